This design comes from an exercise in tuning for small area and a short achievable clock period on the open sky130 flow, not from production work. Where RTL was checked, it was by simulation tests only, not by an equivalence proof against the original. Runs are listed by start time; runs that overlapped did not see each other's results, and the first one shown may already differ from the original design. Some runs may be left out. An edit can pass the tests and still lose a function that they never use. For runs 2 to 8, 10 to 12, 15, 20, 21 and 23, only the layout was checked, not whether the RTL still works. The clock port is modelled as an ideal driver; clocking choices that lean on that would not hold on a real chip. Power and IR drop assume default switching activity.

[flow/design.v]
package mips_pkg;
    localparam logic [5:0] opSpecial = 6'b000000;
    localparam logic [5:0] opRegimm  = 6'b000001;
    localparam logic [5:0] opJ       = 6'b000010;
    localparam logic [5:0] opJal     = 6'b000011;
    localparam logic [5:0] opBeq     = 6'b000100;
    localparam logic [5:0] opBne     = 6'b000101;
    localparam logic [5:0] opBlez    = 6'b000110;
    localparam logic [5:0] opBgtz    = 6'b000111;
    localparam logic [5:0] opAddi    = 6'b001000;
    localparam logic [5:0] opAddiu   = 6'b001001;
    localparam logic [5:0] opSlti    = 6'b001010;
    localparam logic [5:0] opSltiu   = 6'b001011;
    localparam logic [5:0] opOri     = 6'b001101;
    localparam logic [5:0] opLui     = 6'b001111;
    localparam logic [5:0] opLw      = 6'b100011;
    localparam logic [5:0] opSw      = 6'b101011;
    localparam logic [5:0] fnJr      = 6'b001000;
    localparam logic [5:0] fnJalr    = 6'b001001;
    localparam logic [5:0] fnAddu    = 6'b100001;
    localparam logic [5:0] fnSlt     = 6'b101010;
    localparam logic [5:0] fnSltu    = 6'b101011;
    localparam logic [4:0] rtBltz    = 5'b00000;
    localparam logic [4:0] rtBgez    = 5'b00001;
    localparam logic [4:0] rtBltzal  = 5'b10000;
    localparam logic [4:0] rtBgezal  = 5'b10001;
    localparam logic [1:0] dselLink  = 2'b00;
    localparam logic [1:0] dselLui   = 2'b01;
    localparam logic [1:0] dselSet   = 2'b10;
    typedef enum logic [2:0] {
        cmpNe   = 3'd0,
        cmpLtz  = 3'd1,
        cmpLez  = 3'd2,
        cmpEq   = 3'd3,
        cmpGez  = 3'd4,
        cmpGtz  = 3'd5,
        cmpTrue = 3'd6,   
        cmpLt   = 3'd7    
    } cmpMode;
    typedef struct packed {
        logic [5:0]                      opcode;
        logic [5-1:0] rs;
        logic [5-1:0] rt;
        logic [5-1:0] rd;
        logic [4:0]                      shamt;
        logic [5:0]                      funct;
    } rFormat;
    typedef struct packed {
        logic [5:0]                      opcode;
        logic [5-1:0] rs;
        logic [5-1:0] rt;
        logic [15:0]                     imm16;
    } iFormat;
    typedef struct packed {
        logic [5:0]  opcode;
        logic [25:0] index26;
    } jFormat;
    typedef union packed {
        rFormat rView;
        iFormat iView;
        jFormat jView;
    } instrUnion;
endpackage
`timescale 1ns/100ps
import mips_pkg::*;
module idController (
    input  mips_pkg::instrUnion              inst,
    output logic [5-1:0]  readAddrB,
    output logic                             bSelImm,
    output logic [1:0]                       dataSel,
    output logic                             signedCmp,
    output mips_pkg::cmpMode                 cmpSel,
    output logic                             signedExt,
    output logic                             jumpReg,
    output logic                             jumpImm,
    output logic                             isBranch
);
    logic [5:0] op;
    logic [4:0] rt;
    logic [5:0] fn;
    logic       isBltzAny;   
    logic       isBgezAny;   
    logic       isJr;
    logic       isJalr;
    logic       isSlt;
    logic       isSltu;
    assign op = inst.rView.opcode;
    assign rt = inst.rView.rt;
    assign fn = inst.rView.funct;
    assign isBltzAny = (op == opRegimm) && (rt == rtBltz || rt == rtBltzal);
    assign isBgezAny = (op == opRegimm) && (rt == rtBgez || rt == rtBgezal);
    assign isJr      = (op == opSpecial) && (fn == fnJr);
    assign isJalr    = (op == opSpecial) && (fn == fnJalr);
    assign isSlt     = (op == opSpecial) && (fn == fnSlt);
    assign isSltu    = (op == opSpecial) && (fn == fnSltu);
    assign readAddrB = (isBltzAny || isBgezAny || op == opBlez || op == opBgtz) ?
                       '0 : inst.iView.rt;
    assign bSelImm   = (op == opSlti) || (op == opSltiu);
    assign signedCmp = ~(isSltu || op == opSltiu);   
    always_comb begin
        if (op == opLui) begin
            dataSel = dselLui;
        end else if (isSlt || isSltu || op == opSlti || op == opSltiu) begin
            dataSel = dselSet;
        end else begin
            dataSel = dselLink;   
        end
    end
    always_comb begin
        cmpSel = cmpTrue;
        if (op == opBne) begin
            cmpSel = cmpNe;
        end else if (isBltzAny) begin
            cmpSel = cmpLtz;
        end else if (op == opBlez) begin
            cmpSel = cmpLez;
        end else if (op == opBeq) begin
            cmpSel = cmpEq;
        end else if (isBgezAny) begin
            cmpSel = cmpGez;
        end else if (op == opBgtz) begin
            cmpSel = cmpGtz;
        end else if (isSlt || isSltu || op == opSlti || op == opSltiu) begin
            cmpSel = cmpLt;
        end
    end
    assign signedExt = (op == opAddi)  || (op == opAddiu) ||   
                       (op == opBeq)   || (op == opBne)   ||
                       (op == opBlez)  || (op == opBgtz)  ||
                       (op == opRegimm) ||                     
                       (op == opSlti)  || (op == opSltiu) ||
                       (op == opLw)    || (op == opSw);        
    assign jumpReg  = isJr || isJalr;
    assign jumpImm  = (op == opJ) || (op == opJal);
    assign isBranch = (op == opBeq) || (op == opBne)  ||
                      (op == opBlez) || (op == opBgtz) ||
                      (op == opRegimm) ||
                      jumpImm || jumpReg;
endmodule
`timescale 1ns/100ps
import mips_pkg::*;
module idComparer (
    input  logic [32-1:0] a,
    input  logic [32-1:0] b,
    input  mips_pkg::cmpMode            cmpSel,
    input  logic                        signedCmp,
    output logic                        cmpResult
);
    logic eq;
    logic lt;
    assign eq = (a == b);
    assign lt = signedCmp ? ($signed(a) < $signed(b)) : (a < b);
    always_comb begin
        case (cmpSel)
            cmpNe:   cmpResult = ~eq;
            cmpLtz:  cmpResult = lt;
            cmpLez:  cmpResult = lt | eq;
            cmpEq:   cmpResult = eq;
            cmpGez:  cmpResult = ~lt;
            cmpGtz:  cmpResult = ~(lt | eq);
            cmpLt:   cmpResult = lt;
            default: cmpResult = 1'b1;   
        endcase
    end
endmodule
`timescale 1ns/100ps
import mips_pkg::*;
module idOperand (
    input  mips_pkg::instrUnion          inst,
    input  logic [32-1:0]  pc,
    input  logic [32-1:0]  rtValue,
    input  logic                         signedExt,
    input  logic                         bSelImm,
    input  logic [1:0]                   dataSel,
    input  logic                         cmpResult,
    output logic [32-1:0]  cmpB,
    output logic [32-1:0]  extImm,
    output logic [32-1:0]  idData
);
    logic [15:0] imm;
    assign imm = inst.iView.imm16;
    assign extImm = signedExt ? {{(32-16){imm[15]}}, imm} :
                                {{(32-16){1'b0}}, imm};
    assign cmpB = bSelImm ? extImm : rtValue;
    always_comb begin
        case (dataSel)
            dselLui: idData = {imm, {(32-16){1'b0}}};
            dselSet: idData = {{(32-1){1'b0}}, cmpResult};
            default: idData = pc + 32'd8;   
        endcase
    end
endmodule
`timescale 1ns/100ps
module idNextPc (
    input  mips_pkg::instrUnion          inst,
    input  logic [32-1:0]  pc,
    input  logic [32-1:0]  extImm,
    input  logic [32-1:0]  rsValue,
    input  logic                         jumpReg,
    input  logic                         jumpImm,
    input  logic                         isBranch,
    input  logic                         cmpResult,
    output logic [32-1:0]  branchTarget,
    output logic                         branchTaken
);
    logic [32-1:0] pcPlus4;
    logic [32-1:0] jumpTarget;
    logic [32-1:0] relTarget;
    assign pcPlus4    = pc + 32'd4;
    assign jumpTarget = {pcPlus4[32-1 -: 4], inst.jView.index26, 2'b00};
    assign relTarget  = pcPlus4 + (extImm << 2);   
    always_comb begin
        if (jumpReg) begin
            branchTarget = rsValue;   
        end else if (jumpImm) begin
            branchTarget = jumpTarget;
        end else begin
            branchTarget = relTarget;
        end
    end
    assign branchTaken = isBranch & cmpResult;
endmodule
`timescale 1ns/100ps
module regFile (
    input  logic                            clk,
    input  logic                            rst,
    input  logic [5-1:0] readAddrA,
    input  logic [5-1:0] readAddrB,
    output logic [32-1:0]     readDataA,
    output logic [32-1:0]     readDataB,
    input  logic                            writeEnable,
    input  logic [5-1:0] writeAddr,
    input  logic [32-1:0]     writeData
);
    logic [32-1:0][32-1:0] regs;
    logic                        writeLive;
    assign writeLive = writeEnable && (writeAddr != '0);   
    always_ff @(posedge clk) begin
        if (rst) begin
            for (int i = 0; i < 32; i++) begin
                regs[i] <= 32'(0);
            end
        end else if (writeLive) begin
            regs[writeAddr] <= writeData;
        end
    end
    always_comb begin
        if (readAddrA == '0) begin
            readDataA = '0;
        end else if (writeLive && writeAddr == readAddrA) begin
            readDataA = writeData;
        end else begin
            readDataA = regs[readAddrA];
        end
        if (readAddrB == '0) begin
            readDataB = '0;
        end else if (writeLive && writeAddr == readAddrB) begin
            readDataB = writeData;
        end else begin
            readDataB = regs[readAddrB];
        end
    end
endmodule
`timescale 1ns/100ps
import mips_pkg::*;
module idStage (
    input  logic                            clk,
    input  logic                            rst,
    input  mips_pkg::instrUnion             inst,
    input  logic [32-1:0]     pc,
    input  logic                            wbWriteEnable,
    input  logic [5-1:0] wbWriteAddr,
    input  logic [32-1:0]     wbWriteData,
    output logic [32-1:0]     rsValue,
    output logic [32-1:0]     rtValue,
    output logic [32-1:0]     extImm,
    output logic [32-1:0]     idData,
    output logic [32-1:0]     branchTarget,
    output logic                            branchTaken,
    output logic                            isBranch
);
    logic [5-1:0] readAddrB;
    logic                            bSelImm;
    logic [1:0]                      dataSel;
    logic                            signedCmp;
    mips_pkg::cmpMode                cmpSel;
    logic                            signedExt;
    logic                            jumpReg;
    logic                            jumpImm;
    logic [32-1:0]     cmpB;
    logic                            cmpResult;
    idController ctrl (
        .inst(inst), .readAddrB(readAddrB), .bSelImm(bSelImm), .dataSel(dataSel),
        .signedCmp(signedCmp), .cmpSel(cmpSel), .signedExt(signedExt),
        .jumpReg(jumpReg), .jumpImm(jumpImm), .isBranch(isBranch)
    );
    regFile grf (
        .clk(clk), .rst(rst),
        .readAddrA(inst.rView.rs), .readAddrB(readAddrB),   
        .readDataA(rsValue), .readDataB(rtValue),
        .writeEnable(wbWriteEnable), .writeAddr(wbWriteAddr), .writeData(wbWriteData)
    );
    idOperand operand (
        .inst(inst), .pc(pc), .rtValue(rtValue), .signedExt(signedExt),
        .bSelImm(bSelImm), .dataSel(dataSel), .cmpResult(cmpResult),
        .cmpB(cmpB), .extImm(extImm), .idData(idData)
    );
    idComparer comparer (
        .a(rsValue), .b(cmpB), .cmpSel(cmpSel), .signedCmp(signedCmp),
        .cmpResult(cmpResult)
    );
    idNextPc nextPc (
        .inst(inst), .pc(pc), .extImm(extImm), .rsValue(rsValue),
        .jumpReg(jumpReg), .jumpImm(jumpImm), .isBranch(isBranch),
        .cmpResult(cmpResult), .branchTarget(branchTarget), .branchTaken(branchTaken)
    );
endmodule
[flow/run.sh]
#!/bin/bash
# synth_recipe.tcl (not shown) runs the flow's synth.tcl, then flattens the netlist and writes it again
# the make line also repeats each setting of config.mk as NAME=value (left out here)
make -C /OpenROAD-flow-scripts/flow DESIGN_CONFIG=/design/flow/config.mk WORK_HOME=/design/flow/orfs CLKGATE_MAP_FILE= SYNTH_SCRIPT=/design/flow/synth_recipe.tcl finish
[flow/config.mk]
export PLATFORM = sky130hd
export DESIGN_NAME = idStage
export DESIGN_NICKNAME = idStage
export VERILOG_FILES = /design/flow/design.v
export SDC_FILE = /design/flow/constraint.sdc
export NUM_CORES = 4
export LEC_CHECK = 0
export CAP_MARGIN = 20
export CORE_MARGIN = 2
export CORE_UTILIZATION = 40
export SETUP_SLACK_MARGIN = 0.2
export SLEW_MARGIN = 20
[flow/constraint.sdc]
create_clock -name core_clock -period 11.0 [get_ports {clk}]
set_input_delay 2.2000 -clock core_clock [delete_from_list [all_inputs] [get_ports {clk}]]
set_output_delay 2.2000 -clock core_clock [all_outputs]
set_load 0.01 [all_outputs]
==> flow_summary.toml, run 1 <==
[die]
dieArea_um2 = 147000
die_y_um = 384
core_area_um2 = 143000
fp.dieW_um = 384
start_util_pct = 40.2
rows = 139
io_pins = 266

[global_route]
grt_max_degree = 206
grt_pass1_wl_mm = 390
globalRouteOverflowTotal = 0
grt_util_all_layers_pct = 35.9
grt_pass1_vias = 54800
antenna_found_initial = 9

[route]
wirelength_mm = 274
drc = 0
antenna_left = 0
num_vias = 59300
drt-pass1-iter-count = 7
via_per_inst = 6.42
wl_per_cell_um = 29.7
first_iter_violations = 8474

[critical_path]
crit_path_end_kind = "output pin"
required_ps = 8800
timing.critical_path.buf_inv = 6
start_kind = "input pin"
path_class = "input pin to output pin"
crit_chain = "clkdlybuf4s50_1 -> nor4b_4 -> buf_4 -> nand2_2 -> buf_4 -> nand2_4 -> buf_4 -> nor2_2 -> buf_4 -> a22oi_1 -> nor3_2 -> mux2i_1 -> o22ai_1 -> o21ai_1 -> ha_1 -> nand2_1 -> nor2_1 -> nand3_1 -> or3_1 -> o31ai_1 -> nor3_2 -> a211oi_1 -> clkdlybuf4s50_1"
worstPathArrival_ps = 8510
cpMaxStageDelayCell = "clkdlybuf4s50_1"
crit_family = "buffers and inverters"
crit_fanout = 31
crit_top_cell = "buf_4"
worst_path_largest_cell_delay_ps = 770

[cells_and_area]
reg_top3 = "grf.regs: 1024 flops"
layout-drive-gt1-share_pct = 12.9
largest_reg_flops = 1024
synthToLayoutAreaGrowth_pct = 15.1
top_register = "grf.regs"
nNetsFinal = 7411

[sta]
tightestPinTransition_ps = 1100
drv_slew = 0
slew_headroom_pct = 26.6
min_period_over_period_pct = 97.4
setup_tns_ps = 0
period_minus_slack_ps = 10710
setup_viol = 0
rsz0062_at_grt = "no"
worst_clock_skew_ps = 0
whs_ps = 467
max_freq_mhz = 93.3
hold_viol = 0

[synth]
synth_top_flop_cell = "dfxtp_1"
yosys.area.top_type = "dfxtp_1"
synth_seq_cells = 1024
synth-seq-area-share_pct = 35.6
synthTopCellsByArea = "dfxtp_1 36%, nand2_1 15%, mux4_2 13%"
ys_warn_count = 5
syn_area_um2 = 57700
synthCells = 7352
yosysTopAreaCellShare_pct = 35.6
synth_cell_types = 78
synth.avg_cell_area_um2 = 7.84
ys_async_sr_fraction_pct = 0
synth_edf_count = 0

[run_status]
status = "timing/DRC/antenna clean"

[run]
maxCapViolCount = 0

[clocking]
cts-root-buf = "clkbuf_16"
clk_pin_slew_ps = 60
clock_latency_ps = 760
numClockSinks = 1024
hold_buffers = 0
cts_tree = "built"
cts_buffers = 111
cts.path.max_buffers = 3
htreeDepth = 3

[power_and_ir_drop]
leakage_nw = 21.9
p_per_area_nw_per_um2 = 137
ir_drop_uv = 136

[placement]
numPortBuffers = 265
place_congestion = 1.03
hpwl_mm = 172

[min_path]
hold_class = "flop to flop"
==> cell type report <==
type	count	area (µm²)
diodes	7	17.5
inverters	26	97.6
flip-flops and latches	1024	20500
fillers	14000	77000
clock buffers	162	3310
repair buffers	568	5380
multi-input cells	5510	34200
clock inverters	38	448
well taps	1903	2380
==> cell usage after synthesis (4+ instances only) <==
cell type and n:
nand2_1 2379, a21oi_1 1123, dfxtp_1 1024, clkbuf_1 595
mux4_2 324, nor2_1 220, a221oi_1 195, mux2i_1 164
nand3_1 164, o21ai_0 132, buf_2 120, nor3_1 89
ha_1 65, a31oi_1 55, nand4_1 54, xnor2_1 50
a211oi_1 48, buf_4 42, nor2b_1 38, xor2_1 36
o22ai_1 34, and3_1 32, o21ai_1 29, inv_1 25
or2_2 25, a211oi_2 21, a32oi_1 21, o221ai_1 21
a21o_1 20, buf_1 20, o311ai_1 19, a22oi_1 14
nand2b_1 14, o21a_1 13, a2bb2oi_1 12, o211ai_1 11
o31ai_1 11, clkbuf_2 10, or3_1 8, a211o_1 6
and2_1 6, buf_6 5, a32o_1 4, o21bai_1 4
==> metrics by stage <==
step | instances | setup slack, ps | cell area, µm² | total power [W] | utilization (%)
after floorplan | 7352 | 1070 | 57700 | 0.00459 | -
after global placement | 9016 | 260 | 62400 | 0.00520 | 43.5
after detailed placement | 9016 | 203 | 62400 | 0.00520 | 43.5
after CTS | 9216 | 260 | 66200 | 0.00905 | 46.2
after global routing | 9233 | 208 | 66300 | 0.00930 | 46.3
final | 9238 | 285 | 66300 | 0.00910 | 46.3
==> repair_timing <==
action | in CTS | in global routing
endpoints found under the setup margin | 1 | 2
resized for setup | 1 | 7
pin swaps | 0 | 6
setup buffers | 0 | 15
gates cloned | 0 | 0
==> cell families (layout without fill, tap and decap cells) <==
| kind of cell | count (synthesis) | count (layout) | synth area share (%) |
|---|---|---|---|
| adders and majority gates | 66 | 66 | 1.45 |
| muxes | 490 | 490 | 15.5 |
| xor gates and xnor gates | 86 | 86 | 1.31 |
| DFF | 1024 | 1024 | 35.6 |
| buffers and inverters | 818 | 794 | 5.95 |
| AOI/OAI and AO/OA | 1818 | 1818 | 18.8 |
| and+or+nand+nor | 3050 | 3050 | 21.4 |
| other | 0 | 7 | 0 |
==> tightest hold or removal path, cell delays in order, from the launching register on <==
cell and delay (ps):
dfxtp_1 310, nand2_1 50, a21oi_1 50
==> cell usage in the layout, fill, tap and decap left out, drive strengths merged, types with 32 or more instances in the layout <==
cell type      count
a211oi            70
a21oi           1124
a221oi           195
a31oi             55
and3              32
buf              310
clkbuf           162
clkdlybuf4s50    258
dfxtp           1024
ha                65
mux2i            164
mux4             324
nand2           2380
nand3            165
nand4             54
nor2             221
nor2b             38
nor3              89
o21ai            162
o22ai             35
xnor2             50
xor2              36
==> power breakdown <==
part / internal [W] / total (W) / switching, W
sequential: 0.00374 / 0.00377 / 0.0000252
clock: 0.00222 / 0.00392 / 0.00169
combinational: 0.000477 / 0.00142 / 0.000940
total: 0.00644 / 0.00910 / 0.00266
==> final timing paths <==
check	startpoint	endpoint	slack, ps	cells after the start
hold reg to reg	grf.regs[477]	grf.regs[477]	470	2
setup reg to reg	grf.regs[492]	grf.regs[492]	10280	2
setup / recovery	inst[30]	idData[0]	290	23
hold / removal	grf.regs[477]	grf.regs[477]	470	2
==> routing by layer <==
metal | global-route usage [%] | vias up | routed length (µm)
met1 | 44.6 | 28300 | 98500
met5 | 0 | - | 41
met3 | 10.4 | 1075 | 37000
met2 | 53.9 | 4404 | 117000
met4 | 24.2 | 6 | 22000
li1 | - | 25500 | -
==> inputs of run 2 (changes only) <==
==> flow/design.v (replaced) <==
package mips_pkg;
    localparam logic [5:0] opSpecial = 6'b000000;
    localparam logic [5:0] opRegimm  = 6'b000001;
    localparam logic [5:0] opJ       = 6'b000010;
    localparam logic [5:0] opJal     = 6'b000011;
    localparam logic [5:0] opBeq     = 6'b000100;
    localparam logic [5:0] opBne     = 6'b000101;
    localparam logic [5:0] opBlez    = 6'b000110;
    localparam logic [5:0] opBgtz    = 6'b000111;
    localparam logic [5:0] opAddi    = 6'b001000;
    localparam logic [5:0] opAddiu   = 6'b001001;
    localparam logic [5:0] opSlti    = 6'b001010;
    localparam logic [5:0] opSltiu   = 6'b001011;
    localparam logic [5:0] opOri     = 6'b001101;
    localparam logic [5:0] opLui     = 6'b001111;
    localparam logic [5:0] opLw      = 6'b100011;
    localparam logic [5:0] opSw      = 6'b101011;
    localparam logic [5:0] fnJr      = 6'b001000;
    localparam logic [5:0] fnJalr    = 6'b001001;
    localparam logic [5:0] fnAddu    = 6'b100001;
    localparam logic [5:0] fnSlt     = 6'b101010;
    localparam logic [5:0] fnSltu    = 6'b101011;
    localparam logic [4:0] rtBltz    = 5'b00000;
    localparam logic [4:0] rtBgez    = 5'b00001;
    localparam logic [4:0] rtBltzal  = 5'b10000;
    localparam logic [4:0] rtBgezal  = 5'b10001;
    localparam logic [1:0] dselLink  = 2'b00;
    localparam logic [1:0] dselLui   = 2'b01;
    localparam logic [1:0] dselSet   = 2'b10;
    typedef enum logic [2:0] {
        cmpNe   = 3'd0,
        cmpLtz  = 3'd1,
        cmpLez  = 3'd2,
        cmpEq   = 3'd3,
        cmpGez  = 3'd4,
        cmpGtz  = 3'd5,
        cmpTrue = 3'd6,   
        cmpLt   = 3'd7    
    } cmpMode;
    typedef struct packed {
        logic [5:0]                      opcode;
        logic [5-1:0] rs;
        logic [5-1:0] rt;
        logic [5-1:0] rd;
        logic [4:0]                      shamt;
        logic [5:0]                      funct;
    } rFormat;
    typedef struct packed {
        logic [5:0]                      opcode;
        logic [5-1:0] rs;
        logic [5-1:0] rt;
        logic [15:0]                     imm16;
    } iFormat;
    typedef struct packed {
        logic [5:0]  opcode;
        logic [25:0] index26;
    } jFormat;
    typedef union packed {
        rFormat rView;
        iFormat iView;
        jFormat jView;
    } instrUnion;
endpackage
`timescale 1ns/100ps
import mips_pkg::*;
module idController (
    input  mips_pkg::instrUnion inst,
    output logic                zeroB,       
    output logic                signedExt,
    output logic                isBranch,
    output logic                jumpReg,     
    output logic                jumpImm,     
    output logic                isLui,
    output logic                isSet,       
    output logic                setImm,      
    output logic                setSigned,   
    output logic                cEq,         
    output logic                cNe,         
    output logic                cLtz,        
    output logic                cGez,        
    output logic                cLez,        
    output logic                cGtz,        
    output logic                cAlways      
);
    logic [5:0] op;
    logic [4:0] rt;
    logic [5:0] fn;
    logic       isSpecial;
    logic       isRegimm;
    logic       rtLtz;
    logic       rtGez;
    assign op = inst.rView.opcode;
    assign rt = inst.rView.rt;
    assign fn = inst.rView.funct;
    assign isSpecial = (op == opSpecial);
    assign isRegimm  = (op == opRegimm);
    assign rtLtz     = (rt == rtBltz) || (rt == rtBltzal);
    assign rtGez     = (rt == rtBgez) || (rt == rtBgezal);
    assign zeroB     = (isRegimm && (rtLtz || rtGez)) || op == opBlez || op == opBgtz;
    assign signedExt = (op == opAddi)  || (op == opAddiu) ||
                       (op == opBeq)   || (op == opBne)   ||
                       (op == opBlez)  || (op == opBgtz)  ||
                       (op == opRegimm) ||
                       (op == opSlti)  || (op == opSltiu) ||
                       (op == opLw)    || (op == opSw);
    assign jumpReg   = isSpecial && (fn == fnJr || fn == fnJalr);
    assign jumpImm   = (op == opJ) || (op == opJal);
    assign isBranch  = (op == opBeq) || (op == opBne) || (op == opBlez) || (op == opBgtz) ||
                       isRegimm || jumpImm || jumpReg;
    assign isLui     = (op == opLui);
    assign setImm    = (op == opSlti) || (op == opSltiu);
    assign isSet     = setImm || (isSpecial && (fn == fnSlt || fn == fnSltu));
    assign setSigned = (op == opSlti) || (isSpecial && fn == fnSlt);
    assign cEq       = (op == opBeq);
    assign cNe       = (op == opBne);
    assign cLtz      = isRegimm && rtLtz;
    assign cGez      = isRegimm && rtGez;
    assign cLez      = (op == opBlez);
    assign cGtz      = (op == opBgtz);
    assign cAlways   = jumpImm || jumpReg || (isRegimm && !rtLtz && !rtGez);
endmodule
`timescale 1ns/100ps
module idComparer (
    input  logic [32-1:0] a,
    input  logic [32-1:0] b,
    input  logic                        signedCmp,
    output logic                        lt
);
    localparam int W = 32;
    logic [W-2:0] l0, e0;
    assign l0 = ~a[W-2:0] & b[W-2:0];
    assign e0 = ~(a[W-2:0] ^ b[W-2:0]);
    logic ltLow;
    idLtTree #(.N(W-1)) tree (.l(l0), .e(e0), .lt(ltLow));
    assign lt = (a[W-1] == b[W-1]) ? ltLow : (signedCmp ? a[W-1] : b[W-1]);
endmodule
module idLtTree #(
    parameter int N = 31
) (
    input  logic [N-1:0] l,
    input  logic [N-1:0] e,
    output logic         lt
);
    generate
        if (N == 1) begin : g_leaf
            assign lt = l[0];
        end else begin : g_node
            localparam int NL = N / 2;        
            localparam int NH = N - NL;       
            logic ltH, ltL;
            idLtTree #(.N(NH)) hi (.l(l[N-1:NL]), .e(e[N-1:NL]), .lt(ltH));
            idLtTree #(.N(NL)) lo (.l(l[NL-1:0]), .e(e[NL-1:0]), .lt(ltL));
            assign lt = ltH | (&e[N-1:NL] & ltL);
        end
    endgenerate
endmodule
`timescale 1ns/100ps
module idOperand (
    input  logic [15:0]                  imm,
    input  logic [32-1:0]  pc,
    input  logic                         signedExt,
    input  logic                         isLui,
    input  logic                         isSet,
    input  logic                         setBit,
    output logic [32-1:0]  extImm,
    output logic [32-1:0]  idData
);
    logic [32-1:0] pcPlus8;
    assign extImm  = {{(32-16){signedExt & imm[15]}}, imm};
    assign pcPlus8 = {pc[32-1:3] + 1'b1, pc[2:0]};   
    always_comb begin
        if (isLui) begin
            idData = {imm, {(32-16){1'b0}}};
        end else if (isSet) begin
            idData = {{(32-1){1'b0}}, setBit};
        end else begin
            idData = pcPlus8;
        end
    end
endmodule
`timescale 1ns/100ps
module idNextPc (
    input  logic [25:0]                  index26,
    input  logic [32-1:0]  pc,
    input  logic                         signedExt,
    input  logic [32-1:0]  rsValue,
    input  logic                         jumpReg,
    input  logic                         jumpImm,
    output logic [32-1:0]  branchTarget
);
    logic [15:0] imm;
    logic [16:0] lowSum;     
    logic        negImm;
    logic [13:0] hi;         
    logic [13:0] hiInc;
    logic [13:0] hiDec;
    logic [3:0]  region;     
    logic [32-1:0] relTarget;
    assign imm    = index26[15:0];
    assign negImm = signedExt & imm[15];
    assign lowSum = {1'b0, pc[17:2]} + {1'b0, imm} + 17'd1;
    assign hiInc  = pc[31:18] + 14'd1;
    assign hiDec  = pc[31:18] - 14'd1;
    always_comb begin
        case ({lowSum[16], negImm})
            2'b10:   hi = hiInc;
            2'b01:   hi = hiDec;
            default: hi = pc[31:18];
        endcase
    end
    assign relTarget = {hi, lowSum[15:0], pc[1:0]};
    assign region    = pc[31:28] + {3'b0, &pc[27:2]};
    always_comb begin
        if (jumpReg) begin
            branchTarget = rsValue;
        end else if (jumpImm) begin
            branchTarget = {region, index26, 2'b00};
        end else begin
            branchTarget = relTarget;
        end
    end
endmodule
`timescale 1ns/100ps
module regFile (
    input  logic                            clk,
    input  logic                            rst,
    input  logic [5-1:0] readAddrA,
    input  logic [5-1:0] readAddrB,
    output logic [32-1:0]     readDataA,
    output logic [32-1:0]     readDataB,
    input  logic                            writeEnable,
    input  logic [5-1:0] writeAddr,
    input  logic [32-1:0]     writeData
);
    localparam int N = 32;
    localparam int W = 32;
    logic [N-1:1][W-1:0] regs;
    logic [N-1:1][W-1:0] regsNext;
    logic [N-1:1]        wLive;    
    logic [N-1:1]        wSet;     
    logic [N-1:1]        wHold;    
    logic [N-1:1]        selA, selB;
    logic                bypA, bypB;
    always_comb begin
        for (int i = 1; i < N; i++) begin
            wLive[i] = writeEnable && (writeAddr == i);
            selA[i]  = (readAddrA == i) && !wLive[i];
            selB[i]  = (readAddrB == i) && !wLive[i];
        end
    end
    assign bypA = writeEnable && (writeAddr == readAddrA) && (readAddrA != '0);
    assign bypB = writeEnable && (writeAddr == readAddrB) && (readAddrB != '0);
    assign wSet  = wLive & {(N-1){~rst}};
    assign wHold = ~wLive & {(N-1){~rst}};
    for (genvar i = 1; i < N; i++) begin : g_row
        for (genvar j = 0; j < W; j++) begin : g_bit
            rfHoldBit hb (.q(regs[i][j]), .hold(wHold[i]), .d(writeData[j]), .set(wSet[i]),
                          .y(regsNext[i][j]));
        end
    end
    always_ff @(posedge clk) begin
        regs <= regsNext;
    end
    for (genvar j = 0; j < W; j++) begin : g_read
        logic [N-2:0] col;
        for (genvar i = 1; i < N; i++) begin : g_col
            assign col[i-1] = regs[i][j];
        end
        rfReadBit ra (.d(col), .sel(selA), .wd(writeData[j]), .byp(bypA), .y(readDataA[j]));
        rfReadBit rb (.d(col), .sel(selB), .wd(writeData[j]), .byp(bypB), .y(readDataB[j]));
    end
endmodule
module rfHoldBit (
    input  logic q,
    input  logic hold,
    input  logic d,
    input  logic set,
    output logic y
);
    assign y = (q & hold) | (d & set);
endmodule
module rfReadBit (
    input  logic [32-2:0] d,
    input  logic [32-2:0] sel,
    input  logic                       wd,
    input  logic                       byp,
    output logic                       y
);
    assign y = (|(d & sel)) | (wd & byp);
endmodule
`timescale 1ns/100ps
import mips_pkg::*;
module idStage (
    input  logic                            clk,
    input  logic                            rst,
    input  mips_pkg::instrUnion             inst,
    input  logic [32-1:0]     pc,
    input  logic                            wbWriteEnable,
    input  logic [5-1:0] wbWriteAddr,
    input  logic [32-1:0]     wbWriteData,
    output logic [32-1:0]     rsValue,
    output logic [32-1:0]     rtValue,
    output logic [32-1:0]     extImm,
    output logic [32-1:0]     idData,
    output logic [32-1:0]     branchTarget,
    output logic                            branchTaken,
    output logic                            isBranch
);
    logic zeroB, signedExt, jumpReg, jumpImm, isLui, isSet, setImm, setSigned;
    logic cEq, cNe, cLtz, cGez, cLez, cGtz, cAlways;
    logic [32-1:0] rtRaw;      
    logic [32-1:0] immExt;
    logic eq, rsNeg, rsZero, ltReg, ltImm, setBit;
    idController ctrl (
        .inst(inst), .zeroB(zeroB), .signedExt(signedExt), .isBranch(isBranch),
        .jumpReg(jumpReg), .jumpImm(jumpImm), .isLui(isLui), .isSet(isSet),
        .setImm(setImm), .setSigned(setSigned),
        .cEq(cEq), .cNe(cNe), .cLtz(cLtz), .cGez(cGez), .cLez(cLez), .cGtz(cGtz),
        .cAlways(cAlways)
    );
    regFile grf (
        .clk(clk), .rst(rst),
        .readAddrA(inst.rView.rs), .readAddrB(inst.rView.rt),
        .readDataA(rsValue), .readDataB(rtRaw),
        .writeEnable(wbWriteEnable), .writeAddr(wbWriteAddr), .writeData(wbWriteData)
    );
    assign rtValue = zeroB ? '0 : rtRaw;
    assign eq     = (rsValue == rtRaw);
    assign rsNeg  = rsValue[32-1];
    assign rsZero = (rsValue == '0);
    idComparer cmpReg (.a(rsValue), .b(rtRaw),  .signedCmp(setSigned), .lt(ltReg));
    idComparer cmpImm (.a(rsValue), .b(immExt), .signedCmp(setSigned), .lt(ltImm));
    assign setBit = setImm ? ltImm : ltReg;
    assign branchTaken = (cEq  & eq) | (cNe & ~eq) |
                         (cLtz & rsNeg) | (cGez & ~rsNeg) |
                         (cLez & (rsNeg | rsZero)) | (cGtz & ~(rsNeg | rsZero)) |
                         cAlways;
    idOperand operand (
        .imm(inst.iView.imm16), .pc(pc), .signedExt(signedExt), .isLui(isLui),
        .isSet(isSet), .setBit(setBit), .extImm(immExt), .idData(idData)
    );
    assign extImm = immExt;
    idNextPc nextPc (
        .index26(inst.jView.index26), .pc(pc), .signedExt(signedExt), .rsValue(rsValue),
        .jumpReg(jumpReg), .jumpImm(jumpImm), .branchTarget(branchTarget)
    );
endmodule
--- a/flow/config.mk
+++ b/flow/config.mk
@@ -12 +12,2 @@
 export SLEW_MARGIN = 20
+export SYNTH_HIERARCHICAL = 1
==> run 2 against run 1 <==
- design area decreased by 11%
- worst setup slack improved by 220 ps
- global-route usage increased by 3.6 points
- sequential power decreased by 3%
- synthesized cell count decreased by 38%
- sequential cell count decreased by 32
- via count decreased by 18%
- die area decreased by 19%
- non-clock buffer count increased by 121
- sequential share of layout area increased by 2.9 points
- clock power decreased by 2%
==> flow_summary.toml, run 2 <==
[critical_path]
timing.critical_path.buf_inv = 6
rrSetupSlack_ps = 10280
crit_top_cell = "buf_4"
r2r_end = "grf.regs[186]"
path_class = "input pin to output pin"
worstPathArrival_ps = 8290
required_ps = 8800
timing.rr.start = "grf.regs[186]"
rr_worst_depth = 1
crit_family = "simple AND/OR/NAND/NOR gates"
start_kind = "input pin"
worst_path_largest_cell_delay_ps = 750
cpMaxStageDelayCell = "or4_4"
crit_path_end_kind = "output pin"
crit_chain = "clkdlybuf4s50_1 -> nand2b_1 -> buf_4 -> nor2_2 -> nor3_4 -> buf_4 -> a22oi_1 -> nand4_1 -> or4_4 -> buf_4 -> inv_1 -> ha_1 -> a31o_1 -> and3_1 -> a31o_1 -> a41o_1 -> a41o_1 -> nor2b_1 -> a211oi_1 -> a21oi_1 -> mux2_2 -> mux2i_1 -> nor2_1 -> dlymetal6s2s_1"
crit_fanout = 15

[cells_and_area]
final_core_util_pct = 50.8
nNetsFinal = 5365
synthToLayoutAreaGrowth_pct = 26.2
final_cell_mix = "996 x a22o_1, 992 x dfxtp_1, 963 x a22oi_1"
reg_top3 = "grf.regs: 992 flops"
top_register = "grf.regs"
final_common_cell = "a22o_1"
layout-drive-gt1-share_pct = 16.6
largest_reg_flops = 992

[min_path]
worstHoldPathCells = 1
worstHoldEndpoint = "grf.regs[45]"
min_from = "grf.regs[45]"
hold_class = "flop to flop"

[sta]
whs_ps = 510
setup_tns_ps = 0
setup_viol = 0
rsz0062_at_grt = "no"
hold_viol = 0
tightestPinTransition_ps = 1250
period_minus_slack_ps = 10490
setup_slack_ps = 510
min_period_over_period_pct = 95.4
worst_clock_skew_ps = 0
max_freq_mhz = 95.3
slew_headroom_pct = 16.6
drv_slew = 0

[global_route]
globalRouteOverflowTotal = 0
grt_pass1_vias = 45200
grt_pass1_wl_mm = 347
grt_util_all_layers_pct = 39.5
antenna_found_initial = 31
grt_max_degree = 49

[power_and_ir_drop]
p_per_area_nw_per_um2 = 143
leakage_nw = 21.7
ir_drop_uv = 143

[synth]
yosys.area.top_type = "dfxtp_1"
synth_top_flop_cell = "dfxtp_1"
synth_seq_cells = 992
syn_area_um2 = 46600
synth_edf_count = 0
ys_async_sr_fraction_pct = 0
yosysMostFrequentCell = "a22o_1"
yosysTopAreaCellShare_pct = 42.7
synthCells = 4525
synth-seq-area-share_pct = 42.7
synth.avg_cell_area_um2 = 10.3
synth_cell_types = 80
synth_commonest_cells = "996 x a22o_1, 992 x dfxtp_1, 963 x a22oi_1"
ys_warn_count = 9
synthTopCellsByArea = "dfxtp_1 43%, a22o_1 19%, a22oi_1 16%"

[placement]
hpwl_mm = 169
pre_cts_slack_ps = -29.9
place_congestion = 1.01
numPortBuffers = 265

[die]
die_y_um = 345
start_util_pct = 40.2
dieArea_um2 = 119000
core_area_um2 = 116000
io_pins = 266
fp.dieW_um = 345
rows = 125

[clocking]
cts-root-buf = "clkbuf_16"
cts_buffers = 105
cts.path.max_buffers = 3
clk_pin_slew_ps = 60
numClockSinks = 992
clock_latency_ps = 720
htreeDepth = 3
cts_tree = "built"

[route]
first_iter_violations = 6835
drc = 0
drt-pass1-iter-count = 7
num_vias = 48800
wl_per_cell_um = 36.3
via_per_inst = 7.20
antenna_left = 0
wirelength_mm = 246

[run_status]
status = "timing/DRC/antenna clean"

[run]
maxCapViolCount = 0
[run 2: worst max path at each step]
stage	startpoint	to	slack, ps	depth (start not counted)
after floorplan	wbWriteAddr[1]	idData[0]	250	23
after global placement	wbWriteAddr[3]	idData[0]	-50	26
after detailed placement	wbWriteAddr[3]	idData[0]	-30	26
after CTS	wbWriteAddr[4]	idData[0]	220	25
after global routing	wbWriteAddr[0]	idData[0]	440	25
final	wbWriteAddr[0]	idData[0]	510	24
[run 2: stage by stage]
stage,instances,total power (W),cell area [µm²]
floorplan,4525,0.00407,46600
global placement,6557,0.00457,54400
detailed placement,6562,0.00457,54500
CTS,6757,0.00835,58300
global route,6779,0.00856,58700
finish,6784,0.00838,58700
[run 2: timing repair]
| action | in CTS | in global routing |
|---|---|---|
| gates resized for setup | 9 | 44 |
| endpoints found under the setup margin | 1 | 1 |
| hold buffers | 0 | 0 |
| setup buffers | 0 | 13 |
| pin swaps | 2 | 11 |
[run 2: power by group]
| part | internal (W) | leakage (nW) | switching [W] |
|---|---|---|---|
| Clock | 0.00226 | 1.84 | 0.00159 |
| Combinational | 0.000304 | 11.9 | 0.000590 |
| Sequential | 0.00362 | 8.00 | 0.0000226 |
[run 2: Yosys stat by module (local to each module, per instance), a selection]
module	copies in the design	cells	cell area, µm²
idComparer	2	67	532
idController	1	40	233
idNextPc	1	338	2260
idOperand	1	192	1210
idStage	1	96	706
regFile	1	1241	21200
rfHoldBit	992	1	8.76
rfReadBit	64	21	158
[run 2: routing by layer]
| metal | GRT usage, % | share of wire, % |
|---|---|---|
| met5 | 0 | 0.043 |
| met3 | 13.3 | 13 |
| met4 | 26.8 | 8.2 |
| met2 | 57.4 | 41 |
| met1 | 49.4 | 37 |
[run 2: cell type report]
type                       count  area (µm²)
fill                       10700       57000
timing repair buffer         689        6540
antenna                        7        17.5
clock buffer                 149        3090
clock inverter                46         621
sequential                   992       19900
tap                         1524        1910
inverter                      85         319
multi-input combinational   3292       26400
[run 2: kinds of logic (layout without fill, tap and decap cells)]
group	Yosys count	count (layout)	synth area share, %
and+or+nand+nor	849	849	10.6
xor gates and xnor gates	69	69	1.30
adders and majority gates	96	96	2.61
buffers and inverters	241	969	2.79
muxes	8	8	0.177
AOI/OAI and AO/OA	2270	2270	39.8
other	0	7	0
DFF	992	992	42.7
==> inputs of run 3 (changes only) <==
--- a/flow/config.mk
+++ b/flow/config.mk
@@ -9,4 +9,5 @@
 export CORE_MARGIN = 2
-export CORE_UTILIZATION = 40
-export SETUP_SLACK_MARGIN = 0.2
+export CORE_UTILIZATION = 60
+export CTS_BUF_LIST = sky130_fd_sc_hd__clkbuf_4 sky130_fd_sc_hd__clkbuf_8
+export SETUP_SLACK_MARGIN = 3
 export SLEW_MARGIN = 20
==> run 3 against run 2 <==
- still clean on timing, DRC and antenna
- clock skew did not move
- register-to-register slack got worse by 60 ps
- routed wire length rose by 2.5%
- critical endpoint unchanged
==> flow_summary.toml, run 3 <==
[route]
drt-pass1-iter-count = 14
num_vias = 54900
drc = 0
wirelength_mm = 252
antenna_left = 0
first_iter_violations = 10200
via_per_inst = 8.35
wl_per_cell_um = 38.4

[power_and_ir_drop]
p_sw_w = 0.00230
p_per_area_nw_per_um2 = 133
leakage_nw = 23.1
ir_drop_uv = 150
power.share.clock_pct = 42.8
power_frac_seq_pct = 44.5
comb_power_share_pct = 12.7
cellInternalPower_w = 0.00588
swShare_pct = 28.1

[global_route]
globalRouteOverflowTotal = 0
antenna_found_initial = 25
grt_pass1_vias = 49200
grt_pass1_wl_mm = 348
grt_util_all_layers_pct = 59.8
grt_max_degree = 59

[synth]
synth_seq_cells = 992
yosysTopAreaCellShare_pct = 42.7
synth_edf_count = 0
synth_top_flop_cell = "dfxtp_1"
synth_cell_types = 80
yosysMostFrequentCell = "a22o_1"
synth_commonest_cells = "996 x a22o_1, 992 x dfxtp_1, 963 x a22oi_1"
syn_area_um2 = 46600
synth.avg_cell_area_um2 = 10.3
synthTopCellsByArea = "dfxtp_1 43%, a22o_1 19%, a22oi_1 16%"
synthCells = 4525
ys_warn_count = 9
synth-seq-area-share_pct = 42.7
ys_async_sr_fraction_pct = 0
yosys.area.top_type = "dfxtp_1"

[cells_and_area]
final_area_um2 = 61400
reg_top3 = "grf.regs: 992 flops"
final_cell_mix = "996 x a22o_1, 992 x dfxtp_1, 941 x a22oi_1"
layout-drive-gt1-share_pct = 25.3
synthToLayoutAreaGrowth_pct = 31.9
largest_reg_flops = 992
nNetsFinal = 5592
top_register = "grf.regs"
final_common_cell = "a22o_1"

[placement]
dpl-instance-area_um2 = 53900
place_congestion = 1.10
numPortBuffers = 265
hpwl_mm = 153

[sta]
hold_viol = 0
slew_headroom_pct = 16.9
worst_clock_skew_ps = 0
rsz0062_at_grt = "yes"
min_period_over_period_pct = 92.0
max_freq_mhz = 98.9
drv_slew = 0
period_minus_slack_ps = 10120
setup_tns_ps = 0
tightestPinTransition_ps = 1240
setup_viol = 0

[clocking]
htreeDepth = 4
hold_buffers = 0
numClockSinks = 992
clk_pin_slew_ps = 60
clock_latency_ps = 860
cts.path.max_buffers = 3
cts-root-buf = "clkbuf_8"
cts_tree = "built"
cts_buffers = 154

[min_path]
hold_class = "flop to flop"
worstHoldPathCells = 1

[critical_path]
critPathLaunch = "inst[17]"
rrSetupSlack_ps = 10220
required_ps = 8800
r2r_end = "grf.regs[41]"
start_kind = "input pin"
crit_fanout = 18
path_class = "input pin to output pin"
rr_worst_depth = 1
crit_path_end_kind = "output pin"
worstPathArrival_ps = 7920
timing.rr.start = "grf.regs[41]"
crit_end = "idData[0]"

[die]
start_util_pct = 60.4
fp.dieW_um = 283
core_area_um2 = 77100
io_pins = 266
die_y_um = 283
dieArea_um2 = 79800
rows = 102

[run]
maxCapViolCount = 0

[run_status]
status = "timing/DRC/antenna clean"
-- run 3: cell counts after synthesis --
Identical to the previous run, type by type.
-- run 3: metrics by stage --
step | total power (W) | hold WS [ps] | cells | setup slack [ps] | utilization, %
after global placement | 0.00454 | 489 | 6011 | 375 | 69.8
after global routing | 0.00829 | 523 | 6558 | 1100 | 79.6
after detailed placement | 0.00455 | 495 | 6014 | 307 | 69.9
after floorplan | 0.00409 | 478 | 4525 | 2320 | -
after CTS | 0.00799 | 511 | 6462 | 1550 | 78.1
final | 0.00819 | 511 | 6573 | 885 | 79.7
-- run 3: how the worst min path moves through the flow --
stage                       start       endpoint  slack (ps)
finish               grf.regs[47]   grf.regs[47]         510
global route        grf.regs[132]  grf.regs[132]         520
CTS                 grf.regs[132]  grf.regs[132]         510
detailed placement  grf.regs[833]  grf.regs[833]         490
global placement    grf.regs[876]  grf.regs[876]         490
floorplan            grf.regs[18]   grf.regs[18]         480
-- run 3: logic make-up (layout without fill, tap and decap cells) --
kind of cell	Yosys count	in the layout	share of synthesized area, %
buffers and inverters	241	1217	2.79
muxes	8	8	0.177
DFF	992	992	42.7
and+or+nand+nor	849	853	10.6
xor gates and xnor gates	69	69	1.30
adders and majority gates	96	96	2.61
other	0	28	0
AOI/OAI and AO/OA	2270	2270	39.8
-- run 3: power by group through the flow --
| stage | clock [W] | combinational (W) | sequential, W |
|---|---|---|---|
| after floorplan | 0 | 0.000377 | 0.00371 |
| after global placement | 0 | 0.000824 | 0.00372 |
| after detailed placement | 0 | 0.000832 | 0.00372 |
| after CTS | 0.00345 | 0.000903 | 0.00364 |
| after global routing | 0.00361 | 0.00103 | 0.00364 |
| final | 0.00350 | 0.00104 | 0.00364 |
-- run 3: what timing repair did --
action	CTS	global route
pin swaps	142	110
setup buffers	167	75
gates resized for setup	372	194
endpoints found under the setup margin	98	50
gates cloned	12	4
endpoints found under the hold margin	0	0
-- run 3: per-layer routing --
| layer | vias to the layer above | GRT usage, % | part of all wire [%] | wire length [µm] |
|---|---|---|---|---|
| met3 | 2098 | 35.2 | 19 | 48100 |
| met2 | 6059 | 81.7 | 38 | 95100 |
| met5 | - | 5.56 | 0.19 | 472 |
| li1 | 20900 | - | - | - |
| met1 | 25700 | 66.0 | 31 | 78300 |
| met4 | 16 | 49.0 | 12 | 30300 |
-- run 3: cell type report --
cell class	instances	area, µm²
Multi-Input combinational cell	3296	28000
Antenna cell	28	70.1
Clock buffer	224	2880
Tap cell	1040	1300
Fill cell	5074	15700
Sequential cell	992	19900
Inverter	85	329
Clock inverter	45	553
Timing Repair Buffer	863	8410
-- run 3: worst max-delay path: stages --
cell and delay (ps):
clkdlybuf4s15_2 440, buf_4 310, or3_4 240, nor3_4 60
buf_4 240, buf_6 230, a22oi_1 240, nand4_1 560
or4_4 800, ha_4 250, a21o_1 170, a31o_1 170
and3_1 140, a31o_1 160, and4_1 170, a41o_1 170
a41o_1 240, nor2b_4 140, a211oi_2 180, a21oi_1 70
mux2_4 290, mux2i_1 170, nor2_1 80, buf_2 150
-- run 3: per-module statistics from Yosys, one instance, submodules excluded, excerpt --
module / times used / cell area [µm²] / cells / flip-flops and latches
idComparer: 2 / 532 / 67 / 0
idOperand: 1 / 1210 / 192 / 0
rfHoldBit: 992 / 8.76 / 1 / 0
regFile: 1 / 21200 / 1241 / 992
rfReadBit: 64 / 158 / 21 / 0
idStage: 1 / 706 / 96 / 0
idNextPc: 1 / 2260 / 338 / 0
idController: 1 / 233 / 40 / 0
==> inputs of run 4 (changes only) <==
--- a/flow/design.v
+++ b/flow/design.v
@@ -123,2 +123,28 @@
 module idComparer (
+    input  logic [32-1:0] a,           
+    input  logic [32-1:0] b,           
+    input  logic [32-1:0] imm,         
+    input  logic                        signedCmp,
+    input  logic                        setImm,      
+    input  logic                        isSet,       
+    input  logic                        data0Other,  
+    input  logic                        cEq, cNe, cLtz, cGez, cLez, cGtz, cAlways,
+    output logic                        branchTaken,
+    output logic                        data0
+);
+    localparam int W = 32;
+    logic eq, neg, zero, ltReg, ltImm, setBit;
+    assign eq   = (a == b);
+    assign neg  = a[W-1];
+    assign zero = ~|a;
+    idLess lr (.a(a), .b(b),   .signedCmp(signedCmp), .lt(ltReg));
+    idLess li (.a(a), .b(imm), .signedCmp(signedCmp), .lt(ltImm));
+    assign setBit = setImm ? ltImm : ltReg;
+    assign data0  = isSet ? setBit : data0Other;
+    assign branchTaken = (cEq  & eq) | (cNe & ~eq) |
+                         (cLtz & neg) | (cGez & ~neg) |
+                         (cLez & (neg | zero)) | (cGtz & ~(neg | zero)) |
+                         cAlways;
+endmodule
+module idLess (
     input  logic [32-1:0] a,
@@ -129,28 +155,21 @@
     localparam int W = 32;
-    logic [W-2:0] l0, e0;
-    assign l0 = ~a[W-2:0] & b[W-2:0];
-    assign e0 = ~(a[W-2:0] ^ b[W-2:0]);
-    logic ltLow;
-    idLtTree #(.N(W-1)) tree (.l(l0), .e(e0), .lt(ltLow));
-    assign lt = (a[W-1] == b[W-1]) ? ltLow : (signedCmp ? a[W-1] : b[W-1]);
-endmodule
-module idLtTree #(
-    parameter int N = 31
-) (
-    input  logic [N-1:0] l,
-    input  logic [N-1:0] e,
-    output logic         lt
-);
-    generate
-        if (N == 1) begin : g_leaf
-            assign lt = l[0];
-        end else begin : g_node
-            localparam int NL = N / 2;        
-            localparam int NH = N - NL;       
-            logic ltH, ltL;
-            idLtTree #(.N(NH)) hi (.l(l[N-1:NL]), .e(e[N-1:NL]), .lt(ltH));
-            idLtTree #(.N(NL)) lo (.l(l[NL-1:0]), .e(e[NL-1:0]), .lt(ltL));
-            assign lt = ltH | (&e[N-1:NL] & ltL);
+    localparam int LV = $clog2(W);
+    logic [LV:0][W-1:0] l, e;
+    always_comb begin
+        l[0] = ~a & b;
+        e[0] = ~(a ^ b);
+        l[0][W-1] = signedCmp ? (a[W-1] & ~b[W-1]) : (~a[W-1] & b[W-1]);
+        for (int k = 0; k < LV; k++) begin
+            for (int i = 0; i < W; i++) begin
+                if (((i >> k) & 1) == 1) begin
+                    l[k+1][i] = l[k][i] | (e[k][i] & l[k][((i >> k) << k) - 1]);
+                    e[k+1][i] = e[k][i] & e[k][((i >> k) << k) - 1];
+                end else begin
+                    l[k+1][i] = l[k][i];
+                    e[k+1][i] = e[k][i];
+                end
+            end
         end
-    endgenerate
+    end
+    assign lt = l[LV][W-1];
 endmodule
@@ -163,3 +182,2 @@
     input  logic                         isSet,
-    input  logic                         setBit,
     output logic [32-1:0]  extImm,
@@ -174,3 +192,3 @@
         end else if (isSet) begin
-            idData = {{(32-1){1'b0}}, setBit};
+            idData = '0;
         end else begin
@@ -243,8 +261,14 @@
     logic                bypA, bypB;
-    always_comb begin
-        for (int i = 1; i < N; i++) begin
-            wLive[i] = writeEnable && (writeAddr == i);
-            selA[i]  = (readAddrA == i) && !wLive[i];
-            selB[i]  = (readAddrB == i) && !wLive[i];
-        end
+    logic [3:0] nAh, nBh, nWh;
+    logic [7:0] nAl, nBl, nWl;
+    rfPredec2 pah (.a(readAddrA[4:3]),  .en(1'b1),        .n(nAh));
+    rfPredec3 pal (.a(readAddrA[2:0]),  .n(nAl));
+    rfPredec2 pbh (.a(readAddrB[4:3]),  .en(1'b1),        .n(nBh));
+    rfPredec3 pbl (.a(readAddrB[2:0]),  .n(nBl));
+    rfPredec2 pwh (.a(writeAddr[4:3]),  .en(writeEnable), .n(nWh));
+    rfPredec3 pwl (.a(writeAddr[2:0]),  .n(nWl));
+    for (genvar i = 1; i < N; i++) begin : g_dec
+        rfNor2 wl (.a(nWh[i / 8]), .b(nWl[i % 8]), .y(wLive[i]));
+        rfNor3 sa (.a(nAh[i / 8]), .b(nAl[i % 8]), .c(wLive[i]), .y(selA[i]));
+        rfNor3 sb (.a(nBh[i / 8]), .b(nBl[i % 8]), .c(wLive[i]), .y(selB[i]));
     end
@@ -288,3 +312,49 @@
 );
-    assign y = (|(d & sel)) | (wd & byp);
+    logic [31:0] dAll, sAll;
+    logic [3:0]  grp;
+    assign dAll = {wd, d};
+    assign sAll = {byp, sel};
+    for (genvar g = 0; g < 4; g++) begin : g_grp
+        rfRead8 r8 (.d(dAll[8*g +: 8]), .sel(sAll[8*g +: 8]), .y(grp[g]));
+    end
+    assign y = ~(~(grp[0] | grp[1]) & ~(grp[2] | grp[3]));
+endmodule
+module rfRead8 (
+    input  logic [7:0] d,
+    input  logic [7:0] sel,
+    output logic       y
+);
+    assign y = |(d & sel);
+endmodule
+module rfPredec2 (
+    input  logic [1:0] a,
+    input  logic       en,
+    output logic [3:0] n
+);
+    for (genvar k = 0; k < 4; k++) begin : g_k
+        assign n[k] = ~(en && a == k);
+    end
+endmodule
+module rfPredec3 (
+    input  logic [2:0] a,
+    output logic [7:0] n
+);
+    for (genvar k = 0; k < 8; k++) begin : g_k
+        assign n[k] = ~(a == k);
+    end
+endmodule
+module rfNor2 (
+    input  logic a,
+    input  logic b,
+    output logic y
+);
+    assign y = ~(a | b);
+endmodule
+module rfNor3 (
+    input  logic a,
+    input  logic b,
+    input  logic c,
+    output logic y
+);
+    assign y = ~(a | b | c);
 endmodule
@@ -312,3 +382,4 @@
     logic [32-1:0] immExt;
-    logic eq, rsNeg, rsZero, ltReg, ltImm, setBit;
+    logic data0Other, data0;
+    logic [32-1:0] idDataOther;
     idController ctrl (
@@ -327,16 +398,14 @@
     assign rtValue = zeroB ? '0 : rtRaw;
-    assign eq     = (rsValue == rtRaw);
-    assign rsNeg  = rsValue[32-1];
-    assign rsZero = (rsValue == '0);
-    idComparer cmpReg (.a(rsValue), .b(rtRaw),  .signedCmp(setSigned), .lt(ltReg));
-    idComparer cmpImm (.a(rsValue), .b(immExt), .signedCmp(setSigned), .lt(ltImm));
-    assign setBit = setImm ? ltImm : ltReg;
-    assign branchTaken = (cEq  & eq) | (cNe & ~eq) |
-                         (cLtz & rsNeg) | (cGez & ~rsNeg) |
-                         (cLez & (rsNeg | rsZero)) | (cGtz & ~(rsNeg | rsZero)) |
-                         cAlways;
+    idComparer comparer (
+        .a(rsValue), .b(rtRaw), .imm(immExt), .signedCmp(setSigned), .setImm(setImm),
+        .isSet(isSet), .data0Other(data0Other),
+        .cEq(cEq), .cNe(cNe), .cLtz(cLtz), .cGez(cGez), .cLez(cLez), .cGtz(cGtz),
+        .cAlways(cAlways), .branchTaken(branchTaken), .data0(data0)
+    );
     idOperand operand (
         .imm(inst.iView.imm16), .pc(pc), .signedExt(signedExt), .isLui(isLui),
-        .isSet(isSet), .setBit(setBit), .extImm(immExt), .idData(idData)
+        .isSet(isSet), .extImm(immExt), .idData(idDataOther)
     );
+    assign data0Other = idDataOther[0];
+    assign idData = {idDataOther[32-1:1], data0};
     assign extImm = immExt;
--- a/flow/config.mk
+++ b/flow/config.mk
@@ -9,3 +9,3 @@
 export CORE_MARGIN = 2
-export CORE_UTILIZATION = 60
+export CORE_UTILIZATION = 50
 export CTS_BUF_LIST = sky130_fd_sc_hd__clkbuf_4 sky130_fd_sc_hd__clkbuf_8
==> run 4 against run 3 <==
- count of clock-buffer cells in the layout is 18 higher
- maximum frequency rose by 11%
- core utilization is 14 points lower
- clock skew unchanged
- highest routed layer unchanged
- critical endpoint unchanged
- non-clock buffer count down 141
- design area down 2.9%
- combinational power decreased by 13%
- register-to-register slack gained 50 ps
- critical path depth shrank 3
- routed wire length is 1.7% lower
- critical path type unchanged
- final cell count increased by 0.20%
- sequential share of layout area rose by 0.98 points
- largest cell class unchanged
==> flow_summary.toml, run 4 <==
[power_and_ir_drop]
power_frac_seq_pct = 45.5
leakage_nw = 21.9
power.share.clock_pct = 43.2
ir_drop_uv = 129
swShare_pct = 27.5
p_sw_w = 0.00220
p_per_area_nw_per_um2 = 134
cellInternalPower_w = 0.00580
comb_power_share_pct = 11.3

[synth]
yosysMostFrequentCell = "a22oi_1"
synthTopCellsByArea = "dfxtp_1 43%, a22o_1 19%, a22oi_1 17%"
synth-seq-area-share_pct = 43.3
synth.avg_cell_area_um2 = 10.3
synth_commonest_cells = "1027 x a22oi_1, 995 x a22o_1, 992 x dfxtp_1"
yosysTopAreaCellShare_pct = 43.3
synth_seq_cells = 992
synth_top_flop_cell = "dfxtp_1"
synth_cell_types = 80
synthCells = 4440
yosys.area.top_type = "dfxtp_1"
ys_warn_count = 10
synth_edf_count = 0
syn_area_um2 = 45900
ys_async_sr_fraction_pct = 0

[critical_path]
crit_end = "idData[0]"
critPathLaunch = "inst[22]"
rr_worst_depth = 1
required_ps = 8800
path_class = "input pin to output pin"
rrSetupSlack_ps = 10270
crit_fanout = 22
crit_path_end_kind = "output pin"
timing.rr.start = "grf.regs[490]"
start_kind = "input pin"
r2r_end = "grf.regs[490]"
worstPathArrival_ps = 6950

[global_route]
grt_max_degree = 41
grt_pass1_wl_mm = 346
globalRouteOverflowTotal = 0
use_met3_pct = 21.7
grt_pass1_vias = 46400
met1_usage_pct = 59.8
grt_use_met2_pct = 72.5
grt_util_all_layers_pct = 50.6
antenna_found_initial = 22
top_usage_layer = "met2"

[clocking]
clk_pin_slew_ps = 60
cts.path.max_buffers = 3
numClockSinks = 992
cts_tree = "built"
hold_buffers = 0
cts_buffers = 160
cts-root-buf = "clkbuf_8"
htreeDepth = 4
clock_latency_ps = 850

[sta]
slew_headroom_pct = 11.8
setup_slack_ps = 1850
worst_clock_skew_ps = 0
rsz0062_at_grt = "yes"
min_period_over_period_pct = 83.2
setup_tns_ps = 0
setup_viol = 0
drv_slew = 0
period_minus_slack_ps = 9150
hold_viol = 0
max_freq_mhz = 109
tightestPinTransition_ps = 1320
whs_ps = 507

[placement]
place_congestion = 1.06
pre_cts_slack_ps = 466
numPortBuffers = 265
hpwl_mm = 161

[die]
fp.dieW_um = 307
rows = 111
dieArea_um2 = 94200
die_y_um = 307
start_util_pct = 50.3
core_area_um2 = 91200
io_pins = 266

[cells_and_area]
n_fill_cell = 7433
nNetsFinal = 5467
synthToLayoutAreaGrowth_pct = 30.0
final_common_cell = "a22oi_1"
layout-drive-gt1-share_pct = 22.3
reg_top3 = "grf.regs: 992 flops"
top_register = "grf.regs"
largest_reg_flops = 992
final_cell_mix = "1006 x a22oi_1, 995 x a22o_1, 992 x dfxtp_1"

[route]
via_per_inst = 7.67
drc = 0
first_iter_violations = 8089
wl_per_cell_um = 37.7
antenna_left = 0
wirelength_mm = 248
num_vias = 50500
drt-pass1-iter-count = 11

[run_status]
status = "timing/DRC/antenna clean"

[min_path]
hold_class = "flop to flop"

[run]
maxCapViolCount = 0
## run 4: cell type report
type / instances / area [µm²] / share of cell area (%)
repair inverters: 1 / 5.00 / 0.00839
diodes: 13 / 32.5 / 0.0546
well taps: 1186 / 1480 / 2.49
repair buffers: 722 / 6910 / 11.6
flip-flops and latches: 992 / 19900 / 33.3
clock inverters: 42 / 412 / 0.690
inverters: 88 / 357 / 0.598
multi-input cells: 3300 / 27600 / 46.2
clock buffers: 242 / 2990 / 5.02
## run 4: per-stage QoR
stage                     area (µm²)  utilization, %  total power [W]  std cells
after floorplan                46100               -          0.00402       4447
after global routing           59600            65.3          0.00816       6578
after CTS                      59000            64.6          0.00792       6541
after global placement         52500            57.5          0.00448       6063
final                          59600            65.3          0.00801       6586
after detailed placement       52500            57.6          0.00448       6067
## run 4: cells by family after synthesis
| kind of cell | synth area share, % |
|---|---|
| other | 0.00818 |
| multiplexers | 0.199 |
| buffers and inverters | 1.61 |
| AO/OA/AOI/OAI | 39.2 |
| flip-flops | 43.3 |
| adder cells (fa/ha/maj) | 2.71 |
| XOR/XNOR | 1.30 |
| AND/OR/NAND/NOR | 11.6 |
## run 4: critical path, stage by stage
cell,delay [ps]
clkdlybuf4s15_2,330
buf_6,200
nand3b_1,160
buf_6,170
nor3_4,50
buf_6,190
a22oi_1,180
nand4_1,570
or4_4,770
buf_6,150
inv_1,100
ha_4,220
nand3_2,80
a21oi_2,40
a221oi_2,310
o211ai_1,160
a311o_1,410
mux2i_4,300
buf_6,150
a21oi_2,40
buf_2,140
## run 4: layer usage
layer / share of wire (%) / up-vias
met5: 0.063 / -
met2: 40 / 4479
met3: 16 / 1086
li1: - / 20600
met1: 34 / 24300
met4: 9.6 / 20
## run 4: per-module statistics from Yosys (local to each module, per instance), a selection
module | flip-flops and latches | cells | area [µm²] | times used
idComparer | 0 | 63 | 502 | 1
idNextPc | 0 | 338 | 2260 | 1
idOperand | 0 | 194 | 1220 | 1
idStage | 0 | 36 | 230 | 1
regFile | 992 | 1082 | 20300 | 1
rfHoldBit | 0 | 1 | 8.76 | 992
rfNor2 | 0 | 1 | 3.75 | 31
rfNor3 | 0 | 1 | 10.0 | 62
rfReadBit | 0 | 1 | 7.51 | 64
## run 4: worst min-delay path by stage
stage	start	to	slack, ps	depth (start not counted)
detailed placement	grf.regs[909]	grf.regs[909]	490	1
global placement	grf.regs[809]	grf.regs[809]	490	1
CTS	grf.regs[803]	grf.regs[803]	510	1
global route	grf.regs[318]	grf.regs[318]	520	1
floorplan	grf.regs[128]	grf.regs[128]	480	1
finish	grf.regs[224]	grf.regs[224]	510	1
## run 4: repair_timing
action / CTS / global route
setup buffers: 180 / 25
gates resized for setup: 611 / 67
cloned: 10 / 1
pin swaps: 170 / 72
endpoints found under the hold margin: 0 / 0
endpoints found under the setup margin: 99 / 32
## run 4: power groups by stage
stage	registers, W	clock network (W)	logic, W
finish	0.00364	0.00346	0.000903
global route	0.00364	0.00361	0.000913
CTS	0.00364	0.00344	0.000838
detailed placement	0.00372	0	0.000764
global placement	0.00372	0	0.000762
floorplan	0.00371	0	0.000304
==> inputs of run 5 (changes only) <==
--- a/flow/config.mk
+++ b/flow/config.mk
@@ -11,3 +11,3 @@
 export CTS_BUF_LIST = sky130_fd_sc_hd__clkbuf_4 sky130_fd_sc_hd__clkbuf_8
-export SETUP_SLACK_MARGIN = 3
+export SETUP_SLACK_MARGIN = 0.2
 export SLEW_MARGIN = 20
==> run 5 against run 4 <==
- still clean
- sequential cell count unchanged
- critical path depth is 3 lower
- core utilization down 4.1 points
- worst setup slack worse by 1300 ps
- largest cell class unchanged
- highest routed layer unchanged
==> flow_summary.toml, run 5 <==
[route]
drt-pass1-iter-count = 8
antenna_left = 0
num_vias = 49000
wirelength_mm = 239
drc = 0
via_per_inst = 7.71
wl_per_cell_um = 37.7
first_iter_violations = 7789

[sta]
setup_tns_ps = 0
period_minus_slack_ps = 10450
drv_slew = 0
min_period_over_period_pct = 95.0
tightestPinTransition_ps = 1260
slew_headroom_pct = 15.8
rsz0062_at_grt = "no"
worst_clock_skew_ps = 0
max_freq_mhz = 95.7
hold_viol = 0
setup_viol = 0

[critical_path]
start_kind = "input pin"
cpMaxStageDelayCell = "or4_1"
required_ps = 8800
crit_fanout = 13
crit_family = "simple AND/OR/NAND/NOR gates"
timing.critical_path.buf_inv = 5
crit_path_end_kind = "output pin"
crit_chain = "clkdlybuf4s50_1 -> or3_1 -> nor2_1 -> nor3_4 -> buf_4 -> buf_4 -> a22oi_1 -> nand4_1 -> or4_1 -> inv_1 -> ha_1 -> a21oi_1 -> a21oi_1 -> o31a_1 -> a311o_1 -> mux2i_1 -> a21oi_1 -> clkdlybuf4s50_1"
rr_worst_depth = 1
critPathLaunch = "wbWriteAddr[1]"
timing.rr.start = "grf.regs[11]"
rrSetupSlack_ps = 10290
r2r_end = "grf.regs[11]"
path_class = "input pin to output pin"
crit_top_cell = "a21oi_1"
worst_path_largest_cell_delay_ps = 930
worstPathArrival_ps = 8250

[global_route]
grt_pass1_vias = 45100
antenna_found_initial = 38
globalRouteOverflowTotal = 0
grt_util_all_layers_pct = 48.9
grt_max_degree = 49
grt_pass1_wl_mm = 336

[min_path]
min_from = "grf.regs[501]"
worstHoldPathCells = 1
worstHoldEndpoint = "grf.regs[501]"
hold_class = "flop to flop"

[clocking]
clk_pin_slew_ps = 60
hold_buffers = 0
cts_resized = 0
cts_tree = "built"
cts-root-buf = "clkbuf_8"
cts_buffers = 158
htreeDepth = 4
post-cts-setup-buffers = 0
clock_latency_ps = 850
numClockSinks = 992
cts.path.max_buffers = 3

[power_and_ir_drop]
total_power_w = 0.00804
leakage_nw = 20.4
ir_drop_uv = 128
p_per_area_nw_per_um2 = 144

[synth]
synth_cell_types = 80
yosys.area.top_type = "dfxtp_1"
yosysMostFrequentCell = "a22oi_1"
syn_area_um2 = 45900
synth_edf_count = 0
synth_seq_cells = 992
synth_top_flop_cell = "dfxtp_1"
synthCells = 4440
ys_warn_count = 10
synth-seq-area-share_pct = 43.3
synth_commonest_cells = "1027 x a22oi_1, 995 x a22o_1, 992 x dfxtp_1"
ys_async_sr_fraction_pct = 0
yosysTopAreaCellShare_pct = 43.3
synthTopCellsByArea = "dfxtp_1 43%, a22o_1 19%, a22oi_1 17%"
synth.avg_cell_area_um2 = 10.3

[run_status]
status = "timing/DRC/antenna clean"

[die]
start_util_pct = 50.3
dieArea_um2 = 94200
core_area_um2 = 91200
rows = 111
fp.dieW_um = 307
io_pins = 266
die_y_um = 307

[cells_and_area]
final_common_cell = "a22oi_1"
layout-drive-gt1-share_pct = 12.9
reg_top3 = "grf.regs: 992 flops"
final_cell_mix = "1027 x a22oi_1, 995 x a22o_1, 992 x dfxtp_1"
synthToLayoutAreaGrowth_pct = 21.8
largest_reg_flops = 992
nNetsFinal = 5208
top_register = "grf.regs"

[placement]
place_congestion = 1.07
numPortBuffers = 265
hpwl_mm = 159

[run]
maxCapViolCount = 0
## run 5: cell types whose count changed in the layout (fill, tap and decap cells not counted), moves of 29 or more
cell             before  now
buf_4               357  188
clkdlybuf4s50_1     192  255
nor2_1               47   76
buf_12               53   13
buf_6                45    0
buf_2                36    7
or4_4                56    2
or4_1                12   66
## run 5: worst max-delay path by stage
stage	endpoint	slack [ps]	cells after the start
6_report	idData[0]	550	18
5_1_grt	idData[0]	310	18
4_1_cts	idData[0]	750	18
3_5_place_dp	idData[0]	760	18
3_3_place_gp	idData[0]	790	18
2_1_floorplan	idData[0]	2870	15
## run 5: cell families after synthesis
kind of cell / Yosys count / synth area share [%]
muxes: 9 / 0.199
DFF: 992 / 43.3
buffers and inverters: 158 / 1.61
adders and majority gates: 98 / 2.71
other: 1 / 0.00818
and+or+nand+nor: 865 / 11.6
xor gates and xnor gates: 68 / 1.30
AOI/OAI and AO/OA: 2249 / 39.2
## run 5: area by class of cell
cell class,count,area [µm²]
tap,1186,1480
timing repair buffer,469,4380
antenna,24,60.1
clock inverter,47,509
inverter,88,330
clock buffer,244,3130
fill,7810,35400
multi-input combinational,3297,26100
sequential,992,19900
## run 5: report_power, final
group | switching [W] | internal, W | total (W)
combinational | 0.000540 | 0.000251 | 0.000791
sequential | 0.0000223 | 0.00362 | 0.00364
clock | 0.00162 | 0.00199 | 0.00361
total | 0.00218 | 0.00586 | 0.00804
## run 5: metal layers
metal	GRT usage, %	part of all wire [%]
met5	1.40	0.068
met3	21.4	15
met1	57.7	35
met2	70.2	41
met4	36.1	9.2
## run 5: through the flow
step	instance area (µm²)	worst slack (ps)	utilization [%]	hold slack (ps)	std cells
after floorplan	45900	2870	-	479	4447
after CTS	55600	753	61.0	511	6317
after global placement	51900	789	56.9	489	6023
after global routing	55800	307	61.2	518	6330
after detailed placement	52000	764	57.0	495	6026
final	55900	549	61.2	510	6347
## run 5: per-module statistics from Yosys, one instance, submodules excluded
| module | flops+latches | area, µm² | copies in the design |
|---|---|---|---|
| idOperand | 0 | 1220 | 1 |
| rfHoldBit | 0 | 8.76 | 992 |
| idStage | 0 | 230 | 1 |
| rfRead8 | 0 | 36.3 | 256 |
| idNextPc | 0 | 2260 | 1 |
| idLess | 0 | 798 | 2 |
| rfNor3 | 0 | 10.0 | 62 |
| idController | 0 | 233 | 1 |
| rfPredec2 | 0 | 28.8 | 3 |
| rfReadBit | 0 | 7.51 | 64 |
| regFile | 992 | 20300 | 1 |
| rfNor2 | 0 | 3.75 | 31 |
| idComparer | 0 | 502 | 1 |
| rfPredec3 | 0 | 60.1 | 3 |
==> inputs of run 6 (changes only) <==
--- a/flow/design.v
+++ b/flow/design.v
@@ -319,3 +319,6 @@
     end
-    assign y = ~(~(grp[0] | grp[1]) & ~(grp[2] | grp[3]));
+    logic lo, hi;
+    rfNor2  o01 (.a(grp[0]), .b(grp[1]), .y(lo));
+    rfNor2  o23 (.a(grp[2]), .b(grp[3]), .y(hi));
+    rfNand2 oAll (.a(lo), .b(hi), .y(y));
 endmodule
@@ -352,2 +355,9 @@
 endmodule
+module rfNand2 (
+    input  logic a,
+    input  logic b,
+    output logic y
+);
+    assign y = ~(a & b);
+endmodule
 module rfNor3 (
--- a/flow/config.mk
+++ b/flow/config.mk
@@ -10,4 +10,3 @@
 export CORE_UTILIZATION = 50
-export CTS_BUF_LIST = sky130_fd_sc_hd__clkbuf_4 sky130_fd_sc_hd__clkbuf_8
-export SETUP_SLACK_MARGIN = 0.2
+export SETUP_SLACK_MARGIN = 3
 export SLEW_MARGIN = 20
==> run 6 against run 5 <==
- clock power rose by 9.1%
- worst setup slack improved by 1900 ps
- combinational power increased by 12%
- sequential power is essentially flat
- routed wire length grew 3.1%
- sequential cell count unchanged
- global-route usage up 0.77 points
- design area is 9.1% higher
- still clean on timing, DRC and antenna
- via count is 3.6% higher
- die area up 0.52%
- total power up 5.3%
- sequential share of layout area decreased by 3.0 points
==> flow_summary.toml, run 6 <==
[placement]
dpl-instance-area_um2 = 52400
hpwl_mm = 153
numPortBuffers = 265
place_congestion = 1.05

[synth]
synthTopCellsByArea = "dfxtp_1 43%, a22o_1 19%, a22oi_1 17%"
synth_cell_types = 80
synth-seq-area-share_pct = 43.1
synth_edf_count = 0
synth.avg_cell_area_um2 = 10.1
yosysTopAreaCellShare_pct = 43.1
synthCells = 4568
yosys.area.top_type = "dfxtp_1"
yosysMostFrequentCell = "a22oi_1"
ys_warn_count = 10
synth_commonest_cells = "1027 x a22oi_1, 995 x a22o_1, 992 x dfxtp_1"
synth_seq_cells = 992
ys_async_sr_fraction_pct = 0
syn_area_um2 = 46100
synth_top_flop_cell = "dfxtp_1"

[critical_path]
timing.rr.start = "grf.regs[57]"
crit_path_end_kind = "output pin"
path_class = "input pin to output pin"
start_kind = "input pin"
worst_path_largest_cell_delay_ps = 510
crit_fanout = 7
crit_chain = "buf_12 -> or3b_4 -> nor2_4 -> buf_6 -> buf_6 -> nor3_4 -> buf_12 -> buf_4 -> a22oi_1 -> nand4_1 -> nor2_1 -> nand2_1 -> ha_4 -> nand4_1 -> nor3_2 -> a221oi_2 -> o211ai_1 -> a311o_1 -> mux2i_2 -> a21oi_2 -> buf_2"
rr_worst_depth = 1
worstPathArrival_ps = 6380
rrSetupSlack_ps = 10280
r2r_end = "grf.regs[57]"
cpMaxStageDelayCell = "or3b_4"
required_ps = 8800

[die]
dieArea_um2 = 94600
core_area_um2 = 91500
rows = 111
die_y_um = 308
start_util_pct = 50.4
fp.dieW_um = 308
io_pins = 266

[clocking]
cts-root-buf = "clkbuf_16"
cts_tree = "built"
cts_buffers = 105
numClockSinks = 992
htreeDepth = 3
hold_buffers = 0
clock_latency_ps = 710
cts.path.max_buffers = 3
clk_pin_slew_ps = 60

[sta]
worst_clock_skew_ps = 0
min_period_over_period_pct = 78.0
hold_viol = 0
slew_headroom_pct = 13.9
setup_viol = 0
drv_slew = 0
setup_tns_ps = 0
rsz0062_at_grt = "yes"
max_freq_mhz = 117
tightestPinTransition_ps = 1290
period_minus_slack_ps = 8580

[min_path]
worstHoldEndpoint = "grf.regs[746]"
worstHoldPathCells = 1
min_from = "grf.regs[746]"
hold_class = "flop to flop"

[route]
num_vias = 50700
wirelength_mm = 247
first_iter_violations = 8895
via_per_inst = 7.66
drc = 0
drt-pass1-iter-count = 7
antenna_left = 0
wl_per_cell_um = 37.2

[global_route]
grt_util_all_layers_pct = 49.7
antenna_found_initial = 8
globalRouteOverflowTotal = 0
grt_pass1_wl_mm = 343
grt_pass1_vias = 45700
grt_max_degree = 51

[cells_and_area]
nNetsFinal = 5551
final_area_um2 = 60900
synthToLayoutAreaGrowth_pct = 32.2
final_cell_mix = "999 x a22oi_1, 995 x a22o_1, 992 x dfxtp_1"
layout-drive-gt1-share_pct = 21.8
top_register = "grf.regs"
largest_reg_flops = 992
final_common_cell = "a22oi_1"
reg_top3 = "grf.regs: 992 flops"

[power_and_ir_drop]
leakage_nw = 22.4
ir_drop_uv = 155
p_per_area_nw_per_um2 = 139

[run_status]
status = "timing/DRC/antenna clean"

[run]
maxCapViolCount = 0
[run 6: cell count changes in the layout (fill, tap and decap cells not counted), sizes merged, moves of 9 or more]
cell           before  now
buf               212  507
bufinv              6   21
clkbuf            246  154
clkdlybuf4s50     255  185
diode              24    4
dlygate4sd2         0   13
inv                99   90
nand2              71  135
nor2              109  237
or4                68    4
[run 6: power breakdown]
part | switching (W) | leakage, nW | internal, W
registers | 0.0000224 | 8.00 | 0.00362
logic | 0.000587 | 12.5 | 0.000302
clock network | 0.00157 | 1.88 | 0.00237
total | 0.00218 | 22.4 | 0.00629
[run 6: repair_timing]
action,CTS,global route
gates resized for setup,635,150
setup buffers,210,50
hold endpoints to repair,0,0
cloned,11,4
pin swaps,213,138
endpoints found under the setup margin,98,23
[run 6: metrics by stage]
step	util [%]	total power [W]	cells	hold slack, ps	setup WS [ps]
2_1_floorplan	-	0.00402	4575	479	3020
3_3_place_gp	57.1	0.00446	6147	490	778
3_5_place_dp	57.2	0.00446	6150	495	789
4_1_cts	65.4	0.00838	6567	510	2640
5_1_grt	66.6	0.00861	6624	521	2370
6_report	66.6	0.00847	6628	508	2420
[run 6: modules after synthesis, one instance, submodules excluded, excerpt]
module	cells	cell area, µm²
rfPredec2	4	28.8
rfHoldBit	1	8.76
rfNor2	1	3.75
rfNand2	1	3.75
idOperand	194	1220
regFile	1082	20300
rfRead8	5	36.3
idLess	111	798
idController	40	233
rfNor3	1	10.0
idStage	36	230
idComparer	63	502
rfPredec3	8	60.1
idNextPc	338	2260
[run 6: worst max-delay path: cells and delay by family]
| kind | cells | cell delay [ps] |
|---|---|---|
| simple gates | 8 | 1700 |
| mux | 1 | 280 |
| compound gates | 5 | 1140 |
| buf+inv | 6 | 750 |
| fa+ha+maj | 1 | 300 |
[run 6: worst max path at each step]
stage / start / endpoint / slack, ps / depth (start not counted)
after CTS: wbWriteAddr[3] / idData[0] / 2640 / 22
after detailed placement: inst[25] / idData[0] / 790 / 19
after global routing: wbWriteAddr[4] / idData[0] / 2370 / 21
after floorplan: inst[25] / idData[0] / 3020 / 16
after global placement: inst[25] / idData[0] / 780 / 19
final: wbWriteAddr[4] / idData[0] / 2420 / 21
[run 6: cell families after synthesis]
family,Yosys count,synth area share [%]
simple gates,993,12.1
flops,992,43.1
buf+inv,158,1.60
xor+xnor,68,1.29
other cells,1,0.00813
mux,9,0.198
fa+ha+maj,98,2.69
compound gates,2249,39.0
[run 6: metal layers]
| layer | share of wire [%] | up-vias | track usage [%] |
|---|---|---|---|
| met1 | 36 | 24700 | 63.1 |
| met4 | 8.3 | 8 | 30.6 |
| met5 | 0.024 | - | 0.155 |
| met3 | 15 | 964 | 18.5 |
| met2 | 40 | 4350 | 71.0 |
| li1 | - | 20800 | - |
[run 6: final cells by class]
class,count,area (µm²)
tap,1186,1480
clock buffer,141,2930
multi-input combinational,3429,28300
inverter,88,348
fill,7226,30600
sequential,992,19900
timing repair inverter,1,5.00
antenna,4,10.0
timing repair buffer,732,7190
clock inverter,55,866
==> inputs of run 7 (changes only) <==
==> flow/flow/run.sh (new file) <==
#!/bin/bash
# Layout flow: the standard ORFS flow (standard.sh, which also runs the
# standard synthesis), with one change: the buffers that buffer_ports puts on
# every input and output port are plain buf_2 cells instead of the delay
# cells it picks by default. make's full output goes to flow_make.log here;
# each ORFS step's log stays under orfs/logs/.
set -euo pipefail
bash standard.sh "BUFFER_PORTS_ARGS=-buffer_cell sky130_fd_sc_hd__buf_2" finish \
    > flow_make.log 2>&1
==> flow/standard.sh (new file) <==
#!/bin/bash
# synth_recipe.tcl (not shown) runs the flow's synth.tcl, then flattens the netlist and writes it again
# the make line also repeats each setting of config.mk as NAME=value (left out here)
make -C /OpenROAD-flow-scripts/flow DESIGN_CONFIG=/design/flow/config.mk WORK_HOME=/design/flow/orfs CLKGATE_MAP_FILE= SYNTH_SCRIPT=/design/flow/synth_recipe.tcl "${@:-finish}"
removed: flow/run.sh
==> run 7 against run 6 <==
- non-clock buffer count shrank 63
- clock power fell by 3%
- sequential power about the same
- final cell count shrank 1.1%
- highest routed layer unchanged
- critical path type unchanged
- design area shrank 3.0%
- critical endpoint unchanged
- worst setup slack better by 42 ps
- core utilization decreased by 2.0 points
- register-to-register slack is essentially flat
- via count down 1.7%
- clock skew unchanged
- critical path depth down 2
- maximum frequency rose by 0.49%
==> flow_summary.toml, run 7 <==
[run_status]
status = "timing/DRC/antenna clean"

[power_and_ir_drop]
comb_power_share_pct = 10.0
total_power_w = 0.00829
ir_drop_uv = 137
leakage_nw = 22.1
swShare_pct = 25.9
power_frac_seq_pct = 43.9
power.share.clock_pct = 46.1
p_per_area_nw_per_um2 = 140
cellInternalPower_w = 0.00615
p_sw_w = 0.00215

[die]
fp.dieW_um = 308
rows = 111
die_y_um = 308
io_pins = 266
dieArea_um2 = 94600
start_util_pct = 50.4
core_area_um2 = 91500

[synth]
synthTopCellsByArea = "dfxtp_1 43%, a22o_1 19%, a22oi_1 17%"
ys_async_sr_fraction_pct = 0
yosys.area.top_type = "dfxtp_1"
synth_top_flop_cell = "dfxtp_1"
ys_warn_count = 10
synth-seq-area-share_pct = 43.1
synth_seq_cells = 992
synthCells = 4568
synth_edf_count = 0
synth_cell_types = 80
synth_commonest_cells = "1027 x a22oi_1, 995 x a22o_1, 992 x dfxtp_1"
synth.avg_cell_area_um2 = 10.1
yosysMostFrequentCell = "a22oi_1"
syn_area_um2 = 46100
yosysTopAreaCellShare_pct = 43.1

[sta]
setup_viol = 0
setup_slack_ps = 2470
rsz0062_at_grt = "yes"
tightestPinTransition_ps = 1280
max_freq_mhz = 117
min_period_over_period_pct = 77.6
period_minus_slack_ps = 8530
drv_slew = 0
setup_tns_ps = 0
worst_clock_skew_ps = 0
slew_headroom_pct = 14.7
hold_viol = 0

[critical_path]
start_kind = "input pin"
timing.rr.start = "grf.regs[239]"
critPathLaunch = "wbWriteAddr[1]"
worstPathArrival_ps = 6330
required_ps = 8800
path_class = "input pin to output pin"
crit_fanout = 27
cpMaxStageDelayCell = "nand4_1"
worst_path_largest_cell_delay_ps = 680
crit_chain = "buf_12 -> or3b_4 -> nor2_4 -> buf_4 -> nor3_4 -> buf_12 -> a22oi_2 -> nand4_1 -> nor2_4 -> nand2_4 -> ha_4 -> a21oi_4 -> nor2b_4 -> o21ai_2 -> o211ai_1 -> a311o_1 -> mux2i_2 -> a21oi_1 -> buf_2"
crit_path_end_kind = "output pin"

[global_route]
grt_pass1_vias = 45000
globalRouteOverflowTotal = 0
grt_pass1_wl_mm = 334
grt_util_all_layers_pct = 48.2
antenna_found_initial = 3
grt_max_degree = 49

[cells_and_area]
final_area_um2 = 59100
final_cell_mix = "995 x a22o_1, 992 x a22oi_1, 992 x dfxtp_1"
top_register = "grf.regs"
largest_reg_flops = 992
layout-drive-gt1-share_pct = 25.1
reg_top3 = "grf.regs: 992 flops"
final_common_cell = "a22o_1"
synthToLayoutAreaGrowth_pct = 28.3
nNetsFinal = 5484

[route]
num_vias = 49900
via_per_inst = 7.61
wirelength_mm = 240
met1Wirelength_mm = 88.9
drt-pass1-iter-count = 7
antenna_left = 0
wl_per_cell_um = 36.6
dr_wl_met2_mm = 96.0
dr.max_layer_used = "met5"
first_iter_violations = 8040
met3_length_mm = 35.8
drc = 0

[min_path]
min_from = "grf.regs[738]"
hold_class = "flop to flop"

[placement]
place_congestion = 1.05
pre_cts_slack_ps = 1630
hpwl_mm = 148
dpl-instance-area_um2 = 50600
numPortBuffers = 265

[clocking]
hold_buffers = 0
cts_buffers = 106
numClockSinks = 992
cts-root-buf = "clkbuf_16"
clk_pin_slew_ps = 60
cts_tree = "built"
clock_latency_ps = 700
htreeDepth = 3
cts.path.max_buffers = 3

[run]
maxCapViolCount = 0
==> run 7: cell counts after synthesis <==
No cell type changed its count.
==> run 7: power by group through the flow <==
stage / clock network, W / registers (W) / logic (W)
2_1_floorplan: 0 / 0.00371 / 0.000304
3_3_place_gp: 0 / 0.00372 / 0.000664
3_5_place_dp: 0 / 0.00372 / 0.000667
4_1_cts: 0.00381 / 0.00364 / 0.000742
5_1_grt: 0.00396 / 0.00364 / 0.000847
6_report: 0.00382 / 0.00364 / 0.000831
==> run 7: layout make-up <==
type                    instances  area [µm²]
fillers                      7512       32400
inverters                      88         345
multi-input cells            3425       28400
repair buffers                669        5300
flip-flops and latches        992       19900
well taps                    1186        1480
clock buffers                 154        3160
clock inverters                35         548
diodes                          4        10.0
==> run 7: cell families (layout without fill, tap and decap cells) <==
group | count (synthesis) | in the layout | share of synthesized area (%)
other cells | 1 | 12 | 0.00813
mux | 9 | 9 | 0.198
flops | 992 | 992 | 43.1
compound gates | 2249 | 2249 | 39.0
simple gates | 993 | 993 | 12.1
xor+xnor | 68 | 68 | 1.29
fa+ha+maj | 98 | 98 | 2.69
buf+inv | 158 | 946 | 1.60
==> run 7: worst paths after layout <==
path / cells past startpoint / slack, ps / end
worst max-delay path: 19 / 2470 / idData[0]
worst min-delay path: 1 / 510 / grf.regs[738]
worst max register to register: 1 / 10290 / grf.regs[239]
worst min register to register: 1 / 510 / grf.regs[738]
==> run 7: per-layer routing <==
| layer | track usage (%) | up-vias |
|---|---|---|
| met5 | 0 | - |
| met4 | 29.4 | 4 |
| met3 | 18.5 | 891 |
| met2 | 67.7 | 4039 |
| met1 | 62.2 | 24400 |
| li1 | - | 20600 |
==> run 7: per-module statistics from Yosys, one instance, submodules excluded, a selection <==
module	cell area [µm²]	flip-flops and latches
regFile	20300	992
idOperand	1220	0
idComparer	502	0
idController	233	0
idStage	230	0
rfPredec2	28.8	0
rfNor3	10.0	0
rfHoldBit	8.76	0
rfNand2	3.75	0
==> run 7: repair_timing <==
action / in CTS / in global routing
cloned: 1 / 1
pin swaps: 179 / 149
setup buffers: 201 / 47
gates resized for setup: 438 / 186
endpoints found under the setup margin: 40 / 18
==> run 7: per-stage QoR <==
step                      std cells  hold slack, ps  util, %
after CTS                      6495             510     63.1
after global routing           6549             525     64.6
after floorplan                4575             479        -
after detailed placement       6104             495     55.3
after global placement         6098             489     55.2
final                          6553             510     64.6
==> run 7: critical path, delay by kind of cell <==
kind            cells  cell delay (ps)
fa+ha+maj           1              250
mux                 1              220
compound gates      6             1020
buf+inv             4              610
simple gates        7             2000
==> inputs of run 8 (changes only) <==
--- a/flow/design.v
+++ b/flow/design.v
@@ -336,5 +336,9 @@
 );
-    for (genvar k = 0; k < 4; k++) begin : g_k
-        assign n[k] = ~(en && a == k);
-    end
+    logic [1:0] an;
+    rfInv i0 (.a(a[0]), .y(an[0]));
+    rfInv i1 (.a(a[1]), .y(an[1]));
+    rfNand3 d0 (.a(en), .b(an[1]), .c(an[0]), .y(n[0]));
+    rfNand3 d1 (.a(en), .b(an[1]), .c(a[0]),  .y(n[1]));
+    rfNand3 d2 (.a(en), .b(a[1]),  .c(an[0]), .y(n[2]));
+    rfNand3 d3 (.a(en), .b(a[1]),  .c(a[0]),  .y(n[3]));
 endmodule
@@ -344,6 +348,25 @@
 );
+    logic [2:0] an;
+    for (genvar b = 0; b < 3; b++) begin : g_inv
+        rfInv ib (.a(a[b]), .y(an[b]));
+    end
     for (genvar k = 0; k < 8; k++) begin : g_k
-        assign n[k] = ~(a == k);
+        rfNand3 dk (.a(k[2] ? a[2] : an[2]), .b(k[1] ? a[1] : an[1]), .c(k[0] ? a[0] : an[0]),
+                    .y(n[k]));
     end
 endmodule
+module rfInv (
+    input  logic a,
+    output logic y
+);
+    assign y = ~a;
+endmodule
+module rfNand3 (
+    input  logic a,
+    input  logic b,
+    input  logic c,
+    output logic y
+);
+    assign y = ~(a & b & c);
+endmodule
 module rfNor2 (
==> run 8 against run 7 <==
- worst setup slack worse by 130 ps
- die area about the same
- core utilization down 0.14 points
- critical path depth unchanged
- largest power group unchanged
- highest routed layer unchanged
==> flow_summary.toml, run 8 <==
[cells_and_area]
multi_input_area_um2 = 28300
regArea_um2 = 19900
reg_top3 = "grf.regs: 992 flops"
nNetsFinal = 5472
top_register = "grf.regs"
synthToLayoutAreaGrowth_pct = 28.1
final_common_cell = "a22oi_1"
final_cell_mix = "1009 x a22oi_1, 995 x a22o_1, 992 x dfxtp_1"
layout-drive-gt1-share_pct = 23.8
final_area_um2 = 59000
n_fill_cell = 7414
largest_reg_flops = 992
final_core_util_pct = 64.5

[die]
fp.dieW_um = 308
start_util_pct = 50.3
dieArea_um2 = 94600
die_y_um = 308
core_area_um2 = 91500
rows = 111
io_pins = 266

[min_path]
worstHoldPathCells = 1
worstHoldEndpoint = "grf.regs[54]"
hold_class = "flop to flop"
min_from = "grf.regs[54]"

[sta]
setup_viol = 0
period_minus_slack_ps = 8670
max_freq_mhz = 115
drv_slew = 0
tightestPinTransition_ps = 1260
min_period_over_period_pct = 78.8
hold_viol = 0
worst_clock_skew_ps = 0
setup_tns_ps = 0
slew_headroom_pct = 16.0
rsz0062_at_grt = "yes"

[synth]
synth_cell_types = 79
synthCells = 4583
yosysMostFrequentCell = "a22oi_1"
synth_commonest_cells = "1027 x a22oi_1, 995 x a22o_1, 992 x dfxtp_1"
synthTopCellsByArea = "dfxtp_1 43%, a22o_1 19%, a22oi_1 17%"
synth_seq_cells = 992
synth-seq-area-share_pct = 43.1
synth.avg_cell_area_um2 = 10.1
yosysTopAreaCellShare_pct = 43.1
ys_async_sr_fraction_pct = 0
syn_area_um2 = 46100
synth_top_flop_cell = "dfxtp_1"
yosys.area.top_type = "dfxtp_1"
synth_edf_count = 0
ys_warn_count = 10

[route]
wl_per_cell_um = 37.1
first_iter_violations = 8763
drt-pass1-iter-count = 9
drc = 0
antenna_left = 0
num_vias = 50200
via_per_inst = 7.67
wirelength_mm = 243

[placement]
numPortBuffers = 265
dpl-instance-area_um2 = 50400
place_congestion = 1.04
hpwl_mm = 145

[critical_path]
worstPathArrival_ps = 6470
required_ps = 8800
crit_path_end_kind = "output pin"
rr_worst_depth = 1
crit_fanout = 7
cpMaxStageDelayCell = "nand4_1"
path_class = "input pin to output pin"
crit_family = "simple AND/OR/NAND/NOR gates"
rrSetupSlack_ps = 10270
timing.critical_path.buf_inv = 5
crit_chain = "buf_2 -> inv_1 -> nand3_4 -> nor3_4 -> buf_4 -> buf_4 -> a22oi_2 -> nand4_1 -> nor2_2 -> nand2_2 -> ha_1 -> nand4_1 -> nor3_4 -> a221oi_2 -> o211ai_1 -> a311o_1 -> mux2i_2 -> a21oi_2 -> buf_2"
timing.rr.start = "grf.regs[323]"
r2r_end = "grf.regs[323]"
start_kind = "input pin"
worst_path_largest_cell_delay_ps = 520

[global_route]
grt_pass1_vias = 45100
grt_util_all_layers_pct = 48.5
antenna_found_initial = 11
grt_pass1_wl_mm = 335
globalRouteOverflowTotal = 0
grt_use_met2_pct = 66.6
met1_usage_pct = 62.0
top_usage_layer = "met2"
grt_max_degree = 49
use_met3_pct = 17.3

[clocking]
clk_pin_slew_ps = 60
numClockSinks = 992
hold_buffers = 0
cts_buffers = 103
htreeDepth = 3
clock_latency_ps = 710
cts-root-buf = "clkbuf_16"
cts_tree = "built"
cts.path.max_buffers = 3

[power_and_ir_drop]
p_per_area_nw_per_um2 = 138
p_sw_w = 0.00215
power_frac_seq_pct = 44.7
ir_drop_uv = 148
cellInternalPower_w = 0.00599
swShare_pct = 26.4
total_power_w = 0.00814
power.share.clock_pct = 45.1
comb_power_share_pct = 10.2
leakage_nw = 22.0

[run_status]
status = "timing/DRC/antenna clean"

[run]
maxCapViolCount = 0
## run 8: what timing repair did
item	in CTS	in global routing
endpoints found under the hold margin	0	0
resized for setup	515	127
setup buffers	156	77
endpoints found under the setup margin	26	16
gates cloned	7	6
pin swaps	196	130
## run 8: cells by family (layout without fill, tap and decap cells)
family,after synthesis,after routing,synth area share [%]
other,1,11,0.00814
flip-flops,992,992,43.1
AO/OA/AOI/OAI,2249,2249,39.1
multiplexers,9,9,0.198
adder cells (fa/ha/maj),98,98,2.69
XOR/XNOR,68,68,1.29
buffers and inverters,173,938,1.72
AND/OR/NAND/NOR,993,994,11.9
## run 8: Yosys stat by module, one instance, submodules excluded, a selection
module,flip-flops and latches,cells
rfNor2,0,1
rfInv,0,1
idController,0,40
idNextPc,0,338
idStage,0,36
idComparer,0,63
## run 8: power groups by stage
stage | clock, W | combinational (W) | sequential [W]
2_1_floorplan | 0 | 0.000301 | 0.00371
3_3_place_gp | 0 | 0.000665 | 0.00372
3_5_place_dp | 0 | 0.000663 | 0.00372
4_1_cts | 0.00367 | 0.000739 | 0.00364
5_1_grt | 0.00381 | 0.000841 | 0.00364
6_report | 0.00367 | 0.000827 | 0.00364
## run 8: metal layers
metal,wire [µm],part of all wire (%)
met1,88200,36
met2,97300,40
met5,80,0.033
met4,21500,8.8
met3,36000,15
## run 8: cell type report
| class | instances | area share (%) |
|---|---|---|
| sequential | 992 | 33.6 |
| multi-input combinational | 3426 | 48.0 |
| tap | 1186 | 2.51 |
| timing repair buffer | 644 | 9.06 |
| inverter | 103 | 0.759 |
| clock inverter | 30 | 0.672 |
| clock buffer | 161 | 5.32 |
| antenna | 3 | 0.0127 |
## run 8: worst max path at each step
stage | slack, ps | startpoint | endpoint | cells past startpoint
final | 2330 | inst[20] | idData[0] | 19
after CTS | 2740 | wbWriteAddr[0] | idData[0] | 20
after floorplan | 3020 | inst[24] | idData[0] | 17
after global placement | 1410 | inst[24] | idData[0] | 17
after global routing | 2290 | wbWriteAddr[0] | idData[0] | 22
after detailed placement | 1540 | inst[24] | idData[0] | 18
## run 8: through the flow
step                hold WS [ps]  cells  setup slack, ps
finish                       509   6545             2330
global placement             489   6096             1410
floorplan                    479   4590             3020
detailed placement           495   6100             1540
global route                 521   6542             2290
CTS                          510   6454             2740
==> inputs of run 9 (changes only) <==
--- a/flow/design.v
+++ b/flow/design.v
@@ -155,3 +155,3 @@
     localparam int W = 32;
-    localparam int LV = $clog2(W);
+    localparam int LV = 5;   
     logic [LV:0][W-1:0] l, e;
@@ -336,9 +336,5 @@
 );
-    logic [1:0] an;
-    rfInv i0 (.a(a[0]), .y(an[0]));
-    rfInv i1 (.a(a[1]), .y(an[1]));
-    rfNand3 d0 (.a(en), .b(an[1]), .c(an[0]), .y(n[0]));
-    rfNand3 d1 (.a(en), .b(an[1]), .c(a[0]),  .y(n[1]));
-    rfNand3 d2 (.a(en), .b(a[1]),  .c(an[0]), .y(n[2]));
-    rfNand3 d3 (.a(en), .b(a[1]),  .c(a[0]),  .y(n[3]));
+    for (genvar k = 0; k < 4; k++) begin : g_k
+        assign n[k] = ~(en && a == k);
+    end
 endmodule
@@ -348,25 +344,6 @@
 );
-    logic [2:0] an;
-    for (genvar b = 0; b < 3; b++) begin : g_inv
-        rfInv ib (.a(a[b]), .y(an[b]));
-    end
     for (genvar k = 0; k < 8; k++) begin : g_k
-        rfNand3 dk (.a(k[2] ? a[2] : an[2]), .b(k[1] ? a[1] : an[1]), .c(k[0] ? a[0] : an[0]),
-                    .y(n[k]));
+        assign n[k] = ~(a == k);
     end
 endmodule
-module rfInv (
-    input  logic a,
-    output logic y
-);
-    assign y = ~a;
-endmodule
-module rfNand3 (
-    input  logic a,
-    input  logic b,
-    input  logic c,
-    output logic y
-);
-    assign y = ~(a & b & c);
-endmodule
 module rfNor2 (
==> run 9 against run 8 <==
- still clean
- critical path depth did not move
- design area rose by 0.21%
- register-to-register slack improved by 20 ps
- die area barely moved
- total power rose by 1.9%
==> flow_summary.toml, run 9 <==
[sta]
tightestPinTransition_ps = 1280
setup_viol = 0
whs_ps = 510
max_freq_mhz = 117
rsz0062_at_grt = "yes"
min_period_over_period_pct = 77.6
hold_viol = 0
setup_tns_ps = 0
drv_slew = 0
period_minus_slack_ps = 8530
slew_headroom_pct = 14.7
worst_clock_skew_ps = 0

[route]
via_per_inst = 7.61
drc = 0
num_vias = 49900
wirelength_mm = 240
wl_per_cell_um = 36.6
antenna_left = 0
drt-pass1-iter-count = 7
first_iter_violations = 8040

[cells_and_area]
final_cells = 6553
layout-drive-gt1-share_pct = 25.1
nNetsFinal = 5484
final_area_um2 = 59100
final_cell_mix = "995 x a22o_1, 992 x a22oi_1, 992 x dfxtp_1"
top_register = "grf.regs"
largest_reg_flops = 992
n_fill_cell = 7512
final_common_cell = "a22o_1"
synthToLayoutAreaGrowth_pct = 28.3
reg_top3 = "grf.regs: 992 flops"

[critical_path]
required_ps = 8800
start_kind = "input pin"
worst_path_largest_cell_delay_ps = 680
crit_path_end_kind = "output pin"
cpMaxStageDelayCell = "nand4_1"
worstPathArrival_ps = 6330
crit_chain = "buf_12 -> or3b_4 -> nor2_4 -> buf_4 -> nor3_4 -> buf_12 -> a22oi_2 -> nand4_1 -> nor2_4 -> nand2_4 -> ha_4 -> a21oi_4 -> nor2b_4 -> o21ai_2 -> o211ai_1 -> a311o_1 -> mux2i_2 -> a21oi_1 -> buf_2"
path_class = "input pin to output pin"
crit_fanout = 27

[synth]
ys_warn_count = 10
synthCells = 4568
synth-seq-area-share_pct = 43.1
yosysMostFrequentCell = "a22oi_1"
synth_edf_count = 0
synth.avg_cell_area_um2 = 10.1
synth_cell_types = 80
synth_top_flop_cell = "dfxtp_1"
yosys.area.top_type = "dfxtp_1"
synth_commonest_cells = "1027 x a22oi_1, 995 x a22o_1, 992 x dfxtp_1"
syn_area_um2 = 46100
synth_seq_cells = 992
synthTopCellsByArea = "dfxtp_1 43%, a22o_1 19%, a22oi_1 17%"
ys_async_sr_fraction_pct = 0
yosysTopAreaCellShare_pct = 43.1

[clocking]
cts-root-buf = "clkbuf_16"
htreeDepth = 3
cts.path.max_buffers = 3
cts_tree = "built"
clk_pin_slew_ps = 60
clock_latency_ps = 700
numClockSinks = 992
cts_buffers = 106
hold_buffers = 0

[die]
start_util_pct = 50.4
dieArea_um2 = 94600
fp.dieW_um = 308
io_pins = 266
rows = 111
core_area_um2 = 91500
die_y_um = 308

[placement]
numPortBuffers = 265
hpwl_mm = 148
place_congestion = 1.05
dpl-instance-area_um2 = 50600
dpl.cell_count = 6104

[power_and_ir_drop]
total_power_w = 0.00829
ir_drop_uv = 137
p_per_area_nw_per_um2 = 140
leakage_nw = 22.1

[global_route]
globalRouteOverflowTotal = 0
grt_util_all_layers_pct = 48.2
antenna_found_initial = 3
grt_pass1_vias = 45000
grt_pass1_wl_mm = 334
grt_max_degree = 49

[min_path]
hold_class = "flop to flop"

[run_status]
status = "timing/DRC/antenna clean"

[run]
maxCapViolCount = 0
[run 9: area by class of cell]
class / count / area (µm²) / share of cell area [%]
sequential: 992 / 19900 / 33.6
clock inverter: 35 / 548 / 0.927
tap: 1186 / 1480 / 2.51
multi-input combinational: 3425 / 28400 / 48.1
clock buffer: 154 / 3160 / 5.33
antenna: 4 / 10.0 / 0.0169
timing repair buffer: 669 / 5300 / 8.96
inverter: 88 / 345 / 0.584
[run 9: metal layers]
| layer | routed length (µm) | vias up | share of wire, % | track usage [%] |
|---|---|---|---|---|
| li1 | - | 20600 | - | - |
| met1 | 88900 | 24400 | 37 | 62.2 |
| met2 | 96000 | 4039 | 40 | 67.7 |
| met3 | 35800 | 891 | 15 | 18.5 |
| met4 | 19200 | 4 | 8.0 | 29.4 |
| met5 | 27 | - | 0.011 | 0 |
[run 9: per-module statistics from Yosys (local to each module, per instance), excerpt]
module        flops+latches  times used  cells inside  area [µm²]
idNextPc                  0           1           338        2260
rfHoldBit                 0         992             1        8.76
rfNor3                    0          62             1        10.0
idController              0           1            40         233
rfNand2                   0          64             1        3.75
rfRead8                   0         256             5        36.3
rfPredec3                 0           3             8        60.1
rfPredec2                 0           3             4        28.8
idStage                   0           1            36         230
idLess                    0           2           111         798
regFile                 992           1          1082       20300
idOperand                 0           1           194        1220
idComparer                0           1            63         502
rfNor2                    0         159             1        3.75
[run 9: what timing repair did]
item / 4_1_cts / 5_1_grt
setup buffers: 201 / 47
endpoints found under the setup margin: 40 / 18
pin swaps: 179 / 149
resized for setup: 438 / 186
cloned: 1 / 1
[run 9: worst paths after layout]
check / start / endpoint / slack [ps] / cells past startpoint
worst min register to register: grf.regs[738] / grf.regs[738] / 510 / 1
worst max-delay path: wbWriteAddr[1] / idData[0] / 2470 / 19
worst min-delay path: grf.regs[738] / grf.regs[738] / 510 / 1
worst max register to register: grf.regs[239] / grf.regs[239] / 10290 / 1
[run 9: worst max-delay path, delay by kind of cell]
family,cells,cell delay (ps)
buf+inv,4,610
mux,1,220
simple gates,7,2000
fa+ha+maj,1,250
compound gates,6,1020
[run 9: per-stage QoR]
step / util [%] / worst slack, ps
after floorplan: - / 3020
after global placement: 55.2 / 1610
after detailed placement: 55.3 / 1630
after CTS: 63.1 / 2690
after global routing: 64.6 / 2490
final: 64.6 / 2470
[run 9: cell families after synthesis]
| kind of cell | synth area share, % |
|---|---|
| flip-flops | 43.1 |
| other | 0.00813 |
| buffers and inverters | 1.60 |
| adder cells (fa/ha/maj) | 2.69 |
| XOR/XNOR | 1.29 |
| AND/OR/NAND/NOR | 12.1 |
| multiplexers | 0.198 |
| AO/OA/AOI/OAI | 39.0 |
[run 9: report_power, final]
group	internal, W	switching [W]
logic	0.000262	0.000569
clock network	0.00227	0.00155
registers	0.00362	0.0000222
==> inputs of run 10 (changes only) <==
--- a/flow/design.v
+++ b/flow/design.v
@@ -336,5 +336,9 @@
 );
-    for (genvar k = 0; k < 4; k++) begin : g_k
-        assign n[k] = ~(en && a == k);
-    end
+    logic [1:0] an;
+    rfInv i0 (.a(a[0]), .y(an[0]));
+    rfInv i1 (.a(a[1]), .y(an[1]));
+    rfNand3 d0 (.a(en), .b(an[1]), .c(an[0]), .y(n[0]));
+    rfNand3 d1 (.a(en), .b(an[1]), .c(a[0]),  .y(n[1]));
+    rfNand3 d2 (.a(en), .b(a[1]),  .c(an[0]), .y(n[2]));
+    rfNand3 d3 (.a(en), .b(a[1]),  .c(a[0]),  .y(n[3]));
 endmodule
@@ -344,6 +348,25 @@
 );
+    logic [2:0] an;
+    for (genvar b = 0; b < 3; b++) begin : g_inv
+        rfInv ib (.a(a[b]), .y(an[b]));
+    end
     for (genvar k = 0; k < 8; k++) begin : g_k
-        assign n[k] = ~(a == k);
+        rfNand3 dk (.a(k[2] ? a[2] : an[2]), .b(k[1] ? a[1] : an[1]), .c(k[0] ? a[0] : an[0]),
+                    .y(n[k]));
     end
 endmodule
+module rfInv (
+    input  logic a,
+    output logic y
+);
+    assign y = ~a;
+endmodule
+module rfNand3 (
+    input  logic a,
+    input  logic b,
+    input  logic c,
+    output logic y
+);
+    assign y = ~(a & b & c);
+endmodule
 module rfNor2 (
==> flow/flow/run.sh (replaced) <==
#!/bin/bash
# Layout flow: the standard ORFS flow (standard.sh, which also runs the
# standard synthesis), with two changes:
#  - the buffers that buffer_ports puts on every input and output port are
#    plain buf_2 cells instead of the delay cells it picks by default;
#  - clock tree synthesis clusters up to 20 sinks per leaf buffer and
#    inserts no dummy loads, for a smaller clock tree.
# make's full output goes to flow_make.log here; each ORFS step's log stays
# under orfs/logs/.
set -euo pipefail
bash standard.sh \
    "BUFFER_PORTS_ARGS=-buffer_cell sky130_fd_sc_hd__buf_2" \
    "CTS_ARGS=-sink_clustering_enable -repair_clock_nets -sink_clustering_size 20 -sink_clustering_max_diameter 100 -dont_use_dummy_load" \
    finish > flow_make.log 2>&1
--- a/flow/config.mk
+++ b/flow/config.mk
@@ -13 +13,2 @@
 export SYNTH_HIERARCHICAL = 1
+export TNS_END_PERCENT = 10
==> run 10 against run 9 <==
- still clean on timing, DRC and antenna
- final cell count is 2.3% lower
- sequential power hardly changed
- critical path depth is 2 higher
- synthesized cell count is 0.33% higher
- routed wire length is 0.66% higher
- clock power is 45% lower
- synthesized area hardly changed
- largest cell class unchanged
==> flow_summary.toml, run 10 <==
[run_status]
status = "timing/DRC/antenna clean"

[route]
drc = 0
first_iter_violations = 8656
wl_per_cell_um = 37.7
antenna_left = 0
wirelength_mm = 242
drt-pass1-iter-count = 9
via_per_inst = 7.76
num_vias = 49600

[sta]
hold_viol = 0
setup_viol = 0
period_minus_slack_ps = 8660
setup_slack_ps = 2340
setup_tns_ps = 0
drv_slew = 0
worst_clock_skew_ps = 0
min_period_over_period_pct = 78.7
slew_headroom_pct = 16.4
tightestPinTransition_ps = 1250
rsz0062_at_grt = "yes"
max_freq_mhz = 116

[placement]
hpwl_mm = 145
place_congestion = 1.04
numPortBuffers = 265
pre_cts_slack_ps = 1540

[global_route]
grt_max_degree = 49
globalRouteOverflowTotal = 0
antenna_found_initial = 10
grt_pass1_wl_mm = 335
grt_util_all_layers_pct = 48.5
grt_pass1_vias = 44800

[clocking]
htreeDepth = 2
cts-root-buf = "clkbuf_16"
cts_tree = "built"
numClockSinks = 992
cts_buffers = 55
clock_latency_ps = 680
hold_buffers = 0
cts.path.max_buffers = 3
clk_pin_slew_ps = 70

[power_and_ir_drop]
cellInternalPower_w = 0.00474
p_sw_w = 0.00181
p_per_area_nw_per_um2 = 115
comb_power_share_pct = 12.3
ir_drop_uv = 133
leakage_nw = 20.9
power.share.clock_pct = 32.2
swShare_pct = 27.6
power_frac_seq_pct = 55.6

[cells_and_area]
multi_input_area_um2 = 28200
nNetsFinal = 5417
reg_top3 = "grf.regs: 992 flops"
final_common_cell = "a22oi_1"
top_register = "grf.regs"
n_fill_cell = 7645
regArea_um2 = 19900
largest_reg_flops = 992
synthToLayoutAreaGrowth_pct = 23.2
final_cell_mix = "999 x a22oi_1, 995 x a22o_1, 992 x dfxtp_1"
layout-drive-gt1-share_pct = 22.2
final_core_util_pct = 62.0

[synth]
ys_async_sr_fraction_pct = 0
yosysMostFrequentCell = "a22oi_1"
ys_warn_count = 10
synth_commonest_cells = "1027 x a22oi_1, 995 x a22o_1, 992 x dfxtp_1"
synthTopCellsByArea = "dfxtp_1 43%, a22o_1 19%, a22oi_1 17%"
yosysTopAreaCellShare_pct = 43.1
synth_edf_count = 0
synth-seq-area-share_pct = 43.1
syn_area_um2 = 46100
synth_cell_types = 79
synthCells = 4583
synth_seq_cells = 992
synth.avg_cell_area_um2 = 10.1
synth_top_flop_cell = "dfxtp_1"
yosys.area.top_type = "dfxtp_1"

[die]
rows = 111
start_util_pct = 50.3
core_area_um2 = 91500
dieArea_um2 = 94600
io_pins = 266
fp.dieW_um = 308
die_y_um = 308

[critical_path]
rrSetupSlack_ps = 10240
crit_fanout = 16
path_class = "input pin to output pin"
worstPathArrival_ps = 6460
required_ps = 8800
crit_path_end_kind = "output pin"
start_kind = "input pin"

[run]
maxCapViolCount = 0

[min_path]
hold_class = "flop to flop"
==> run 10: cells by family after synthesis <==
kind of cell,Yosys count,share of synthesized area [%]
adders and majority gates,98,2.69
buffers and inverters,173,1.72
muxes,9,0.198
DFF,992,43.1
AOI/OAI and AO/OA,2249,39.1
and+or+nand+nor,993,11.9
xor gates and xnor gates,68,1.29
other,1,0.00814
==> run 10: stage by stage <==
step | total power [W] | std cells | hold slack [ps] | cell area [µm²]
2_1_floorplan | 0.00401 | 4590 | 479 | 46100
3_3_place_gp | 0.00438 | 6096 | 489 | 50300
3_5_place_dp | 0.00438 | 6100 | 495 | 50400
4_1_cts | 0.00647 | 6345 | 514 | 55900
5_1_grt | 0.00668 | 6399 | 526 | 56800
6_report | 0.00654 | 6400 | 510 | 56800
==> run 10: per-module statistics from Yosys, one instance, submodules excluded, excerpt <==
module,copies in the design,area [µm²],cells inside,flops+latches
idLess,2,798,111,0
regFile,1,20300,1082,992
rfRead8,256,36.3,5,0
idController,1,233,40,0
idStage,1,230,36,0
rfNand2,64,3.75,1,0
rfInv,15,3.75,1,0
==> run 10: layout make-up <==
cell class	count	share of cell area (%)
well taps	1186	2.61
multi-input cells	3426	49.7
inverters	103	0.765
diodes	1	0.00441
clock buffers	55	2.42
repair buffers	637	9.49
flip-flops and latches	992	35.0
==> run 10: worst paths after layout <==
kind / start / to / cells past startpoint
max: wbWriteAddr[2] / idData[0] / 21
min: grf.regs[54] / grf.regs[54] / 1
max reg2reg: grf.regs[323] / grf.regs[323] / 1
min reg2reg: grf.regs[54] / grf.regs[54] / 1
==> run 10: routing by layer <==
layer | vias up | share of wire [%] | GRT usage, %
met2 | 4018 | 40 | 67.0
met5 | - | 0.046 | 0.0517
li1 | 20400 | - | -
met4 | 14 | 9.3 | 35.1
met3 | 977 | 14 | 17.4
met1 | 24200 | 37 | 62.0
==> run 10: power by group through the flow <==
stage          sequential (W)  combinational, W  clock (W)
2_1_floorplan         0.00371          0.000301          0
3_3_place_gp          0.00372          0.000665          0
3_5_place_dp          0.00372          0.000663          0
4_1_cts               0.00363          0.000745    0.00209
5_1_grt               0.00364          0.000820    0.00222
6_report              0.00364          0.000804    0.00210
==> run 10: worst max-delay path, cell delays in order <==
cell and delay (ps):
buf_16 120, clkinvlp_4 80, buf_6 110, nand3_4 130, nor2_4 190, buf_6 120, nor3_4 40, buf_12 140
bufbuf_16 300, a22oi_1 180, nand4_1 530, nor2_4 440, nand2_2 200, ha_1 330, nand4_1 130, nor3_2 280
o31a_1 210, a311o_1 180, mux2i_2 120, a21oi_2 220, buf_2 150
==> run 10: repair_timing <==
| item | 4_1_cts | 5_1_grt |
|---|---|---|
| gates cloned | 10 | 4 |
| setup buffers | 180 | 44 |
| endpoints found under the setup margin | 25 | 18 |
| gates resized for setup | 570 | 56 |
| pin swaps | 222 | 81 |
| hold endpoints to repair | 0 | 0 |
==> inputs of run 11 (changes only) <==
--- a/flow/design.v
+++ b/flow/design.v
@@ -209,23 +209,13 @@
     logic [15:0] imm;
-    logic [16:0] lowSum;     
+    logic [15:0] lowSum;
+    logic        carry;
     logic        negImm;
-    logic [13:0] hi;         
-    logic [13:0] hiInc;
-    logic [13:0] hiDec;
+    logic [13:0] hiCarry;    
+    logic [13:0] hiNoCarry;  
     logic [3:0]  region;     
-    logic [32-1:0] relTarget;
     assign imm    = index26[15:0];
     assign negImm = signedExt & imm[15];
-    assign lowSum = {1'b0, pc[17:2]} + {1'b0, imm} + 17'd1;
-    assign hiInc  = pc[31:18] + 14'd1;
-    assign hiDec  = pc[31:18] - 14'd1;
-    always_comb begin
-        case ({lowSum[16], negImm})
-            2'b10:   hi = hiInc;
-            2'b01:   hi = hiDec;
-            default: hi = pc[31:18];
-        endcase
-    end
-    assign relTarget = {hi, lowSum[15:0], pc[1:0]};
-    assign region    = pc[31:28] + {3'b0, &pc[27:2]};
+    idLowAdd lowAdd (.a(pc[17:2]), .b(imm), .sum(lowSum), .carry(carry));
+    idHiAdjust hiAdj (.hi(pc[31:18]), .neg(negImm), .hiCarry(hiCarry), .hiNoCarry(hiNoCarry));
+    idRegion reg4 (.pc(pc[31:2]), .region(region));
     always_comb begin
@@ -236,3 +226,3 @@
         end else begin
-            branchTarget = relTarget;
+            branchTarget = {carry ? hiCarry : hiNoCarry, lowSum, pc[1:0]};
         end
@@ -240,2 +230,28 @@
 endmodule
+module idLowAdd (
+    input  logic [15:0] a,
+    input  logic [15:0] b,
+    output logic [15:0] sum,
+    output logic        carry
+);
+    assign {carry, sum} = {1'b0, a} + {1'b0, b} + 17'd1;
+endmodule
+module idHiAdjust (
+    input  logic [13:0] hi,
+    input  logic        neg,
+    output logic [13:0] hiCarry,
+    output logic [13:0] hiNoCarry
+);
+    logic [13:0] inc, dec;
+    assign inc       = hi + 14'd1;
+    assign dec       = hi - 14'd1;
+    assign hiCarry   = neg ? hi  : inc;
+    assign hiNoCarry = neg ? dec : hi;
+endmodule
+module idRegion (
+    input  logic [29:0] pc,      
+    output logic [3:0]  region
+);
+    assign region = pc[29:26] + {3'b0, &pc[25:0]};
+endmodule
 `timescale 1ns/100ps
@@ -261,14 +277,16 @@
     logic                bypA, bypB;
-    logic [3:0] nAh, nBh, nWh;
-    logic [7:0] nAl, nBl, nWl;
-    rfPredec2 pah (.a(readAddrA[4:3]),  .en(1'b1),        .n(nAh));
-    rfPredec3 pal (.a(readAddrA[2:0]),  .n(nAl));
-    rfPredec2 pbh (.a(readAddrB[4:3]),  .en(1'b1),        .n(nBh));
-    rfPredec3 pbl (.a(readAddrB[2:0]),  .n(nBl));
-    rfPredec2 pwh (.a(writeAddr[4:3]),  .en(writeEnable), .n(nWh));
-    rfPredec3 pwl (.a(writeAddr[2:0]),  .n(nWl));
+    logic [3:0] nAh, nBh, wH;
+    logic [7:0] nAl, nBl, wL;
+    rfPredec2 pah (.a(readAddrA[4:3]), .en(1'b1), .n(nAh));
+    rfPredec3 pal (.a(readAddrA[2:0]), .n(nAl));
+    rfPredec2 pbh (.a(readAddrB[4:3]), .en(1'b1), .n(nBh));
+    rfPredec3 pbl (.a(readAddrB[2:0]), .n(nBl));
+    rfPredec2H pwh (.a(writeAddr[4:3]), .en(writeEnable), .p(wH));
+    rfPredec3H pwl (.a(writeAddr[2:0]), .p(wL));
     for (genvar i = 1; i < N; i++) begin : g_dec
-        rfNor2 wl (.a(nWh[i / 8]), .b(nWl[i % 8]), .y(wLive[i]));
-        rfNor3 sa (.a(nAh[i / 8]), .b(nAl[i % 8]), .c(wLive[i]), .y(selA[i]));
-        rfNor3 sb (.a(nBh[i / 8]), .b(nBl[i % 8]), .c(wLive[i]), .y(selB[i]));
+        assign wLive[i] = wH[i / 8] & wL[i % 8];
+        rfA211oi sa (.a1(wH[i / 8]), .a2(wL[i % 8]), .b(nAh[i / 8]), .c(nAl[i % 8]),
+                     .y(selA[i]));
+        rfA211oi sb (.a1(wH[i / 8]), .a2(wL[i % 8]), .b(nBh[i / 8]), .c(nBl[i % 8]),
+                     .y(selB[i]));
     end
@@ -393,2 +411,39 @@
 endmodule
+module rfPredec2H (
+    input  logic [1:0] a,
+    input  logic       en,
+    output logic [3:0] p
+);
+    logic [1:0] an;
+    logic       enn;
+    rfInv ie (.a(en),   .y(enn));
+    rfInv i0 (.a(a[0]), .y(an[0]));
+    rfInv i1 (.a(a[1]), .y(an[1]));
+    rfNor3 d0 (.a(enn), .b(a[1]),  .c(a[0]),  .y(p[0]));
+    rfNor3 d1 (.a(enn), .b(a[1]),  .c(an[0]), .y(p[1]));
+    rfNor3 d2 (.a(enn), .b(an[1]), .c(a[0]),  .y(p[2]));
+    rfNor3 d3 (.a(enn), .b(an[1]), .c(an[0]), .y(p[3]));
+endmodule
+module rfPredec3H (
+    input  logic [2:0] a,
+    output logic [7:0] p
+);
+    logic [2:0] an;
+    for (genvar b = 0; b < 3; b++) begin : g_inv
+        rfInv ib (.a(a[b]), .y(an[b]));
+    end
+    for (genvar k = 0; k < 8; k++) begin : g_k
+        rfNor3 dk (.a(k[2] ? an[2] : a[2]), .b(k[1] ? an[1] : a[1]), .c(k[0] ? an[0] : a[0]),
+                   .y(p[k]));
+    end
+endmodule
+module rfA211oi (
+    input  logic a1,
+    input  logic a2,
+    input  logic b,
+    input  logic c,
+    output logic y
+);
+    assign y = ~((a1 & a2) | b | c);
+endmodule
 `timescale 1ns/100ps
--- a/flow/config.mk
+++ b/flow/config.mk
@@ -9,3 +9,3 @@
 export CORE_MARGIN = 2
-export CORE_UTILIZATION = 50
+export CORE_UTILIZATION = 60
 export SETUP_SLACK_MARGIN = 3
==> run 11 against run 10 <==
- still clean on timing, DRC and antenna
- worst setup slack got worse by 180 ps
- die area down 16%
- maximum frequency down 2.0%
- first-iteration DRC count rose by 6.5%
- sequential share of layout area is 0.36 points higher
- critical path depth is 3 lower
- via count rose by 2.0%
- final cell count is 2.9% lower
- routed wire length shrank 4.3%
- register-to-register slack got worse by 20 ps
- highest routed layer unchanged
==> flow_summary.toml, run 11 <==
[clocking]
cts.path.max_buffers = 3
clock_latency_ps = 690
cts_tree = "built"
clk_pin_slew_ps = 80
hold_buffers = 0
cts_buffers = 55
cts-root-buf = "clkbuf_16"
htreeDepth = 2
numClockSinks = 992

[synth]
synth_seq_cells = 992
synth.avg_cell_area_um2 = 10.2
yosysMostFrequentCell = "a22oi_1"
synth_top_flop_cell = "dfxtp_1"
synth-seq-area-share_pct = 42.7
yosys.area.top_type = "dfxtp_1"
ys_async_sr_fraction_pct = 0
yosysTopAreaCellShare_pct = 42.7
ys_warn_count = 10
synthCells = 4555
synth_commonest_cells = "1024 x a22oi_1, 994 x a22o_1, 992 x dfxtp_1"
syn_area_um2 = 46500
synth_edf_count = 0
synthTopCellsByArea = "dfxtp_1 43%, a22o_1 19%, a22oi_1 17%"
synth_cell_types = 91

[route]
via_per_inst = 8.14
wl_per_cell_um = 37.2
drt-pass1-iter-count = 10
num_vias = 50600
wirelength_mm = 231
first_iter_violations = 9222
drc = 0
antenna_left = 0

[critical_path]
rrSetupSlack_ps = 10220
timing.rr.start = "grf.regs[686]"
crit_path_end_kind = "output pin"
start_kind = "input pin"
crit_fanout = 16
worstPathArrival_ps = 6630
critPathLaunch = "inst[22]"
r2r_end = "grf.regs[686]"
rr_worst_depth = 1
required_ps = 8800
crit_end = "idData[0]"
path_class = "input pin to output pin"

[power_and_ir_drop]
comb_power_share_pct = 12.2
p_sw_w = 0.00177
swShare_pct = 27.2
cellInternalPower_w = 0.00474
ir_drop_uv = 164
power.share.clock_pct = 32.0
leakage_nw = 20.8
p_per_area_nw_per_um2 = 116
power_frac_seq_pct = 55.8

[cells_and_area]
regArea_um2 = 19900
final_cell_mix = "1006 x a22oi_1, 994 x a22o_1, 992 x dfxtp_1"
final_core_util_pct = 72.9
final_common_cell = "a22oi_1"
nNetsFinal = 5365
n_fill_cell = 5896
top_register = "grf.regs"
largest_reg_flops = 992
reg_top3 = "grf.regs: 992 flops"
multi_input_area_um2 = 27700
synthToLayoutAreaGrowth_pct = 20.8
layout-drive-gt1-share_pct = 20.5
final_area_um2 = 56200

[sta]
rsz0062_at_grt = "yes"
min_period_over_period_pct = 80.3
setup_viol = 0
hold_viol = 0
setup_slack_ps = 2170
period_minus_slack_ps = 8830
worst_clock_skew_ps = 0
drv_slew = 0
max_freq_mhz = 113
setup_tns_ps = 0
slew_headroom_pct = 13.2
tightestPinTransition_ps = 1300

[global_route]
globalRouteOverflowTotal = 0
antenna_found_initial = 15
grt_pass1_wl_mm = 325
grt_util_all_layers_pct = 55.5
grt_max_degree = 38
grt_pass1_vias = 45900

[die]
dieArea_um2 = 79800
die_y_um = 282
io_pins = 266
core_area_um2 = 77100
fp.dieW_um = 282
rows = 102
start_util_pct = 60.4

[placement]
numPortBuffers = 265
pre_cts_slack_ps = 1290
hpwl_mm = 138
place_congestion = 1.05
dpl-instance-area_um2 = 51000

[run]
maxCapViolCount = 0

[min_path]
hold_class = "flop to flop"

[run_status]
status = "timing/DRC/antenna clean"
[run 11: changes by cell type after synthesis, moves of 18 or more]
| cell | previous run | this run |
|---|---|---|
| nor3_2 | 64 | 15 |
| o21ai_0 | 33 | 15 |
| nor2_1 | 236 | 173 |
| a211oi_2 | 0 | 73 |
| and2_1 | 8 | 38 |
| nor2b_1 | 69 | 49 |
| xnor2_1 | 47 | 66 |
| mux2i_1 | 8 | 34 |
[run 11: logic make-up (layout without fill, tap and decap cells)]
kind of cell,count (synthesis),in the layout,synth area share (%)
simple gates,894,894,10.7
xor+xnor,91,91,1.71
fa+ha+maj,86,86,2.33
buf+inv,186,797,2.07
mux,35,35,0.756
compound gates,2270,2270,39.7
flops,992,992,42.7
other cells,1,12,0.00806
[run 11: how the worst min path moves through the flow]
stage                               end  slack, ps          start  cells past startpoint
after global routing      grf.regs[924]        530  grf.regs[924]                      1
after global placement    grf.regs[814]        490  grf.regs[814]                      1
final                     grf.regs[370]        520  grf.regs[370]                      1
after floorplan           grf.regs[128]        480  grf.regs[128]                      1
after CTS                 grf.regs[708]        520  grf.regs[708]                      1
after detailed placement  grf.regs[303]        490  grf.regs[303]                      1
[run 11: layout make-up]
cell class,instances,area share [%]
clock buffer,55,2.45
tap,1040,2.32
antenna,4,0.0178
inverter,101,0.708
multi-input combinational,3384,49.3
sequential,992,35.3
timing repair buffer,641,9.85
[run 11: stage by stage]
step           hold WS, ps  instances  total power (W)
6_report               515       6217          0.00652
2_1_floorplan          479       4562          0.00403
3_5_place_dp           495       5955          0.00438
5_1_grt                529       6215          0.00663
3_3_place_gp           490       5946          0.00436
4_1_cts                515       6181          0.00641
[run 11: Yosys stat by module (local to each module, per instance), a selection]
module | cells inside | copies in the design | cell area, µm²
rfNand3 | 1 | 24 | 5.00
rfNand2 | 1 | 64 | 3.75
idRegion | 14 | 1 | 109
rfInv | 1 | 16 | 3.75
regFile | 1087 | 1 | 20400
idHiAdjust | 87 | 1 | 674
rfHoldBit | 1 | 992 | 8.76
rfA211oi | 1 | 62 | 12.5
idLess | 111 | 2 | 798
idController | 40 | 1 | 233
idNextPc | 121 | 1 | 958
idStage | 36 | 1 | 230
[run 11: routing by layer]
layer	routed length (µm)	track usage (%)	vias to the layer above
li1	-	-	20200
met1	77200	66.3	24100
met2	87400	74.6	4897
met3	42500	29.0	1359
met4	24000	42.4	16
met5	132	0	-
[run 11: critical path, stage by stage]
cell	delay [ps]
buf_4	200
nor4_1	760
o21ai_0	220
and4_4	310
a22oi_1	200
nand4_1	180
nor2_4	560
nand2_4	220
inv_2	90
ha_1	240
a21o_1	180
nand3_1	80
a21oi_1	70
o31a_1	270
a311o_1	370
mux2i_1	180
a21oi_1	90
buf_2	150
[run 11: power by group through the flow]
stage,logic [W],clock network (W),registers (W)
floorplan,0.000315,0,0.00371
CTS,0.000718,0.00206,0.00363
detailed placement,0.000662,0,0.00372
global route,0.000805,0.00219,0.00364
global placement,0.000646,0,0.00372
finish,0.000795,0.00209,0.00364
[run 11: what timing repair did]
item | CTS | global route
setup buffers | 160 | 20
cloned | 11 | 0
gates resized for setup | 397 | 46
setup endpoints to repair | 51 | 2
pin swaps | 138 | 39
==> inputs of run 12 (changes only) <==
--- a/flow/config.mk
+++ b/flow/config.mk
@@ -9,3 +9,3 @@
 export CORE_MARGIN = 2
-export CORE_UTILIZATION = 60
+export CORE_UTILIZATION = 50
 export SETUP_SLACK_MARGIN = 3
==> run 12 against run 11 <==
- die area increased by 20%
- routed wire length is 4.8% higher
- first-iteration DRC count is 8.4% lower
- worst setup slack improved by 270 ps
- non-clock buffer count increased by 40
- sequential share of layout area fell by 0.92 points
- synthesized area unchanged
- sequential cell count did not move
- critical path type unchanged
- largest power group unchanged
==> flow_summary.toml, run 12 <==
[run_status]
status = "timing/DRC/antenna clean"

[cells_and_area]
n_fill_cell = 7626
final_core_util_pct = 62.8
reg_top3 = "grf.regs: 992 flops"
layout-drive-gt1-share_pct = 23.3
synthToLayoutAreaGrowth_pct = 24.0
top_register = "grf.regs"
largest_reg_flops = 992
nNetsFinal = 5406
final_common_cell = "a22o_1"
final_cell_mix = "994 x a22o_1, 992 x dfxtp_1, 969 x a22oi_1"

[critical_path]
rrSetupSlack_ps = 10280
crit_path_end_kind = "output pin"
path_class = "input pin to output pin"
critPathLaunch = "wbWriteAddr[2]"
required_ps = 8800
crit_fanout = 32
rr_worst_depth = 1
start_kind = "input pin"
worstPathArrival_ps = 6360
r2r_end = "grf.regs[145]"
timing.rr.start = "grf.regs[145]"

[min_path]
hold_class = "flop to flop"
worstHoldPathCells = 1
worstHoldEndpoint = "grf.regs[916]"
min_from = "grf.regs[916]"

[sta]
period_minus_slack_ps = 8560
worst_clock_skew_ps = 0
setup_viol = 0
setup_tns_ps = 0
hold_viol = 0
tightestPinTransition_ps = 1170
slew_headroom_pct = 21.9
min_period_over_period_pct = 77.9
max_freq_mhz = 117
rsz0062_at_grt = "yes"
drv_slew = 0

[synth]
yosysMostFrequentCell = "a22oi_1"
synth-seq-area-share_pct = 42.7
synth_cell_types = 91
synthTopCellsByArea = "dfxtp_1 43%, a22o_1 19%, a22oi_1 17%"
ys_async_sr_fraction_pct = 0
yosysTopAreaCellShare_pct = 42.7
yosys.area.top_type = "dfxtp_1"
ys_warn_count = 10
synth.avg_cell_area_um2 = 10.2
synthCells = 4555
synth_edf_count = 0
synth_commonest_cells = "1024 x a22oi_1, 994 x a22o_1, 992 x dfxtp_1"
synth_top_flop_cell = "dfxtp_1"
synth_seq_cells = 992
syn_area_um2 = 46500

[die]
io_pins = 266
core_area_um2 = 91900
fp.dieW_um = 309
dieArea_um2 = 95500
rows = 111
start_util_pct = 50.6
die_y_um = 309

[run]
maxCapViolCount = 0

[placement]
place_congestion = 0.999
numPortBuffers = 265
hpwl_mm = 147

[route]
num_vias = 49400
drt-pass1-iter-count = 7
first_iter_violations = 8447
wirelength_mm = 242
via_per_inst = 7.64
drc = 0
antenna_left = 0
wl_per_cell_um = 37.5

[power_and_ir_drop]
leakage_nw = 21.2
p_per_area_nw_per_um2 = 114
ir_drop_uv = 135

[global_route]
antenna_found_initial = 9
grt_pass1_vias = 44500
globalRouteOverflowTotal = 0
grt_max_degree = 37
grt_util_all_layers_pct = 47.9
grt_pass1_wl_mm = 334

[clocking]
cts_tree = "built"
numClockSinks = 992
clock_latency_ps = 690
hold_buffers = 0
cts-root-buf = "clkbuf_16"
cts_buffers = 56
htreeDepth = 2
clk_pin_slew_ps = 80
cts.path.max_buffers = 3
[run 12: per-stage QoR]
stage,setup WS [ps],cell area [µm²],instances,hold slack (ps),power (W)
4_1_cts,2660,55900,6364,514,0.00649
5_1_grt,2430,57700,6461,530,0.00670
6_report,2440,57700,6464,515,0.00658
3_5_place_dp,1470,51300,6170,495,0.00440
3_3_place_gp,1430,51100,6163,489,0.00440
2_1_floorplan,2930,46800,4562,479,0.00403
[run 12: worst max-delay path by stage]
stage,to
final,branchTaken
after global routing,idData[0]
after CTS,idData[0]
after detailed placement,idData[0]
after global placement,idData[0]
after floorplan,idData[0]
[run 12: final cells by class]
class	instances	area (µm²)	area share [%]
Tap cell	1243	1560	2.70
Antenna cell	7	17.5	0.0304
Timing Repair Buffer	681	6070	10.5
Sequential cell	992	19900	34.4
Multi-Input combinational cell	3384	28400	49.2
Inverter	101	410	0.711
Clock buffer	56	1400	2.43
[run 12: critical path, stage by stage]
cell        delay [ps]
buf_12             100
clkinvlp_4         110
buf_6              130
nor3_4             260
buf_6              150
buf_12             110
buf_4              120
buf_12             100
a211oi_4            50
buf_6              240
a22oi_1            250
nand4_1            400
nor2_1             490
nand2_4            210
buf_6              190
xnor2_1            120
nand4_1            140
nor4_2             320
a21boi_0           120
a2111o_1           360
buf_6              150
[run 12: power by group]
part / leakage (nW) / internal [W] / switching (W)
clock: 0.690 / 0.000901 / 0.00123
sequential: 8.00 / 0.00361 / 0.0000228
combinational: 12.5 / 0.000246 / 0.000565
[run 12: cells by family after synthesis]
logic type | synth area share, %
other | 0.00806
muxes | 0.756
xor gates and xnor gates | 1.71
AOI/OAI and AO/OA | 39.7
and+or+nand+nor | 10.7
adders and majority gates | 2.33
buffers and inverters | 2.07
DFF | 42.7
[run 12: per-module statistics from Yosys, one instance, submodules excluded, a selection]
module | copies in the design | cells inside
rfRead8 | 256 | 5
rfA211oi | 62 | 1
idComparer | 1 | 63
idNextPc | 1 | 121
regFile | 1 | 1087
idLowAdd | 1 | 113
rfNor3 | 12 | 1
rfNand3 | 24 | 1
rfHoldBit | 992 | 1
idOperand | 1 | 194
idStage | 1 | 36
idLess | 2 | 111
idRegion | 1 | 14
[run 12: routing by layer]
metal	global-route usage [%]	wire [µm]
met1	61.1	89800
met2	66.9	95400
met4	28.9	19200
met5	1.26	188
met3	19.9	37600
[run 12: what timing repair did]
action / 4_1_cts / 5_1_grt
setup endpoints to repair: 48 / 2
setup buffers: 126 / 83
pin swaps: 160 / 149
cloned: 12 / 8
resized for setup: 450 / 194
==> inputs of run 13 (changes only) <==
--- a/flow/design.v
+++ b/flow/design.v
@@ -275,18 +275,18 @@
     logic [N-1:1]        wHold;    
-    logic [N-1:1]        selA, selB;
+    logic [1:0][N-1:1]   selA, selB;     
     logic                bypA, bypB;
-    logic [3:0] nAh, nBh, wH;
-    logic [7:0] nAl, nBl, wL;
-    rfPredec2 pah (.a(readAddrA[4:3]), .en(1'b1), .n(nAh));
-    rfPredec3 pal (.a(readAddrA[2:0]), .n(nAl));
-    rfPredec2 pbh (.a(readAddrB[4:3]), .en(1'b1), .n(nBh));
-    rfPredec3 pbl (.a(readAddrB[2:0]), .n(nBl));
-    rfPredec2H pwh (.a(writeAddr[4:3]), .en(writeEnable), .p(wH));
-    rfPredec3H pwl (.a(writeAddr[2:0]), .p(wL));
+    logic [3:0] nAh, nBh, nWh;
+    logic [7:0] nAl, nBl, nWl;
+    rfPredec2 pah (.a(readAddrA[4:3]),  .en(1'b1),        .n(nAh));
+    rfPredec3 pal (.a(readAddrA[2:0]),  .n(nAl));
+    rfPredec2 pbh (.a(readAddrB[4:3]),  .en(1'b1),        .n(nBh));
+    rfPredec3 pbl (.a(readAddrB[2:0]),  .n(nBl));
+    rfPredec2 pwh (.a(writeAddr[4:3]),  .en(writeEnable), .n(nWh));
+    rfPredec3 pwl (.a(writeAddr[2:0]),  .n(nWl));
     for (genvar i = 1; i < N; i++) begin : g_dec
-        assign wLive[i] = wH[i / 8] & wL[i % 8];
-        rfA211oi sa (.a1(wH[i / 8]), .a2(wL[i % 8]), .b(nAh[i / 8]), .c(nAl[i % 8]),
-                     .y(selA[i]));
-        rfA211oi sb (.a1(wH[i / 8]), .a2(wL[i % 8]), .b(nBh[i / 8]), .c(nBl[i % 8]),
-                     .y(selB[i]));
+        rfNor2 wl (.a(nWh[i / 8]), .b(nWl[i % 8]), .y(wLive[i]));
+        for (genvar h = 0; h < 2; h++) begin : g_half
+            rfNor3 sa (.a(nAh[i / 8]), .b(nAl[i % 8]), .c(wLive[i]), .y(selA[h][i]));
+            rfNor3 sb (.a(nBh[i / 8]), .b(nBl[i % 8]), .c(wLive[i]), .y(selB[h][i]));
+        end
     end
@@ -310,4 +310,6 @@
         end
-        rfReadBit ra (.d(col), .sel(selA), .wd(writeData[j]), .byp(bypA), .y(readDataA[j]));
-        rfReadBit rb (.d(col), .sel(selB), .wd(writeData[j]), .byp(bypB), .y(readDataB[j]));
+        rfReadBit ra (.d(col), .sel(selA[j / 16]), .wd(writeData[j]), .byp(bypA),
+                      .y(readDataA[j]));
+        rfReadBit rb (.d(col), .sel(selB[j / 16]), .wd(writeData[j]), .byp(bypB),
+                      .y(readDataB[j]));
     end
@@ -411,39 +413,2 @@
 endmodule
-module rfPredec2H (
-    input  logic [1:0] a,
-    input  logic       en,
-    output logic [3:0] p
-);
-    logic [1:0] an;
-    logic       enn;
-    rfInv ie (.a(en),   .y(enn));
-    rfInv i0 (.a(a[0]), .y(an[0]));
-    rfInv i1 (.a(a[1]), .y(an[1]));
-    rfNor3 d0 (.a(enn), .b(a[1]),  .c(a[0]),  .y(p[0]));
-    rfNor3 d1 (.a(enn), .b(a[1]),  .c(an[0]), .y(p[1]));
-    rfNor3 d2 (.a(enn), .b(an[1]), .c(a[0]),  .y(p[2]));
-    rfNor3 d3 (.a(enn), .b(an[1]), .c(an[0]), .y(p[3]));
-endmodule
-module rfPredec3H (
-    input  logic [2:0] a,
-    output logic [7:0] p
-);
-    logic [2:0] an;
-    for (genvar b = 0; b < 3; b++) begin : g_inv
-        rfInv ib (.a(a[b]), .y(an[b]));
-    end
-    for (genvar k = 0; k < 8; k++) begin : g_k
-        rfNor3 dk (.a(k[2] ? an[2] : a[2]), .b(k[1] ? an[1] : a[1]), .c(k[0] ? an[0] : a[0]),
-                   .y(p[k]));
-    end
-endmodule
-module rfA211oi (
-    input  logic a1,
-    input  logic a2,
-    input  logic b,
-    input  logic c,
-    output logic y
-);
-    assign y = ~((a1 & a2) | b | c);
-endmodule
 `timescale 1ns/100ps
==> run 13 against run 12 <==
- via count about the same
- synthesized area rose by 0.97%
- register-to-register slack barely moved
- clock power barely moved
- design area is 3.6% lower
- total power is 0.79% lower
- sequential share of layout area increased by 1.3 points
- critical endpoint is now idData[0]
- final cell count is 0.14% higher
- still clean on timing, DRC and antenna
- critical path type unchanged
- sequential cell count unchanged
- global-route usage decreased by 2.8 points
- core utilization fell by 3.1 points
- die area up 0.96%
==> flow_summary.toml, run 13 <==
[min_path]
hold_class = "flop to flop"
min_from = "grf.regs[407]"
worstHoldPathCells = 1
worstHoldEndpoint = "grf.regs[407]"

[sta]
hold_viol = 0
setup_tns_ps = 0
tightestPinTransition_ps = 1280
period_minus_slack_ps = 8520
max_freq_mhz = 117
whs_ps = 515
drv_slew = 0
min_period_over_period_pct = 77.4
worst_clock_skew_ps = 0
setup_viol = 0
rsz0062_at_grt = "yes"
slew_headroom_pct = 14.8

[clocking]
numClockSinks = 992
clk_pin_slew_ps = 90
clock_latency_ps = 700
htreeDepth = 2
cts_tree = "built"
cts-root-buf = "clkbuf_16"
cts.path.max_buffers = 3
cts_buffers = 56

[placement]
numPortBuffers = 265
dpl-instance-area_um2 = 51300
hpwl_mm = 142
place_congestion = 1.00

[critical_path]
r2r_end = "grf.regs[933]"
crit_fanout = 16
worstPathArrival_ps = 6320
rr_worst_depth = 1
start_kind = "input pin"
timing.rr.start = "grf.regs[933]"
rrSetupSlack_ps = 10280
path_class = "input pin to output pin"
crit_path_end_kind = "output pin"
required_ps = 8800

[route]
antenna_left = 0
drc = 0
first_iter_violations = 7528
via_per_inst = 7.62
drt-pass1-iter-count = 9
wl_per_cell_um = 35.4
wirelength_mm = 229
num_vias = 49300

[power_and_ir_drop]
p_per_area_nw_per_um2 = 117
leakage_nw = 20.2
total_power_w = 0.00653
ir_drop_uv = 122

[global_route]
grt_pass1_vias = 45600
grt_util_all_layers_pct = 45.1
antenna_found_initial = 4
grt_max_degree = 37
globalRouteOverflowTotal = 0
grt_pass1_wl_mm = 325

[synth]
ys_warn_count = 10
synth_top_flop_cell = "dfxtp_1"
synth_xor_area_share_pct = 1.70
syn_area_um2 = 47000
synth_fa_ha_area_share_pct = 2.31
yosys.area.top_type = "dfxtp_1"
synth_seq_cells = 992
synth.avg_cell_area_um2 = 10.1
synthCells = 4640
synth_edf_count = 0
yosysMostFrequentCell = "a22oi_1"
ys_async_sr_fraction_pct = 0
synth-seq-area-share_pct = 42.3
synth_cell_types = 88
synthMuxAreaShare_pct = 0.748
synth-simple-area-share_pct = 13.5
synth-compound-area-share_pct = 37.4
yosysTopAreaCellShare_pct = 42.3
synth_commonest_cells = "1024 x a22oi_1, 994 x a22o_1, 992 x dfxtp_1"
synthTopCellsByArea = "dfxtp_1 42%, a22o_1 19%, a22oi_1 16%"
synth_comb_area_leader = "compound AO/OA/AOI/OAI gates"

[cells_and_area]
largest_reg_flops = 992
n_fill_cell = 8056
nNetsFinal = 5411
final_common_cell = "a22oi_1"
multi_input_area_um2 = 28000
final_cell_mix = "1011 x a22oi_1, 994 x a22o_1, 992 x dfxtp_1"
layout-drive-gt1-share_pct = 21.3
final_area_um2 = 55600
n_antenna_cell = 0
top_register = "grf.regs"
regArea_um2 = 19900
reg_top3 = "grf.regs: 992 flops"
synthToLayoutAreaGrowth_pct = 18.3

[run]
maxCapViolCount = 0

[die]
die_y_um = 311
io_pins = 266
fp.dieW_um = 311
core_area_um2 = 93200
dieArea_um2 = 96400
start_util_pct = 50.4
rows = 112

[run_status]
status = "timing/DRC/antenna clean"
run 13: worst max-delay path by stage:
stage	start	to	slack (ps)	cells after the start
3_5_place_dp	inst[19]	idData[0]	1550	19
2_1_floorplan	inst[24]	idData[0]	3180	17
4_1_cts	wbWriteAddr[2]	idData[0]	2730	19
3_3_place_gp	wbWriteAddr[3]	idData[0]	1590	20
6_report	wbWriteAddr[2]	idData[0]	2480	19
5_1_grt	wbWriteAddr[4]	idData[0]	2430	21
run 13: final cells by class:
type | count | share of cell area, %
inverter | 102 | 0.752
sequential | 992 | 35.7
clock buffer | 56 | 2.52
tap | 1254 | 2.82
multi-input combinational | 3469 | 50.4
timing repair buffer | 600 | 7.82
run 13: where the power goes:
part | internal, W | switching, W | total (W)
Combinational | 0.000211 | 0.000539 | 0.000750
Sequential | 0.00361 | 0.0000222 | 0.00364
Clock | 0.000901 | 0.00124 | 0.00214
Total | 0.00473 | 0.00180 | 0.00653
run 13: kinds of logic (layout without fill, tap and decap cells):
logic type      count (synthesis)  in the layout
xor+xnor                       91             91
mux                            35             35
compound gates               2180           2180
other cells                     1              8
simple gates                 1069           1069
fa+ha+maj                      86             86
flops                         992            992
buf+inv                       186            758
run 13: metal layers:
metal	global-route usage (%)	wire [µm]	part of all wire [%]
met1	57.9	86100	38
met5	1.83	295	0.13
met2	64.1	93400	41
met3	18.4	35000	15
met4	24.0	14400	6.3
run 13: through the flow:
stage	std cells	setup WS [ps]	utilization, %
floorplan	4647	3180	-
finish	6473	2480	59.7
global placement	6277	1590	55.0
global route	6473	2430	59.7
CTS	6444	2730	59.1
detailed placement	6280	1550	55.1
run 13: what timing repair did:
item,in CTS,in global routing
gates resized for setup,343,62
gates cloned,3,0
hold buffers,0,0
pin swaps,102,58
setup buffers,105,25
endpoints found under the setup margin,2,2
run 13: worst max-delay path: stages:
cell	delay (ps)
buf_6	150
clkinvlp_4	200
nand3_4	210
buf_12	190
nor2_4	190
nor3_2	50
buf_4	240
a22oi_1	220
nand4_1	390
nor2_2	280
nand2_4	100
ha_4	230
a21o_1	160
a221oi_2	270
o211ai_1	300
a311o_1	420
mux2i_2	200
a21oi_2	100
buf_2	180
run 13: modules after synthesis, one instance, submodules excluded, a selection:
module        cells inside  copies in the design
rfRead8                  5                   256
rfNor3                   1                   124
regFile               1082                     1
idLess                 111                     2
idHiAdjust              87                     1
idStage                 36                     1
rfHoldBit                1                   992
idController            40                     1
rfInv                    1                    15
idNextPc               121                     1
rfNor2                   1                   159
idComparer              63                     1
==> inputs of run 14 (changes only) <==
--- a/flow/design.v
+++ b/flow/design.v
@@ -275,3 +275,3 @@
     logic [N-1:1]        wHold;    
-    logic [1:0][N-1:1]   selA, selB;     
+    logic [N-1:1]        selA, selB;
     logic                bypA, bypB;
@@ -287,6 +287,4 @@
         rfNor2 wl (.a(nWh[i / 8]), .b(nWl[i % 8]), .y(wLive[i]));
-        for (genvar h = 0; h < 2; h++) begin : g_half
-            rfNor3 sa (.a(nAh[i / 8]), .b(nAl[i % 8]), .c(wLive[i]), .y(selA[h][i]));
-            rfNor3 sb (.a(nBh[i / 8]), .b(nBl[i % 8]), .c(wLive[i]), .y(selB[h][i]));
-        end
+        rfNor3 sa (.a(nAh[i / 8]), .b(nAl[i % 8]), .c(wLive[i]), .y(selA[i]));
+        rfNor3 sb (.a(nBh[i / 8]), .b(nBl[i % 8]), .c(wLive[i]), .y(selB[i]));
     end
@@ -310,6 +308,4 @@
         end
-        rfReadBit ra (.d(col), .sel(selA[j / 16]), .wd(writeData[j]), .byp(bypA),
-                      .y(readDataA[j]));
-        rfReadBit rb (.d(col), .sel(selB[j / 16]), .wd(writeData[j]), .byp(bypB),
-                      .y(readDataB[j]));
+        rfReadBit ra (.d(col), .sel(selA), .wd(writeData[j]), .byp(bypA), .y(readDataA[j]));
+        rfReadBit rb (.d(col), .sel(selB), .wd(writeData[j]), .byp(bypB), .y(readDataB[j]));
     end
==> run 14 against run 13 <==
- clock skew unchanged
- clock power is essentially flat
- sequential share of layout area shrank 0.19 points
- first-iteration DRC count rose by 8.3%
- final cell count fell by 1.5%
- routed wire length increased by 4.3%
- maximum frequency shrank 0.65%
- count of clock-buffer cells in the layout is 1 lower
- critical path type unchanged
- combinational power is 1% higher
- via count is 1.0% lower
==> flow_summary.toml, run 14 <==
[sta]
setup_viol = 0
tightestPinTransition_ps = 1280
setup_tns_ps = 0
min_period_over_period_pct = 77.9
drv_slew = 0
worst_clock_skew_ps = 0
hold_viol = 0
period_minus_slack_ps = 8570
slew_headroom_pct = 14.7
max_freq_mhz = 117
rsz0062_at_grt = "yes"

[die]
rows = 111
core_area_um2 = 91800
fp.dieW_um = 309
die_y_um = 309
dieArea_um2 = 95200
io_pins = 266
start_util_pct = 50.5

[route]
drt-pass1-iter-count = 9
wirelength_mm = 239
num_vias = 48800
drc = 0
via_per_inst = 7.66
first_iter_violations = 8156
wl_per_cell_um = 37.5
antenna_left = 0

[synth]
synth_xor_area_share_pct = 1.72
synth-compound-area-share_pct = 37.9
yosys.area.top_type = "dfxtp_1"
yosysTopAreaCellShare_pct = 42.8
synth_seq_cells = 992
synthMuxAreaShare_pct = 0.758
synth_comb_area_leader = "compound AO/OA/AOI/OAI gates"
synth-seq-area-share_pct = 42.8
ys_warn_count = 10
synth_edf_count = 0
synth_cell_types = 88
synth.avg_cell_area_um2 = 10.1
synth_commonest_cells = "1024 x a22oi_1, 994 x a22o_1, 992 x dfxtp_1"
synthCells = 4578
synth-simple-area-share_pct = 12.3
ys_async_sr_fraction_pct = 0
syn_area_um2 = 46400
synth_top_flop_cell = "dfxtp_1"
yosysMostFrequentCell = "a22oi_1"
synthTopCellsByArea = "dfxtp_1 43%, a22o_1 19%, a22oi_1 17%"
synth_fa_ha_area_share_pct = 2.34

[global_route]
grt_max_degree = 45
grt_pass1_wl_mm = 332
globalRouteOverflowTotal = 0
antenna_found_initial = 13
grt_util_all_layers_pct = 48.2
grt_pass1_vias = 43900

[run_status]
status = "timing/DRC/antenna clean"

[critical_path]
crit_chain = "buf_6 -> clkinvlp_4 -> nand3_4 -> nor3_4 -> buf_4 -> a22oi_1 -> nand4_1 -> nor2_2 -> nand2_1 -> ha_1 -> a221oi_2 -> o211ai_1 -> a311o_1 -> mux2i_2 -> a21oi_1 -> buf_2"
path_class = "input pin to output pin"
worst_path_largest_cell_delay_ps = 590
crit_path_end_kind = "output pin"
timing.rr.start = "grf.regs[571]"
start_kind = "input pin"
critPathLaunch = "inst[18]"
required_ps = 8800
crit_fanout = 32
cpMaxStageDelayCell = "nor2_2"
worstPathArrival_ps = 6370

[clocking]
cts.path.max_buffers = 3
clk_pin_slew_ps = 90
hold_buffers = 0
cts-root-buf = "clkbuf_16"
numClockSinks = 992
cts_tree = "built"
htreeDepth = 2
clock_latency_ps = 690
cts_buffers = 55

[min_path]
min_from = "grf.regs[61]"
hold_class = "flop to flop"

[cells_and_area]
reg_top3 = "grf.regs: 992 flops"
nNetsFinal = 5320
n_fill_cell = 7826
synthToLayoutAreaGrowth_pct = 20.6
layout-drive-gt1-share_pct = 21.1
top_register = "grf.regs"
largest_reg_flops = 992
final_common_cell = "a22o_1"
final_cell_mix = "994 x a22o_1, 992 x dfxtp_1, 989 x a22oi_1"

[placement]
place_congestion = 1.04
hpwl_mm = 149
numPortBuffers = 265

[power_and_ir_drop]
total_power_w = 0.00652
p_per_area_nw_per_um2 = 117
leakage_nw = 20.3
ir_drop_uv = 135

[run]
maxCapViolCount = 0
[run 14: critical path, delay by kind of cell]
kind	cells	cell delay [ps]
multiplexers	1	260
buffers and inverters	4	880
AND/OR/NAND/NOR	5	1550
adder cells (fa/ha/maj)	1	290
AO/OA/AOI/OAI	5	1110
[run 14: through the flow]
step / instance area, µm² / worst slack (ps) / util, % / hold WS [ps] / instances
3_5_place_dp: 50600 / 1190 / 55.1 / 495 / 6146
3_3_place_gp: 50600 / 1200 / 55.1 / 489 / 6146
2_1_floorplan: 46400 / 3030 / - / 479 / 4585
4_1_cts: 55300 / 2690 / 60.3 / 515 / 6339
5_1_grt: 55900 / 2450 / 60.9 / 525 / 6372
6_report: 55900 / 2430 / 60.9 / 512 / 6377
[run 14: path summary, 6_finish.rpt]
path                   endpoint  slack [ps]  cells after the start
hold / removal     grf.regs[61]         510                      1
hold reg to reg    grf.regs[61]         510                      1
setup / recovery      idData[0]        2430                     16
setup reg to reg  grf.regs[571]       10280                      1
[run 14: metal layers]
layer | routed length [µm] | vias to the layer above | GRT usage (%)
met2 | 92800 | 4040 | 65.1
met3 | 38300 | 785 | 20.0
met5 | 84 | - | 0
met4 | 18400 | 12 | 30.2
met1 | 89700 | 23900 | 62.9
li1 | - | 20100 | -
[run 14: cell families (layout without fill, tap and decap cells)]
logic type | count (synthesis) | count (layout)
AO/OA/AOI/OAI | 2180 | 2180
AND/OR/NAND/NOR | 1007 | 1007
flip-flops | 992 | 992
buffers and inverters | 186 | 729
XOR/XNOR | 91 | 91
adder cells (fa/ha/maj) | 86 | 86
multiplexers | 35 | 35
other | 1 | 14
[run 14: Yosys stat by module (local to each module, per instance), a selection]
module | flops+latches | times used
rfNand3 | 0 | 36
rfNor2 | 0 | 159
idController | 0 | 1
rfRead8 | 0 | 256
idHiAdjust | 0 | 1
idNextPc | 0 | 1
rfNand2 | 0 | 64
idOperand | 0 | 1
rfHoldBit | 0 | 992
rfInv | 0 | 15
rfNor3 | 0 | 62
idRegion | 0 | 1
regFile | 992 | 1
idComparer | 0 | 1
idStage | 0 | 1
idLess | 0 | 2
[run 14: what timing repair did]
action	CTS	global route
cloned	4	0
setup buffers	134	26
gates resized for setup	493	51
pin swaps	187	84
endpoints found under the setup margin	25	2
[run 14: layout make-up]
class                      count  area [µm²]  share of cell area, %
antenna                        6        15.0                 0.0269
clock buffer                  55        1380                   2.46
multi-input combinational   3407       28100                   50.4
timing repair buffer         572        4510                   8.07
tap                         1243        1560                   2.78
inverter                     102         429                  0.768
sequential                   992       19900                   35.5
[run 14: power breakdown]
part / switching (W) / internal [W]
registers: 0.0000224 / 0.00361
clock network: 0.00123 / 0.000887
logic: 0.000548 / 0.000212
total: 0.00180 / 0.00471
==> inputs of run 15 (changes only) <==
--- a/flow/design.v
+++ b/flow/design.v
@@ -123,4 +123,4 @@
 module idComparer (
-    input  logic [32-1:0] a,           
-    input  logic [32-1:0] b,           
+    input  logic [32-1:0] aCmp,        
+    input  logic [32-1:0] bCmp,        
     input  logic [32-1:0] imm,         
@@ -136,7 +136,7 @@
     logic eq, neg, zero, ltReg, ltImm, setBit;
-    assign eq   = (a == b);
-    assign neg  = a[W-1];
-    assign zero = ~|a;
-    idLess lr (.a(a), .b(b),   .signedCmp(signedCmp), .lt(ltReg));
-    idLess li (.a(a), .b(imm), .signedCmp(signedCmp), .lt(ltImm));
+    assign eq   = (aCmp == bCmp);
+    assign neg  = aCmp[W-1];
+    assign zero = ~|aCmp;
+    idLess lr (.a(aCmp), .b(bCmp), .signedCmp(signedCmp), .lt(ltReg));
+    idLess li (.a(aCmp), .b(imm),  .signedCmp(signedCmp), .lt(ltImm));
     assign setBit = setImm ? ltImm : ltReg;
@@ -264,2 +264,4 @@
     output logic [32-1:0]     readDataB,
+    output logic [32-1:0]     cmpDataA,     
+    output logic [32-1:0]     cmpDataB,     
     input  logic                            writeEnable,
@@ -275,3 +277,3 @@
     logic [N-1:1]        wHold;    
-    logic [N-1:1]        selA, selB;
+    logic [1:0][N-1:1]   selA, selB;     
     logic                bypA, bypB;
@@ -287,4 +289,6 @@
         rfNor2 wl (.a(nWh[i / 8]), .b(nWl[i % 8]), .y(wLive[i]));
-        rfNor3 sa (.a(nAh[i / 8]), .b(nAl[i % 8]), .c(wLive[i]), .y(selA[i]));
-        rfNor3 sb (.a(nBh[i / 8]), .b(nBl[i % 8]), .c(wLive[i]), .y(selB[i]));
+        for (genvar h = 0; h < 2; h++) begin : g_half
+            rfNor3 sa (.a(nAh[i / 8]), .b(nAl[i % 8]), .c(wLive[i]), .y(selA[h][i]));
+            rfNor3 sb (.a(nBh[i / 8]), .b(nBl[i % 8]), .c(wLive[i]), .y(selB[h][i]));
+        end
     end
@@ -308,4 +312,6 @@
         end
-        rfReadBit ra (.d(col), .sel(selA), .wd(writeData[j]), .byp(bypA), .y(readDataA[j]));
-        rfReadBit rb (.d(col), .sel(selB), .wd(writeData[j]), .byp(bypB), .y(readDataB[j]));
+        rfReadBit ra (.d(col), .sel(selA[j / 16]), .wd(writeData[j]), .byp(bypA),
+                      .y(readDataA[j]), .yCmp(cmpDataA[j]));
+        rfReadBit rb (.d(col), .sel(selB[j / 16]), .wd(writeData[j]), .byp(bypB),
+                      .y(readDataB[j]), .yCmp(cmpDataB[j]));
     end
@@ -326,3 +332,4 @@
     input  logic                       byp,
-    output logic                       y
+    output logic                       y,
+    output logic                       yCmp     
 );
@@ -339,2 +346,3 @@
     rfNand2 oAll (.a(lo), .b(hi), .y(y));
+    rfNand2 oCmp (.a(lo), .b(hi), .y(yCmp));
 endmodule
@@ -430,2 +438,4 @@
     logic [32-1:0] rtRaw;      
+    logic [32-1:0] rsCmp;      
+    logic [32-1:0] rtCmp;
     logic [32-1:0] immExt;
@@ -443,3 +453,3 @@
         .readAddrA(inst.rView.rs), .readAddrB(inst.rView.rt),
-        .readDataA(rsValue), .readDataB(rtRaw),
+        .readDataA(rsValue), .readDataB(rtRaw), .cmpDataA(rsCmp), .cmpDataB(rtCmp),
         .writeEnable(wbWriteEnable), .writeAddr(wbWriteAddr), .writeData(wbWriteData)
@@ -448,3 +458,4 @@
     idComparer comparer (
-        .a(rsValue), .b(rtRaw), .imm(immExt), .signedCmp(setSigned), .setImm(setImm),
+        .aCmp(rsCmp), .bCmp(rtCmp), .imm(immExt),
+        .signedCmp(setSigned), .setImm(setImm),
         .isSet(isSet), .data0Other(data0Other),
==> run 15 against run 14 <==
- synthesized cell count rose by 2.8%
- global-route usage fell by 4.6 points
- still clean on timing, DRC and antenna
- combinational power fell by 2%
- final cell count rose by 2.4%
- sequential power barely moved
- maximum frequency rose by 0.49%
- first-iteration DRC count fell by 7.4%
- non-clock buffer count rose by 12
- sequential cell count did not move
- die area rose by 1.8%
- largest power group unchanged
- design area fell by 0.23%
- critical path depth rose by 4
==> flow_summary.toml, run 15 <==
[cells_and_area]
final_cells = 6527
top_register = "grf.regs"
nNetsFinal = 5460
final_common_cell = "a22oi_1"
largest_reg_flops = 992
synthToLayoutAreaGrowth_pct = 18.1
reg_top3 = "grf.regs: 992 flops"
n_fill_cell = 8184
final_cell_mix = "1015 x a22oi_1, 994 x a22o_1, 992 x dfxtp_1"
layout-drive-gt1-share_pct = 20.0

[sta]
setup_tns_ps = 0
min_period_over_period_pct = 77.6
slew_headroom_pct = 15.8
rsz0062_at_grt = "yes"
tightestPinTransition_ps = 1260
max_freq_mhz = 117
setup_slack_ps = 2470
period_minus_slack_ps = 8530
setup_viol = 0
worst_clock_skew_ps = 0
hold_viol = 0
drv_slew = 0
whs_ps = 513

[critical_path]
worstPathArrival_ps = 6330
cpMaxStageDelayCell = "nand2_1"
timing.critical_path.buf_inv = 6
worst_path_largest_cell_delay_ps = 380
crit_chain = "buf_2 -> nand3_4 -> buf_4 -> nor2_4 -> buf_4 -> nor3_2 -> buf_4 -> a22oi_1 -> nand4_1 -> nor2_1 -> nand2_1 -> inv_1 -> ha_1 -> nand4_1 -> nor3_1 -> o31a_1 -> a311o_1 -> mux2i_4 -> a21oi_1 -> buf_2"
required_ps = 8800
crit_path_end_kind = "output pin"
start_kind = "input pin"
crit_fanout = 16
crit_top_cell = "buf_4"
path_class = "input pin to output pin"
crit_family = "simple AND/OR/NAND/NOR gates"

[clocking]
clock_latency_ps = 670
clk_pin_slew_ps = 50
cts_tree = "built"
numClockSinks = 992
cts_buffers = 57
cts-root-buf = "clkbuf_16"
cts.path.max_buffers = 3
htreeDepth = 2

[synth]
synth_commonest_cells = "1024 x a22oi_1, 994 x a22o_1, 992 x dfxtp_1"
synth_edf_count = 0
synth_cell_types = 88
ys_warn_count = 10
yosysMostFrequentCell = "a22oi_1"
yosys.area.top_type = "dfxtp_1"
syn_area_um2 = 47200
synth.avg_cell_area_um2 = 10.0
synth_top_flop_cell = "dfxtp_1"
synthTopCellsByArea = "dfxtp_1 42%, a22o_1 18%, a22oi_1 16%"
synth-seq-area-share_pct = 42.1
synth_seq_cells = 992
yosysTopAreaCellShare_pct = 42.1
synthCells = 4704
ys_async_sr_fraction_pct = 0

[placement]
dpl.cell_count = 6332
numPortBuffers = 265
place_congestion = 1.02
hpwl_mm = 143
pre_cts_slack_ps = 1690

[global_route]
grt_pass1_vias = 45200
grt_util_all_layers_pct = 43.6
antenna_found_initial = 10
grt_pass1_wl_mm = 318
grt_max_degree = 58
globalRouteOverflowTotal = 0

[die]
fp.dieW_um = 311
io_pins = 266
dieArea_um2 = 96900
die_y_um = 311
rows = 112
core_area_um2 = 93500
start_util_pct = 50.5

[route]
via_per_inst = 7.46
drt-pass1-iter-count = 7
wirelength_mm = 224
first_iter_violations = 7553
antenna_left = 0
drc = 0
wl_per_cell_um = 34.3
num_vias = 48700

[power_and_ir_drop]
comb_power_share_pct = 11.4
p_per_area_nw_per_um2 = 117
power_frac_seq_pct = 55.6
leakage_nw = 20.7
swShare_pct = 27.4
power.share.clock_pct = 33.0
ir_drop_uv = 118
cellInternalPower_w = 0.00475
p_sw_w = 0.00180

[run]
maxCapViolCount = 0

[run_status]
status = "timing/DRC/antenna clean"

[min_path]
hold_class = "flop to flop"
## run 15: stage by stage
stage | util (%) | cell area, µm² | total power (W)
2_1_floorplan | - | 47300 | 0.00402
3_3_place_gp | 55.0 | 51400 | 0.00436
3_5_place_dp | 55.2 | 51600 | 0.00437
4_1_cts | 58.6 | 54800 | 0.00648
5_1_grt | 59.7 | 55800 | 0.00668
6_report | 59.7 | 55800 | 0.00654
## run 15: Yosys stat by module, one instance, submodules excluded, excerpt
module        copies in the design  cells  flops+latches
idStage                          1     36              0
rfRead8                        256      5              0
idOperand                        1    192              0
rfNand3                         36      1              0
idController                     1     40              0
rfInv                           15      1              0
regFile                          1   1082            992
rfNand2                        128      1              0
idComparer                       1     63              0
## run 15: metal layers
metal	part of all wire (%)	GRT usage, %	up-vias
li1	-	-	20500
met4	7.7	29.5	8
met5	0.017	0	-
met1	38	57.2	23500
met3	12	12.2	819
met2	42	62.2	3837
## run 15: final cells by class
class	count	area, µm²	share of cell area [%]
Tap cell	1254	1570	2.81
Clock buffer	57	1430	2.56
Antenna cell	5	12.5	0.0224
Timing Repair Buffer	584	4500	8.07
Inverter	102	413	0.740
Sequential cell	992	19900	35.6
Multi-Input combinational cell	3533	28000	50.2
## run 15: final timing paths
kind | startpoint | to | slack (ps) | depth (start not counted)
max reg2reg | grf.regs[64] | grf.regs[64] | 10280 | 1
max | wbWriteAddr[3] | idData[0] | 2470 | 20
min | grf.regs[647] | grf.regs[647] | 510 | 1
min reg2reg | grf.regs[647] | grf.regs[647] | 510 | 1
## run 15: logic make-up (layout without fill, tap and decap cells)
group	count (synthesis)	after routing	share of synthesized area, %
and+or+nand+nor	1133	1133	13.9
other	1	13	0.00794
muxes	35	35	0.744
AOI/OAI and AO/OA	2180	2180	37.2
xor gates and xnor gates	91	91	1.69
DFF	992	992	42.1
adders and majority gates	86	86	2.29
buffers and inverters	186	743	2.11
## run 15: power by group through the flow
stage | combinational (W) | clock (W) | sequential (W)
after detailed placement | 0.000646 | 0 | 0.00372
after CTS | 0.000685 | 0.00216 | 0.00364
final | 0.000744 | 0.00216 | 0.00364
after global placement | 0.000639 | 0 | 0.00372
after global routing | 0.000762 | 0.00228 | 0.00364
after floorplan | 0.000311 | 0 | 0.00371
## run 15: what timing repair did
item | 4_1_cts | 5_1_grt
endpoints found under the setup margin | 2 | 2
resized for setup | 269 | 26
setup buffers | 72 | 42
hold buffers | 0 | 0
pin swaps | 91 | 33
cloned | 1 | 0
==> inputs of run 16 (changes only) <==
==> flow/design.v: back to that of run 13 <==
--- a/flow/config.mk
+++ b/flow/config.mk
@@ -10,3 +10,3 @@
 export CORE_UTILIZATION = 50
-export SETUP_SLACK_MARGIN = 3
+export SETUP_SLACK_MARGIN = 2.6
 export SLEW_MARGIN = 20
==> run 16 against run 15 <==
- still clean
- routed wire length grew 2.9%
- critical path depth decreased by 3
- non-clock buffer count increased by 29
- design area increased by 0.41%
- synthesized area is 0.51% lower
- sequential share of layout area is 0.14 points lower
- total power is essentially flat
- worst setup slack improved by 34 ps
==> flow_summary.toml, run 16 <==
[critical_path]
path_class = "input pin to output pin"
required_ps = 8800
worstPathArrival_ps = 6300
rrSetupSlack_ps = 10280
r2r_end = "grf.regs[805]"
start_kind = "input pin"
critPathLaunch = "inst[21]"
crit_path_end_kind = "output pin"
crit_fanout = 16
timing.rr.start = "grf.regs[805]"
crit_end = "idData[0]"
rr_worst_depth = 1

[cells_and_area]
reg_top3 = "grf.regs: 992 flops"
synthToLayoutAreaGrowth_pct = 19.2
top_register = "grf.regs"
nNetsFinal = 5425
n_fill_cell = 8030
layout-drive-gt1-share_pct = 22.4
largest_reg_flops = 992
final_cell_mix = "994 x a22o_1, 993 x a22oi_1, 992 x dfxtp_1"
final_common_cell = "a22o_1"

[sta]
period_minus_slack_ps = 8500
drv_slew = 0
tightestPinTransition_ps = 1270
hold_viol = 0
min_period_over_period_pct = 77.2
worst_clock_skew_ps = 0
setup_viol = 0
setup_tns_ps = 0
slew_headroom_pct = 15.4
rsz0062_at_grt = "yes"
max_freq_mhz = 118

[power_and_ir_drop]
leakage_nw = 20.3
total_power_w = 0.00654
p_per_area_nw_per_um2 = 117
ir_drop_uv = 122

[run_status]
status = "timing/DRC/antenna clean"

[route]
via_per_inst = 7.62
antenna_left = 0
drt-pass1-iter-count = 9
num_vias = 49500
wirelength_mm = 230
first_iter_violations = 7795
drc = 0
wl_per_cell_um = 35.5

[placement]
place_congestion = 1.00
numPortBuffers = 265
hpwl_mm = 142

[clocking]
cts.path.max_buffers = 3
clock_latency_ps = 700
cts-root-buf = "clkbuf_16"
htreeDepth = 2
clk_pin_slew_ps = 80
cts_tree = "built"
cts_buffers = 56
numClockSinks = 992

[global_route]
grt_pass1_wl_mm = 323
grt_util_all_layers_pct = 44.9
grt_pass1_vias = 45400
globalRouteOverflowTotal = 0
antenna_found_initial = 2
grt_max_degree = 37

[synth]
ys_warn_count = 10
ys_async_sr_fraction_pct = 0
synth.avg_cell_area_um2 = 10.1
syn_area_um2 = 47000
synth_cell_types = 88
yosys.area.top_type = "dfxtp_1"
synth-seq-area-share_pct = 42.3
yosysTopAreaCellShare_pct = 42.3
yosysMostFrequentCell = "a22oi_1"
synth_seq_cells = 992
synth_commonest_cells = "1024 x a22oi_1, 994 x a22o_1, 992 x dfxtp_1"
synthTopCellsByArea = "dfxtp_1 42%, a22o_1 19%, a22oi_1 16%"
synth_top_flop_cell = "dfxtp_1"
synthCells = 4640
synth_edf_count = 0

[die]
dieArea_um2 = 96400
die_y_um = 311
rows = 112
fp.dieW_um = 311
core_area_um2 = 93200
start_util_pct = 50.4
io_pins = 266

[min_path]
hold_class = "flop to flop"

[run]
maxCapViolCount = 0
-- run 16: cell count changes in the layout (fill, tap and decap cells not counted), sizes merged --
cell	before	now
clkbuf	57	58
and4	7	8
buf	584	611
diode	5	3
nand2	201	137
-- run 16: Yosys stat by module (local to each module, per instance), excerpt --
module,copies in the design,area (µm²),cells inside,flops+latches
idComparer,1,502,63,0
rfNor2,159,3.75,1,0
rfInv,15,3.75,1,0
idNextPc,1,958,121,0
rfNand2,64,3.75,1,0
idStage,1,230,36,0
rfRead8,256,36.3,5,0
rfNor3,124,10.0,1,0
idOperand,1,1240,192,0
idRegion,1,109,14,0
-- run 16: cells by family (layout without fill, tap and decap cells) --
family | count (synthesis) | count (layout) | share of synthesized area (%)
AO/OA/AOI/OAI | 2180 | 2180 | 37.4
AND/OR/NAND/NOR | 1069 | 1070 | 13.5
flip-flops | 992 | 992 | 42.3
buffers and inverters | 186 | 771 | 2.12
XOR/XNOR | 91 | 91 | 1.70
adder cells (fa/ha/maj) | 86 | 86 | 2.31
multiplexers | 35 | 35 | 0.748
other | 1 | 11 | 0.00798
-- run 16: critical path, stage by stage --
cell        delay [ps]
buf_6              190
clkinvlp_4         220
buf_4              190
nand3_4            180
nor3_2              80
buf_4              230
a22oi_1            210
nand4_1            340
nor2_2             370
nand2_2            310
o21ai_1            290
a221oi_2           100
o211ai_1           580
a311o_1            290
mux2i_2             90
a21oi_2            220
buf_2              160
-- run 16: layer usage --
layer	wire length [µm]	GRT usage, %	share of wire (%)	vias to the layer above
met2	93100	63.4	40	4255
met3	35600	17.9	15	920
met5	170	1.28	0.074	-
met4	14600	24.4	6.3	4
met1	86700	58.1	38	23900
li1	-	-	-	20400
-- run 16: layout make-up --
| type | instances | area, µm² | area share (%) |
|---|---|---|---|
| multi-input cells | 3470 | 28300 | 50.6 |
| flip-flops and latches | 992 | 19900 | 35.5 |
| repair buffers | 613 | 4400 | 7.86 |
| well taps | 1254 | 1570 | 2.80 |
| clock buffers | 56 | 1400 | 2.50 |
| inverters | 102 | 420 | 0.751 |
| diodes | 3 | 7.51 | 0.0134 |
-- run 16: worst min-delay path by stage --
| stage | from | end | slack [ps] | cells after the start |
|---|---|---|---|---|
| 2_1_floorplan | grf.regs[128] | grf.regs[128] | 480 | 1 |
| 3_3_place_gp | grf.regs[329] | grf.regs[329] | 490 | 1 |
| 3_5_place_dp | grf.regs[822] | grf.regs[822] | 490 | 1 |
| 4_1_cts | grf.regs[510] | grf.regs[510] | 520 | 1 |
| 5_1_grt | grf.regs[316] | grf.regs[316] | 530 | 1 |
| 6_report | grf.regs[754] | grf.regs[754] | 520 | 1 |
-- run 16: repair_timing --
item | 4_1_cts | 5_1_grt
hold endpoints to repair | 0 | 0
endpoints found under the setup margin | 2 | 2
hold buffers | 0 | 0
pin swaps | 65 | 134
gates resized for setup | 279 | 201
setup buffers | 80 | 62
cloned | 2 | 3
-- run 16: stage by stage --
step,setup slack [ps],area (µm²),hold slack [ps],utilization (%),instances
5_1_grt,2510,56000,527,60.1,6488
3_5_place_dp,1550,51300,495,55.1,6280
6_report,2500,56000,515,60.1,6490
3_3_place_gp,1590,51200,490,55.0,6277
4_1_cts,2600,54500,516,58.5,6418
2_1_floorplan,3180,47000,479,-,4647
-- run 16: report_power, final --
| part | internal (W) | switching, W | total (W) |
|---|---|---|---|
| registers | 0.00361 | 0.0000223 | 0.00364 |
| clock network | 0.000901 | 0.00124 | 0.00214 |
| logic | 0.000213 | 0.000545 | 0.000757 |
| total | 0.00473 | 0.00181 | 0.00654 |
==> inputs of run 17 (changes only) <==
--- a/flow/flow/run.sh
+++ b/flow/flow/run.sh
@@ -4,3 +4,3 @@
 #  - the buffers that buffer_ports puts on every input and output port are
-#    plain buf_2 cells instead of the delay cells it picks by default;
+#    plain buf_1 cells instead of the delay cells it picks by default;
 #  - clock tree synthesis clusters up to 20 sinks per leaf buffer and
@@ -11,3 +11,3 @@
 bash standard.sh \
-    "BUFFER_PORTS_ARGS=-buffer_cell sky130_fd_sc_hd__buf_2" \
+    "BUFFER_PORTS_ARGS=-buffer_cell sky130_fd_sc_hd__buf_1" \
     "CTS_ARGS=-sink_clustering_enable -repair_clock_nets -sink_clustering_size 20 -sink_clustering_max_diameter 100 -dont_use_dummy_load" \
--- a/flow/config.mk
+++ b/flow/config.mk
@@ -9,4 +9,4 @@
 export CORE_MARGIN = 2
-export CORE_UTILIZATION = 50
-export SETUP_SLACK_MARGIN = 2.6
+export CORE_UTILIZATION = 55
+export SETUP_SLACK_MARGIN = 3
 export SLEW_MARGIN = 20
==> run 17 against run 16 <==
- worst setup slack worse by 9.8 ps
- count of clock-buffer cells in the layout is the same
- critical path depth rose by 1
- sequential share of layout area up 0.13 points
- clock power about the same
- sequential power about the same
- register-to-register slack about the same
- still clean
- total power decreased by 0.41%
- global-route usage is 3.6 points higher
==> flow_summary.toml, run 17 <==
[cells_and_area]
n_fill_cell = 7094
top_register = "grf.regs"
final_area_um2 = 55800
layout-drive-gt1-share_pct = 18.1
final_common_cell = "a22oi_1"
nNetsFinal = 5427
final_cell_mix = "1002 x a22oi_1, 994 x a22o_1, 992 x dfxtp_1"
largest_reg_flops = 992
synthToLayoutAreaGrowth_pct = 18.7
reg_top3 = "grf.regs: 992 flops"

[synth]
yosysMostFrequentCell = "a22oi_1"
ys_warn_count = 10
synth_seq_cells = 992
synth_commonest_cells = "1024 x a22oi_1, 994 x a22o_1, 992 x dfxtp_1"
ys_async_sr_fraction_pct = 0
yosys.area.top_type = "dfxtp_1"
synthTopCellsByArea = "dfxtp_1 42%, a22o_1 19%, a22oi_1 16%"
syn_area_um2 = 47000
synth.avg_cell_area_um2 = 10.1
synth_top_flop_cell = "dfxtp_1"
synthCells = 4640
synth-seq-area-share_pct = 42.3
synth_edf_count = 0
yosysTopAreaCellShare_pct = 42.3
synth_cell_types = 88

[global_route]
grt_util_all_layers_pct = 48.5
grt_pass1_wl_mm = 316
grt_pass1_vias = 45300
use_met3_pct = 18.1
globalRouteOverflowTotal = 0
top_usage_layer = "met2"
met1_usage_pct = 63.9
grt_max_degree = 41
antenna_found_initial = 8
grt_use_met2_pct = 68.0

[clocking]
clock_latency_ps = 660
cts_buffers = 56
hold_buffers = 0
cts-root-buf = "clkbuf_16"
clk_pin_slew_ps = 90
cts.path.max_buffers = 3
cts_tree = "built"
numClockSinks = 992
htreeDepth = 2

[power_and_ir_drop]
ir_drop_uv = 139
p_per_area_nw_per_um2 = 117
leakage_nw = 19.6

[sta]
rsz0062_at_grt = "yes"
worst_clock_skew_ps = 0
max_freq_mhz = 118
hold_viol = 0
tightestPinTransition_ps = 1280
min_period_over_period_pct = 77.3
slew_headroom_pct = 14.5
period_minus_slack_ps = 8510
setup_viol = 0
drv_slew = 0
setup_tns_ps = 0
setup_slack_ps = 2490

[critical_path]
rr_worst_depth = 1
crit_path_end_kind = "output pin"
worstPathArrival_ps = 6310
start_kind = "input pin"
path_class = "input pin to output pin"
required_ps = 8800
crit_fanout = 16

[die]
fp.dieW_um = 296
io_pins = 266
die_y_um = 296
start_util_pct = 55.4
dieArea_um2 = 87800
rows = 107
core_area_um2 = 84900

[placement]
place_congestion = 1.06
numPortBuffers = 265
dpl-instance-area_um2 = 50900
pre_cts_slack_ps = 1420
hpwl_mm = 137

[run]
maxCapViolCount = 0

[route]
wirelength_mm = 223
first_iter_violations = 7619
drc = 0
num_vias = 49500
drt-pass1-iter-count = 9
via_per_inst = 7.75
antenna_left = 0
wl_per_cell_um = 34.9

[min_path]
hold_class = "flop to flop"
worstHoldPathCells = 1

[run_status]
status = "timing/DRC/antenna clean"
==> run 17: logic make-up after synthesis <==
| family | count (synthesis) | share of synthesized area [%] |
|---|---|---|
| compound gates | 2180 | 37.4 |
| xor+xnor | 91 | 1.70 |
| fa+ha+maj | 86 | 2.31 |
| buf+inv | 186 | 2.12 |
| flops | 992 | 42.3 |
| mux | 35 | 0.748 |
| other cells | 1 | 0.00798 |
| simple gates | 1069 | 13.5 |
==> run 17: timing repair <==
| item | CTS | global route |
|---|---|---|
| gates cloned | 12 | 0 |
| resized for setup | 495 | 3 |
| setup buffers | 133 | 2 |
| endpoints found under the setup margin | 14 | 2 |
| pin swaps | 195 | 10 |
==> run 17: worst max-delay path, stage by stage <==
cell,delay (ps)
buf_4,150
clkinvlp_4,180
nand3_1,160
buf_8,200
nor3_2,70
buf_4,220
a22oi_1,220
nand4_1,280
nor2_2,360
nand2_1,390
nand2_1,150
o21ai_1,90
a221oi_2,280
o211ai_1,360
a311o_1,450
mux2i_2,260
a21oi_1,100
buf_2,150
==> run 17: final timing paths <==
kind	from	end	slack, ps
hold / removal	grf.regs[806]	grf.regs[806]	520
setup reg to reg	grf.regs[495]	grf.regs[495]	10280
hold reg to reg	grf.regs[806]	grf.regs[806]	520
setup / recovery	inst[16]	idData[0]	2490
==> run 17: where the power goes <==
group,internal (W),switching [W]
Sequential,0.00361,0.0000225
Combinational,0.000208,0.000542
Clock,0.000901,0.00122
==> run 17: metal layers <==
| layer | routed length [µm] | vias up |
|---|---|---|
| met5 | 141 | - |
| met4 | 15100 | 12 |
| met3 | 34500 | 1016 |
| met2 | 90300 | 4202 |
| met1 | 82700 | 23800 |
| li1 | - | 20400 |
==> run 17: modules after synthesis, one instance, submodules excluded, excerpt <==
module        cells  area, µm²  flip-flops and latches
idComparer       63        502                       0
idController     40        233                       0
idHiAdjust       87        674                       0
idLess          111        798                       0
idLowAdd        113        806                       0
idNextPc        121        958                       0
idOperand       192       1240                       0
idRegion         14        109                       0
idStage          36        230                       0
regFile        1082      20300                     992
rfHoldBit         1       8.76                       0
rfNand2           1       3.75                       0
rfNand3           1       5.00                       0
rfNor2            1       3.75                       0
rfNor3            1       10.0                       0
rfRead8           5       36.3                       0
==> run 17: layout make-up <==
cell class	count	area [µm²]	area share, %
diodes	3	7.51	0.0135
clock buffers	56	1400	2.51
inverters	102	430	0.772
multi-input cells	3471	28200	50.5
flip-flops and latches	992	19900	35.6
well taps	1144	1430	2.57
repair buffers	614	4470	8.02
==> run 17: through the flow <==
step	std cells	hold slack [ps]	power [W]	utilization, %
2_1_floorplan	4647	479	0.00402	-
3_3_place_gp	6166	489	0.00435	59.9
3_5_place_dp	6170	495	0.00436	60.0
4_1_cts	6371	515	0.00644	65.5
5_1_grt	6380	526	0.00663	65.7
6_report	6382	516	0.00651	65.7
==> inputs of run 18 (changes only) <==
==> flow/flow/run.sh (replaced) <==
#!/bin/bash
# Layout flow: the standard ORFS flow (standard.sh, which also runs the
# standard synthesis), with these changes:
#  - the buffers that buffer_ports puts on every input and output port are
#    plain buf_2 cells instead of the delay cells it picks by default;
#  - clock tree synthesis clusters up to 20 sinks per leaf buffer and
#    inserts no dummy loads, for a smaller clock tree;
#  - after CTS, one more setup repair that may resize cells to any footprint
#    (flow/post_cts.tcl).
# make's full output goes to flow_make.log here; each ORFS step's log stays
# under orfs/logs/.
set -euo pipefail
bash standard.sh \
    "BUFFER_PORTS_ARGS=-buffer_cell sky130_fd_sc_hd__buf_2" \
    "CTS_ARGS=-sink_clustering_enable -repair_clock_nets -sink_clustering_size 20 -sink_clustering_max_diameter 100 -dont_use_dummy_load" \
    "POST_CTS_TCL=$(pwd)/flow/post_cts.tcl" \
    finish > flow_make.log 2>&1
==> flow/flow/post_cts.tcl (new file) <==
# Hook run by ORFS at the end of the CTS step (POST_CTS_TCL), before it
# writes 4_1_cts.odb: one more setup repair, this time free to resize cells
# to any footprint (the step's own repair keeps footprints), then legalize.
log_cmd estimate_parasitics -placement
log_cmd repair_timing -setup -setup_margin $::env(SETUP_SLACK_MARGIN) -repair_tns 100 -verbose
log_cmd detailed_placement
check_placement -verbose
report_worst_slack -max
--- a/flow/config.mk
+++ b/flow/config.mk
@@ -9,3 +9,3 @@
 export CORE_MARGIN = 2
-export CORE_UTILIZATION = 55
+export CORE_UTILIZATION = 50
 export SETUP_SLACK_MARGIN = 3
==> run 18 against run 17 <==
- synthesized area unchanged
- design area down 0.47%
- via count about the same
- die area up 9.9%
- critical path type unchanged
- highest routed layer unchanged
==> flow_summary.toml, run 18 <==
[critical_path]
crit_top_cell = "buf_6"
worstPathArrival_ps = 6390
start_kind = "input pin"
crit_fanout = 16
crit_chain = "buf_12 -> clkinvlp_4 -> buf_6 -> nand3_4 -> buf_6 -> nor2_4 -> nor3_2 -> buf_4 -> a22oi_1 -> nand4_1 -> nor2_2 -> nand2_4 -> ha_4 -> a21o_1 -> a221oi_2 -> o211ai_1 -> a311o_1 -> mux2i_2 -> a21oi_2 -> buf_2"
cpMaxStageDelayCell = "a311o_1"
path_class = "input pin to output pin"
worst_path_largest_cell_delay_ps = 460
required_ps = 8800
crit_path_end_kind = "output pin"

[cells_and_area]
reg_top3 = "grf.regs: 992 flops"
top_register = "grf.regs"
n_fill_cell = 8066
final_area_um2 = 55500
final_cell_mix = "1016 x a22oi_1, 994 x a22o_1, 992 x dfxtp_1"
synthToLayoutAreaGrowth_pct = 18.2
final_core_util_pct = 59.6
regArea_um2 = 19900
nNetsFinal = 5405
multi_input_area_um2 = 28000
layout-drive-gt1-share_pct = 21.0
final_common_cell = "a22oi_1"
largest_reg_flops = 992

[die]
die_y_um = 311
fp.dieW_um = 311
io_pins = 266
rows = 112
dieArea_um2 = 96400
start_util_pct = 50.4
core_area_um2 = 93200

[run]
maxCapViolCount = 0

[min_path]
hold_class = "flop to flop"

[placement]
dpl-instance-area_um2 = 51300
place_congestion = 1.00
hpwl_mm = 142
numPortBuffers = 265

[power_and_ir_drop]
ir_drop_uv = 122
p_per_area_nw_per_um2 = 118
leakage_nw = 20.2

[clocking]
numClockSinks = 992
clk_pin_slew_ps = 80
cts_tree = "built"
clock_latency_ps = 700

[run_status]
status = "timing/DRC/antenna clean"

[synth]
yosysMostFrequentCell = "a22oi_1"
ys_async_sr_fraction_pct = 0
yosys.area.top_type = "dfxtp_1"
synth_edf_count = 0
synth_top_flop_cell = "dfxtp_1"
yosysTopAreaCellShare_pct = 42.3
syn_area_um2 = 47000
synth_seq_cells = 992
ys_warn_count = 10
synth-seq-area-share_pct = 42.3
synthCells = 4640
synth_commonest_cells = "1024 x a22oi_1, 994 x a22o_1, 992 x dfxtp_1"
synth_cell_types = 88
synth.avg_cell_area_um2 = 10.1
synthTopCellsByArea = "dfxtp_1 42%, a22o_1 19%, a22oi_1 16%"

[sta]
setup_viol = 0
slew_headroom_pct = 14.2
worst_clock_skew_ps = 0
tightestPinTransition_ps = 1280
rsz0062_at_grt = "yes"
setup_tns_ps = 0
hold_viol = 0
drv_slew = 0
max_freq_mhz = 116
min_period_over_period_pct = 78.1
period_minus_slack_ps = 8590

[route]
wirelength_mm = 229
num_vias = 49500
drc = 0
drt-pass1-iter-count = 7
antenna_left = 0
wl_per_cell_um = 35.5
via_per_inst = 7.65
first_iter_violations = 7592

[global_route]
antenna_found_initial = 4
grt_max_degree = 37
grt_pass1_vias = 45700
grt_pass1_wl_mm = 326
grt_util_all_layers_pct = 45.2
globalRouteOverflowTotal = 0
[run 18: cell counts after synthesis]
No cell type changed its count.
[run 18: stage by stage]
step                hold WS, ps  worst slack, ps  instances  total power, W
floorplan                   479             3180       4647         0.00402
global placement            490             1590       6277         0.00437
detailed placement          495             1550       6280         0.00437
global route                527             2430       6467         0.00667
finish                      515             2410       6469         0.00653
[run 18: Yosys stat by module (local to each module, per instance), a selection]
module	copies in the design	flip-flops and latches	cells inside	area, µm²
idComparer	1	0	63	502
rfHoldBit	992	0	1	8.76
rfInv	15	0	1	3.75
idHiAdjust	1	0	87	674
rfRead8	256	0	5	36.3
idStage	1	0	36	230
rfNand2	64	0	1	3.75
rfNand3	36	0	1	5.00
rfNor3	124	0	1	10.0
regFile	1	992	1082	20300
idController	1	0	40	233
rfNor2	159	0	1	3.75
idRegion	1	0	14	109
[run 18: layout make-up]
cell class,count,area share [%]
Timing Repair Buffer,594,7.69
Inverter,102,0.757
Antenna cell,2,0.00901
Clock buffer,56,2.52
Multi-Input combinational cell,3469,50.4
Tap cell,1254,2.83
Sequential cell,992,35.8
[run 18: path summary, 6_finish.rpt]
kind | from | to | slack (ps) | cells after the start
max reg2reg | grf.regs[901] | grf.regs[901] | 10290 | 1
min | grf.regs[754] | grf.regs[754] | 510 | 1
max | wbWriteAddr[1] | idData[0] | 2410 | 20
min reg2reg | grf.regs[754] | grf.regs[754] | 510 | 1
[run 18: critical path: cells and delay by family]
family	cells	cell delay [ps]
buffers and inverters	6	990
AOI/OAI and AO/OA	6	1540
muxes	1	190
and+or+nand+nor	6	1200
adders and majority gates	1	230
[run 18: logic make-up (layout without fill, tap and decap cells)]
logic type	count (synthesis)	after routing	share of synthesized area (%)
AOI/OAI and AO/OA	2180	2180	37.4
xor gates and xnor gates	91	91	1.70
adders and majority gates	86	86	2.31
buffers and inverters	186	752	2.12
DFF	992	992	42.3
muxes	35	35	0.748
other	1	10	0.00798
and+or+nand+nor	1069	1069	13.5
[run 18: report_power, final]
part / leakage [nW] / switching, W / internal [W]
logic: 11.5 / 0.000539 / 0.000212
registers: 8.00 / 0.0000221 / 0.00361
clock network: 0.690 / 0.00124 / 0.000901
[run 18: routing by layer]
metal	global-route usage (%)	routed length, µm	part of all wire (%)
met5	1.83	245	0.11
met4	24.1	14600	6.4
met3	18.0	34700	15
met2	64.2	93100	41
met1	58.3	86800	38
==> inputs of run 19 (changes only) <==
==> flow/flow/run.sh (replaced) <==
#!/bin/bash
# Layout flow: the standard ORFS flow (standard.sh, which also runs the
# standard synthesis), with two changes:
#  - the buffers that buffer_ports puts on every input and output port are
#    plain buf_2 cells instead of the delay cells it picks by default;
#  - clock tree synthesis clusters up to 20 sinks per leaf buffer and
#    inserts no dummy loads, for a smaller clock tree.
# make's full output goes to flow_make.log here; each ORFS step's log stays
# under orfs/logs/.
set -euo pipefail
bash standard.sh \
    "BUFFER_PORTS_ARGS=-buffer_cell sky130_fd_sc_hd__buf_2" \
    "CTS_ARGS=-sink_clustering_enable -repair_clock_nets -sink_clustering_size 20 -sink_clustering_max_diameter 100 -dont_use_dummy_load" \
    finish > flow_make.log 2>&1
--- a/flow/config.mk
+++ b/flow/config.mk
@@ -9,3 +9,4 @@
 export CORE_MARGIN = 2
-export CORE_UTILIZATION = 50
+export CORE_UTILIZATION = 65
+export PLACE_DENSITY = 0.8
 export SETUP_SLACK_MARGIN = 3
removed: flow/flow/post_cts.tcl
==> run 19 against run 18 <==
- still clean on timing, DRC and antenna
- highest routed layer unchanged
- die area fell by 23%
- non-clock buffer count increased by 33
- total power is 0.45% lower
- critical path type unchanged
- sequential share of layout area shrank 0.43 points
- largest cell class unchanged
- hold slack better by 1.9 ps
==> flow_summary.toml, run 19 <==
[critical_path]
crit_path_end_kind = "output pin"
required_ps = 8800
start_kind = "input pin"
path_class = "input pin to output pin"
worstPathArrival_ps = 6500
crit_fanout = 16

[sta]
max_freq_mhz = 115
hold_viol = 0
worst_clock_skew_ps = 0
setup_tns_ps = 0
tightestPinTransition_ps = 1310
rsz0062_at_grt = "yes"
slew_headroom_pct = 12.7
setup_slack_ps = 2300
setup_viol = 0
period_minus_slack_ps = 8700
min_period_over_period_pct = 79.1
drv_slew = 0

[clocking]
cts_buffers = 55
hold_buffers = 0
cts-root-buf = "clkbuf_16"
cts_tree = "built"
clk_pin_slew_ps = 80
htreeDepth = 2
numClockSinks = 992
clock_latency_ps = 690
cts.path.max_buffers = 3

[die]
fp.dieW_um = 273
core_area_um2 = 71500
io_pins = 266
rows = 98
die_y_um = 273
start_util_pct = 65.7
dieArea_um2 = 74500

[global_route]
grt_max_degree = 64
antenna_found_initial = 7
grt_util_all_layers_pct = 55.3
globalRouteOverflowTotal = 0
grt_pass1_wl_mm = 313
grt_pass1_vias = 48400

[cells_and_area]
reg_top3 = "grf.regs: 992 flops"
nNetsFinal = 5438
regArea_um2 = 19900
final_cell_mix = "994 x a22o_1, 992 x dfxtp_1, 989 x a22oi_1"
largest_reg_flops = 992
synthToLayoutAreaGrowth_pct = 19.6
n_fill_cell = 4786
multi_input_area_um2 = 28400
final_core_util_pct = 78.6
layout-drive-gt1-share_pct = 22.9
final_common_cell = "a22o_1"
top_register = "grf.regs"

[power_and_ir_drop]
total_power_w = 0.00650
p_per_area_nw_per_um2 = 116
leakage_nw = 20.5
ir_drop_uv = 144

[placement]
numPortBuffers = 265
hpwl_mm = 130
place_congestion = 1.05
pre_cts_slack_ps = 1760

[route]
via_per_inst = 8.45
num_vias = 52400
wl_per_cell_um = 35.6
first_iter_violations = 10800
antenna_left = 0
wirelength_mm = 221
drc = 0
drt-pass1-iter-count = 22

[synth]
ys_async_sr_fraction_pct = 0
synth_commonest_cells = "1024 x a22oi_1, 994 x a22o_1, 992 x dfxtp_1"
synth_seq_cells = 992
ys_warn_count = 10
yosysTopAreaCellShare_pct = 42.3
syn_area_um2 = 47000
yosys.area.top_type = "dfxtp_1"
synth.avg_cell_area_um2 = 10.1
synthTopCellsByArea = "dfxtp_1 42%, a22o_1 19%, a22oi_1 16%"
synthCells = 4640
synth-seq-area-share_pct = 42.3
synth_edf_count = 0
synth_cell_types = 88
yosysMostFrequentCell = "a22oi_1"
synth_top_flop_cell = "dfxtp_1"

[run]
maxCapViolCount = 0

[min_path]
hold_class = "flop to flop"

[run_status]
status = "timing/DRC/antenna clean"
-- run 19: cell counts after synthesis --
Identical to the previous run, type by type.
-- run 19: cells by family (layout without fill, tap and decap cells) --
kind of cell	after synthesis	after routing	share of synthesized area (%)
adders and majority gates	86	86	2.31
muxes	35	35	0.748
and+or+nand+nor	1069	1070	13.5
xor gates and xnor gates	91	91	1.70
buffers and inverters	186	784	2.12
AOI/OAI and AO/OA	2180	2180	37.4
DFF	992	992	42.3
other	1	14	0.00798
-- run 19: Yosys stat by module, one instance, submodules excluded, excerpt --
module	copies in the design	area, µm²
rfNand3	36	5.00
rfNand2	64	3.75
rfHoldBit	992	8.76
rfNor3	124	10.0
idRegion	1	109
idComparer	1	502
idLess	2	798
rfRead8	256	36.3
idNextPc	1	958
idOperand	1	1240
rfInv	15	3.75
-- run 19: metal layers --
layer  track usage [%]  wire, µm  vias up
met3              26.0     40700     1900
met2              78.0     86200     5876
met4              36.9     21500       16
met5              4.56       405        -
met1              66.4     72000    24100
li1                  -         -    20500
-- run 19: metrics by stage --
| step | cells | area, µm² | hold slack [ps] |
|---|---|---|---|
| finish | 6202 | 56200 | 517 |
| CTS | 6144 | 55100 | 515 |
| global placement | 5940 | 50500 | 489 |
| detailed placement | 5942 | 50600 | 495 |
| global route | 6196 | 56200 | 529 |
| floorplan | 4647 | 47000 | 479 |
-- run 19: what timing repair did --
| item | in CTS | in global routing |
|---|---|---|
| resized for setup | 431 | 86 |
| setup buffers | 140 | 41 |
| cloned | 7 | 0 |
| endpoints found under the setup margin | 2 | 2 |
| pin swaps | 145 | 84 |
-- run 19: final cells by class --
class | instances | area share (%)
diodes | 6 | 0.0267
multi-input cells | 3470 | 50.5
inverters | 102 | 0.768
repair buffers | 627 | 8.84
clock buffers | 55 | 2.45
well taps | 950 | 2.11
flip-flops and latches | 992 | 35.3
-- run 19: report_power, final --
part | switching (W) | total, W | leakage (nW) | internal (W)
clock | 0.00121 | 0.00210 | 0.678 | 0.000885
sequential | 0.0000237 | 0.00364 | 8.00 | 0.00361
combinational | 0.000542 | 0.000764 | 11.8 | 0.000223
total | 0.00178 | 0.00650 | 20.5 | 0.00472
-- run 19: worst paths after layout --
check	start	endpoint	slack, ps	cells past startpoint
max reg2reg	grf.regs[985]	grf.regs[985]	10070	1
max	inst[23]	idData[0]	2300	18
min	grf.regs[802]	grf.regs[802]	520	1
min reg2reg	grf.regs[802]	grf.regs[802]	520	1
-- run 19: critical path, cell delays in order --
cell	delay, ps
buf_12	140
nor4_4	630
o21ai_1	130
and4_4	210
bufbuf_16	320
a22oi_1	150
nand4_1	170
nor2_1	450
nand2_1	340
inv_1	140
ha_1	140
nand4_1	120
nor3_1	380
o31a_1	200
a311o_1	190
mux2i_2	120
a21oi_2	250
buf_2	170
==> inputs of run 20 (changes only) <==
--- a/flow/design.v
+++ b/flow/design.v
@@ -186,11 +186,28 @@
     logic [32-1:0] pcPlus8;
-    assign extImm  = {{(32-16){signedExt & imm[15]}}, imm};
-    assign pcPlus8 = {pc[32-1:3] + 1'b1, pc[2:0]};   
-    always_comb begin
-        if (isLui) begin
-            idData = {imm, {(32-16){1'b0}}};
-        end else if (isSet) begin
-            idData = '0;
-        end else begin
-            idData = pcPlus8;
+    logic                        keepPc;    
+    assign extImm = {{(32-16){signedExt & imm[15]}}, imm};
+    idInc29 inc (.x(pc[32-1:3]), .sum(pcPlus8[32-1:3]));
+    assign pcPlus8[2:0] = pc[2:0];
+    assign keepPc = ~isLui & ~isSet;
+    assign idData = ({imm & {16{isLui}}, 16'h0}) | (pcPlus8 & {32{keepPc}});
+endmodule
+module idInc29 (
+    input  logic [28:0] x,
+    output logic [28:0] sum
+);
+    logic [7:0]  blkOnes;    
+    logic [7:0]  blkCin;     
+    for (genvar b = 0; b < 8; b++) begin : g_blk
+        localparam int LO = 4 * b;
+        localparam int HI = (4 * b + 3 > 28) ? 28 : 4 * b + 3;
+        logic [HI-LO+1:0] c;     
+        assign blkOnes[b] = &x[HI:LO];
+        if (b == 0) begin : g_first
+            assign blkCin[b] = 1'b1;
+        end else begin : g_next
+            opAnd2 ca (.a(blkCin[b-1]), .b(blkOnes[b-1]), .y(blkCin[b]));
+        end
+        assign c[0] = blkCin[b];
+        for (genvar k = 0; k <= HI - LO; k++) begin : g_bit
+            opHalfAdd ha (.a(x[LO+k]), .b(c[k]), .s(sum[LO+k]), .co(c[k+1]));
         end
@@ -198,2 +215,18 @@
 endmodule
+module opHalfAdd (
+    input  logic a,
+    input  logic b,
+    output logic s,
+    output logic co
+);
+    assign s  = a ^ b;
+    assign co = a & b;
+endmodule
+module opAnd2 (
+    input  logic a,
+    input  logic b,
+    output logic y
+);
+    assign y = a & b;
+endmodule
 `timescale 1ns/100ps
@@ -220,10 +253,17 @@
     idRegion reg4 (.pc(pc[31:2]), .region(region));
-    always_comb begin
-        if (jumpReg) begin
-            branchTarget = rsValue;
-        end else if (jumpImm) begin
-            branchTarget = {region, index26, 2'b00};
-        end else begin
-            branchTarget = {carry ? hiCarry : hiNoCarry, lowSum, pc[1:0]};
-        end
+    logic        selJr, selJ, selRel;
+    logic [32-1:0] jumpTarget;
+    logic [32-1:0] relTarget;
+    assign selJr  = jumpReg;
+    assign selJ   = ~jumpReg & jumpImm;
+    assign selRel = ~jumpReg & ~jumpImm;
+    assign jumpTarget = {region, index26, 2'b00};
+    for (genvar k = 0; k < 14; k++) begin : g_hi
+        opMux2 m (.s(carry), .a1(hiCarry[k]), .a0(hiNoCarry[k]), .y(relTarget[18+k]));
+    end
+    assign relTarget[17:0] = {lowSum, pc[1:0]};
+    for (genvar k = 0; k < 32; k++) begin : g_out
+        opAo222 o (.a1(rsValue[k]),    .a2(selJr),
+                   .b1(jumpTarget[k]), .b2(selJ),
+                   .c1(relTarget[k]),  .c2(selRel), .y(branchTarget[k]));
     end
@@ -256,2 +296,16 @@
 endmodule
+module opMux2 (
+    input  logic s,
+    input  logic a1,
+    input  logic a0,
+    output logic y
+);
+    assign y = s ? a1 : a0;
+endmodule
+module opAo222 (
+    input  logic a1, a2, b1, b2, c1, c2,
+    output logic y
+);
+    assign y = (a1 & a2) | (b1 & b2) | (c1 & c2);
+endmodule
 `timescale 1ns/100ps
==> flow/flow/run.sh (replaced) <==
#!/bin/bash
# Layout flow: the standard ORFS flow (standard.sh, which also runs the
# standard synthesis), with these changes:
#  - the buffers that buffer_ports puts on every input and output port are
#    plain buf_2 cells instead of the delay cells it picks by default;
#  - clock tree synthesis clusters up to 20 sinks per leaf buffer and
#    inserts no dummy loads, for a smaller clock tree;
#  - after CTS, one more setup repair that may resize cells to any footprint
#    (flow/post_cts.tcl).
# make's full output goes to flow_make.log here; each ORFS step's log stays
# under orfs/logs/.
set -euo pipefail
bash standard.sh \
    "BUFFER_PORTS_ARGS=-buffer_cell sky130_fd_sc_hd__buf_2" \
    "CTS_ARGS=-sink_clustering_enable -repair_clock_nets -sink_clustering_size 20 -sink_clustering_max_diameter 100 -dont_use_dummy_load" \
    "POST_CTS_TCL=$(pwd)/flow/post_cts.tcl" \
    finish > flow_make.log 2>&1
==> flow/flow/post_cts.tcl (new file) <==
# Hook run by ORFS at the end of the CTS step (POST_CTS_TCL), before it
# writes 4_1_cts.odb: one more setup repair, this time free to resize cells
# to any footprint (the step's own repair keeps footprints), then legalize.
log_cmd estimate_parasitics -placement
log_cmd repair_timing -setup -setup_margin $::env(SETUP_SLACK_MARGIN) -repair_tns 100 -verbose
log_cmd detailed_placement
check_placement -verbose
report_worst_slack -max
--- a/flow/config.mk
+++ b/flow/config.mk
@@ -9,4 +9,3 @@
 export CORE_MARGIN = 2
-export CORE_UTILIZATION = 65
-export PLACE_DENSITY = 0.8
+export CORE_UTILIZATION = 50
 export SETUP_SLACK_MARGIN = 3
==> run 20 against run 19 <==
- first-iteration DRC count decreased by 26%
- critical path type unchanged
- sequential power about the same
- maximum frequency up 4.0%
- still clean
- critical endpoint unchanged
- largest cell class unchanged
- routed wire length increased by 2.5%
==> flow_summary.toml, run 20 <==
[sta]
worst_clock_skew_ps = 0
tightestPinTransition_ps = 1350
max_freq_mhz = 120
slew_headroom_pct = 9.72
setup_viol = 0
rsz0062_at_grt = "yes"
period_minus_slack_ps = 8360
setup_slack_ps = 2640
setup_tns_ps = 0
hold_viol = 0
drv_slew = 0
min_period_over_period_pct = 76.0

[synth]
synth_top_flop_cell = "dfxtp_1"
yosys.area.top_type = "dfxtp_1"
synth_cell_types = 78
synth_seq_cells = 992
yosysMostFrequentCell = "a22oi_1"
syn_area_um2 = 46500
ys_warn_count = 8
ys_async_sr_fraction_pct = 0
yosysTopAreaCellShare_pct = 42.7
synth-seq-area-share_pct = 42.7
synth_edf_count = 0
synth.avg_cell_area_um2 = 10.3
synthTopCellsByArea = "dfxtp_1 43%, a22o_1 19%, a22oi_1 17%"
synthCells = 4535
synth_commonest_cells = "1024 x a22oi_1, 1008 x a22o_1, 992 x dfxtp_1"

[die]
dieArea_um2 = 95600
die_y_um = 309
core_area_um2 = 91900
fp.dieW_um = 309
io_pins = 266
rows = 111
start_util_pct = 50.6

[cells_and_area]
final_common_cell = "a22o_1"
layout-drive-gt1-share_pct = 24.4
final_area_um2 = 57000
nNetsFinal = 5427
reg_top3 = "grf.regs: 992 flops"
final_core_util_pct = 62.0
top_register = "grf.regs"
largest_reg_flops = 992
final_cell_mix = "1008 x a22o_1, 992 x dfxtp_1, 967 x a22oi_1"
synthToLayoutAreaGrowth_pct = 22.4

[route]
wirelength_mm = 226
wl_per_cell_um = 35.1
first_iter_violations = 8000
drc = 0
via_per_inst = 7.53
num_vias = 48600
drt-pass1-iter-count = 10
antenna_left = 0

[run]
maxCapViolCount = 0

[critical_path]
crit_path_end_kind = "output pin"
required_ps = 8800
rr_worst_depth = 1
worstPathArrival_ps = 6160
worst_path_largest_cell_delay_ps = 440
path_class = "input pin to output pin"
start_kind = "input pin"
crit_fanout = 16
critPathLaunch = "wbWriteAddr[2]"
cpMaxStageDelayCell = "a311o_1"
timing.rr.start = "grf.regs[608]"
crit_chain = "buf_12 -> clkinvlp_4 -> nand3_4 -> nor2_4 -> nor3_2 -> buf_4 -> a22oi_1 -> nand4_1 -> nor2_4 -> nand2_4 -> buf_4 -> inv_2 -> ha_4 -> nand4_1 -> nor3_2 -> a221oi_2 -> o211ai_1 -> a311o_1 -> mux2i_2 -> a21oi_2 -> buf_2"

[power_and_ir_drop]
leakage_nw = 21.1
p_per_area_nw_per_um2 = 115
ir_drop_uv = 129

[placement]
pre_cts_slack_ps = 1610
hpwl_mm = 143
numPortBuffers = 265
place_congestion = 1.06
dpl-instance-area_um2 = 51100

[global_route]
antenna_found_initial = 8
grt_util_all_layers_pct = 44.9
grt_max_degree = 37
globalRouteOverflowTotal = 0
grt_pass1_wl_mm = 316
grt_pass1_vias = 44100

[clocking]
numClockSinks = 992
clk_pin_slew_ps = 80
clock_latency_ps = 700
cts_tree = "built"

[min_path]
worstHoldPathCells = 1
min_from = "grf.regs[681]"
hold_class = "flop to flop"

[run_status]
status = "timing/DRC/antenna clean"
run 20: cell types whose count changed after synthesis, sizes merged, moves of 16 or more:
cell	delta
a211oi	-16
a222oi	+32
and2	+20
ha	+28
inv	+29
mux2i	-30
nand2	-33
nor3b	-16
o21ai	-23
run 20: worst max-delay path, delay by kind of cell:
family	cells	cell delay (ps)
and+or+nand+nor	8	1340
AOI/OAI and AO/OA	5	1180
buffers and inverters	6	910
muxes	1	280
adders and majority gates	1	210
run 20: worst paths after layout:
check / end / slack [ps]
hold reg to reg: grf.regs[681] / 510
setup / recovery: idData[0] / 2640
setup reg to reg: grf.regs[608] / 10280
hold / removal: grf.regs[681] / 510
run 20: metal layers:
metal / track usage (%) / wire [µm]
met4: 16.6 / 10700
met2: 65.5 / 94000
met1: 61.0 / 88000
met3: 15.7 / 33300
met5: 0.809 / 185
run 20: metrics by stage:
step	instances	hold WS [ps]	power, W
finish	6454	515	0.00657
global route	6451	530	0.00671
detailed placement	6175	495	0.00439
global placement	6166	490	0.00439
floorplan	4544	479	0.00402
run 20: report_power, final:
| part | internal (W) | total, W | switching, W | leakage (nW) |
|---|---|---|---|---|
| registers | 0.00361 | 0.00364 | 0.0000227 | 8.00 |
| logic | 0.000244 | 0.000807 | 0.000563 | 12.4 |
| clock network | 0.000902 | 0.00213 | 0.00123 | 0.690 |
run 20: area by class of cell:
class,instances,area [µm²]
fillers,7819,35000
multi-input cells,3358,28100
flip-flops and latches,992,19900
repair buffers,670,5470
well taps,1243,1560
clock buffers,56,1400
inverters,131,538
diodes,4,10.0
run 20: cell families after synthesis:
family,synth area share (%)
xor+xnor,1.43
buf+inv,2.09
mux,0.562
fa+ha+maj,3.08
other cells,0.0242
simple gates,12.4
flops,42.7
compound gates,37.8
run 20: modules after synthesis, one instance, submodules excluded, a selection:
module	cells inside	times used	cell area, µm²
idRegion	14	1	109
rfInv	1	15	3.75
rfRead8	5	256	36.3
opAo222	2	32	13.8
rfNor3	1	124	10.0
idHiAdjust	87	1	674
idStage	36	1	230
opMux2	1	14	15.0
opHalfAdd	1	29	12.5
==> inputs of run 21 (changes only) <==
--- a/flow/config.mk
+++ b/flow/config.mk
@@ -10,2 +10,3 @@
 export CORE_UTILIZATION = 50
+export PLACE_DENSITY = 0.85
 export SETUP_SLACK_MARGIN = 3
==> run 21 against run 20 <==
- still clean
- via count increased by 5.1%
- clock power fell by 2%
- die area stayed put
- count of clock-buffer cells in the layout down 1
- hold slack improved by 2.2 ps
- synthesized cell count did not move
- clock skew did not move
- global-route usage fell by 2.3 points
- critical path type unchanged
- largest cell class unchanged
- highest routed layer unchanged
==> flow_summary.toml, run 21 <==
[synth]
synth_comb_area_leader = "compound AO/OA/AOI/OAI gates"
syn_area_um2 = 46500
synth_top_flop_cell = "dfxtp_1"
synth.avg_cell_area_um2 = 10.3
synth_edf_count = 0
ys_warn_count = 8
synth-seq-area-share_pct = 42.7
synth_xor_area_share_pct = 1.43
synth_commonest_cells = "1024 x a22oi_1, 1008 x a22o_1, 992 x dfxtp_1"
synth_fa_ha_area_share_pct = 3.08
synthTopCellsByArea = "dfxtp_1 43%, a22o_1 19%, a22oi_1 17%"
synth_seq_cells = 992
synthMuxAreaShare_pct = 0.562
yosysTopAreaCellShare_pct = 42.7
synth_cell_types = 78
synth-simple-area-share_pct = 12.4
synthCells = 4535
synth-compound-area-share_pct = 37.8
yosysMostFrequentCell = "a22oi_1"
ys_async_sr_fraction_pct = 0
yosys.area.top_type = "dfxtp_1"

[die]
rows = 111
core_area_um2 = 91900
fp.dieW_um = 309
io_pins = 266
die_y_um = 309
start_util_pct = 50.6
dieArea_um2 = 95600

[cells_and_area]
synthToLayoutAreaGrowth_pct = 20.0
final_common_cell = "a22o_1"
reg_top3 = "grf.regs: 992 flops"
multi_input_area_um2 = 27600
final_cell_mix = "1008 x a22o_1, 1006 x a22oi_1, 992 x dfxtp_1"
final_area_um2 = 55900
nNetsFinal = 5409
largest_reg_flops = 992
top_register = "grf.regs"
regArea_um2 = 19900
layout-drive-gt1-share_pct = 22.9
n_fill_cell = 7464
final_cells = 6437

[critical_path]
cp.depth = 20
rr_worst_depth = 1
timing.critical_path.buf_inv = 7
path_class = "input pin to output pin"
required_ps = 8800
crit_chain = "buf_4 -> inv_4 -> nand3_4 -> buf_12 -> nor2_4 -> nor3_4 -> buf_12 -> buf_6 -> buf_4 -> a22oi_1 -> nand4_1 -> nor2_1 -> nand2_1 -> o21ai_1 -> a221oi_2 -> o211ai_1 -> a311o_1 -> mux2i_4 -> a21oi_4 -> buf_6"
crit_path_end_kind = "output pin"
crit_fanout = 8
cpMaxStageDelayCell = "o211ai_1"
crit_family = "compound AO/OA/AOI/OAI gates"
worst_path_largest_cell_delay_ps = 430
start_kind = "input pin"
worstPathArrival_ps = 6390

[global_route]
antenna_found_initial = 11
globalRouteOverflowTotal = 0
grt_util_all_layers_pct = 42.6
grt_pass1_vias = 47200
grt_pass1_wl_mm = 309
grt_max_degree = 57

[route]
first_iter_violations = 11500
antenna_left = 0
drt-pass1-iter-count = 15
wl_per_cell_um = 33.6
num_vias = 51100
via_per_inst = 7.94
drc = 0
wirelength_mm = 217

[power_and_ir_drop]
power_frac_seq_pct = 56.1
ir_drop_uv = 131
cellInternalPower_w = 0.00472
leakage_nw = 20.8
p_sw_w = 0.00176
power.share.clock_pct = 32.1
swShare_pct = 27.2
comb_power_share_pct = 11.8
p_per_area_nw_per_um2 = 116

[sta]
setup_tns_ps = 0
min_period_over_period_pct = 78.1
drv_slew = 0
hold_viol = 0
slew_headroom_pct = 17.3
rsz0062_at_grt = "yes"
worst_clock_skew_ps = 0
tightestPinTransition_ps = 1240
setup_viol = 0
period_minus_slack_ps = 8590
max_freq_mhz = 116
whs_ps = 517

[run]
maxCapViolCount = 0

[min_path]
worstHoldPathCells = 1
hold_class = "flop to flop"

[placement]
hpwl_mm = 136
dpl.cell_count = 6194
dpl-instance-area_um2 = 50900
place_congestion = 1.08
numPortBuffers = 265

[clocking]
clk_pin_slew_ps = 80
clock_latency_ps = 670
cts_tree = "built"
numClockSinks = 992

[run_status]
status = "timing/DRC/antenna clean"
-- run 21: power groups by stage --
stage	clock network [W]	registers, W	logic (W)
global route	0.00217	0.00364	0.000773
detailed placement	0	0.00372	0.000639
finish	0.00208	0.00364	0.000767
floorplan	0	0.00371	0.000309
global placement	0	0.00372	0.000632
-- run 21: kinds of logic (layout without fill, tap and decap cells) --
group                    after synthesis  after routing
flip-flops                           992            992
AO/OA/AOI/OAI                       2171           2171
multiplexers                          19             19
AND/OR/NAND/NOR                      965            965
XOR/XNOR                              76             76
other                                  3             17
adder cells (fa/ha/maj)              114            114
buffers and inverters                195            840
-- run 21: cell type report --
cell class	count	area share, %
Antenna cell	5	0.0224
Sequential cell	992	35.6
Inverter	131	0.943
Tap cell	1243	2.78
Multi-Input combinational cell	3357	49.4
Timing Repair Buffer	654	8.79
Clock buffer	55	2.46
-- run 21: modules after synthesis (local to each module, per instance), excerpt --
module / flip-flops and latches / cells
idLowAdd: 0 / 125
idLess: 0 / 111
idHiAdjust: 0 / 87
idOperand: 0 / 70
idController: 0 / 40
idStage: 0 / 36
idRegion: 0 / 14
idInc29: 0 / 8
opMux2: 0 / 1
opHalfAdd: 0 / 1
rfNor3: 0 / 1
rfHoldBit: 0 / 1
opAnd2: 0 / 1
rfNand3: 0 / 1
rfInv: 0 / 1
-- run 21: metrics by stage --
| step | util (%) | worst slack, ps | total power, W |
|---|---|---|---|
| floorplan | - | 3160 | 0.00402 |
| global route | 60.7 | 2560 | 0.00658 |
| finish | 60.8 | 2410 | 0.00649 |
| detailed placement | 55.3 | 1620 | 0.00436 |
| global placement | 55.2 | 1620 | 0.00435 |
-- run 21: final timing paths --
path	startpoint	end	slack [ps]
worst max-delay path	wbWriteAddr[4]	idData[0]	2410
worst min-delay path	grf.regs[507]	grf.regs[507]	520
worst max register to register	grf.regs[229]	grf.regs[229]	10220
worst min register to register	grf.regs[507]	grf.regs[507]	520
-- run 21: per-layer routing --
| layer | track usage, % | up-vias | routed length [µm] |
|---|---|---|---|
| met4 | 22.5 | 36 | 17700 |
| met2 | 58.7 | 5289 | 82900 |
| li1 | - | 20200 | - |
| met1 | 53.2 | 24000 | 74500 |
| met5 | 2.58 | - | 779 |
| met3 | 22.5 | 1534 | 40700 |
==> inputs of run 22 (changes only) <==
==> flow/design.v: back to that of run 13 <==
==> flow/flow/run.sh (replaced) <==
#!/bin/bash
# Layout flow: the standard ORFS flow (standard.sh, which also runs the
# standard synthesis), with two changes:
#  - the buffers that buffer_ports puts on every input and output port are
#    plain buf_2 cells instead of the delay cells it picks by default;
#  - clock tree synthesis clusters up to 20 sinks per leaf buffer and
#    inserts no dummy loads, for a smaller clock tree.
# make's full output goes to flow_make.log here; each ORFS step's log stays
# under orfs/logs/.
set -euo pipefail
bash standard.sh \
    "BUFFER_PORTS_ARGS=-buffer_cell sky130_fd_sc_hd__buf_2" \
    "CTS_ARGS=-sink_clustering_enable -repair_clock_nets -sink_clustering_size 20 -sink_clustering_max_diameter 100 -dont_use_dummy_load" \
    finish > flow_make.log 2>&1
removed: flow/flow/post_cts.tcl
==> run 22 against run 21 <==
- routed wire length shrank 6.1%
- via count shrank 2.0%
- synthesized area grew 0.94%
- global-route usage shrank 3.2 points
- total power shrank 0.76%
- die area grew 0.93%
- maximum frequency grew 1.8%
- register-to-register slack gained 20 ps
- design area shrank 0.73%
- sequential cell count is the same
- synthesized cell count grew 2.3%
- still clean
- clock power is essentially flat
==> flow_summary.toml, run 22 <==
[critical_path]
worstPathArrival_ps = 6240
required_ps = 8800
crit_fanout = 16
start_kind = "input pin"
crit_path_end_kind = "output pin"
path_class = "input pin to output pin"

[synth]
yosysMostFrequentCell = "a22oi_1"
synthTopCellsByArea = "dfxtp_1 42%, a22o_1 19%, a22oi_1 16%"
synth_edf_count = 0
ys_warn_count = 10
synthCells = 4640
synth-seq-area-share_pct = 42.3
synth_top_flop_cell = "dfxtp_1"
synth_commonest_cells = "1024 x a22oi_1, 994 x a22o_1, 992 x dfxtp_1"
syn_area_um2 = 47000
yosys.area.top_type = "dfxtp_1"
synth_cell_types = 88
yosysTopAreaCellShare_pct = 42.3
ys_async_sr_fraction_pct = 0
synth_seq_cells = 992
synth.avg_cell_area_um2 = 10.1

[cells_and_area]
reg_top3 = "grf.regs: 992 flops"
final_common_cell = "a22o_1"
layout-drive-gt1-share_pct = 22.4
synthToLayoutAreaGrowth_pct = 18.0
final_area_um2 = 55500
n_fill_cell = 7551
final_cell_mix = "994 x a22o_1, 993 x a22oi_1, 992 x dfxtp_1"
top_register = "grf.regs"
largest_reg_flops = 992
nNetsFinal = 5403

[placement]
hpwl_mm = 129
numPortBuffers = 265
dpl-instance-area_um2 = 51000
place_congestion = 1.07

[die]
core_area_um2 = 93200
start_util_pct = 50.4
io_pins = 266
fp.dieW_um = 311
rows = 112
dieArea_um2 = 96400
die_y_um = 311

[sta]
setup_tns_ps = 0
slew_headroom_pct = 25.6
min_period_over_period_pct = 76.7
worst_clock_skew_ps = 0
drv_slew = 0
setup_viol = 0
tightestPinTransition_ps = 1120
rsz0062_at_grt = "yes"
hold_viol = 0
max_freq_mhz = 118
period_minus_slack_ps = 8440

[power_and_ir_drop]
ir_drop_uv = 119
p_per_area_nw_per_um2 = 116
leakage_nw = 20.1

[clocking]
numClockSinks = 992
htreeDepth = 2
cts-root-buf = "clkbuf_16"
clk_pin_slew_ps = 80
cts.path.max_buffers = 3
clock_latency_ps = 630
cts_tree = "built"
hold_buffers = 0
cts_buffers = 56

[route]
antenna_left = 0
first_iter_violations = 9549
wirelength_mm = 203
drc = 0
num_vias = 50000
wl_per_cell_um = 31.4
drt-pass1-iter-count = 22
via_per_inst = 7.74

[global_route]
grt_util_all_layers_pct = 39.4
grt_pass1_vias = 46600
grt_pass1_wl_mm = 298
antenna_found_initial = 7
globalRouteOverflowTotal = 0
grt_max_degree = 63

[min_path]
hold_class = "flop to flop"

[run_status]
status = "timing/DRC/antenna clean"

[run]
maxCapViolCount = 0
==> run 22: per-module statistics from Yosys (local to each module, per instance), a selection <==
| module | times used | cells | area [µm²] | flip-flops and latches |
|---|---|---|---|---|
| rfNand3 | 36 | 1 | 5.00 | 0 |
| idLess | 2 | 111 | 798 | 0 |
| idNextPc | 1 | 121 | 958 | 0 |
| idStage | 1 | 36 | 230 | 0 |
| idHiAdjust | 1 | 87 | 674 | 0 |
| idRegion | 1 | 14 | 109 | 0 |
| rfNor3 | 124 | 1 | 10.0 | 0 |
| regFile | 1 | 1082 | 20300 | 992 |
| rfInv | 15 | 1 | 3.75 | 0 |
| rfNor2 | 159 | 1 | 3.75 | 0 |
==> run 22: layout make-up <==
class | count | area [µm²] | share of cell area [%]
repair buffers | 592 | 4160 | 7.50
inverters | 102 | 424 | 0.765
diodes | 4 | 10.0 | 0.0181
well taps | 1254 | 1570 | 2.83
multi-input cells | 3469 | 28000 | 50.5
clock buffers | 56 | 1400 | 2.53
flip-flops and latches | 992 | 19900 | 35.8
==> run 22: metal layers <==
layer  GRT usage [%]  share of wire (%)  up-vias
li1                -                  -    20400
met1            48.8                 34    23500
met2            60.0                 42     4761
met3            14.0                 16     1429
met4            20.8                8.0        7
met5               0              0.074        -
==> run 22: kinds of logic (layout without fill, tap and decap cells) <==
logic type | count (synthesis) | in the layout | synth area share (%)
AOI/OAI and AO/OA | 2180 | 2180 | 37.4
other | 1 | 12 | 0.00798
DFF | 992 | 992 | 42.3
buffers and inverters | 186 | 750 | 2.12
muxes | 35 | 35 | 0.748
xor gates and xnor gates | 91 | 91 | 1.70
adders and majority gates | 86 | 86 | 2.31
and+or+nand+nor | 1069 | 1069 | 13.5
==> run 22: final timing paths <==
| check | slack (ps) | cells past startpoint | endpoint | from |
|---|---|---|---|---|
| worst min register to register | 520 | 1 | grf.regs[910] | grf.regs[910] |
| worst max-delay path | 2560 | 19 | idData[0] | wbWriteAddr[2] |
| worst min-delay path | 520 | 1 | grf.regs[910] | grf.regs[910] |
| worst max register to register | 10240 | 1 | grf.regs[222] | grf.regs[222] |
==> run 22: worst max-delay path: stages <==
cell        delay (ps)
buf_12             130
clkinvlp_4         200
nand3_4            270
nor2_4             280
nor3_2              60
buf_4              230
a22oi_1            220
nand4_1            260
nor2_2             370
nand2_2            260
inv_1              110
ha_1               250
nand4_1            130
a21oi_1             60
o31a_1             280
a311o_1            370
mux2i_2            240
a21oi_2            100
buf_2              190
==> run 22: per-stage QoR <==
stage	power (W)	utilization, %	setup WS (ps)	cells	hold WS [ps]
global placement	0.00432	54.7	1880	6280	489
finish	0.00644	59.5	2560	6469	516
CTS	0.00636	58.8	2930	6426	515
detailed placement	0.00433	54.7	1850	6281	496
floorplan	0.00402	-	3180	4647	479
global route	0.00656	59.5	2620	6467	526
==> run 22: timing repair <==
item / CTS / global route
endpoints found under the setup margin: 2 / 2
endpoints found under the hold margin: 0 / 0
gates resized for setup: 390 / 82
setup buffers: 86 / 39
gates cloned: 3 / 0
pin swaps: 117 / 88
==> run 22: power by group <==
part | leakage (nW) | total (W) | switching (W) | internal (W)
logic | 11.4 | 0.000712 | 0.000506 | 0.000206
registers | 8.00 | 0.00364 | 0.0000230 | 0.00361
clock network | 0.690 | 0.00209 | 0.00119 | 0.000901
total | 20.1 | 0.00644 | 0.00172 | 0.00472
==> inputs of run 23 (changes only) <==
==> flow/design.v: back to that of run 20 <==
==> run 23 against run 22 <==
- still clean
- first-iteration DRC count increased by 12%
- hold slack improved by 0.62 ps
- final cell count decreased by 0.77%
- synthesized cell count decreased by 2.3%
- critical endpoint unchanged
- largest cell class unchanged
==> flow_summary.toml, run 23 <==
[synth]
synth_commonest_cells = "1024 x a22oi_1, 1008 x a22o_1, 992 x dfxtp_1"
ys_async_sr_fraction_pct = 0
yosysMostFrequentCell = "a22oi_1"
yosysTopAreaCellShare_pct = 42.7
synth_top_flop_cell = "dfxtp_1"
synth_seq_cells = 992
synthCells = 4535
synth-seq-area-share_pct = 42.7
synth_comb_area_leader = "compound AO/OA/AOI/OAI gates"
synth-simple-area-share_pct = 12.4
ys_warn_count = 8
synth_xor_area_share_pct = 1.43
synth.avg_cell_area_um2 = 10.3
synth_fa_ha_area_share_pct = 3.08
syn_area_um2 = 46500
synthMuxAreaShare_pct = 0.562
synthTopCellsByArea = "dfxtp_1 43%, a22o_1 19%, a22oi_1 17%"
synth_edf_count = 0
synth_cell_types = 78
synth-compound-area-share_pct = 37.8
yosys.area.top_type = "dfxtp_1"

[critical_path]
crit_top_cell = "buf_6"
rr_worst_depth = 1
worst_path_largest_cell_delay_ps = 420
path_class = "input pin to output pin"
worstPathArrival_ps = 6310
crit_path_end_kind = "output pin"
required_ps = 8800
r2r_end = "grf.regs[101]"
start_kind = "input pin"
rrSetupSlack_ps = 10280
crit_fanout = 16
cpMaxStageDelayCell = "a311o_1"
crit_chain = "buf_6 -> clkinvlp_4 -> buf_4 -> nand3_4 -> nor3_2 -> buf_6 -> a22oi_1 -> nand4_1 -> nor2_4 -> nand2_4 -> inv_1 -> ha_1 -> nand2_1 -> o21ai_1 -> a221oi_2 -> o211ai_1 -> a311o_1 -> mux2i_4 -> a21oi_4 -> buf_6"
timing.rr.start = "grf.regs[101]"

[power_and_ir_drop]
leakage_nw = 20.6
ir_drop_uv = 136
p_per_area_nw_per_um2 = 116

[min_path]
worstHoldPathCells = 1
worstHoldEndpoint = "grf.regs[485]"
hold_class = "flop to flop"
min_from = "grf.regs[485]"

[die]
io_pins = 266
core_area_um2 = 91900
start_util_pct = 50.6
fp.dieW_um = 309
rows = 111
dieArea_um2 = 95600
die_y_um = 309

[route]
first_iter_violations = 10700
num_vias = 50800
wirelength_mm = 213
wl_per_cell_um = 33.2
drt-pass1-iter-count = 14
via_per_inst = 7.91
antenna_left = 0
drc = 0

[cells_and_area]
layout-drive-gt1-share_pct = 22.5
regArea_um2 = 19900
largest_reg_flops = 992
multi_input_area_um2 = 27600
final_common_cell = "a22o_1"
nNetsFinal = 5386
final_cell_mix = "1008 x a22o_1, 1000 x a22oi_1, 992 x dfxtp_1"
synthToLayoutAreaGrowth_pct = 19.4
top_register = "grf.regs"
n_fill_cell = 7522
reg_top3 = "grf.regs: 992 flops"

[sta]
tightestPinTransition_ps = 1270
drv_slew = 0
min_period_over_period_pct = 77.4
worst_clock_skew_ps = 0
setup_slack_ps = 2490
rsz0062_at_grt = "yes"
hold_viol = 0
whs_ps = 517
slew_headroom_pct = 15.4
max_freq_mhz = 118
setup_tns_ps = 0
period_minus_slack_ps = 8510
setup_viol = 0

[clocking]
cts-root-buf = "clkbuf_16"
cts_buffers = 55
hold_buffers = 0
htreeDepth = 2
clk_pin_slew_ps = 80
cts_tree = "built"
clock_latency_ps = 670
cts.path.max_buffers = 3
numClockSinks = 992

[global_route]
globalRouteOverflowTotal = 0
grt_util_all_layers_pct = 41.7
antenna_found_initial = 16
grt_pass1_vias = 46300
grt_pass1_wl_mm = 303
grt_max_degree = 57

[placement]
hpwl_mm = 136
numPortBuffers = 265
place_congestion = 1.08
pre_cts_slack_ps = 1620

[run]
maxCapViolCount = 0

[run_status]
status = "timing/DRC/antenna clean"
## run 23: cell count changes in the layout (fill, tap and decap cells not counted), sizes merged, moves of 20 or more
cell / previous run / this run
buf: 591 / 629
nand2: 137 / 104
a222oi: 0 / 32
inv: 93 / 125
mux2i: 34 / 4
ha: 85 / 113
o21ai: 42 / 19
and2: 7 / 27
## run 23: metal layers
layer / global-route usage, % / routed length [µm] / vias up / share of wire (%)
met3: 21.3 / 39400 / 1411 / 18
met2: 57.4 / 82800 / 5210 / 39
li1: - / - / 20200 / -
met5: 1.42 / 445 / - / 0.21
met4: 21.8 / 16900 / 24 / 7.9
met1: 52.6 / 73800 / 24000 / 35
## run 23: worst max-delay path: cells and delay by family
family	cells	cell delay, ps
and+or+nand+nor	6	1160
buffers and inverters	6	1040
adders and majority gates	1	230
AOI/OAI and AO/OA	6	1350
muxes	1	260
## run 23: final cells by class
class | count | share of cell area (%)
inverter | 131 | 0.939
clock buffer | 55 | 2.48
antenna | 10 | 0.0450
sequential | 992 | 35.7
timing repair buffer | 631 | 8.39
tap | 1243 | 2.80
multi-input combinational | 3357 | 49.6
## run 23: power by group
group          switching, W  leakage (nW)  internal [W]
logic              0.000536          12.0      0.000220
clock network       0.00119         0.678      0.000886
registers         0.0000229          8.00       0.00361
total               0.00175          20.6       0.00472
## run 23: how the worst max path moves through the flow
stage / startpoint / end / cells after the start
after floorplan: inst[24] / idData[0] / 17
after global placement: inst[24] / idData[0] / 18
after detailed placement: inst[24] / idData[0] / 18
after CTS: wbWriteAddr[1] / idData[0] / 21
after global routing: wbWriteAddr[4] / idData[0] / 19
final: inst[23] / idData[0] / 20
## run 23: timing repair
action	CTS	global route
pin swaps	82	117
resized for setup	282	167
gates cloned	1	2
endpoints found under the setup margin	10	10
setup buffers	87	65
## run 23: logic make-up (layout without fill, tap and decap cells)
family | Yosys count | count (layout)
AOI/OAI and AO/OA | 2171 | 2171
DFF | 992 | 992
and+or+nand+nor | 965 | 965
buffers and inverters | 195 | 817
adders and majority gates | 114 | 114
xor gates and xnor gates | 76 | 76
muxes | 19 | 19
other | 3 | 22
## run 23: per-stage QoR
stage	util (%)	power, W	cell area [µm²]	cells
after floorplan	-	0.00402	46600	4544
after global placement	55.2	0.00435	50800	6190
after detailed placement	55.3	0.00436	50900	6194
after CTS	58.9	0.00636	54100	6337
after global routing	60.4	0.00657	55600	6410
final	60.5	0.00647	55600	6419
## run 23: per-module statistics from Yosys, one instance, submodules excluded, a selection
module	area (µm²)	copies in the design	flip-flops and latches
rfRead8	36.3	256	0
opAnd2	6.26	7	0
regFile	20300	1	992
opAo222	13.8	32	0
rfInv	3.75	15	0
idRegion	109	1	0
idHiAdjust	674	1	0
rfNor2	3.75	159	0
rfNor3	10.0	124	0
idNextPc	22.5	1	0
idComparer	502	1	0
opMux2	15.0	14	0
==> inputs of run 24 (changes only) <==
==> flow/design.v: back to that of run 13 <==
--- a/flow/config.mk
+++ b/flow/config.mk
@@ -10,3 +10,3 @@
 export CORE_UTILIZATION = 50
-export PLACE_DENSITY = 0.85
+export PLACE_DENSITY = 0.92
 export SETUP_SLACK_MARGIN = 3
==> run 24 against run 23 <==
- routed wire length shrank 2.8%
- largest power group unchanged
- first-iteration DRC count down 6.0%
- highest routed layer unchanged
- critical path type unchanged
- critical path depth fell by 1
- final cell count increased by 1.2%
- total power decreased by 0.50%
==> flow_summary.toml, run 24 <==
[critical_path]
critPathLaunch = "wbWriteAddr[0]"
path_class = "input pin to output pin"
crit_fanout = 16
r2r_end = "grf.regs[769]"
crit_chain = "buf_4 -> inv_6 -> nand3_4 -> nor2_4 -> buf_12 -> nor3_2 -> buf_4 -> a22oi_1 -> nand4_1 -> nor2_1 -> nand2_2 -> ha_1 -> nor2b_1 -> o21ai_0 -> o211ai_1 -> a311o_1 -> mux2i_1 -> a21oi_1 -> buf_2"
rr_worst_depth = 1
timing.critical_path.buf_inv = 5
crit_top_cell = "buf_4"
worstPathArrival_ps = 6230
crit_end = "idData[0]"
crit_family = "simple AND/OR/NAND/NOR gates"
worst_path_largest_cell_delay_ps = 460
cpMaxStageDelayCell = "nor2_1"
required_ps = 8800
cp.depth = 19
rrSetupSlack_ps = 10260
timing.rr.start = "grf.regs[769]"
start_kind = "input pin"
crit_path_end_kind = "output pin"

[global_route]
grt_pass1_vias = 47900
grt_max_degree = 63
globalRouteOverflowTotal = 0
antenna_found_initial = 8
grt_pass1_wl_mm = 302
grt_util_all_layers_pct = 39.9

[clocking]
cts_tree = "built"
cts_buffers = 55
htreeDepth = 2
hold_buffers = 0
clock_latency_ps = 660
cts.path.max_buffers = 3
numClockSinks = 992
clk_pin_slew_ps = 90
cts-root-buf = "clkbuf_16"

[synth]
synth_top_flop_cell = "dfxtp_1"
syn_area_um2 = 47000
ys_warn_count = 10
yosysTopAreaCellShare_pct = 42.3
synth_seq_cells = 992
synth_commonest_cells = "1024 x a22oi_1, 994 x a22o_1, 992 x dfxtp_1"
synthTopCellsByArea = "dfxtp_1 42%, a22o_1 19%, a22oi_1 16%"
synthCells = 4640
synth.avg_cell_area_um2 = 10.1
synth_edf_count = 0
yosysMostFrequentCell = "a22oi_1"
ys_async_sr_fraction_pct = 0
synth_cell_types = 88
yosys.area.top_type = "dfxtp_1"
synth-seq-area-share_pct = 42.3

[min_path]
worstHoldPathCells = 1
hold_class = "flop to flop"

[sta]
setup_tns_ps = 0
hold_viol = 0
drv_slew = 0
rsz0062_at_grt = "yes"
worst_clock_skew_ps = 0
slew_headroom_pct = 21.1
min_period_over_period_pct = 76.6
setup_viol = 0
period_minus_slack_ps = 8430
tightestPinTransition_ps = 1180
max_freq_mhz = 119

[placement]
dpl.cell_count = 6271
place_congestion = 1.06
hpwl_mm = 130
numPortBuffers = 265

[power_and_ir_drop]
power.share.clock_pct = 32.2
comb_power_share_pct = 11.3
cellInternalPower_w = 0.00471
power_frac_seq_pct = 56.5
leakage_nw = 20.3
swShare_pct = 26.8
p_per_area_nw_per_um2 = 115
ir_drop_uv = 111
total_power_w = 0.00644
p_sw_w = 0.00172

[run]
maxCapViolCount = 0

[cells_and_area]
final_cell_mix = "994 x a22o_1, 992 x dfxtp_1, 974 x a22oi_1"
reg_top3 = "grf.regs: 992 flops"
final_common_cell = "a22o_1"
n_fill_cell = 7244
layout-drive-gt1-share_pct = 23.1
largest_reg_flops = 992
final_cells = 6497
synthToLayoutAreaGrowth_pct = 19.0
nNetsFinal = 5432
top_register = "grf.regs"

[route]
wl_per_cell_um = 31.9
wirelength_mm = 207
num_vias = 51300
via_per_inst = 7.90
drc = 0
antenna_left = 0
first_iter_violations = 10100
drt-pass1-iter-count = 17

[die]
io_pins = 266
dieArea_um2 = 96400
core_area_um2 = 93200
rows = 112
start_util_pct = 50.4
fp.dieW_um = 311
die_y_um = 311

[run_status]
status = "timing/DRC/antenna clean"
## run 24: cell count changes in the layout (fill, tap and decap cells not counted), moves of 12 or more
cell	delta
nor2_1	+17
mux2i_1	+31
ha_1	-30
nand2_1	+29
inv_1	-36
and2_1	-19
a22o_1	-14
o21ai_1	+14
a22oi_2	+26
mux2_4	-14
a22oi_1	-26
nor2b_1	+12
a222oi_1	-32
## run 24: how the worst min path moves through the flow
stage / start / to / slack, ps
2_1_floorplan: grf.regs[128] / grf.regs[128] / 480
3_3_place_gp: grf.regs[545] / grf.regs[545] / 490
3_5_place_dp: grf.regs[669] / grf.regs[669] / 500
4_1_cts: grf.regs[473] / grf.regs[473] / 520
5_1_grt: grf.regs[561] / grf.regs[561] / 530
6_report: grf.regs[393] / grf.regs[393] / 520
## run 24: layout make-up
class / count / area (µm²) / share of cell area (%)
diodes: 3 / 7.51 / 0.0134
multi-input cells: 3470 / 28200 / 50.4
well taps: 1254 / 1570 / 2.81
repair buffers: 621 / 4480 / 8.02
flip-flops and latches: 992 / 19900 / 35.5
clock buffers: 55 / 1380 / 2.46
inverters: 102 / 425 / 0.761
## run 24: metrics by stage
stage / hold slack, ps / utilization, % / area, µm² / setup WS, ps
floorplan: 479 / - / 47000 / 3180
global placement: 489 / 54.6 / 50900 / 1840
detailed placement: 495 / 54.6 / 50900 / 1870
CTS: 515 / 59.2 / 55200 / 3000
global route: 532 / 60.0 / 55900 / 2600
finish: 517 / 60.0 / 55900 / 2570
## run 24: routing by layer
layer  part of all wire, %  up-vias  track usage [%]  wire length, µm
li1                      -    20500                -                -
met1                    33    23800             47.8            68000
met2                    42     5290             61.2            86300
met3                    17     1707             14.5            34500
met4                   8.9        6             23.6            18500
met5                 0.017        -                0               36
## run 24: power by group through the flow
stage / Sequential, W / Combinational [W] / Clock, W
after floorplan: 0.00371 / 0.000310 / 0
after global placement: 0.00372 / 0.000597 / 0
after detailed placement: 0.00372 / 0.000607 / 0
after CTS: 0.00364 / 0.000664 / 0.00205
after global routing: 0.00364 / 0.000734 / 0.00217
final: 0.00364 / 0.000724 / 0.00207
## run 24: modules after synthesis, one instance, submodules excluded, excerpt
module	times used	cells inside
rfInv	15	1
idLowAdd	1	113
idHiAdjust	1	87
idOperand	1	192
idComparer	1	63
idRegion	1	14
rfNand2	64	1
rfNor3	124	1
idNextPc	1	121
rfHoldBit	992	1
rfNand3	36	1
regFile	1	1082
idController	1	40
rfRead8	256	5
idStage	1	36
idLess	2	111
## run 24: timing repair
item | in CTS | in global routing
gates cloned | 8 | 0
pin swaps | 140 | 110
setup endpoints to repair | 2 | 2
setup buffers | 119 | 41
resized for setup | 422 | 81
## run 24: cell families (layout without fill, tap and decap cells)
group           count (synthesis)  after routing  synth area share [%]
other cells                     1             11               0.00798
compound gates               2180           2180                  37.4
mux                            35             35                 0.748
fa+ha+maj                      86             86                  2.31
flops                         992            992                  42.3
buf+inv                       186            778                  2.12
simple gates                 1069           1070                  13.5
xor+xnor                       91             91                  1.70

[re-timing with driven ports]
In the flow no input, the clock included, has a driving cell. The finished layouts below were timed again as built, in two steps.
Step 1 (the two cells are an assumption about what drives the block):
set clk [get_ports {clk}]
set_driving_cell -lib_cell sky130_fd_sc_hd__clkbuf_16 $clk
set_driving_cell -lib_cell sky130_fd_sc_hd__buf_2 [delete_from_list [all_inputs] $clk]
Step 2 moves the port delays by t, midway between the first and last clock arrival at a register: inputs arrive t later, outputs are due t later. That takes back most of the time a late clock gives input paths.
Three values: ideal, step 1, step 2; two values: the first two.
| run | t (ns) | setup slack, ns | worst hold slack (ns) |
|---|---|---|---|
| run 1 | 0.831 | 0.285 / 0.233 / 0.233 | 0.467 / 0.467 / 0.467 |
| run 2 | 0.788 | 0.510 / 0.453 / 0.453 | 0.510 / 0.510 / 0.510 |
| run 3 | 0.958 | 0.885 / 0.847 / 0.847 | 0.511 / 0.511 / 0.511 |
| run 4 | 0.936 | 1.851 / 1.771 / 1.771 | 0.507 / 0.507 / 0.507 |
| run 5 | 0.932 | 0.549 / 0.458 / 0.458 | 0.510 / 0.510 / 0.510 |
| run 6 | 0.788 | 2.424 / 2.275 / 2.275 | 0.508 / 0.508 / 0.508 |
| run 7 | 0.776 | 2.466 / 2.271 / 2.271 | 0.510 / 0.510 / 0.510 |
| run 8 | 0.790 | 2.333 / 2.242 / 2.242 | 0.509 / 0.509 / 0.509 |
| run 9 | 0.776 | 2.466 / 2.271 / 2.271 | 0.510 / 0.510 / 0.510 |
| run 10 | 0.756 | 2.344 / 2.231 / 2.231 | 0.510 / 0.510 / 0.510 |
| run 11 | 0.726 | 2.166 / 2.132 / 2.132 | 0.515 / 0.515 / 0.515 |
| run 12 | 0.755 | 2.436 / 2.280 / 2.280 | 0.515 / 0.515 / 0.515 |
| run 13 | 0.750 | 2.484 / 2.441 / 2.441 | 0.515 / 0.515 / 0.515 |
| run 14 | 0.756 | 2.428 / 2.260 / 2.260 | 0.512 / 0.512 / 0.512 |
| run 15 | 0.756 | 2.469 / 2.305 / 2.305 | 0.513 / 0.513 / 0.513 |
| run 16 | 0.748 | 2.503 / 2.427 / 2.427 | 0.515 / 0.515 / 0.515 |
| run 17 | 0.739 | 2.494 / 2.417 / 2.417 | 0.516 / 0.516 / 0.516 |
| run 18 | 0.748 | 2.413 / 2.357 / 2.357 | 0.515 / 0.515 / 0.515 |
| run 19 | 0.736 | 2.303 / 2.247 / 2.247 | 0.517 / 0.517 / 0.517 |
| run 20 | 0.756 | 2.636 / 2.558 / 2.558 | 0.515 / 0.515 / 0.515 |
| run 21 | 0.721 | 2.405 / 2.364 / 2.364 | 0.517 / 0.517 / 0.517 |
| run 22 | 0.704 | 2.558 / 2.483 / 2.483 | 0.516 / 0.516 / 0.516 |
| run 23 | 0.715 | 2.490 / 2.411 / 2.411 | 0.517 / 0.517 / 0.517 |
| run 24 | 0.714 | 2.572 / 2.469 / 2.469 | 0.517 / 0.517 / 0.517 |
After both steps setup and hold are still met in every run listed.
